Context: an optimization exercise on an open-source flow, tuned for small area, a short achievable clock period and few clock cycles. The choices shown serve that exercise and are no tape-out recipe. The RTL was checked by simulation tests, not by an equivalence proof against the original design. Order is by start time. A run may have started before the one above it ended, and the first run may already hold edits. The series may have gaps, and a smaller design here may also do less where the tests do not look.

==> design.v <==
`default_nettype none
package vrm_pkg;
    localparam int unsigned SEQ_W      = 64;
    localparam int unsigned TIME_W     = 64;
    localparam int unsigned HOST_W     = 63;
    localparam int unsigned ADV_W      = 31;
    localparam int unsigned RATE_W     = 32;
    localparam int unsigned VERDICT_W  = 3;
    localparam int unsigned PPM_W      = 20;
    localparam int unsigned WIN_W      = 40;
    localparam int unsigned SLEW_W     = 30;
    localparam int unsigned STREAK_W   = 8;
    localparam int unsigned MUL_W      = 32;
    localparam int unsigned CFG_IDX_W  = 3;
    localparam int unsigned CFG_DATA_W = 40;
    localparam logic REQ_SETUP  = 1'b0;
    localparam logic REQ_VBLANK = 1'b1;
    localparam logic [VERDICT_W-1:0] V_NONE      = 3'd0;
    localparam logic [VERDICT_W-1:0] V_IN_BAND   = 3'd1;
    localparam logic [VERDICT_W-1:0] V_CANDIDATE = 3'd2;
    localparam logic [VERDICT_W-1:0] V_CONFIRMED = 3'd3;
    localparam logic [VERDICT_W-1:0] V_DISCARDED = 3'd4;
    localparam logic [CFG_IDX_W-1:0] CFG_CLOCK_RATE   = 3'd0;
    localparam logic [CFG_IDX_W-1:0] CFG_WINDOW       = 3'd1;
    localparam logic [CFG_IDX_W-1:0] CFG_MISMATCH_MIN = 3'd2;
    localparam logic [CFG_IDX_W-1:0] CFG_MISMATCH_MAX = 3'd3;
    localparam logic [CFG_IDX_W-1:0] CFG_AGREE        = 3'd4;
    localparam logic [CFG_IDX_W-1:0] CFG_MAX_SLEW     = 3'd5;
    localparam logic [RATE_W-1:0] CLOCK_RATE_RST   = 32'd0;
    localparam logic [WIN_W-1:0]  WINDOW_RST       = 40'd5000000000;
    localparam logic [PPM_W-1:0]  MISMATCH_MIN_RST = 20'd300;
    localparam logic [PPM_W-1:0]  MISMATCH_MAX_RST = 20'd5000;
    localparam logic [PPM_W-1:0]  AGREE_RST        = 20'd100;
    localparam logic [SLEW_W-1:0] MAX_SLEW_RST     = 30'd1000000;
    localparam logic [MUL_W-1:0]    NS_PER_S    = 32'd1000000000;
    localparam logic [MUL_W-1:0]    PPM_SCALE   = 32'd1000000;
    localparam logic [ADV_W-1:0]    SEQ_ADV_MAX = 31'h7FFF_FFFF;
    localparam logic [RATE_W-1:0]   RATE_MAX    = 32'hFFFF_FFFF;
    localparam logic [STREAK_W-1:0] WARN_STREAK = 8'd3;
    localparam logic [STREAK_W-1:0] STREAK_MAX  = 8'hFF;
    typedef struct packed {
        logic              req_type;
        logic [SEQ_W-1:0]  vblank_seq;
        logic [TIME_W-1:0] vblank_time_ns;
        logic [HOST_W-1:0] host_time_ns;
    } vrm_req_t;
    typedef struct packed {
        logic [ADV_W-1:0]     seq_advance;
        logic [TIME_W-1:0]    corrected_time_ns;
        logic [VERDICT_W-1:0] verdict;
        logic [RATE_W-1:0]    measured_rate_q;
        logic                 streak_warning;
    } vrm_res_t;
    typedef struct packed {
        logic [RATE_W-1:0] clock_rate_q;
        logic [WIN_W-1:0]  window_ns;
        logic [PPM_W-1:0]  mismatch_min_ppm;
        logic [PPM_W-1:0]  mismatch_max_ppm;
        logic [PPM_W-1:0]  agree_ppm;
        logic [SLEW_W-1:0] max_slew_ns;
    } vrm_cfg_t;
endpackage
`default_nettype wire
`default_nettype none
import vrm_pkg::*;
module vrm_engine
(
    input  logic     clk,
    input  logic     rst_n,
    input  vrm_pkg::vrm_cfg_t cfg,
    input  logic     start,
    input  vrm_pkg::vrm_req_t req,
    output logic          idle,
    output logic          res_valid,
    input  logic     res_ready,
    output vrm_pkg::vrm_res_t      res
);
    localparam int unsigned CNT_W = $clog2(RATE_W);
    localparam logic [4:0] S_IDLE   = 5'd0;
    localparam logic [4:0] S_DRIFT  = 5'd1;
    localparam logic [4:0] S_NEG    = 5'd2;
    localparam logic [4:0] S_OFFS   = 5'd3;
    localparam logic [4:0] S_COR    = 5'd4;
    localparam logic [4:0] S_ADV    = 5'd5;
    localparam logic [4:0] S_DT     = 5'd6;
    localparam logic [4:0] S_WIN    = 5'd7;
    localparam logic [4:0] S_DSEQ   = 5'd8;
    localparam logic [4:0] S_MLO    = 5'd9;
    localparam logic [4:0] S_MHI    = 5'd10;
    localparam logic [4:0] S_MACC   = 5'd11;
    localparam logic [4:0] S_SAT    = 5'd12;
    localparam logic [4:0] S_DIV    = 5'd13;
    localparam logic [4:0] S_AD     = 5'd14;
    localparam logic [4:0] S_ABS    = 5'd15;
    localparam logic [4:0] S_DEVM   = 5'd16;
    localparam logic [4:0] S_LIMM   = 5'd17;
    localparam logic [4:0] S_CMPA   = 5'd18;
    localparam logic [4:0] S_MINM   = 5'd19;
    localparam logic [4:0] S_CMPMIN = 5'd20;
    localparam logic [4:0] S_EMIT   = 5'd21;
    logic [4:0]          state_reg;
    logic [4:0]          state_next;
    logic                running_reg;
    logic [SEQ_W-1:0]    last_seq_reg;
    logic [TIME_W-1:0]   offset_reg;
    logic [SEQ_W-1:0]    anchor_seq_reg;
    logic [TIME_W-1:0]   anchor_time_reg;
    logic                anchor_valid_reg;
    logic [RATE_W-1:0]   pending_reg;
    logic [STREAK_W-1:0] streak_reg;
    logic [SEQ_W-1:0]     seq_reg;
    logic [TIME_W-1:0]    vt_reg;
    logic [63:0]          tmp_reg;
    logic [63:0]          neg_reg;
    logic [TIME_W-1:0]    dt_reg;
    logic [61:0]          plo_reg;
    logic [63:0]          mul_reg;
    logic [63:0]          dev_reg;
    logic [63:0]          rem_reg;
    logic [RATE_W-1:0]    nsh_reg;
    logic [RATE_W-1:0]    q_reg;
    logic [CNT_W-1:0]     cnt_reg;
    logic                 neg_flag_reg;
    logic                 phase_reg;
    logic [ADV_W-1:0]     adv_reg;
    logic [TIME_W-1:0]    cor_reg;
    logic [VERDICT_W-1:0] verdict_reg;
    logic [RATE_W-1:0]    rate_reg;
    logic                 warn_reg;
    logic [64:0]         add_a;
    logic [64:0]         add_b;
    logic                add_sub;
    logic [65:0]         add_res;
    logic                add_borrow;
    logic [MUL_W-1:0]    mul_a;
    logic [MUL_W-1:0]    mul_b;
    logic [63:0]         mul_p;
    logic [RATE_W-1:0]   ref_rate;
    logic [WIN_W-1:0]    win;
    logic [63:0]         p_mid;
    logic                rate_sat;
    logic [64:0]         div_shift;
    logic                div_ge;
    logic                div_last;
    logic [STREAK_W-1:0] streak_inc;
    logic                take_vblank;
    assign ref_rate    = phase_reg ? pending_reg : cfg.clock_rate_q;
    assign win         = (cfg.window_ns == '0) ? WIN_W'(1) : cfg.window_ns;
    assign p_mid       = {tmp_reg[39:0], plo_reg[31:8]};
    assign div_shift   = {rem_reg, nsh_reg[RATE_W-1]};
    assign div_last    = (cnt_reg == CNT_W'(RATE_W - 1));
    assign streak_inc  = (streak_reg == STREAK_MAX) ? streak_reg : streak_reg + 8'd1;
    assign take_vblank = start && (req.req_type == REQ_VBLANK) && running_reg
                         && (req.vblank_seq != last_seq_reg);
    always_comb
    begin
        add_a   = '0;
        add_b   = '0;
        add_sub = 1'b1;
        case (state_reg)
            S_IDLE:
            begin
                add_a = {2'b0, req.host_time_ns};
                add_b = {1'b0, req.vblank_time_ns};
            end
            S_DRIFT:
            begin
                add_a = {1'b0, tmp_reg};
                add_b = {1'b0, offset_reg};
            end
            S_NEG:
            begin
                add_b = {1'b0, tmp_reg};
            end
            S_OFFS:
            begin
                add_a = {1'b0, offset_reg};
                if (!tmp_reg[63] && (tmp_reg > {34'b0, cfg.max_slew_ns}))
                begin
                    add_b   = {35'b0, cfg.max_slew_ns};
                    add_sub = 1'b0;
                end
                else if (tmp_reg[63] && (neg_reg > {34'b0, cfg.max_slew_ns}))
                begin
                    add_b = {35'b0, cfg.max_slew_ns};
                end
                else
                begin
                    add_b   = {1'b0, tmp_reg};
                    add_sub = 1'b0;
                end
            end
            S_COR:
            begin
                add_a   = {1'b0, vt_reg};
                add_b   = {1'b0, offset_reg};
                add_sub = 1'b0;
            end
            S_ADV:
            begin
                add_a = {1'b0, seq_reg};
                add_b = {1'b0, last_seq_reg};
            end
            S_DT:
            begin
                add_a = {1'b0, vt_reg};
                add_b = {1'b0, anchor_time_reg};
            end
            S_WIN:
            begin
                add_a = {1'b0, dt_reg};
                add_b = {25'b0, win};
            end
            S_DSEQ:
            begin
                add_a = {1'b0, seq_reg};
                add_b = {1'b0, anchor_seq_reg};
            end
            S_MACC:
            begin
                add_a   = {1'b0, mul_reg};
                add_b   = {35'b0, plo_reg[61:32]};
                add_sub = 1'b0;
            end
            S_SAT:
            begin
                add_a = {1'b0, p_mid};
                add_b = {1'b0, dt_reg};
            end
            S_DIV:
            begin
                add_a = div_shift;
                add_b = {1'b0, dt_reg};
            end
            S_AD:
            begin
                add_a = {33'b0, rate_reg};
                add_b = {33'b0, ref_rate};
            end
            S_ABS:
            begin
                add_a = {33'b0, ref_rate};
                add_b = {33'b0, rate_reg};
            end
            S_CMPA:
            begin
                if (phase_reg)
                begin
                    add_a = {1'b0, dev_reg};
                    add_b = {1'b0, mul_reg};
                end
                else
                begin
                    add_a = {1'b0, mul_reg};
                    add_b = {1'b0, dev_reg};
                end
            end
            S_CMPMIN:
            begin
                add_a = {1'b0, mul_reg};
                add_b = {1'b0, dev_reg};
            end
            default:
            begin
            end
        endcase
    end
    assign add_res    = add_sub ? ({1'b0, add_a} - {1'b0, add_b})
                                : ({1'b0, add_a} + {1'b0, add_b});
    assign add_borrow = add_res[65];
    assign div_ge     = !add_borrow;
    assign rate_sat   = (|tmp_reg[61:40]) || !add_borrow;
    always_comb
    begin
        mul_a = '0;
        mul_b = '0;
        case (state_reg)
            S_MLO:
            begin
                mul_a = tmp_reg[31:0];
                mul_b = NS_PER_S;
            end
            S_MHI:
            begin
                mul_a = tmp_reg[63:32];
                mul_b = NS_PER_S;
            end
            S_DEVM:
            begin
                mul_a = tmp_reg[31:0];
                mul_b = PPM_SCALE;
            end
            S_LIMM:
            begin
                mul_a = ref_rate;
                mul_b = phase_reg ? {12'b0, cfg.agree_ppm} : {12'b0, cfg.mismatch_max_ppm};
            end
            S_MINM:
            begin
                mul_a = cfg.clock_rate_q;
                mul_b = {12'b0, cfg.mismatch_min_ppm};
            end
            default:
            begin
            end
        endcase
    end
    assign mul_p = mul_a * mul_b;
    always_comb
    begin
        state_next = state_reg;
        case (state_reg)
            S_IDLE:   if (take_vblank) state_next = S_DRIFT;
            S_DRIFT:  state_next = S_NEG;
            S_NEG:    state_next = S_OFFS;
            S_OFFS:   state_next = S_COR;
            S_COR:    state_next = S_ADV;
            S_ADV:    state_next = anchor_valid_reg ? S_DT : S_EMIT;
            S_DT:     state_next = S_WIN;
            S_WIN:    state_next = add_borrow ? S_EMIT : S_DSEQ;
            S_DSEQ:   state_next = S_MLO;
            S_MLO:    state_next = S_MHI;
            S_MHI:    state_next = S_MACC;
            S_MACC:   state_next = S_SAT;
            S_SAT:
            begin
                if (!rate_sat)
                    state_next = S_DIV;
                else
                    state_next = (cfg.clock_rate_q == '0) ? S_EMIT : S_AD;
            end
            S_DIV:
            begin
                if (div_last)
                    state_next = (cfg.clock_rate_q == '0) ? S_EMIT : S_AD;
            end
            S_AD:     state_next = S_ABS;
            S_ABS:    state_next = S_DEVM;
            S_DEVM:   state_next = S_LIMM;
            S_LIMM:   state_next = S_CMPA;
            S_CMPA:   state_next = (phase_reg || add_borrow) ? S_EMIT : S_MINM;
            S_MINM:   state_next = S_CMPMIN;
            S_CMPMIN: state_next = (add_borrow && (pending_reg != '0)) ? S_AD : S_EMIT;
            S_EMIT:   if (res_ready) state_next = S_IDLE;
            default:  state_next = S_IDLE;
        endcase
    end
    always_ff @(posedge clk or negedge rst_n)
    begin
        if (!rst_n)
        begin
            state_reg        <= S_IDLE;
            running_reg      <= 1'b0;
            last_seq_reg     <= '0;
            offset_reg       <= '0;
            anchor_seq_reg   <= '0;
            anchor_time_reg  <= '0;
            anchor_valid_reg <= 1'b0;
            pending_reg      <= '0;
            streak_reg       <= '0;
        end
        else
        begin
            state_reg <= state_next;
            case (state_reg)
                S_IDLE:
                begin
                    if (start && (req.req_type == REQ_SETUP))
                    begin
                        running_reg      <= 1'b1;
                        last_seq_reg     <= req.vblank_seq;
                        offset_reg       <= add_res[63:0];
                        anchor_seq_reg   <= '0;
                        anchor_time_reg  <= '0;
                        anchor_valid_reg <= 1'b0;
                        pending_reg      <= '0;
                    end
                end
                S_OFFS:
                begin
                    offset_reg <= add_res[63:0];
                end
                S_ADV:
                begin
                    last_seq_reg <= seq_reg;
                    if (!anchor_valid_reg)
                    begin
                        anchor_seq_reg   <= seq_reg;
                        anchor_time_reg  <= vt_reg;
                        anchor_valid_reg <= 1'b1;
                    end
                end
                S_DSEQ:
                begin
                    anchor_seq_reg  <= seq_reg;
                    anchor_time_reg <= vt_reg;
                end
                S_CMPA:
                begin
                    if (!phase_reg && add_borrow)
                    begin
                        streak_reg  <= streak_inc;
                        pending_reg <= '0;
                    end
                    else if (phase_reg && add_borrow)
                    begin
                        streak_reg  <= '0;
                        running_reg <= 1'b0;
                    end
                    else if (phase_reg)
                    begin
                        pending_reg <= rate_reg;
                    end
                end
                S_CMPMIN:
                begin
                    if (!add_borrow)
                    begin
                        pending_reg <= '0;
                        streak_reg  <= '0;
                    end
                    else if (pending_reg == '0)
                    begin
                        pending_reg <= rate_reg;
                    end
                end
                default:
                begin
                end
            endcase
        end
    end
    always_ff @(posedge clk)
    begin
        case (state_reg)
            S_IDLE:
            begin
                if (take_vblank)
                begin
                    seq_reg     <= req.vblank_seq;
                    vt_reg      <= req.vblank_time_ns;
                    tmp_reg     <= add_res[63:0];
                    verdict_reg <= V_NONE;
                    rate_reg    <= '0;
                    warn_reg    <= 1'b0;
                end
            end
            S_DRIFT: tmp_reg <= add_res[63:0];
            S_NEG:   neg_reg <= add_res[63:0];
            S_COR:   cor_reg <= add_res[63:0];
            S_ADV:   adv_reg <= (|add_res[63:ADV_W]) ? SEQ_ADV_MAX : add_res[ADV_W-1:0];
            S_DT:    dt_reg  <= add_res[63:0];
            S_DSEQ:  tmp_reg <= add_res[63:0];
            S_MLO:   mul_reg <= mul_p;
            S_MHI:
            begin
                plo_reg <= mul_reg[61:0];
                mul_reg <= mul_p;
            end
            S_MACC:  tmp_reg <= add_res[63:0];
            S_SAT:
            begin
                rem_reg   <= p_mid;
                nsh_reg   <= {plo_reg[7:0], 24'b0};
                q_reg     <= '0;
                cnt_reg   <= '0;
                phase_reg <= 1'b0;
                if (rate_sat)
                    rate_reg <= RATE_MAX;
            end
            S_DIV:
            begin
                rem_reg <= div_ge ? add_res[63:0] : div_shift[63:0];
                nsh_reg <= {nsh_reg[RATE_W-2:0], 1'b0};
                q_reg   <= {q_reg[RATE_W-2:0], div_ge};
                cnt_reg <= cnt_reg + CNT_W'(1);
                if (div_last)
                    rate_reg <= {q_reg[RATE_W-2:0], div_ge};
            end
            S_AD:
            begin
                tmp_reg      <= add_res[63:0];
                neg_flag_reg <= add_borrow;
            end
            S_ABS:
            begin
                if (neg_flag_reg)
                    tmp_reg <= add_res[63:0];
            end
            S_DEVM:  mul_reg <= mul_p;
            S_LIMM:
            begin
                dev_reg <= mul_reg;
                mul_reg <= mul_p;
            end
            S_CMPA:
            begin
                if (!phase_reg && add_borrow)
                begin
                    verdict_reg <= V_DISCARDED;
                    warn_reg    <= (streak_inc == WARN_STREAK);
                end
                else if (phase_reg)
                begin
                    verdict_reg <= add_borrow ? V_CONFIRMED : V_CANDIDATE;
                end
            end
            S_MINM:  mul_reg <= mul_p;
            S_CMPMIN:
            begin
                if (!add_borrow)
                    verdict_reg <= V_IN_BAND;
                else if (pending_reg == '0)
                    verdict_reg <= V_CANDIDATE;
                else
                    phase_reg <= 1'b1;
            end
            default:
            begin
            end
        endcase
    end
    assign idle      = (state_reg == S_IDLE);
    assign res_valid = (state_reg == S_EMIT);
    always_comb
    begin
        res.seq_advance       = adv_reg;
        res.corrected_time_ns = cor_reg;
        res.verdict           = verdict_reg;
        res.measured_rate_q   = rate_reg;
        res.streak_warning    = warn_reg;
    end
endmodule
`default_nettype wire
`default_nettype none
import vrm_pkg::*;
module vblank_rate_monitor_core
(
    input  logic                  clk,
    input  logic                  rst_n,
    input  logic                  in_valid,
    output logic                       in_stall,
    input  vrm_pkg::vrm_req_t              in_req,
    output logic                       out_valid,
    input  logic                  out_stall,
    output vrm_pkg::vrm_res_t                   out_res,
    input  logic                  cfg_we,
    input  logic [CFG_IDX_W-1:0]  cfg_index,
    input  logic [CFG_DATA_W-1:0] cfg_data
);
    vrm_pkg::vrm_cfg_t cfg_reg;
    logic     out_valid_reg;
    vrm_pkg::vrm_res_t out_res_reg;
    logic     eng_idle;
    logic     eng_res_valid;
    vrm_pkg::vrm_res_t eng_res;
    logic     out_free;
    always_ff @(posedge clk or negedge rst_n)
    begin
        if (!rst_n)
        begin
            cfg_reg.clock_rate_q     <= CLOCK_RATE_RST;
            cfg_reg.window_ns        <= WINDOW_RST;
            cfg_reg.mismatch_min_ppm <= MISMATCH_MIN_RST;
            cfg_reg.mismatch_max_ppm <= MISMATCH_MAX_RST;
            cfg_reg.agree_ppm        <= AGREE_RST;
            cfg_reg.max_slew_ns      <= MAX_SLEW_RST;
        end
        else if (cfg_we)
        begin
            case (cfg_index)
                CFG_CLOCK_RATE:   cfg_reg.clock_rate_q     <= cfg_data[RATE_W-1:0];
                CFG_WINDOW:       cfg_reg.window_ns        <= cfg_data[WIN_W-1:0];
                CFG_MISMATCH_MIN: cfg_reg.mismatch_min_ppm <= cfg_data[PPM_W-1:0];
                CFG_MISMATCH_MAX: cfg_reg.mismatch_max_ppm <= cfg_data[PPM_W-1:0];
                CFG_AGREE:        cfg_reg.agree_ppm        <= cfg_data[PPM_W-1:0];
                CFG_MAX_SLEW:     cfg_reg.max_slew_ns      <= cfg_data[SLEW_W-1:0];
                default:
                begin
                end
            endcase
        end
    end
    assign in_stall = !eng_idle;
    assign out_free = !out_valid_reg || !out_stall;
    vrm_engine u_engine (
        .clk       (clk),
        .rst_n     (rst_n),
        .cfg       (cfg_reg),
        .start     (in_valid && eng_idle),
        .req       (in_req),
        .idle      (eng_idle),
        .res_valid (eng_res_valid),
        .res_ready (out_free),
        .res       (eng_res)
    );
    always_ff @(posedge clk or negedge rst_n)
    begin
        if (!rst_n)
            out_valid_reg <= 1'b0;
        else if (eng_res_valid && out_free)
            out_valid_reg <= 1'b1;
        else if (!out_stall)
            out_valid_reg <= 1'b0;
    end
    always_ff @(posedge clk)
    begin
        if (eng_res_valid && out_free)
            out_res_reg <= eng_res;
    end
    assign out_valid = out_valid_reg;
    assign out_res   = out_res_reg;
endmodule
`default_nettype wire
`default_nettype none
import vrm_pkg::*;
module vblank_rate_monitor
(
    input  logic                  clk,
    input  logic                  rst_n,
    input  logic                  in_valid,
    output logic                       in_stall,
    input  logic                  in_req_type,
    input  logic [SEQ_W-1:0]      in_vblank_seq,
    input  logic [TIME_W-1:0]     in_vblank_time_ns,
    input  logic [HOST_W-1:0]     in_host_time_ns,
    output logic                       out_valid,
    input  logic                  out_stall,
    output logic [ADV_W-1:0]           out_seq_advance,
    output logic [TIME_W-1:0]          out_corrected_time_ns,
    output logic [VERDICT_W-1:0]       out_verdict,
    output logic [RATE_W-1:0]          out_measured_rate_q,
    output logic                       out_streak_warning,
    input  logic                  cfg_we,
    input  logic [CFG_IDX_W-1:0]  cfg_index,
    input  logic [CFG_DATA_W-1:0] cfg_data
);
    vrm_pkg::vrm_req_t req;
    vrm_pkg::vrm_res_t res;
    assign req.req_type       = in_req_type;
    assign req.vblank_seq     = in_vblank_seq;
    assign req.vblank_time_ns = in_vblank_time_ns;
    assign req.host_time_ns   = in_host_time_ns;
    vblank_rate_monitor_core u_core (
        .clk       (clk),
        .rst_n     (rst_n),
        .in_valid  (in_valid),
        .in_stall  (in_stall),
        .in_req    (req),
        .out_valid (out_valid),
        .out_stall (out_stall),
        .out_res   (res),
        .cfg_we    (cfg_we),
        .cfg_index (cfg_index),
        .cfg_data  (cfg_data)
    );
    assign out_seq_advance       = res.seq_advance;
    assign out_corrected_time_ns = res.corrected_time_ns;
    assign out_verdict           = res.verdict;
    assign out_measured_rate_q   = res.measured_rate_q;
    assign out_streak_warning    = res.streak_warning;
endmodule
`default_nettype wire
==> run.sh <==
#!/bin/bash
# synth_recipe.tcl (not shown) runs the flow's synth.tcl, then flattens the netlist and writes it again
# the make line also repeats each setting of config.mk as NAME=value (left out here)
make -C /OpenROAD-flow-scripts/flow DESIGN_CONFIG=/design/flow/config.mk WORK_HOME=/design/flow/orfs CLKGATE_MAP_FILE= SYNTH_SCRIPT=/design/flow/synth_recipe.tcl finish
==> config.mk <==
export PLATFORM = sky130hd
export DESIGN_NAME = vblank_rate_monitor
export DESIGN_NICKNAME = vblank_rate_monitor
export VERILOG_FILES = /design/flow/design.v
export SDC_FILE = /design/flow/constraint.sdc
export NUM_CORES = 4
export LEC_CHECK = 0
export CAP_MARGIN = 20
export CORE_MARGIN = 2
export CORE_UTILIZATION = 40
export SLEW_MARGIN = 20
==> constraint.sdc <==
create_clock -name core_clock -period 12.0 [get_ports {clk}]
set_input_delay 2.4000 -clock core_clock [delete_from_list [all_inputs] [get_ports {clk}]]
set_output_delay 2.4000 -clock core_clock [all_outputs]
set_load 0.01 [all_outputs]
==> flow_summary.toml, run 1 <==
[yosys]
synth_enable_flop_cells = 882
synth_common_cells = "nand2_1, inv_1, edfxtp_1"
syn_inst = 8525
yosysSeqAreaShare = 0.416
synthAdderAreaFrac = 0.222
synth_compound_area_frac = 0.129
synth.ff_latch_count = 1348
synth-async-reset-ratio = 0.346
yosysMostFrequentCell = "nand2_1"
synth_area_leaders = "edfxtp_1, fa_1, dfrtp_1"
synth_top_cell_area_share = 0.288
synth-xor-area-share = 0.0226
synthDistinctLibCells = 87
synth_comb_area_leader = "adder cells"
netlist_area_sq_mm = 0.0919
synth_area_leader_cell = "edfxtp_1"
yosys.area_share.simple = 0.117
ys_warn_count = 2
synthMuxAreaShare = 0.0356
synth_ff_type = "edfxtp_1"
synth_fp_nets = 9952
syn_avg_cell_area_sq_um = 10.8

[timing]
min_period_over_period = 0.958
finalHoldViolations = 0
relSlewSlack = 0.129
fin_setup_tns_ns = 0
skew_ns = 0.0453
rsz0062_at_grt = "no"
clock.fmax_ghz = 0.0869
setup_viol = 0
min_period_ns = 11.50
worst_pin_slew_ns = 1.30
slew_violations = 0

[status]
outcome = "no timing/DRC/antenna violations"

[worst_setup_path]
critical_path_arrival_ns = 12.08
path_max_fanout = 31
rr_startpoint = "u_core.cfg_reg[27]$_DFFE_PN0P_"
cp.required_ns = 12.58
rr_worst_depth = 36
end_kind = "flop"
worstReg2RegEnd = "u_core.u_engine.adv_reg[3]$_SDFFCE_PP1P_"
critical_path.max_stage_delay_ns = 0.87
ff2ff_setup_slack_ns = 0.50
start_kind = "flop"
crit_path_top_delay_cell = "nor4_1"
worstSetupPathType = "reg -> reg"

[routing]
wl_um = 430000
num_vias = 76521
routed_via_density = 6.26
post-route-drc-count = 0
dr.pass1.iters = 9
wl_per_cell_um = 35.2
drt_iter0_drc = 11460
postRouteAntennaNets = 0

[global_route]
grt_max_degree = 178
grt_pass1_vias = 75524
grt_overflow_total = 0
antenna_found_initial = 42
groute.usage.overall = 0.362
grt_pass1_wl_um = 597000

[clock_network]
ctsLongestPathBuffers = 3
cts-buffers-inserted = 154
root_buffer = "clkbuf_16"
cts_tree = "done"
cts_sinks = 1348
htreeDepth = 4
clk_pin_slew_worst_paths_ns = 0.06
cts_resized = 0
cts_hold_buf = 0
postCtsSetupBuffers = 0
clk-insertion-delay-late_ns = 0.85

[hold_path]
whs_endpoint = "u_core.out_res_reg[82]$_DFFE_PP_"
whs_path_depth = 0
min-delay-start = "u_core.u_engine.cor_reg[46]$_DFFE_PP_"
min_path_type = "reg -> reg"

[placed_design]
dp_cells = 11915
dp_hpwl_um = 327000
io_buffers = 372
gp_congestion = 1.03

[floorplan]
num_rows = 175
die_y_um = 483
core_area_sq_mm = 0.228
die_x_um = 483
die_area_sq_mm = 0.233
initial_core_util = 0.403
ioPinCount = 373

[layout]
layout.cells.non_filler = 12216
drive_gt1_frac = 0.120
nets = 10489
syn2layout_area_growth_pct = 16.6
largest_reg_flops = 162
utilization = 0.470
fill_cells = 20948

[run]
drv_cap = 0
area by class of cell:
class / count / area, sq um / share of cell area
well taps: 3009 / 3760 / 0.0351
diodes: 12 / 30.0 / 0.000280
flip-flops and latches: 1348 / 38200 / 0.356
repair buffers: 867 / 7730 / 0.0722
inverters: 895 / 3370 / 0.0314
clock inverters: 77 / 882 / 0.00823
clock buffers: 212 / 4290 / 0.0400
multi-input cells: 5796 / 48900 / 0.456
metrics by stage:
step           hold slack, ns  area (sq um)  setup slack, ns
6_report                0.404        107000            0.498
5_1_grt                 0.421        107000            0.454
4_1_cts                 0.391        107000            0.803
3_5_place_dp            0.405        102000            0.576
3_3_place_gp            0.401        102000            0.476
2_1_floorplan           0.400         91900            0.666
how the worst max path moves through the flow:
| stage | startpoint | to | slack, ns |
|---|---|---|---|
| 6_report | u_core.cfg_reg[27]$_DFFE_PN0P_ | u_core.u_engine.adv_reg[3]$_SDFFCE_PP1P_ | 0.50 |
| 5_1_grt | u_core.cfg_reg[27]$_DFFE_PN0P_ | u_core.u_engine.adv_reg[3]$_SDFFCE_PP1P_ | 0.45 |
| 4_1_cts | u_core.cfg_reg[27]$_DFFE_PN0P_ | u_core.u_engine.adv_reg[3]$_SDFFCE_PP1P_ | 0.80 |
| 3_5_place_dp | in_vblank_time_ns[3] | u_core.u_engine.adv_reg[10]$_SDFFCE_PP1P_ | 0.58 |
| 3_3_place_gp | in_vblank_time_ns[3] | u_core.u_engine.adv_reg[8]$_SDFFCE_PP1P_ | 0.48 |
| 2_1_floorplan | u_core.u_engine.state_reg[4]$_DFFE_PN0P_ | u_core.u_engine.mul_reg[62]$_DFFE_PP_ | 0.67 |
per-layer routing:
metal	track usage	wire length, um	vias up	share of wire
met3	0.140	60100	1107	0.14
met1	0.479	166000	38835	0.39
met4	0.209	30300	28	0.070
met2	0.503	173000	5415	0.40
li1	-	-	31136	-
met5	0	186	-	0.00043
layout by cell type, fill, tap and decap left out, types with 267 or more instances in the layout:
master	count
a22oi_1	347
nand2_1	1087
nor2_1	481
o21ai_0	267
fa_1	743
ha_1	444
inv_1	891
dfrtp_1	436
clkdlybuf4s50_1	371
edfxtp_1	882
buf_4	472
cells by family after synthesis:
| kind of cell | count (synthesis) |
|---|---|
| multiplexers | 298 |
| adder cells (fa/ha/maj) | 1187 |
| AO/OA/AOI/OAI | 1682 |
| buffers and inverters | 1381 |
| flip-flops | 1348 |
| AND/OR/NAND/NOR | 2394 |
| XOR/XNOR | 235 |
critical path: cells and delay by family (launching register included):
kind	cells	cell delay [ns]
compound gates	10	3.12
buf+inv	7	1.34
simple gates	15	5.25
flops	1	0.35
fa+ha+maj	2	0.54
xor+xnor	2	0.53
Testbench counts, summed over its fixed seeds: cycles 65,877.
Power of run 1 is not shown: the default activity estimate is doubtful for this run.
==> run 2: changes to the inputs <==
==> design.v (replaced) <==
`default_nettype none
package vrm_pkg;
    localparam int unsigned SEQ_W      = 64;
    localparam int unsigned TIME_W     = 64;
    localparam int unsigned HOST_W     = 63;
    localparam int unsigned ADV_W      = 31;
    localparam int unsigned RATE_W     = 32;
    localparam int unsigned VERDICT_W  = 3;
    localparam int unsigned PPM_W      = 20;
    localparam int unsigned WIN_W      = 40;
    localparam int unsigned SLEW_W     = 30;
    localparam int unsigned STREAK_W   = 8;
    localparam int unsigned MUL_W      = 32;
    localparam int unsigned CFG_IDX_W  = 3;
    localparam int unsigned CFG_DATA_W = 40;
    localparam logic REQ_SETUP  = 1'b0;
    localparam logic REQ_VBLANK = 1'b1;
    localparam logic [VERDICT_W-1:0] V_NONE      = 3'd0;
    localparam logic [VERDICT_W-1:0] V_IN_BAND   = 3'd1;
    localparam logic [VERDICT_W-1:0] V_CANDIDATE = 3'd2;
    localparam logic [VERDICT_W-1:0] V_CONFIRMED = 3'd3;
    localparam logic [VERDICT_W-1:0] V_DISCARDED = 3'd4;
    localparam logic [CFG_IDX_W-1:0] CFG_CLOCK_RATE   = 3'd0;
    localparam logic [CFG_IDX_W-1:0] CFG_WINDOW       = 3'd1;
    localparam logic [CFG_IDX_W-1:0] CFG_MISMATCH_MIN = 3'd2;
    localparam logic [CFG_IDX_W-1:0] CFG_MISMATCH_MAX = 3'd3;
    localparam logic [CFG_IDX_W-1:0] CFG_AGREE        = 3'd4;
    localparam logic [CFG_IDX_W-1:0] CFG_MAX_SLEW     = 3'd5;
    localparam logic [RATE_W-1:0] CLOCK_RATE_RST   = 32'd0;
    localparam logic [WIN_W-1:0]  WINDOW_RST       = 40'd5000000000;
    localparam logic [PPM_W-1:0]  MISMATCH_MIN_RST = 20'd300;
    localparam logic [PPM_W-1:0]  MISMATCH_MAX_RST = 20'd5000;
    localparam logic [PPM_W-1:0]  AGREE_RST        = 20'd100;
    localparam logic [SLEW_W-1:0] MAX_SLEW_RST     = 30'd1000000;
    localparam logic [MUL_W-1:0]    NS_PER_S    = 32'd1000000000;
    localparam logic [MUL_W-1:0]    PPM_SCALE   = 32'd1000000;
    localparam logic [ADV_W-1:0]    SEQ_ADV_MAX = 31'h7FFF_FFFF;
    localparam logic [RATE_W-1:0]   RATE_MAX    = 32'hFFFF_FFFF;
    localparam logic [STREAK_W-1:0] WARN_STREAK = 8'd3;
    localparam logic [STREAK_W-1:0] STREAK_MAX  = 8'hFF;
    typedef struct packed {
        logic              req_type;
        logic [SEQ_W-1:0]  vblank_seq;
        logic [TIME_W-1:0] vblank_time_ns;
        logic [HOST_W-1:0] host_time_ns;
    } vrm_req_t;
    typedef struct packed {
        logic [ADV_W-1:0]     seq_advance;
        logic [TIME_W-1:0]    corrected_time_ns;
        logic [VERDICT_W-1:0] verdict;
        logic [RATE_W-1:0]    measured_rate_q;
        logic                 streak_warning;
    } vrm_res_t;
    typedef struct packed {
        logic [RATE_W-1:0] clock_rate_q;
        logic [WIN_W-1:0]  window_ns;
        logic [PPM_W-1:0]  mismatch_min_ppm;
        logic [PPM_W-1:0]  mismatch_max_ppm;
        logic [PPM_W-1:0]  agree_ppm;
        logic [SLEW_W-1:0] max_slew_ns;
    } vrm_cfg_t;
endpackage
`default_nettype wire
`default_nettype none
module vblank_rate_monitor
(
    input  logic        clk,
    input  logic        rst_n,
    input  logic        in_valid,
    output logic        in_stall,
    input  logic        in_req_type,
    input  logic [63:0] in_vblank_seq,
    input  logic [63:0] in_vblank_time_ns,
    input  logic [62:0] in_host_time_ns,
    output logic        out_valid,
    input  logic        out_stall,
    output logic [30:0] out_seq_advance,
    output logic [63:0] out_corrected_time_ns,
    output logic [2:0]  out_verdict,
    output logic [31:0] out_measured_rate_q,
    output logic        out_streak_warning,
    input  logic        cfg_we,
    input  logic [2:0]  cfg_index,
    input  logic [39:0] cfg_data
);
    localparam logic [21:0] C_NS   = 22'd3906250;    
    localparam logic [21:0] PPM1   = 22'd1000000;
    localparam logic [21:0] PPM2   = 22'd2000000;
    localparam logic [21:0] PPM3   = 22'd3000000;
    localparam logic [1:0] S_IDLE = 2'd0;
    localparam logic [1:0] S_MUL  = 2'd1;
    localparam logic [1:0] S_DIV  = 2'd2;
    localparam logic [1:0] S_FIN  = 2'd3;
    logic [31:0] clock_rate_q;
    logic [39:0] window_ns;
    logic [19:0] mismatch_min_ppm;
    logic [19:0] mismatch_max_ppm;
    logic [19:0] agree_ppm;
    logic [29:0] max_slew_ns;
    always_ff @(posedge clk or negedge rst_n)
    begin
        if (!rst_n)
        begin
            clock_rate_q     <= 32'd0;
            window_ns        <= 40'd5000000000;
            mismatch_min_ppm <= 20'd300;
            mismatch_max_ppm <= 20'd5000;
            agree_ppm        <= 20'd100;
            max_slew_ns      <= 30'd1000000;
        end
        else if (cfg_we)
        begin
            case (cfg_index)
                3'd0: clock_rate_q     <= cfg_data[31:0];
                3'd1: window_ns        <= cfg_data[39:0];
                3'd2: mismatch_min_ppm <= cfg_data[19:0];
                3'd3: mismatch_max_ppm <= cfg_data[19:0];
                3'd4: agree_ppm        <= cfg_data[19:0];
                3'd5: max_slew_ns      <= cfg_data[29:0];
                default:
                begin
                end
            endcase
        end
    end
    logic [1:0]  state;
    logic        running;
    logic [63:0] last_seq;
    logic [63:0] offset;
    logic [63:0] anchor_seq;
    logic [63:0] anchor_time;
    logic        anchor_valid;
    logic [31:0] pending;
    logic [7:0]  streak;
    logic        out_valid_r;
    logic [30:0] adv_r;
    logic [63:0] cor_r;
    logic [2:0]  verdict_r;
    logic        warn_r;
    logic        rate_on;
    logic [63:0] dt_r;
    logic [47:0] n_r;
    logic        nhi_r;
    logic [63:0] rem_r;
    logic [31:0] q_r;
    logic [3:0]  cnt_r;
    logic [2:0]  chunk_r;
    logic        ovf_r;
    logic [1:0]  pj_job;       
    logic        pj_busy;
    logic        pj_cfg;       
    logic [4:0]  pj_bit;
    logic [32:0] pj_q;
    logic [19:0] pj_r;
    logic [32:0] t_min;
    logic [32:0] t_max;
    logic        out_free;
    logic        accept;
    logic        is_setup;
    logic        take;
    logic [63:0] host;
    logic [63:0] d;
    logic        d_pos_big;
    logic        d_neg_big;
    logic [30:0] d_lo_sum;
    logic [63:0] off_new;
    logic [63:0] cor_new;
    logic [63:0] adv_full;
    logic [63:0] dt;
    logic [63:0] n_full;
    logic [39:0] win;
    logic        closes;
    assign out_free = !out_valid_r || !out_stall;
    assign in_stall = (state != S_IDLE) || pj_cfg || !out_free;
    assign accept   = in_valid && !in_stall;
    assign is_setup = (in_req_type == 1'b0);
    assign take     = accept && !is_setup && running && (in_vblank_seq != last_seq);
    assign host = {1'b0, in_host_time_ns};
    assign d    = host - in_vblank_time_ns - offset;
    assign d_pos_big = !d[63] && ((|d[62:30]) || (d[29:0] > max_slew_ns));
    assign d_lo_sum  = {1'b0, d[29:0]} + {1'b0, max_slew_ns};
    assign d_neg_big = d[63] && !(d_lo_sum[30] && (&d[62:30]));
    always_comb
    begin
        if (d_pos_big)
        begin
            off_new = offset + {34'b0, max_slew_ns};
            cor_new = in_vblank_time_ns + offset + {34'b0, max_slew_ns};
        end
        else if (d_neg_big)
        begin
            off_new = offset - {34'b0, max_slew_ns};
            cor_new = in_vblank_time_ns + offset - {34'b0, max_slew_ns};
        end
        else
        begin
            off_new = host - in_vblank_time_ns;
            cor_new = host;
        end
    end
    assign adv_full = in_vblank_seq - last_seq;
    assign dt       = in_vblank_time_ns - anchor_time;
    assign n_full   = in_vblank_seq - anchor_seq;
    assign win      = (window_ns == 40'd0) ? 40'd1 : window_ns;
    assign closes   = anchor_valid && (dt >= {24'b0, win});
    logic [7:0]  chunk;
    logic [29:0] chunk_p;
    logic [64:0] acc_next;
    logic        ovf_next;
    logic        sat_next;
    logic        fast_mul;
    assign fast_mul = !nhi_r && (n_r[47:8] == 40'd0);
    always_comb
    begin
        case (fast_mul ? 3'd0 : chunk_r)
            3'd5:    chunk = n_r[47:40];
            3'd4:    chunk = n_r[39:32];
            3'd3:    chunk = n_r[31:24];
            3'd2:    chunk = n_r[23:16];
            3'd1:    chunk = n_r[15:8];
            default: chunk = n_r[7:0];
        endcase
    end
    assign chunk_p  = chunk * C_NS;
    assign acc_next = fast_mul ? {35'b0, chunk_p} : ({1'b0, rem_r[55:0], 8'b0} + {35'b0, chunk_p});
    assign ovf_next = !fast_mul && (ovf_r || (|rem_r[63:56]) || acc_next[64]);
    assign sat_next = ovf_next || (acc_next[63:0] >= dt_r);
    logic [65:0] s1_t;
    logic        s1_ge;
    logic [63:0] s1_r;
    logic [65:0] s2_t;
    logic        s2_ge;
    logic [63:0] s2_r;
    assign s1_t  = {1'b0, rem_r, 1'b0} - {2'b0, dt_r};
    assign s1_ge = !s1_t[65];
    assign s1_r  = s1_ge ? s1_t[63:0] : {rem_r[62:0], 1'b0};
    assign s2_t  = {1'b0, s1_r, 1'b0} - {2'b0, dt_r};
    assign s2_ge = !s2_t[65];
    assign s2_r  = s2_ge ? s2_t[63:0] : {s1_r[62:0], 1'b0};
    logic [31:0] rate;
    logic [32:0] dc;
    logic [31:0] xc;
    logic [32:0] dp;
    logic [31:0] xp;
    logic        discard;
    logic        in_band;
    logic        agree;
    logic [7:0]  streak_inc;
    assign rate = q_r;
    assign dc   = {1'b0, rate} - {1'b0, clock_rate_q};
    assign xc   = dc[32] ? (clock_rate_q - rate) : dc[31:0];
    assign dp   = {1'b0, rate} - {1'b0, pending};
    assign xp   = dp[32] ? (pending - rate) : dp[31:0];
    assign discard = {1'b0, xc} > t_max;
    assign in_band = {1'b0, xc} <= t_min;
    assign agree   = ({1'b0, xp} < pj_q) || (({1'b0, xp} == pj_q) && (pj_r != 20'd0));
    assign streak_inc = (streak == 8'hFF) ? streak : streak + 8'd1;
    logic fin_go;
    assign fin_go = (state == S_FIN) && !pj_busy;
    logic fin_cand;
    assign fin_cand = fin_go && (clock_rate_q != 32'd0) && !discard && !in_band
                      && ((pending == 32'd0) || !agree);
    always_ff @(posedge clk or negedge rst_n)
    begin
        if (!rst_n)
        begin
            state        <= S_IDLE;
            running      <= 1'b0;
            last_seq     <= 64'd0;
            offset       <= 64'd0;
            anchor_valid <= 1'b0;
            pending      <= 32'd0;
            streak       <= 8'd0;
            out_valid_r  <= 1'b0;
        end
        else
        begin
            if (!out_stall)
                out_valid_r <= 1'b0;
            case (state)
                S_IDLE:
                begin
                    if (accept && is_setup)
                    begin
                        running      <= 1'b1;
                        last_seq     <= in_vblank_seq;
                        offset       <= host - in_vblank_time_ns;
                        anchor_valid <= 1'b0;
                        pending      <= 32'd0;
                    end
                    else if (take)
                    begin
                        offset   <= off_new;
                        last_seq <= in_vblank_seq;
                        if (!anchor_valid)
                            anchor_valid <= 1'b1;
                        if (closes)
                            state <= S_MUL;
                        else
                            out_valid_r <= 1'b1;
                    end
                end
                S_MUL:
                begin
                    if (chunk_r == 3'd0 || fast_mul)
                        state <= (sat_next || ovf_next) ? S_FIN : S_DIV;
                end
                S_DIV:
                begin
                    if (cnt_r == 4'd15)
                        state <= S_FIN;
                end
                default:
                begin
                    if (fin_go)
                    begin
                        state       <= S_IDLE;
                        out_valid_r <= 1'b1;
                        if (clock_rate_q != 32'd0)
                        begin
                            if (discard)
                            begin
                                streak  <= streak_inc;
                                pending <= 32'd0;
                            end
                            else if (in_band)
                            begin
                                pending <= 32'd0;
                                streak  <= 8'd0;
                            end
                            else if (pending == 32'd0 || !agree)
                            begin
                                pending <= rate;
                            end
                            else
                            begin
                                streak  <= 8'd0;
                                running <= 1'b0;
                            end
                        end
                    end
                end
            endcase
        end
    end
    always_ff @(posedge clk)
    begin
        case (state)
            S_IDLE:
            begin
                if (take)
                begin
                    adv_r     <= (|adv_full[63:31]) ? 31'h7FFF_FFFF : adv_full[30:0];
                    cor_r     <= cor_new;
                    verdict_r <= 3'd0;
                    warn_r    <= 1'b0;
                    rate_on   <= 1'b0;
                    if (!anchor_valid || closes)
                    begin
                        anchor_seq  <= in_vblank_seq;
                        anchor_time <= in_vblank_time_ns;
                    end
                    dt_r    <= dt;
                    n_r     <= n_full[47:0];
                    nhi_r   <= |n_full[63:48];
                    rem_r   <= 64'd0;
                    ovf_r   <= |n_full[63:48];
                    chunk_r <= 3'd5;
                    cnt_r   <= 4'd0;
                end
            end
            S_MUL:
            begin
                if (fast_mul)
                begin
                    chunk_r <= 3'd0;
                    rem_r   <= {34'b0, chunk_p};
                end
                else
                begin
                    chunk_r <= chunk_r - 3'd1;
                    rem_r   <= acc_next[63:0];
                    ovf_r   <= ovf_next;
                end
                if ((chunk_r == 3'd0 || fast_mul) && (sat_next || ovf_next))
                begin
                    q_r     <= 32'hFFFF_FFFF;
                    rate_on <= 1'b1;
                end
            end
            S_DIV:
            begin
                rem_r <= s2_r;
                q_r   <= {q_r[29:0], s1_ge, s2_ge};
                cnt_r <= cnt_r + 4'd1;
                if (cnt_r == 4'd15)
                    rate_on <= 1'b1;
            end
            default:
            begin
                if (fin_go && clock_rate_q != 32'd0)
                begin
                    if (discard)
                    begin
                        verdict_r <= 3'd4;
                        warn_r    <= (streak_inc == 8'd3);
                    end
                    else if (in_band)
                        verdict_r <= 3'd1;
                    else if (pending == 32'd0 || !agree)
                        verdict_r <= 3'd2;
                    else
                        verdict_r <= 3'd3;
                end
            end
        endcase
    end
    logic [31:0] pj_op;
    logic [19:0] pj_m;
    logic [21:0] pj_t;
    logic [1:0]  pj_k;
    logic [21:0] pj_sub;
    assign pj_op = (pj_job == 2'd2) ? pending : clock_rate_q;
    always_comb
    begin
        case (pj_job)
            2'd0:    pj_m = mismatch_min_ppm;
            2'd1:    pj_m = mismatch_max_ppm;
            default: pj_m = agree_ppm;
        endcase
    end
    assign pj_t = {1'b0, pj_r, 1'b0} + (pj_op[pj_bit] ? {2'b0, pj_m} : 22'd0);
    always_comb
    begin
        if (pj_t >= PPM3)
        begin
            pj_k   = 2'd3;
            pj_sub = PPM3;
        end
        else if (pj_t >= PPM2)
        begin
            pj_k   = 2'd2;
            pj_sub = PPM2;
        end
        else if (pj_t >= PPM1)
        begin
            pj_k   = 2'd1;
            pj_sub = PPM1;
        end
        else
        begin
            pj_k   = 2'd0;
            pj_sub = 22'd0;
        end
    end
    always_ff @(posedge clk or negedge rst_n)
    begin
        if (!rst_n)
        begin
            pj_busy <= 1'b0;
            pj_cfg  <= 1'b0;
            pj_job  <= 2'd0;
            pj_bit  <= 5'd31;
        end
        else if (cfg_we)
        begin
            pj_busy <= 1'b1;
            pj_cfg  <= 1'b1;
            pj_job  <= 2'd0;
            pj_bit  <= 5'd31;
        end
        else if (fin_cand)
        begin
            pj_busy <= 1'b1;
            pj_job  <= 2'd2;
            pj_bit  <= 5'd31;
        end
        else if (pj_busy)
        begin
            pj_bit <= pj_bit - 5'd1;
            if (pj_bit == 5'd0)
            begin
                if (pj_job == 2'd2)
                begin
                    pj_busy <= 1'b0;
                    pj_cfg  <= 1'b0;
                end
                else
                    pj_job <= pj_job + 2'd1;
            end
        end
    end
    always_ff @(posedge clk)
    begin
        if (cfg_we || fin_cand)
        begin
            pj_q <= 33'd0;
            pj_r <= 20'd0;
        end
        else if (pj_busy)
        begin
            if (pj_bit == 5'd0 && pj_job == 2'd0)
                t_min <= {pj_q[31:0], 1'b0} + {31'b0, pj_k};
            if (pj_bit == 5'd0 && pj_job == 2'd1)
                t_max <= {pj_q[31:0], 1'b0} + {31'b0, pj_k};
            if (pj_bit == 5'd0 && pj_job != 2'd2)
            begin
                pj_q <= 33'd0;
                pj_r <= 20'd0;
            end
            else
            begin
                pj_q <= {pj_q[31:0], 1'b0} + {31'b0, pj_k};
                pj_r <= 20'(pj_t - pj_sub);
            end
        end
    end
    assign out_valid             = out_valid_r;
    assign out_seq_advance       = adv_r;
    assign out_corrected_time_ns = cor_r;
    assign out_verdict           = verdict_r;
    assign out_measured_rate_q   = rate_on ? q_r : 32'd0;
    assign out_streak_warning    = warn_r;
endmodule
`default_nettype wire
==> flow_summary.toml, run 2 <==
[status]
outcome = "no timing/DRC/antenna violations"

[layout]
fill_cells = 23070
final_common_cell = "ha_1"
layout.cells.non_filler = 14833
utilization = 0.452
drive_gt1_frac = 0.0629
design_area_sq_mm = 0.106
nets = 13009
multiInputGateArea_sq_mm = 0.0641
syn2layout_area_growth_pct = 12.5
layout_common_cells = "ha_1, inv_1, a21oi_1, nand2_1, nor2_1"
seq_area_sq_mm = 0.0251

[routing]
routed_via_density = 6.08
drt_iter0_drc = 9376
num_vias = 90233
dr.pass1.iters = 9
wl_um = 382000
postRouteAntennaNets = 0
post-route-drc-count = 0
wl_per_cell_um = 25.7

[hold_path]
whs_endpoint = "pj_q[31]$_SDFFE_PP0P_"
whs_path_depth = 1
min_path_type = "reg -> reg"
min-delay-start = "pj_q[31]$_SDFFE_PP0P_"

[run]
drv_cap = 0

[timing]
min_period_ns = 11.27
min_period_over_period = 0.939
skew_ns = 0.0793
worst_pin_slew_ns = 1.20
setup_viol = 0
fin_setup_tns_ns = 0
slew_violations = 0
clock.fmax_ghz = 0.0888
finalHoldViolations = 0
relSlewSlack = 0.198

[yosys]
yosysSeqAreaShare = 0.265
yosysMostFrequentCell = "ha_1"
synth_area_leader_cell = "edfxtp_1"
synth_common_cells = "ha_1, inv_1, a21oi_1"
synth_area_leaders = "edfxtp_1, ha_1, dfrtp_1"
yosys.area_share.simple = 0.167
synth-xor-area-share = 0.0651
synth_comb_area_leader = "compound AO/OA/AOI/OAI gates"
synthMuxAreaShare = 0.0265
synth_enable_flop_cells = 511
synth_fp_nets = 12781
synth_top_cell_area_share = 0.162
synthDistinctLibCells = 126
syn_avg_cell_area_sq_um = 8.34
netlist_area_sq_mm = 0.0946
synthAdderAreaFrac = 0.165
synth_compound_area_frac = 0.252
synth_ff_type = "edfxtp_1"
ys_warn_count = 1
synth.ff_latch_count = 908
syn_inst = 11335
synth-async-reset-ratio = 0.379

[worst_setup_path]
path_max_fanout = 32
rr_startpoint = "n_r[8]$_DFFE_PP_"
ff2ff_setup_slack_ns = 0.73
critical_path_arrival_ns = 11.77
crit_top_cell = "ha_1"
start_kind = "flop"
cp.required_ns = 12.50
worstReg2RegEnd = "q_r[30]$_SDFFCE_PN1P_"
path_delay_family = "compound AO/OA/AOI/OAI gates"
crit_path_top_delay_cell = "fa_1"
rr_worst_depth = 47
path_buf_inv = 7
critical_path.max_stage_delay_ns = 0.51
end_kind = "flop"
worstSetupPathType = "reg -> reg"

[placed_design]
place_area_sq_mm = 0.102
io_buffers = 372
gp_congestion = 0.996
dp_cells = 14587
dp_hpwl_um = 309000

[global_route]
grt_pass1_wl_um = 563000
grt_pass1_vias = 85990
grt_max_degree = 129
groute.usage.overall = 0.305
antenna_found_initial = 29
grt_overflow_total = 0

[floorplan]
ioPinCount = 373
core_area_sq_mm = 0.235
initial_core_util = 0.402
num_rows = 178
die_y_um = 490
die_x_um = 490
die_area_sq_mm = 0.240

[clock_network]
cts_hold_buf = 0
cts-buffers-inserted = 119
htreeDepth = 3
cts_tree = "done"
clk-insertion-delay-late_ns = 0.83
cts_sinks = 908
root_buffer = "clkbuf_16"
clk_pin_slew_worst_paths_ns = 0.06
ctsLongestPathBuffers = 3
-- run 2: cell count changes in the layout (fill, tap and decap cells not counted), sizes merged, moves of 244 or more --
cell	change
a22oi	-282
ha	+700
nor2	+244
a21oi	+697
xnor2	+367
buf	-323
a21o	+418
o21ai	+447
edfxtp	-371
fa	-681
-- run 2: timing repair --
action,4_1_cts,5_1_grt
endpoints found under the setup margin,0,34
setup buffers,0,4
resized for setup,0,9
-- run 2: routing by layer --
| metal | part of all wire | wire length (um) | GRT usage |
|---|---|---|---|
| met1 | 0.44 | 168000 | 0.421 |
| met2 | 0.43 | 166000 | 0.473 |
| met3 | 0.083 | 31600 | 0.0531 |
| met4 | 0.041 | 15800 | 0.116 |
| met5 | 0.00018 | 68 | 0 |
-- run 2: cell type report --
type,instances,share of cell area
Antenna cell,13,0.000306
Multi-Input combinational cell,8950,0.602
Sequential cell,908,0.236
Clock inverter,75,0.00912
Timing Repair Buffer,544,0.0480
Clock buffer,153,0.0308
Inverter,1040,0.0368
Tap cell,3150,0.0371
-- run 2: worst max path at each step --
stage                               from                     end  slack [ns]  cells past startpoint
global placement       n_r[44]$_DFFE_PP_   q_r[22]$_SDFFCE_PN1P_        0.57                     49
finish                  n_r[8]$_DFFE_PP_   q_r[30]$_SDFFCE_PN1P_        0.73                     47
CTS                     n_r[8]$_DFFE_PP_   q_r[30]$_SDFFCE_PN1P_        0.49                     49
floorplan               n_r[8]$_DFFE_PP_    q_r[0]$_SDFFCE_PN1P_        0.79                     50
detailed placement  in_vblank_time_ns[0]  offset[44]$_DFFE_PN0P_        0.45                     39
global route           n_r[45]$_DFFE_PP_   q_r[27]$_SDFFCE_PN1P_      -0.002                     48
-- run 2: through the flow --
stage	hold WS, ns	setup slack, ns
floorplan	0.449	0.793
global placement	0.461	0.566
detailed placement	0.468	0.451
CTS	0.485	0.492
global route	0.505	-0.00193
finish	0.482	0.734
-- run 2: kinds of logic after synthesis --
group / Yosys count
AO/OA/AOI/OAI: 3600
XOR/XNOR: 702
adder cells (fa/ha/maj): 1206
buffers and inverters: 1477
flip-flops: 908
multiplexers: 213
AND/OR/NAND/NOR: 3229
Testbench counts for the RTL of run 2, summed over its fixed seeds: cycles 21,537.
Power of run 2 is not shown: the default activity estimate is doubtful for this run.
==> run 3: changes to the inputs <==
--- a/design.v
+++ b/design.v
@@ -62,6 +62,52 @@
 endpackage
 `default_nettype wire
 `default_nettype none
+module vrm_add #(parameter int W = 64)
+(
+    input  logic [W-1:0] a,
+    input  logic [W-1:0] b,
+    input  logic         ci,
+    output logic [W-1:0] s,
+    output logic         co
+);
+    localparam int L = $clog2(W);
+    logic [W-1:0] g [0:2*L];
+    logic [W-1:0] p [0:2*L];
+    always_comb
+    begin
+        g[0] = a & b;
+        p[0] = a ^ b;
+        g[0][0] = (a[0] & b[0]) | (ci & (a[0] ^ b[0]));
+        for (int l = 0; l < L; l++)
+        begin
+            g[l+1] = g[l];
+            p[l+1] = p[l];
+            for (int i = 0; i < W; i++)
+                if (((i + 1) % (1 << (l + 1))) == 0)
+                begin
+                    g[l+1][i] = g[l][i] | (p[l][i] & g[l][i - (1 << l)]);
+                    p[l+1][i] = p[l][i] & p[l][i - (1 << l)];
+                end
+        end
+        for (int l = L - 1; l >= 1; l--)
+        begin
+            g[2*L-l] = g[2*L-l-1];
+            p[2*L-l] = p[2*L-l-1];
+            for (int i = 0; i < W; i++)
+                if ((((i + 1) % (1 << l)) == (1 << (l - 1))) && (i >= (1 << l)))
+                begin
+                    g[2*L-l][i] = g[2*L-l-1][i] | (p[2*L-l-1][i] & g[2*L-l-1][i - (1 << (l - 1))]);
+                    p[2*L-l][i] = p[2*L-l-1][i] & p[2*L-l-1][i - (1 << (l - 1))];
+                end
+        end
+        s[0] = p[0][0] ^ ci;
+        for (int i = 1; i < W; i++)
+            s[i] = p[0][i] ^ g[2*L-1][i-1];
+        co = g[2*L-1][W-1];
+    end
+endmodule
+`default_nettype wire
+`default_nettype none
 module vblank_rate_monitor
 (
     input  logic        clk,
@@ -83,10 +129,10 @@
     input  logic [2:0]  cfg_index,
     input  logic [39:0] cfg_data
 );
-    localparam logic [21:0] C_NS   = 22'd3906250;    
-    localparam logic [21:0] PPM1   = 22'd1000000;
-    localparam logic [21:0] PPM2   = 22'd2000000;
-    localparam logic [21:0] PPM3   = 22'd3000000;
+    localparam logic [21:0] C_NS = 22'd3906250;    
+    localparam logic [21:0] PPM1 = 22'd1000000;
+    localparam logic [21:0] PPM2 = 22'd2000000;
+    localparam logic [21:0] PPM3 = 22'd3000000;
     localparam logic [1:0] S_IDLE = 2'd0;
     localparam logic [1:0] S_MUL  = 2'd1;
     localparam logic [1:0] S_DIV  = 2'd2;
@@ -132,6 +178,11 @@
     logic        anchor_valid;
     logic [31:0] pending;
     logic [7:0]  streak;
+    logic        ir_v;
+    logic        ir_type;
+    logic [63:0] ir_seq;
+    logic [63:0] ir_vt;
+    logic [63:0] ir_hv;
     logic        out_valid_r;
     logic [30:0] adv_r;
     logic [63:0] cor_r;
@@ -140,79 +191,135 @@
     logic        rate_on;
     logic [63:0] dt_r;
     logic [47:0] n_r;
-    logic        nhi_r;
     logic [63:0] rem_r;
     logic [31:0] q_r;
     logic [3:0]  cnt_r;
     logic [2:0]  chunk_r;
     logic        ovf_r;
+    logic        first_r;
     logic [1:0]  pj_job;       
     logic        pj_busy;
-    logic        pj_cfg;       
-    logic [4:0]  pj_bit;
+    logic        pj_cfg;
+    logic [3:0]  pj_pos;
     logic [32:0] pj_q;
     logic [19:0] pj_r;
     logic [32:0] t_min;
     logic [32:0] t_max;
     logic        out_free;
+    logic        consume;
     logic        accept;
+    logic [63:0] hv_in;
+    assign out_free = !out_valid_r || !out_stall;
+    assign consume  = ir_v && (state == S_IDLE) && out_free && !pj_cfg;
+    assign in_stall = ir_v && !consume;
+    assign accept   = in_valid && !in_stall;
+    vrm_add #(64) u_hv (.a({1'b0, in_host_time_ns}), .b(~in_vblank_time_ns), .ci(1'b1),
+                        .s(hv_in), .co());
+    always_ff @(posedge clk or negedge rst_n)
+    begin
+        if (!rst_n)
+            ir_v <= 1'b0;
+        else if (accept)
+            ir_v <= 1'b1;
+        else if (consume)
+            ir_v <= 1'b0;
+    end
+    always_ff @(posedge clk)
+    begin
+        if (accept)
+        begin
+            ir_type <= in_req_type;
+            ir_seq  <= in_vblank_seq;
+            ir_vt   <= in_vblank_time_ns;
+            ir_hv   <= hv_in;
+        end
+    end
     logic        is_setup;
+    logic        same_seq;
     logic        take;
     logic [63:0] host;
     logic [63:0] d;
     logic        d_pos_big;
     logic        d_neg_big;
-    logic [30:0] d_lo_sum;
+    logic        lo_gt;
+    logic        lo_c;
+    logic [63:0] u;
+    logic [29:0] off_lp;
+    logic        off_lpc;
+    logic [29:0] off_lm;
+    logic        off_lmc;
+    logic [29:0] u_lp;
+    logic        u_lpc;
+    logic [29:0] u_lm;
+    logic        u_lmc;
+    logic [63:0] off_p;
+    logic [63:0] off_m;
+    logic [63:0] cor_p;
+    logic [63:0] cor_m;
     logic [63:0] off_new;
     logic [63:0] cor_new;
     logic [63:0] adv_full;
     logic [63:0] dt;
     logic [63:0] n_full;
     logic [39:0] win;
+    logic        dt_ge_win;
     logic        closes;
-    assign out_free = !out_valid_r || !out_stall;
-    assign in_stall = (state != S_IDLE) || pj_cfg || !out_free;
-    assign accept   = in_valid && !in_stall;
-    assign is_setup = (in_req_type == 1'b0);
-    assign take     = accept && !is_setup && running && (in_vblank_seq != last_seq);
-    assign host = {1'b0, in_host_time_ns};
-    assign d    = host - in_vblank_time_ns - offset;
-    assign d_pos_big = !d[63] && ((|d[62:30]) || (d[29:0] > max_slew_ns));
-    assign d_lo_sum  = {1'b0, d[29:0]} + {1'b0, max_slew_ns};
-    assign d_neg_big = d[63] && !(d_lo_sum[30] && (&d[62:30]));
+    logic        fast_n;
+    logic [29:0] prod0;
+    assign is_setup = (ir_type == 1'b0);
+    assign same_seq = (ir_seq == last_seq);
+    assign take     = consume && !is_setup && running && !same_seq;
+    vrm_add #(64) u_host (.a(ir_vt), .b(ir_hv), .ci(1'b0), .s(host), .co());
+    vrm_add #(64) u_d    (.a(ir_hv), .b(~offset), .ci(1'b1), .s(d), .co());
+    vrm_add #(64) u_u    (.a(ir_vt), .b(offset), .ci(1'b0), .s(u), .co());
+    assign lo_gt = (d[29:0] > max_slew_ns);
+    vrm_add #(30) u_lo (.a(d[29:0]), .b(max_slew_ns), .ci(1'b0), .s(), .co(lo_c));
+    assign d_pos_big = !d[63] && ((|d[62:30]) || lo_gt);
+    assign d_neg_big = d[63] && !(lo_c && (&d[62:30]));
+    vrm_add #(30) u_olp (.a(offset[29:0]), .b(max_slew_ns), .ci(1'b0), .s(off_lp), .co(off_lpc));
+    vrm_add #(30) u_olm (.a(offset[29:0]), .b(~max_slew_ns), .ci(1'b1), .s(off_lm), .co(off_lmc));
+    vrm_add #(30) u_ulp (.a(u[29:0]), .b(max_slew_ns), .ci(1'b0), .s(u_lp), .co(u_lpc));
+    vrm_add #(30) u_ulm (.a(u[29:0]), .b(~max_slew_ns), .ci(1'b1), .s(u_lm), .co(u_lmc));
+    assign off_p = {offset[63:30] + {33'b0, off_lpc}, off_lp};
+    assign off_m = {offset[63:30] - {33'b0, !off_lmc}, off_lm};
+    assign cor_p = {u[63:30] + {33'b0, u_lpc}, u_lp};
+    assign cor_m = {u[63:30] - {33'b0, !u_lmc}, u_lm};
     always_comb
     begin
         if (d_pos_big)
         begin
-            off_new = offset + {34'b0, max_slew_ns};
-            cor_new = in_vblank_time_ns + offset + {34'b0, max_slew_ns};
+            off_new = off_p;
+            cor_new = cor_p;
         end
         else if (d_neg_big)
         begin
-            off_new = offset - {34'b0, max_slew_ns};
-            cor_new = in_vblank_time_ns + offset - {34'b0, max_slew_ns};
+            off_new = off_m;
+            cor_new = cor_m;
         end
         else
         begin
-            off_new = host - in_vblank_time_ns;
+            off_new = ir_hv;
             cor_new = host;
         end
     end
-    assign adv_full = in_vblank_seq - last_seq;
-    assign dt       = in_vblank_time_ns - anchor_time;
-    assign n_full   = in_vblank_seq - anchor_seq;
-    assign win      = (window_ns == 40'd0) ? 40'd1 : window_ns;
-    assign closes   = anchor_valid && (dt >= {24'b0, win});
+    vrm_add #(64) u_adv (.a(ir_seq), .b(~last_seq), .ci(1'b1), .s(adv_full), .co());
+    vrm_add #(64) u_dt  (.a(ir_vt), .b(~anchor_time), .ci(1'b1), .s(dt), .co());
+    vrm_add #(64) u_n   (.a(ir_seq), .b(~anchor_seq), .ci(1'b1), .s(n_full), .co());
+    assign win       = (window_ns == 40'd0) ? 40'd1 : window_ns;
+    assign dt_ge_win = (|dt[63:40]) || (dt[39:0] >= win);
+    assign closes    = anchor_valid && dt_ge_win;
+    assign fast_n    = (n_full[63:8] == 56'd0);
+    assign prod0     = n_full[7:0] * C_NS;
     logic [7:0]  chunk;
     logic [29:0] chunk_p;
-    logic [64:0] acc_next;
+    logic [21:0] acc_mid;
+    logic        acc_c;
+    logic [33:0] acc_hi;
+    logic [63:0] acc_next;
     logic        ovf_next;
-    logic        sat_next;
-    logic        fast_mul;
-    assign fast_mul = !nhi_r && (n_r[47:8] == 40'd0);
     always_comb
     begin
-        case (fast_mul ? 3'd0 : chunk_r)
+        case (chunk_r)
             3'd5:    chunk = n_r[47:40];
             3'd4:    chunk = n_r[39:32];
             3'd3:    chunk = n_r[31:24];
@@ -221,22 +328,27 @@
             default: chunk = n_r[7:0];
         endcase
     end
-    assign chunk_p  = chunk * C_NS;
-    assign acc_next = fast_mul ? {35'b0, chunk_p} : ({1'b0, rem_r[55:0], 8'b0} + {35'b0, chunk_p});
-    assign ovf_next = !fast_mul && (ovf_r || (|rem_r[63:56]) || acc_next[64]);
-    assign sat_next = ovf_next || (acc_next[63:0] >= dt_r);
-    logic [65:0] s1_t;
+    assign chunk_p = chunk * C_NS;
+    vrm_add #(22) u_acc (.a(rem_r[21:0]), .b(chunk_p[29:8]), .ci(1'b0), .s(acc_mid), .co(acc_c));
+    assign acc_hi   = rem_r[55:22] + {33'b0, acc_c};
+    assign acc_next = {acc_hi, acc_mid, chunk_p[7:0]};
+    assign ovf_next = ovf_r || (|rem_r[63:56]) || (acc_c && (&rem_r[55:22]));
+    logic [64:0] s1_t;
+    logic        s1_c;
     logic        s1_ge;
     logic [63:0] s1_r;
-    logic [65:0] s2_t;
+    logic [64:0] s2_t;
+    logic        s2_c;
     logic        s2_ge;
     logic [63:0] s2_r;
-    assign s1_t  = {1'b0, rem_r, 1'b0} - {2'b0, dt_r};
-    assign s1_ge = !s1_t[65];
+    logic        sat_now;
+    vrm_add #(65) u_s1 (.a({rem_r, 1'b0}), .b(~{1'b0, dt_r}), .ci(1'b1), .s(s1_t), .co(s1_c));
+    assign s1_ge = s1_c;
     assign s1_r  = s1_ge ? s1_t[63:0] : {rem_r[62:0], 1'b0};
-    assign s2_t  = {1'b0, s1_r, 1'b0} - {2'b0, dt_r};
-    assign s2_ge = !s2_t[65];
+    vrm_add #(65) u_s2 (.a({s1_r, 1'b0}), .b(~{1'b0, dt_r}), .ci(1'b1), .s(s2_t), .co(s2_c));
+    assign s2_ge = s2_c;
     assign s2_r  = s2_ge ? s2_t[63:0] : {s1_r[62:0], 1'b0};
+    assign sat_now = first_r && (ovf_r || (rem_r >= dt_r));
     logic [31:0] rate;
     logic [32:0] dc;
     logic [31:0] xc;
@@ -246,20 +358,21 @@
     logic        in_band;
     logic        agree;
     logic [7:0]  streak_inc;
+    logic        fin_go;
+    logic        fin_cmp;
+    logic        fin_cand;
     assign rate = q_r;
-    assign dc   = {1'b0, rate} - {1'b0, clock_rate_q};
-    assign xc   = dc[32] ? (clock_rate_q - rate) : dc[31:0];
-    assign dp   = {1'b0, rate} - {1'b0, pending};
-    assign xp   = dp[32] ? (pending - rate) : dp[31:0];
+    vrm_add #(33) u_dc (.a({1'b0, rate}), .b(~{1'b0, clock_rate_q}), .ci(1'b1), .s(dc), .co());
+    vrm_add #(33) u_dp (.a({1'b0, rate}), .b(~{1'b0, pending}), .ci(1'b1), .s(dp), .co());
+    assign xc = dc[32] ? (~dc[31:0] + 32'd1) : dc[31:0];
+    assign xp = dp[32] ? (~dp[31:0] + 32'd1) : dp[31:0];
     assign discard = {1'b0, xc} > t_max;
     assign in_band = {1'b0, xc} <= t_min;
     assign agree   = ({1'b0, xp} < pj_q) || (({1'b0, xp} == pj_q) && (pj_r != 20'd0));
     assign streak_inc = (streak == 8'hFF) ? streak : streak + 8'd1;
-    logic fin_go;
-    assign fin_go = (state == S_FIN) && !pj_busy;
-    logic fin_cand;
-    assign fin_cand = fin_go && (clock_rate_q != 32'd0) && !discard && !in_band
-                      && ((pending == 32'd0) || !agree);
+    assign fin_go   = (state == S_FIN) && !pj_busy && out_free;
+    assign fin_cmp  = fin_go && (clock_rate_q != 32'd0);
+    assign fin_cand = fin_cmp && !discard && !in_band && ((pending == 32'd0) || !agree);
     always_ff @(posedge clk or negedge rst_n)
     begin
         if (!rst_n)
@@ -280,34 +393,33 @@
             case (state)
                 S_IDLE:
                 begin
-                    if (accept && is_setup)
+                    if (consume && is_setup)
                     begin
                         running      <= 1'b1;
-                        last_seq     <= in_vblank_seq;
-                        offset       <= host - in_vblank_time_ns;
+                        last_seq     <= ir_seq;
+                        offset       <= ir_hv;
                         anchor_valid <= 1'b0;
                         pending      <= 32'd0;
                     end
                     else if (take)
                     begin
-                        offset   <= off_new;
-                        last_seq <= in_vblank_seq;
-                        if (!anchor_valid)
-                            anchor_valid <= 1'b1;
+                        offset       <= off_new;
+                        last_seq     <= ir_seq;
+                        anchor_valid <= 1'b1;
                         if (closes)
-                            state <= S_MUL;
+                            state <= fast_n ? S_DIV : S_MUL;
                         else
                             out_valid_r <= 1'b1;
                     end
                 end
                 S_MUL:
                 begin
-                    if (chunk_r == 3'd0 || fast_mul)
-                        state <= (sat_next || ovf_next) ? S_FIN : S_DIV;
+                    if (chunk_r == 3'd0)
+                        state <= S_DIV;
                 end
                 S_DIV:
                 begin
-                    if (cnt_r == 4'd15)
+                    if (sat_now || cnt_r == 4'd15)
                         state <= S_FIN;
                 end
                 default:
@@ -316,7 +428,7 @@
                     begin
                         state       <= S_IDLE;
                         out_valid_r <= 1'b1;
-                        if (clock_rate_q != 32'd0)
+                        if (fin_cmp)
                         begin
                             if (discard)
                             begin
@@ -357,48 +469,44 @@
                     rate_on   <= 1'b0;
                     if (!anchor_valid || closes)
                     begin
-                        anchor_seq  <= in_vblank_seq;
-                        anchor_time <= in_vblank_time_ns;
+                        anchor_seq  <= ir_seq;
+                        anchor_time <= ir_vt;
                     end
                     dt_r    <= dt;
                     n_r     <= n_full[47:0];
-                    nhi_r   <= |n_full[63:48];
-                    rem_r   <= 64'd0;
                     ovf_r   <= |n_full[63:48];
+                    rem_r   <= fast_n ? {34'b0, prod0} : 64'd0;
                     chunk_r <= 3'd5;
                     cnt_r   <= 4'd0;
+                    first_r <= 1'b1;
                 end
             end
             S_MUL:
             begin
-                if (fast_mul)
+                chunk_r <= chunk_r - 3'd1;
+                rem_r   <= acc_next;
+                ovf_r   <= ovf_next;
+            end
+            S_DIV:
+            begin
+                first_r <= 1'b0;
+                rem_r   <= s2_r;
+                cnt_r   <= cnt_r + 4'd1;
+                if (sat_now)
                 begin
-                    chunk_r <= 3'd0;
-                    rem_r   <= {34'b0, chunk_p};
+                    q_r     <= 32'hFFFF_FFFF;
+                    rate_on <= 1'b1;
                 end
                 else
                 begin
-                    chunk_r <= chunk_r - 3'd1;
-                    rem_r   <= acc_next[63:0];
-                    ovf_r   <= ovf_next;
-                end
-                if ((chunk_r == 3'd0 || fast_mul) && (sat_next || ovf_next))
-                begin
-                    q_r     <= 32'hFFFF_FFFF;
-                    rate_on <= 1'b1;
+                    q_r <= {q_r[29:0], s1_ge, s2_ge};
+                    if (cnt_r == 4'd15)
+                        rate_on <= 1'b1;
                 end
             end
-            S_DIV:
-            begin
-                rem_r <= s2_r;
-                q_r   <= {q_r[29:0], s1_ge, s2_ge};
-                cnt_r <= cnt_r + 4'd1;
-                if (cnt_r == 4'd15)
-                    rate_on <= 1'b1;
-            end
             default:
             begin
-                if (fin_go && clock_rate_q != 32'd0)
+                if (fin_cmp)
                 begin
                     if (discard)
                     begin
@@ -417,9 +525,15 @@
     end
     logic [31:0] pj_op;
     logic [19:0] pj_m;
-    logic [21:0] pj_t;
-    logic [1:0]  pj_k;
-    logic [21:0] pj_sub;
+    logic        pj_b1;
+    logic        pj_b0;
+    logic [21:0] pj_t1;
+    logic [1:0]  pj_k1;
+    logic [19:0] pj_r1;
+    logic [21:0] pj_t2;
+    logic [1:0]  pj_k2;
+    logic [19:0] pj_r2;
+    logic [32:0] pj_qn;
     assign pj_op = (pj_job == 2'd2) ? pending : clock_rate_q;
     always_comb
     begin
@@ -428,30 +542,51 @@
             2'd1:    pj_m = mismatch_max_ppm;
             default: pj_m = agree_ppm;
         endcase
-    end
-    assign pj_t = {1'b0, pj_r, 1'b0} + (pj_op[pj_bit] ? {2'b0, pj_m} : 22'd0);
-    always_comb
-    begin
-        if (pj_t >= PPM3)
+        pj_b1 = pj_op[{pj_pos, 1'b1}];
+        pj_b0 = pj_op[{pj_pos, 1'b0}];
+        pj_t1 = {1'b0, pj_r, 1'b0} + (pj_b1 ? {2'b0, pj_m} : 22'd0);
+        if (pj_t1 >= PPM3)
+        begin
+            pj_k1 = 2'd3;
+            pj_r1 = 20'(pj_t1 - PPM3);
+        end
+        else if (pj_t1 >= PPM2)
+        begin
+            pj_k1 = 2'd2;
+            pj_r1 = 20'(pj_t1 - PPM2);
+        end
+        else if (pj_t1 >= PPM1)
+        begin
+            pj_k1 = 2'd1;
+            pj_r1 = 20'(pj_t1 - PPM1);
+        end
+        else
+        begin
+            pj_k1 = 2'd0;
+            pj_r1 = pj_t1[19:0];
+        end
+        pj_t2 = {1'b0, pj_r1, 1'b0} + (pj_b0 ? {2'b0, pj_m} : 22'd0);
+        if (pj_t2 >= PPM3)
         begin
-            pj_k   = 2'd3;
-            pj_sub = PPM3;
+            pj_k2 = 2'd3;
+            pj_r2 = 20'(pj_t2 - PPM3);
         end
-        else if (pj_t >= PPM2)
+        else if (pj_t2 >= PPM2)
         begin
-            pj_k   = 2'd2;
-            pj_sub = PPM2;
+            pj_k2 = 2'd2;
+            pj_r2 = 20'(pj_t2 - PPM2);
         end
-        else if (pj_t >= PPM1)
+        else if (pj_t2 >= PPM1)
         begin
-            pj_k   = 2'd1;
-            pj_sub = PPM1;
+            pj_k2 = 2'd1;
+            pj_r2 = 20'(pj_t2 - PPM1);
         end
         else
         begin
-            pj_k   = 2'd0;
-            pj_sub = 22'd0;
+            pj_k2 = 2'd0;
+            pj_r2 = pj_t2[19:0];
         end
+        pj_qn = {pj_q[30:0], 2'b0} + {29'b0, pj_k1, 1'b0} + {31'b0, pj_k2};
     end
     always_ff @(posedge clk or negedge rst_n)
     begin
@@ -460,25 +595,25 @@
             pj_busy <= 1'b0;
             pj_cfg  <= 1'b0;
             pj_job  <= 2'd0;
-            pj_bit  <= 5'd31;
+            pj_pos  <= 4'd15;
         end
         else if (cfg_we)
         begin
             pj_busy <= 1'b1;
             pj_cfg  <= 1'b1;
             pj_job  <= 2'd0;
-            pj_bit  <= 5'd31;
+            pj_pos  <= 4'd15;
         end
         else if (fin_cand)
         begin
             pj_busy <= 1'b1;
             pj_job  <= 2'd2;
-            pj_bit  <= 5'd31;
+            pj_pos  <= 4'd15;
         end
         else if (pj_busy)
         begin
-            pj_bit <= pj_bit - 5'd1;
-            if (pj_bit == 5'd0)
+            pj_pos <= pj_pos - 4'd1;
+            if (pj_pos == 4'd0)
             begin
                 if (pj_job == 2'd2)
                 begin
@@ -499,19 +634,19 @@
         end
         else if (pj_busy)
         begin
-            if (pj_bit == 5'd0 && pj_job == 2'd0)
-                t_min <= {pj_q[31:0], 1'b0} + {31'b0, pj_k};
-            if (pj_bit == 5'd0 && pj_job == 2'd1)
-                t_max <= {pj_q[31:0], 1'b0} + {31'b0, pj_k};
-            if (pj_bit == 5'd0 && pj_job != 2'd2)
+            if (pj_pos == 4'd0 && pj_job == 2'd0)
+                t_min <= pj_qn;
+            if (pj_pos == 4'd0 && pj_job == 2'd1)
+                t_max <= pj_qn;
+            if (pj_pos == 4'd0 && pj_job != 2'd2)
             begin
                 pj_q <= 33'd0;
                 pj_r <= 20'd0;
             end
             else
             begin
-                pj_q <= {pj_q[31:0], 1'b0} + {31'b0, pj_k};
-                pj_r <= 20'(pj_t - pj_sub);
+                pj_q <= pj_qn;
+                pj_r <= pj_r2;
             end
         end
     end
--- a/config.mk
+++ b/config.mk
@@ -8,4 +8,5 @@
 export CAP_MARGIN = 20
 export CORE_MARGIN = 2
 export CORE_UTILIZATION = 40
+export SETUP_SLACK_MARGIN = 2.5
 export SLEW_MARGIN = 20
==> flow_summary.toml, run 3 <==
[floorplan]
num_rows = 179
die_x_um = 493
die_area_sq_mm = 0.243
ioPinCount = 373
initial_core_util = 0.402
die_y_um = 493
core_area_sq_mm = 0.238

[global_route]
grt_pass1_wl_um = 475000
grt_overflow_total = 0
grt_max_degree = 129
groute.usage.overall = 0.255
antenna_found_initial = 21
grt_pass1_vias = 76737

[worst_setup_path]
path_max_fanout = 6
worstReg2RegEnd = "pj_q[31]$_SDFFE_PP0P_"
critical_path_arrival_ns = 10.38
cp.required_ns = 12.71
rr_worst_depth = 48
cp-startpoint = "pj_job[0]$_DFFE_PN0P_"
crit_top_cell = "inv_2"
start_kind = "flop"
rr_startpoint = "pj_job[0]$_DFFE_PN0P_"
end_kind = "flop"
cp-endpoint = "pj_q[31]$_SDFFE_PP0P_"
worstSetupPathType = "reg -> reg"
crit_path_top_delay_cell = "mux4_2"
critical_path.max_stage_delay_ns = 0.51
ff2ff_setup_slack_ns = 2.34

[yosys]
netlist_area_sq_mm = 0.0958
syn_avg_cell_area_sq_um = 9.82
yosysMostFrequentCell = "ha_1"
synth-async-reset-ratio = 0.312
syn_inst = 9756
synth.ff_latch_count = 1101
synth_enable_flop_cells = 704
synth_common_cells = "ha_1, inv_1, edfxtp_1"
synth_top_cell_area_share = 0.221
synth_area_leaders = "edfxtp_1, ha_1, fa_1"
synth_area_leader_cell = "edfxtp_1"
ys_warn_count = 16
synth_ff_type = "edfxtp_1"
yosysSeqAreaShare = 0.322
synth_fp_nets = 11717
synthDistinctLibCells = 102

[clock_network]
cts_tree = "done"
root_buffer = "clkbuf_16"
clk_pin_slew_worst_paths_ns = 0.06
cts_sinks = 1101
cts-buffers-inserted = 136
clk-insertion-delay-late_ns = 0.85
ctsLongestPathBuffers = 3
htreeDepth = 4

[layout]
final_common_cell = "inv_1"
multiInputGateArea_sq_mm = 0.0616
syn2layout_area_growth_pct = 16.7
nets = 12250
drive_gt1_frac = 0.0980
seq_area_sq_mm = 0.0309
fill_cells = 21941
layout_common_cells = "inv_1, ha_1, edfxtp_1, nand2_1, nor2_1"

[timing]
rsz0062_at_grt = "yes"
worst_pin_slew_ns = 1.15
clock.fmax_ghz = 0.103
min_period_ns = 9.66
min_period_over_period = 0.805
slew_violations = 0
fin_setup_tns_ns = 0
whs_ns = 0.491
finalHoldViolations = 0
setup_viol = 0
worst_slack_ns = 2.34
skew_ns = 0.0369
relSlewSlack = 0.226

[routing]
wl_met2_um = 149000
dr.pass1.iters = 8
wl_um = 318000
post-route-drc-count = 0
met3_length_um = 18200
postRouteAntennaNets = 0
drt_iter0_drc = 6340
drt-met1-wl_um = 136000
topRoutingLayerUsed = "met5"
num_vias = 77177
wl_per_cell_um = 23.4
routed_via_density = 5.68

[placed_design]
dp_hpwl_um = 250000
place_worst_setup_slack_ns = 0.719
io_buffers = 372
gp_congestion = 0.948

[hold_path]
min_path_type = "reg -> reg"

[status]
outcome = "no timing/DRC/antenna violations"

[run]
drv_cap = 0
-- run 3: cell types whose count changed after synthesis, sizes merged, moves of 129 or more --
cell | previous run | this run
a21o | 509 | 323
inv | 1038 | 1225
o21ai | 731 | 564
clkbuf | 344 | 215
a21oi | 953 | 577
fa | 62 | 489
nor2 | 730 | 593
nand2 | 915 | 608
edfxtp | 511 | 704
-- run 3: final cells by class --
cell class              instances  share of cell area
clock inverters                83             0.00911
inverters                    1226              0.0414
diodes                         15            0.000336
repair buffers                642              0.0542
repair inverters                1           0.0000672
multi-input cells            7181               0.551
clock buffers                 166              0.0323
flip-flops and latches       1101               0.276
well taps                    3167              0.0354
-- run 3: cells by family (layout without fill, tap and decap cells) --
kind of cell / after synthesis / after routing / synth area share
fa+ha+maj: 1721 / 1721 / 0.263
compound gates: 2369 / 2369 / 0.162
mux: 143 / 143 / 0.0184
buf+inv: 1474 / 2118 / 0.0580
simple gates: 2321 / 2321 / 0.119
flops: 1101 / 1101 / 0.322
xor+xnor: 627 / 627 / 0.0573
other cells: 0 / 15 / 0
-- run 3: repair_timing --
item | in CTS | in global routing
hold buffers | 0 | 0
setup buffers | 79 | 87
setup endpoints to repair | 316 | 485
gates cloned | 2 | 1
pin swaps | 69 | 150
resized for setup | 176 | 229
-- run 3: critical path: cells and delay by family (launching register included) --
kind	cells	cell delay, ns
adder cells (fa/ha/maj)	6	1.62
XOR/XNOR	2	0.36
flip-flops	1	0.39
AO/OA/AOI/OAI	13	2.91
AND/OR/NAND/NOR	16	2.39
buffers and inverters	7	0.71
multiplexers	4	1.12
-- run 3: worst min-delay path by stage --
stage / from / end / slack, ns / cells past startpoint
6_report: last_seq[63]$_DFFE_PN0P_ / last_seq[63]$_DFFE_PN0P_ / 0.49 / 2
5_1_grt: pj_cfg$_DFFE_PN0P_ / pj_cfg$_DFFE_PN0P_ / 0.51 / 1
4_1_cts: pj_cfg$_DFFE_PN0P_ / pj_cfg$_DFFE_PN0P_ / 0.49 / 1
3_5_place_dp: pj_cfg$_DFFE_PN0P_ / pj_cfg$_DFFE_PN0P_ / 0.46 / 1
3_3_place_gp: pj_cfg$_DFFE_PN0P_ / pj_cfg$_DFFE_PN0P_ / 0.46 / 1
2_1_floorplan: ir_seq[0]$_DFFE_PP_ / anchor_seq[0]$_DFFE_PP_ / 0.43 / 0
-- run 3: layer usage --
metal | global-route usage | vias to the layer above
li1 | - | 35780
met1 | 0.338 | 38397
met2 | 0.416 | 2498
met3 | 0.0355 | 496
met4 | 0.110 | 6
met5 | 0 | -
-- run 3: stage by stage --
stage,util,cells,cell area [sq um]
CTS,0.461,13479,110000
detailed placement,0.436,13149,104000
global placement,0.436,13148,104000
global route,0.469,13573,112000
finish,0.470,13582,112000
floorplan,-,9756,96000
Testbench counts for the RTL of run 3, summed over its fixed seeds: cycles 18,424.
Power of run 3 is not shown: the default activity estimate is doubtful for this run.
==> run 4: changes to the inputs <==
--- a/design.v
+++ b/design.v
@@ -178,7 +178,6 @@
     logic        anchor_valid;
     logic [31:0] pending;
     logic [7:0]  streak;
-    logic        ir_v;
     logic        ir_type;
     logic [63:0] ir_seq;
     logic [63:0] ir_vt;
@@ -189,15 +188,13 @@
     logic [2:0]  verdict_r;
     logic        warn_r;
     logic        rate_on;
-    logic [63:0] dt_r;
-    logic [47:0] n_r;
     logic [63:0] rem_r;
     logic [31:0] q_r;
     logic [3:0]  cnt_r;
     logic [2:0]  chunk_r;
     logic        ovf_r;
     logic        first_r;
-    logic [1:0]  pj_job;       
+    logic [1:0]  pj_job;
     logic        pj_busy;
     logic        pj_cfg;
     logic [3:0]  pj_pos;
@@ -207,57 +204,31 @@
     logic [32:0] t_max;
     logic        out_free;
     logic        consume;
-    logic        accept;
     logic [63:0] hv_in;
     assign out_free = !out_valid_r || !out_stall;
-    assign consume  = ir_v && (state == S_IDLE) && out_free && !pj_cfg;
-    assign in_stall = ir_v && !consume;
-    assign accept   = in_valid && !in_stall;
+    assign in_stall = (state != S_IDLE) || !out_free || pj_cfg;
+    assign consume  = in_valid && !in_stall;
+    assign ir_type = in_req_type;
+    assign ir_seq  = in_vblank_seq;
+    assign ir_vt   = in_vblank_time_ns;
+    assign ir_hv   = hv_in;
     vrm_add #(64) u_hv (.a({1'b0, in_host_time_ns}), .b(~in_vblank_time_ns), .ci(1'b1),
                         .s(hv_in), .co());
-    always_ff @(posedge clk or negedge rst_n)
-    begin
-        if (!rst_n)
-            ir_v <= 1'b0;
-        else if (accept)
-            ir_v <= 1'b1;
-        else if (consume)
-            ir_v <= 1'b0;
-    end
-    always_ff @(posedge clk)
-    begin
-        if (accept)
-        begin
-            ir_type <= in_req_type;
-            ir_seq  <= in_vblank_seq;
-            ir_vt   <= in_vblank_time_ns;
-            ir_hv   <= hv_in;
-        end
-    end
     logic        is_setup;
     logic        same_seq;
     logic        take;
-    logic [63:0] host;
     logic [63:0] d;
     logic        d_pos_big;
     logic        d_neg_big;
     logic        lo_gt;
     logic        lo_c;
-    logic [63:0] u;
     logic [29:0] off_lp;
     logic        off_lpc;
     logic [29:0] off_lm;
     logic        off_lmc;
-    logic [29:0] u_lp;
-    logic        u_lpc;
-    logic [29:0] u_lm;
-    logic        u_lmc;
     logic [63:0] off_p;
     logic [63:0] off_m;
-    logic [63:0] cor_p;
-    logic [63:0] cor_m;
     logic [63:0] off_new;
-    logic [63:0] cor_new;
     logic [63:0] adv_full;
     logic [63:0] dt;
     logic [63:0] n_full;
@@ -269,47 +240,51 @@
     assign is_setup = (ir_type == 1'b0);
     assign same_seq = (ir_seq == last_seq);
     assign take     = consume && !is_setup && running && !same_seq;
-    vrm_add #(64) u_host (.a(ir_vt), .b(ir_hv), .ci(1'b0), .s(host), .co());
-    vrm_add #(64) u_d    (.a(ir_hv), .b(~offset), .ci(1'b1), .s(d), .co());
-    vrm_add #(64) u_u    (.a(ir_vt), .b(offset), .ci(1'b0), .s(u), .co());
+    logic [63:0] d_s;
+    logic [63:0] d_c;
+    assign d_s = {1'b0, in_host_time_ns} ^ ~in_vblank_time_ns ^ ~offset;
+    assign d_c = ({1'b0, in_host_time_ns} & ~in_vblank_time_ns)
+               | ({1'b0, in_host_time_ns} & ~offset)
+               | (~in_vblank_time_ns & ~offset);
+    vrm_add #(64) u_d    (.a(d_s), .b({d_c[62:0], 1'b1}), .ci(1'b1), .s(d), .co());
     assign lo_gt = (d[29:0] > max_slew_ns);
     vrm_add #(30) u_lo (.a(d[29:0]), .b(max_slew_ns), .ci(1'b0), .s(), .co(lo_c));
     assign d_pos_big = !d[63] && ((|d[62:30]) || lo_gt);
     assign d_neg_big = d[63] && !(lo_c && (&d[62:30]));
     vrm_add #(30) u_olp (.a(offset[29:0]), .b(max_slew_ns), .ci(1'b0), .s(off_lp), .co(off_lpc));
     vrm_add #(30) u_olm (.a(offset[29:0]), .b(~max_slew_ns), .ci(1'b1), .s(off_lm), .co(off_lmc));
-    vrm_add #(30) u_ulp (.a(u[29:0]), .b(max_slew_ns), .ci(1'b0), .s(u_lp), .co(u_lpc));
-    vrm_add #(30) u_ulm (.a(u[29:0]), .b(~max_slew_ns), .ci(1'b1), .s(u_lm), .co(u_lmc));
     assign off_p = {offset[63:30] + {33'b0, off_lpc}, off_lp};
     assign off_m = {offset[63:30] - {33'b0, !off_lmc}, off_lm};
-    assign cor_p = {u[63:30] + {33'b0, u_lpc}, u_lp};
-    assign cor_m = {u[63:30] - {33'b0, !u_lmc}, u_lm};
     always_comb
     begin
         if (d_pos_big)
-        begin
             off_new = off_p;
-            cor_new = cor_p;
-        end
         else if (d_neg_big)
-        begin
             off_new = off_m;
-            cor_new = cor_m;
-        end
         else
-        begin
             off_new = ir_hv;
-            cor_new = host;
-        end
     end
     vrm_add #(64) u_adv (.a(ir_seq), .b(~last_seq), .ci(1'b1), .s(adv_full), .co());
-    vrm_add #(64) u_dt  (.a(ir_vt), .b(~anchor_time), .ci(1'b1), .s(dt), .co());
+    logic        vt_ge_at;
+    vrm_add #(64) u_dt  (.a(ir_vt), .b(~anchor_time), .ci(1'b1), .s(dt), .co(vt_ge_at));
     vrm_add #(64) u_n   (.a(ir_seq), .b(~anchor_seq), .ci(1'b1), .s(n_full), .co());
     assign win       = (window_ns == 40'd0) ? 40'd1 : window_ns;
-    assign dt_ge_win = (|dt[63:40]) || (dt[39:0] >= win);
+    logic [65:0] e_a;
+    logic [65:0] e_b;
+    logic [65:0] e_c;
+    logic [65:0] e_s;
+    logic [65:0] e_cy;
+    logic [65:0] e;
+    assign e_a  = {2'b0, ir_vt};
+    assign e_b  = ~{2'b0, anchor_time};
+    assign e_c  = ~{26'b0, win};
+    assign e_s  = e_a ^ e_b ^ e_c;
+    assign e_cy = (e_a & e_b) | (e_a & e_c) | (e_b & e_c);
+    vrm_add #(66) u_e (.a(e_s), .b({e_cy[64:0], 1'b1}), .ci(1'b1), .s(e), .co());
+    assign dt_ge_win = vt_ge_at ? !e[65] : !(e[65] && !e[64]);
     assign closes    = anchor_valid && dt_ge_win;
     assign fast_n    = (n_full[63:8] == 56'd0);
-    assign prod0     = n_full[7:0] * C_NS;
+    assign prod0     = chunk_p;
     logic [7:0]  chunk;
     logic [29:0] chunk_p;
     logic [21:0] acc_mid;
@@ -319,13 +294,14 @@
     logic        ovf_next;
     always_comb
     begin
-        case (chunk_r)
-            3'd5:    chunk = n_r[47:40];
-            3'd4:    chunk = n_r[39:32];
-            3'd3:    chunk = n_r[31:24];
-            3'd2:    chunk = n_r[23:16];
-            3'd1:    chunk = n_r[15:8];
-            default: chunk = n_r[7:0];
+        case ((state == S_MUL) ? chunk_r : 3'd6)
+            3'd6:    chunk = n_full[7:0];
+            3'd5:    chunk = anchor_seq[47:40];
+            3'd4:    chunk = anchor_seq[39:32];
+            3'd3:    chunk = anchor_seq[31:24];
+            3'd2:    chunk = anchor_seq[23:16];
+            3'd1:    chunk = anchor_seq[15:8];
+            default: chunk = anchor_seq[7:0];
         endcase
     end
     assign chunk_p = chunk * C_NS;
@@ -342,13 +318,13 @@
     logic        s2_ge;
     logic [63:0] s2_r;
     logic        sat_now;
-    vrm_add #(65) u_s1 (.a({rem_r, 1'b0}), .b(~{1'b0, dt_r}), .ci(1'b1), .s(s1_t), .co(s1_c));
+    vrm_add #(65) u_s1 (.a({rem_r, 1'b0}), .b(~{1'b0, anchor_time}), .ci(1'b1), .s(s1_t), .co(s1_c));
     assign s1_ge = s1_c;
     assign s1_r  = s1_ge ? s1_t[63:0] : {rem_r[62:0], 1'b0};
-    vrm_add #(65) u_s2 (.a({s1_r, 1'b0}), .b(~{1'b0, dt_r}), .ci(1'b1), .s(s2_t), .co(s2_c));
+    vrm_add #(65) u_s2 (.a({s1_r, 1'b0}), .b(~{1'b0, anchor_time}), .ci(1'b1), .s(s2_t), .co(s2_c));
     assign s2_ge = s2_c;
     assign s2_r  = s2_ge ? s2_t[63:0] : {s1_r[62:0], 1'b0};
-    assign sat_now = first_r && (ovf_r || (rem_r >= dt_r));
+    assign sat_now = first_r && (ovf_r || (rem_r >= anchor_time));
     logic [31:0] rate;
     logic [32:0] dc;
     logic [31:0] xc;
@@ -463,17 +439,20 @@
                 if (take)
                 begin
                     adv_r     <= (|adv_full[63:31]) ? 31'h7FFF_FFFF : adv_full[30:0];
-                    cor_r     <= cor_new;
+                    cor_r     <= ir_vt;
                     verdict_r <= 3'd0;
                     warn_r    <= 1'b0;
                     rate_on   <= 1'b0;
-                    if (!anchor_valid || closes)
+                    if (!anchor_valid)
                     begin
                         anchor_seq  <= ir_seq;
                         anchor_time <= ir_vt;
                     end
-                    dt_r    <= dt;
-                    n_r     <= n_full[47:0];
+                    else if (closes)
+                    begin
+                        anchor_seq  <= n_full;
+                        anchor_time <= dt;
+                    end
                     ovf_r   <= |n_full[63:48];
                     rem_r   <= fast_n ? {34'b0, prod0} : 64'd0;
                     chunk_r <= 3'd5;
@@ -506,6 +485,11 @@
             end
             default:
             begin
+                if (fin_go)
+                begin
+                    anchor_seq  <= last_seq;
+                    anchor_time <= cor_r;
+                end
                 if (fin_cmp)
                 begin
                     if (discard)
@@ -523,18 +507,18 @@
             end
         endcase
     end
-    logic [31:0] pj_op;
+    logic        pj_ld;        
+    logic        pj_fold;      
+    logic [31:0] pj_opr;
+    logic [3:0]  pj_v;
     logic [19:0] pj_m;
-    logic        pj_b1;
-    logic        pj_b0;
     logic [21:0] pj_t1;
     logic [1:0]  pj_k1;
     logic [19:0] pj_r1;
     logic [21:0] pj_t2;
     logic [1:0]  pj_k2;
     logic [19:0] pj_r2;
-    logic [32:0] pj_qn;
-    assign pj_op = (pj_job == 2'd2) ? pending : clock_rate_q;
+    logic [32:0] pj_qf;
     always_comb
     begin
         case (pj_job)
@@ -542,9 +526,7 @@
             2'd1:    pj_m = mismatch_max_ppm;
             default: pj_m = agree_ppm;
         endcase
-        pj_b1 = pj_op[{pj_pos, 1'b1}];
-        pj_b0 = pj_op[{pj_pos, 1'b0}];
-        pj_t1 = {1'b0, pj_r, 1'b0} + (pj_b1 ? {2'b0, pj_m} : 22'd0);
+        pj_t1 = {1'b0, pj_r, 1'b0} + (pj_opr[31] ? {2'b0, pj_m} : 22'd0);
         if (pj_t1 >= PPM3)
         begin
             pj_k1 = 2'd3;
@@ -565,7 +547,7 @@
             pj_k1 = 2'd0;
             pj_r1 = pj_t1[19:0];
         end
-        pj_t2 = {1'b0, pj_r1, 1'b0} + (pj_b0 ? {2'b0, pj_m} : 22'd0);
+        pj_t2 = {1'b0, pj_r1, 1'b0} + (pj_opr[30] ? {2'b0, pj_m} : 22'd0);
         if (pj_t2 >= PPM3)
         begin
             pj_k2 = 2'd3;
@@ -586,14 +568,18 @@
             pj_k2 = 2'd0;
             pj_r2 = pj_t2[19:0];
         end
-        pj_qn = {pj_q[30:0], 2'b0} + {29'b0, pj_k1, 1'b0} + {31'b0, pj_k2};
+        pj_qf = {pj_q[30:0], 2'b0} + {29'b0, pj_v};
     end
+    logic pj_step;
+    assign pj_step = pj_busy && !pj_ld && !pj_fold;
     always_ff @(posedge clk or negedge rst_n)
     begin
         if (!rst_n)
         begin
             pj_busy <= 1'b0;
             pj_cfg  <= 1'b0;
+            pj_ld   <= 1'b0;
+            pj_fold <= 1'b0;
             pj_job  <= 2'd0;
             pj_pos  <= 4'd15;
         end
@@ -601,58 +587,73 @@
         begin
             pj_busy <= 1'b1;
             pj_cfg  <= 1'b1;
+            pj_ld   <= 1'b1;
+            pj_fold <= 1'b0;
             pj_job  <= 2'd0;
-            pj_pos  <= 4'd15;
         end
         else if (fin_cand)
         begin
             pj_busy <= 1'b1;
+            pj_ld   <= 1'b0;
+            pj_fold <= 1'b0;
             pj_job  <= 2'd2;
             pj_pos  <= 4'd15;
         end
+        else if (pj_ld)
+        begin
+            pj_ld  <= 1'b0;
+            pj_pos <= 4'd15;
+        end
+        else if (pj_fold)
+        begin
+            pj_fold <= 1'b0;
+            if (pj_job == 2'd2)
+            begin
+                pj_busy <= 1'b0;
+                pj_cfg  <= 1'b0;
+            end
+            else
+            begin
+                pj_job <= pj_job + 2'd1;
+                pj_ld  <= 1'b1;
+            end
+        end
         else if (pj_busy)
         begin
             pj_pos <= pj_pos - 4'd1;
             if (pj_pos == 4'd0)
-            begin
-                if (pj_job == 2'd2)
-                begin
-                    pj_busy <= 1'b0;
-                    pj_cfg  <= 1'b0;
-                end
-                else
-                    pj_job <= pj_job + 2'd1;
-            end
+                pj_fold <= 1'b1;
         end
     end
     always_ff @(posedge clk)
     begin
-        if (cfg_we || fin_cand)
-        begin
-            pj_q <= 33'd0;
-            pj_r <= 20'd0;
-        end
-        else if (pj_busy)
+        if (fin_cand || pj_ld)
         begin
-            if (pj_pos == 4'd0 && pj_job == 2'd0)
-                t_min <= pj_qn;
-            if (pj_pos == 4'd0 && pj_job == 2'd1)
-                t_max <= pj_qn;
-            if (pj_pos == 4'd0 && pj_job != 2'd2)
-            begin
-                pj_q <= 33'd0;
-                pj_r <= 20'd0;
-            end
-            else
-            begin
-                pj_q <= pj_qn;
-                pj_r <= pj_r2;
-            end
+            pj_q   <= 33'd0;
+            pj_r   <= 20'd0;
+            pj_v   <= 4'd0;
+            pj_opr <= fin_cand ? rate : ((pj_job == 2'd2) ? pending : clock_rate_q);
+        end
+        else if (pj_fold)
+        begin
+            pj_q <= pj_qf;
+            pj_v <= 4'd0;
+            if (pj_job == 2'd0)
+                t_min <= pj_qf;
+            if (pj_job == 2'd1)
+                t_max <= pj_qf;
+        end
+        else if (pj_step)
+        begin
+            pj_q   <= pj_qf;
+            pj_v   <= {1'b0, pj_k1, 1'b0} + {2'b0, pj_k2};
+            pj_r   <= pj_r2;
+            pj_opr <= {pj_opr[29:0], 2'b0};
         end
     end
     assign out_valid             = out_valid_r;
     assign out_seq_advance       = adv_r;
-    assign out_corrected_time_ns = cor_r;
+    vrm_add #(64) u_cor (.a(cor_r), .b(offset), .ci(1'b0), .s(out_corrected_time_ns), .co());
     assign out_verdict           = verdict_r;
     assign out_measured_rate_q   = rate_on ? q_r : 32'd0;
     assign out_streak_warning    = warn_r;
--- a/config.mk
+++ b/config.mk
@@ -8,5 +8,5 @@
 export CAP_MARGIN = 20
 export CORE_MARGIN = 2
 export CORE_UTILIZATION = 40
-export SETUP_SLACK_MARGIN = 2.5
+export SETUP_SLACK_MARGIN = 3
 export SLEW_MARGIN = 20
==> flow_summary.toml, run 4 <==
[floorplan]
die_x_um = 463
die_area_sq_mm = 0.214
num_rows = 168
core_area_sq_mm = 0.209
ioPinCount = 373
die_y_um = 463
initial_core_util = 0.402

[worst_setup_path]
cp-startpoint = "in_vblank_seq[0]"
path_buf_inv = 7
rr_worst_depth = 36
worstReg2RegEnd = "rem_r[62]$_DFFE_PP_"
rr_startpoint = "state[1]$_DFFE_PN0P_"
ff2ff_setup_slack_ns = 2.56
path_delay_family = "compound AO/OA/AOI/OAI gates"
critical_path_arrival_ns = 11.28
worstSetupPathType = "in -> reg"
path_max_fanout = 3
crit_cells = 48
crit_path_top_delay_cell = "fa_1"
cp-endpoint = "rem_r[62]$_DFFE_PP_"
end_kind = "flop"
start_kind = "primary input"
cp.required_ns = 12.52
critical_path.max_stage_delay_ns = 0.51

[yosys]
synth_ff_type = "edfxtp_1"
netlist_area_sq_mm = 0.0842
ys_warn_count = 19
yosysSeqAreaShare = 0.270
yosysMostFrequentCell = "ha_1"
syn_inst = 9114
synthDistinctLibCells = 102
synth_fp_nets = 10919
synth_area_leader_cell = "ha_1"
synth_top_cell_area_share = 0.161
syn_avg_cell_area_sq_um = 9.24
synth-async-reset-ratio = 0.414
synth.ff_latch_count = 833
synth_enable_flop_cells = 431
synth_common_cells = "ha_1, inv_1, nand2_1"
synth_area_leaders = "ha_1, edfxtp_1, fa_1"

[clock_network]
htreeDepth = 3
cts_tree = "done"
clk_pin_slew_worst_paths_ns = 0.06
cts_sinks = 833
cts_hold_buf = 0
cts-buffers-inserted = 104
root_buffer = "clkbuf_16"
ctsLongestPathBuffers = 3
clk-insertion-delay-late_ns = 0.81

[layout]
layout_common_cells = "ha_1, inv_1, nand2_1, a21oi_1, nor2_1"
layout.cells.non_filler = 12550
nets = 11455
seq_area_sq_mm = 0.0228
fill_cells = 19943
final_common_cell = "ha_1"
utilization = 0.473
multiInputGateArea_sq_mm = 0.0585
syn2layout_area_growth_pct = 17.6
drive_gt1_frac = 0.114

[global_route]
grt_overflow_total = 0
groute.usage.overall = 0.271
grt_max_degree = 163
antenna_found_initial = 18
grt_pass1_wl_um = 448000
grt_pass1_vias = 72019

[hold_path]
min-delay-start = "last_seq[8]$_DFFE_PN0P_"
min_path_type = "reg -> reg"

[placed_design]
dp_cells = 12203
io_buffers = 372
dp_hpwl_um = 235000
place_worst_setup_slack_ns = -0.0909
gp_congestion = 0.956

[timing]
min_period_ns = 10.76
worst_slack_ns = 1.24
finalHoldViolations = 0
clock.fmax_ghz = 0.0929
rsz0062_at_grt = "yes"
setup_viol = 0
skew_ns = 0.104
worst_pin_slew_ns = 1.03
relSlewSlack = 0.306
whs_ns = 0.480
slew_violations = 0
min_period_over_period = 0.897

[routing]
routed_via_density = 5.77
post-route-drc-count = 0
wl_um = 299000
postRouteAntennaNets = 0
wl_per_cell_um = 23.9
dr.pass1.iters = 6
num_vias = 72369
drt_iter0_drc = 5823

[status]
outcome = "no timing/DRC/antenna violations"

[run]
drv_cap = 0
## run 4: worst min-delay path by stage
| stage | endpoint | slack (ns) | depth (start not counted) |
|---|---|---|---|
| final | last_seq[8]$_DFFE_PN0P_ | 0.48 | 2 |
| after global routing | last_seq[8]$_DFFE_PN0P_ | 0.50 | 2 |
| after CTS | last_seq[8]$_DFFE_PN0P_ | 0.48 | 2 |
| after detailed placement | last_seq[8]$_DFFE_PN0P_ | 0.47 | 2 |
| after global placement | last_seq[8]$_DFFE_PN0P_ | 0.47 | 2 |
| after floorplan | t_max[1]$_DFFE_PP_ | 0.45 | 0 |
## run 4: worst reg2reg max path: cells and delay by family, from the launching register on
family / cells / cell delay (ns)
buffers and inverters: 6 / 1.26
AND/OR/NAND/NOR: 7 / 0.86
adder cells (fa/ha/maj): 8 / 3.08
XOR/XNOR: 2 / 0.28
flip-flops: 1 / 0.44
AO/OA/AOI/OAI: 13 / 3.27
## run 4: layout make-up
class                      count  share of cell area
inverter                    1029              0.0398
tap                         2805              0.0354
clock inverter                57             0.00723
multi-input combinational   6967               0.590
sequential                   833               0.230
timing repair buffer         715              0.0684
clock buffer                 141              0.0290
antenna                        3           0.0000758
## run 4: metrics by stage
step           setup TNS (ns)  instance area (sq um)
2_1_floorplan               0                  84500
3_3_place_gp         -0.00572                  92400
3_5_place_dp           -0.353                  92400
4_1_cts                     0                  97100
5_1_grt                     0                  99100
6_report                    0                  99100
## run 4: logic make-up after synthesis
kind of cell / synth area share
xor gates and xnor gates: 0.0530
muxes: 0.0353
DFF: 0.270
buffers and inverters: 0.0592
adders and majority gates: 0.275
AOI/OAI and AO/OA: 0.180
and+or+nand+nor: 0.128
## run 4: routing by layer
metal / GRT usage / wire length, um
met5: 0 / 63
met4: 0.126 / 15800
met3: 0.0443 / 21100
met2: 0.448 / 139000
met1: 0.346 / 123000
## run 4: timing repair
action / 4_1_cts / 5_1_grt
resized for setup: 172 / 312
setup endpoints to repair: 396 / 397
setup buffers: 47 / 89
pin swaps: 71 / 155
gates cloned: 4 / 6
Testbench counts for the RTL of run 4, summed over its fixed seeds: cycles 18,040.
Power of run 4 is not shown: the default activity estimate is doubtful for this run.
==> run 5: changes to the inputs <==
--- a/design.v
+++ b/design.v
@@ -130,9 +130,9 @@
     input  logic [39:0] cfg_data
 );
     localparam logic [21:0] C_NS = 22'd3906250;    
-    localparam logic [21:0] PPM1 = 22'd1000000;
-    localparam logic [21:0] PPM2 = 22'd2000000;
-    localparam logic [21:0] PPM3 = 22'd3000000;
+    localparam logic [15:0] K1 = 16'd15625;       
+    localparam logic [15:0] K2 = 16'd31250;
+    localparam logic [15:0] K3 = 16'd46875;
     localparam logic [1:0] S_IDLE = 2'd0;
     localparam logic [1:0] S_MUL  = 2'd1;
     localparam logic [1:0] S_DIV  = 2'd2;
@@ -206,7 +206,7 @@
     logic        consume;
     logic [63:0] hv_in;
     assign out_free = !out_valid_r || !out_stall;
-    assign in_stall = (state != S_IDLE) || !out_free || pj_cfg;
+    assign in_stall = (state != S_IDLE) || adj_r || !out_free || pj_cfg;
     assign consume  = in_valid && !in_stall;
     assign ir_type = in_req_type;
     assign ir_seq  = in_vblank_seq;
@@ -222,13 +222,9 @@
     logic        d_neg_big;
     logic        lo_gt;
     logic        lo_c;
-    logic [29:0] off_lp;
-    logic        off_lpc;
-    logic [29:0] off_lm;
-    logic        off_lmc;
-    logic [63:0] off_p;
-    logic [63:0] off_m;
-    logic [63:0] off_new;
+    logic        adj_r;
+    logic        adj_neg;
+    logic [63:0] cor_sum;
     logic [63:0] adv_full;
     logic [63:0] dt;
     logic [63:0] n_full;
@@ -251,19 +247,6 @@
     vrm_add #(30) u_lo (.a(d[29:0]), .b(max_slew_ns), .ci(1'b0), .s(), .co(lo_c));
     assign d_pos_big = !d[63] && ((|d[62:30]) || lo_gt);
     assign d_neg_big = d[63] && !(lo_c && (&d[62:30]));
-    vrm_add #(30) u_olp (.a(offset[29:0]), .b(max_slew_ns), .ci(1'b0), .s(off_lp), .co(off_lpc));
-    vrm_add #(30) u_olm (.a(offset[29:0]), .b(~max_slew_ns), .ci(1'b1), .s(off_lm), .co(off_lmc));
-    assign off_p = {offset[63:30] + {33'b0, off_lpc}, off_lp};
-    assign off_m = {offset[63:30] - {33'b0, !off_lmc}, off_lm};
-    always_comb
-    begin
-        if (d_pos_big)
-            off_new = off_p;
-        else if (d_neg_big)
-            off_new = off_m;
-        else
-            off_new = ir_hv;
-    end
     vrm_add #(64) u_adv (.a(ir_seq), .b(~last_seq), .ci(1'b1), .s(adv_full), .co());
     logic        vt_ge_at;
     vrm_add #(64) u_dt  (.a(ir_vt), .b(~anchor_time), .ci(1'b1), .s(dt), .co(vt_ge_at));
@@ -357,6 +340,7 @@
             running      <= 1'b0;
             last_seq     <= 64'd0;
             offset       <= 64'd0;
+            adj_r        <= 1'b0;
             anchor_valid <= 1'b0;
             pending      <= 32'd0;
             streak       <= 8'd0;
@@ -366,6 +350,13 @@
         begin
             if (!out_stall)
                 out_valid_r <= 1'b0;
+            if (adj_r)
+            begin
+                adj_r  <= 1'b0;
+                offset <= cor_sum;
+                if (state == S_IDLE)
+                    out_valid_r <= 1'b1;
+            end
             case (state)
                 S_IDLE:
                 begin
@@ -379,12 +370,14 @@
                     end
                     else if (take)
                     begin
-                        offset       <= off_new;
+                        if (!d_pos_big && !d_neg_big)
+                            offset <= ir_hv;
+                        adj_r        <= d_pos_big || d_neg_big;
                         last_seq     <= ir_seq;
                         anchor_valid <= 1'b1;
                         if (closes)
                             state <= fast_n ? S_DIV : S_MUL;
-                        else
+                        else if (!d_pos_big && !d_neg_big)
                             out_valid_r <= 1'b1;
                     end
                 end
@@ -440,6 +433,7 @@
                 begin
                     adv_r     <= (|adv_full[63:31]) ? 31'h7FFF_FFFF : adv_full[30:0];
                     cor_r     <= ir_vt;
+                    adj_neg   <= d_neg_big;
                     verdict_r <= 3'd0;
                     warn_r    <= 1'b0;
                     rate_on   <= 1'b0;
@@ -512,11 +506,15 @@
     logic [31:0] pj_opr;
     logic [3:0]  pj_v;
     logic [19:0] pj_m;
-    logic [21:0] pj_t1;
+    logic [7:0]  pj_s1;
+    logic [15:0] pj_t1;
     logic [1:0]  pj_k1;
+    logic [13:0] pj_h1;
     logic [19:0] pj_r1;
-    logic [21:0] pj_t2;
+    logic [7:0]  pj_s2;
+    logic [15:0] pj_t2;
     logic [1:0]  pj_k2;
+    logic [13:0] pj_h2;
     logic [19:0] pj_r2;
     logic [32:0] pj_qf;
     always_comb
@@ -526,48 +524,54 @@
             2'd1:    pj_m = mismatch_max_ppm;
             default: pj_m = agree_ppm;
         endcase
-        pj_t1 = {1'b0, pj_r, 1'b0} + (pj_opr[31] ? {2'b0, pj_m} : 22'd0);
-        if (pj_t1 >= PPM3)
+        pj_s1  = {1'b0, pj_r[5:0], 1'b0} + (pj_opr[31] ? {2'b0, pj_m[5:0]} : 8'd0);
+        pj_t1  = {1'b0, pj_r[19:6], 1'b0} + (pj_opr[31] ? {2'b0, pj_m[19:6]} : 16'd0)
+               + {14'b0, pj_s1[7:6]};
+        if (pj_t1 >= K3)
         begin
             pj_k1 = 2'd3;
-            pj_r1 = 20'(pj_t1 - PPM3);
+            pj_h1 = 14'(pj_t1 - K3);
         end
-        else if (pj_t1 >= PPM2)
+        else if (pj_t1 >= K2)
         begin
             pj_k1 = 2'd2;
-            pj_r1 = 20'(pj_t1 - PPM2);
+            pj_h1 = 14'(pj_t1 - K2);
         end
-        else if (pj_t1 >= PPM1)
+        else if (pj_t1 >= K1)
         begin
             pj_k1 = 2'd1;
-            pj_r1 = 20'(pj_t1 - PPM1);
+            pj_h1 = 14'(pj_t1 - K1);
         end
         else
         begin
             pj_k1 = 2'd0;
-            pj_r1 = pj_t1[19:0];
+            pj_h1 = pj_t1[13:0];
         end
-        pj_t2 = {1'b0, pj_r1, 1'b0} + (pj_opr[30] ? {2'b0, pj_m} : 22'd0);
-        if (pj_t2 >= PPM3)
+        pj_r1 = {pj_h1, pj_s1[5:0]};
+        pj_s2  = {1'b0, pj_r1[5:0], 1'b0} + (pj_opr[30] ? {2'b0, pj_m[5:0]} : 8'd0);
+        pj_t2  = {1'b0, pj_r1[19:6], 1'b0} + (pj_opr[30] ? {2'b0, pj_m[19:6]} : 16'd0)
+               + {14'b0, pj_s2[7:6]};
+        if (pj_t2 >= K3)
         begin
             pj_k2 = 2'd3;
-            pj_r2 = 20'(pj_t2 - PPM3);
+            pj_h2 = 14'(pj_t2 - K3);
         end
-        else if (pj_t2 >= PPM2)
+        else if (pj_t2 >= K2)
         begin
             pj_k2 = 2'd2;
-            pj_r2 = 20'(pj_t2 - PPM2);
+            pj_h2 = 14'(pj_t2 - K2);
         end
-        else if (pj_t2 >= PPM1)
+        else if (pj_t2 >= K1)
         begin
             pj_k2 = 2'd1;
-            pj_r2 = 20'(pj_t2 - PPM1);
+            pj_h2 = 14'(pj_t2 - K1);
         end
         else
         begin
             pj_k2 = 2'd0;
-            pj_r2 = pj_t2[19:0];
+            pj_h2 = pj_t2[13:0];
         end
+        pj_r2 = {pj_h2, pj_s2[5:0]};
         pj_qf = {pj_q[30:0], 2'b0} + {29'b0, pj_v};
     end
     logic pj_step;
@@ -653,7 +657,9 @@
     end
     assign out_valid             = out_valid_r;
     assign out_seq_advance       = adv_r;
-    vrm_add #(64) u_cor (.a(cor_r), .b(offset), .ci(1'b0), .s(out_corrected_time_ns), .co());
+    vrm_add #(64) u_cor (.a(adj_r ? (adj_neg ? ~{34'b0, max_slew_ns} : {34'b0, max_slew_ns}) : cor_r),
+                         .b(offset), .ci(adj_r && adj_neg), .s(cor_sum), .co());
+    assign out_corrected_time_ns = cor_sum;
     assign out_verdict           = verdict_r;
     assign out_measured_rate_q   = rate_on ? q_r : 32'd0;
     assign out_streak_warning    = warn_r;
==> flow_summary.toml, run 5 <==
[worst_setup_path]
start_kind = "primary input"
end_kind = "flop"
cp.required_ns = 12.46
critical_path.max_stage_delay_ns = 0.57
worstSetupPathType = "in -> reg"
critical_path_arrival_ns = 10.82
crit_path_top_delay_cell = "fa_1"
path_max_fanout = 5
crit_top_cell = "ha_4"

[global_route]
grt_pass1_vias = 67837
grt_max_degree = 132
grt_pass1_wl_um = 421000
groute.usage.overall = 0.263
antenna_found_initial = 32
grt_overflow_total = 0

[yosys]
ys_warn_count = 19
synth_area_leader_cell = "ha_1"
syn_inst = 8664
yosysSeqAreaShare = 0.279
netlist_area_sq_mm = 0.0817
syn_avg_cell_area_sq_um = 9.43
synth-async-reset-ratio = 0.414
yosysMostFrequentCell = "inv_1"
synth_fp_nets = 10409
synth_top_cell_area_share = 0.161
synthDistinctLibCells = 102
synth.ff_latch_count = 835
synth_area_leaders = "ha_1, edfxtp_1, fa_1"
synth_enable_flop_cells = 432
synth_ff_type = "edfxtp_1"
synth_common_cells = "inv_1, ha_1, nand2_1"

[layout]
multiInputGateArea_sq_mm = 0.0562
seq_area_sq_mm = 0.0228
nets = 10895
drive_gt1_frac = 0.113
syn2layout_area_growth_pct = 17.6
fill_cells = 18931
layout_common_cells = "inv_1, ha_1, nand2_1, a21oi_1, nor2_1"
final_common_cell = "inv_1"

[timing]
slew_violations = 0
min_period_ns = 10.37
clock.fmax_ghz = 0.0964
setup_viol = 0
worst_slack_ns = 1.63
rsz0062_at_grt = "yes"
worst_pin_slew_ns = 1.19
finalHoldViolations = 0
skew_ns = 0.0613
relSlewSlack = 0.200
min_period_over_period = 0.864

[placed_design]
gp_congestion = 0.972
io_buffers = 372
dp_hpwl_um = 218000
place_worst_setup_slack_ns = -0.0260

[clock_network]
clk_pin_slew_worst_paths_ns = 0.06
clk-insertion-delay-late_ns = 0.78
cts_tree = "done"
cts_sinks = 835
htreeDepth = 3
cts-buffers-inserted = 106
ctsLongestPathBuffers = 3
cts_hold_buf = 0
root_buffer = "clkbuf_16"

[routing]
dr.pass1.iters = 5
num_vias = 67248
drt_iter0_drc = 4739
routed_via_density = 5.63
postRouteAntennaNets = 0
post-route-drc-count = 0
wl_per_cell_um = 23.4
wl_um = 279000

[floorplan]
num_rows = 165
die_area_sq_mm = 0.208
die_x_um = 456
core_area_sq_mm = 0.203
initial_core_util = 0.404
ioPinCount = 373
die_y_um = 456

[status]
outcome = "no timing/DRC/antenna violations"

[run]
drv_cap = 0

[hold_path]
min_path_type = "reg -> reg"
-- run 5: routing by layer --
metal	vias up	wire length, um	track usage	part of all wire
met5	-	22	0	0.000079
met4	4	15900	0.129	0.057
met3	539	13800	0.0326	0.050
met2	1947	135000	0.452	0.49
met1	33287	114000	0.324	0.41
li1	31471	-	-	-
-- run 5: area by class of cell --
class                           instances  share of cell area
Timing Repair Buffer                  624              0.0620
Multi-Input combinational cell       6508               0.584
Tap cell                             2672              0.0348
Inverter                             1075              0.0423
Antenna cell                           19            0.000495
Clock buffer                          156              0.0334
Sequential cell                       835               0.237
Clock inverter                         46             0.00532
-- run 5: timing repair --
| action | in CTS | in global routing |
|---|---|---|
| pin swaps | 131 | 119 |
| gates cloned | 4 | 2 |
| endpoints found under the setup margin | 388 | 307 |
| gates resized for setup | 259 | 194 |
| setup buffers | 122 | 44 |
-- run 5: final timing paths --
check                      slack [ns]                  start  cells after the start                       end
setup / recovery                 1.63       in_vblank_seq[0]                     47       rem_r[54]$_DFFE_PP_
hold / removal                   0.48  pj_pos[3]$_DFFE_PN1P_                      2     pj_pos[3]$_DFFE_PN1P_
setup reg to reg                 2.30  pj_job[1]$_DFFE_PN0P_                     48     pj_r[13]$_SDFFE_PN0P_
hold reg to reg                  0.48  pj_pos[3]$_DFFE_PN1P_                      2     pj_pos[3]$_DFFE_PN1P_
max in group asynchronous        8.24                  rst_n                      3           pj_ld$_DFF_PN0_
min in group asynchronous        1.60                  rst_n                      1  last_seq[29]$_DFFE_PN0P_
-- run 5: worst max-delay path, delay by kind of cell --
kind	cells	cell delay [ns]
buf+inv	8	0.57
fa+ha+maj	11	3.43
simple gates	12	1.44
xor+xnor	2	0.29
compound gates	14	2.65
-- run 5: cell families (layout without fill, tap and decap cells) --
logic type	count (synthesis)	count (layout)	share of synthesized area
adder cells (fa/ha/maj)	1505	1505	0.272
multiplexers	438	438	0.0562
AO/OA/AOI/OAI	2041	2041	0.158
other	0	19	0
flip-flops	835	835	0.279
XOR/XNOR	520	520	0.0559
AND/OR/NAND/NOR	1999	2004	0.117
buffers and inverters	1326	1901	0.0619
-- run 5: stage by stage --
step | hold slack (ns) | std cells | util | setup TNS (ns) | instance area, sq um
final | 0.481 | 11935 | 0.475 | 0 | 96100
after global routing | 0.520 | 11931 | 0.475 | 0 | 96100
after CTS | 0.481 | 11869 | 0.469 | 0 | 95000
after detailed placement | 0.472 | 11541 | 0.441 | -0.0394 | 89300
after global placement | 0.466 | 11541 | 0.441 | 0 | 89300
after floorplan | 0.447 | 8664 | - | 0 | 82400
Testbench counts for the RTL of run 5, summed over its fixed seeds: cycles 18,116.
Power of run 5 is not shown: the default activity estimate is doubtful for this run.
==> run 6: changes to the inputs <==
--- a/design.v
+++ b/design.v
@@ -267,6 +267,8 @@
     assign dt_ge_win = vt_ge_at ? !e[65] : !(e[65] && !e[64]);
     assign closes    = anchor_valid && dt_ge_win;
     assign fast_n    = (n_full[63:8] == 56'd0);
+    logic [7:0] n_lo;
+    assign n_lo = ir_seq[7:0] - anchor_seq[7:0];
     assign prod0     = chunk_p;
     logic [7:0]  chunk;
     logic [29:0] chunk_p;
@@ -278,7 +280,7 @@
     always_comb
     begin
         case ((state == S_MUL) ? chunk_r : 3'd6)
-            3'd6:    chunk = n_full[7:0];
+            3'd6:    chunk = n_lo;
             3'd5:    chunk = anchor_seq[47:40];
             3'd4:    chunk = anchor_seq[39:32];
             3'd3:    chunk = anchor_seq[31:24];
@@ -323,11 +325,15 @@
     assign rate = q_r;
     vrm_add #(33) u_dc (.a({1'b0, rate}), .b(~{1'b0, clock_rate_q}), .ci(1'b1), .s(dc), .co());
     vrm_add #(33) u_dp (.a({1'b0, rate}), .b(~{1'b0, pending}), .ci(1'b1), .s(dp), .co());
-    assign xc = dc[32] ? (~dc[31:0] + 32'd1) : dc[31:0];
-    assign xp = dp[32] ? (~dp[31:0] + 32'd1) : dp[31:0];
-    assign discard = {1'b0, xc} > t_max;
-    assign in_band = {1'b0, xc} <= t_min;
-    assign agree   = ({1'b0, xp} < pj_q) || (({1'b0, xp} == pj_q) && (pj_r != 20'd0));
+    logic [32:0] pj_qm1;
+    assign xc = dc[32] ? ~dc[31:0] : dc[31:0];
+    assign xp = dp[32] ? ~dp[31:0] : dp[31:0];
+    assign pj_qm1  = pj_q - 33'd1;
+    assign discard = dc[32] ? ({1'b0, xc} >= t_max) : ({1'b0, xc} > t_max);
+    assign in_band = dc[32] ? ({1'b0, xc} < t_min) : ({1'b0, xc} <= t_min);
+    assign agree   = dp[32] ? ((pj_q != 33'd0)
+                               && (({1'b0, xp} < pj_qm1) || (({1'b0, xp} == pj_qm1) && (pj_r != 20'd0))))
+                            : (({1'b0, xp} < pj_q) || (({1'b0, xp} == pj_q) && (pj_r != 20'd0)));
     assign streak_inc = (streak == 8'hFF) ? streak : streak + 8'd1;
     assign fin_go   = (state == S_FIN) && !pj_busy && out_free;
     assign fin_cmp  = fin_go && (clock_rate_q != 32'd0);
--- a/config.mk
+++ b/config.mk
@@ -7,6 +7,6 @@
 export LEC_CHECK = 0
 export CAP_MARGIN = 20
 export CORE_MARGIN = 2
-export CORE_UTILIZATION = 40
+export CORE_UTILIZATION = 55
 export SETUP_SLACK_MARGIN = 3
 export SLEW_MARGIN = 20
==> flow_summary.toml, run 6 <==
[layout]
utilization = 0.643
drive_gt1_frac = 0.107
final_common_cell = "ha_1"
fill_cells = 12621
nets = 11065
design_area_sq_mm = 0.0961
layout_common_cells = "ha_1, inv_1, nand2_1, a21oi_1, nor2_1"
syn2layout_area_growth_pct = 16.3

[floorplan]
num_rows = 142
die_area_sq_mm = 0.153
die_y_um = 392
core_area_sq_mm = 0.150
die_x_um = 392
ioPinCount = 373
initial_core_util = 0.553

[worst_setup_path]
path_max_fanout = 5
end_kind = "flop"
crit_cells = 42
critical_path_arrival_ns = 10.73
worstSetupPathType = "in -> reg"
rr_worst_depth = 43
path_delay_family = "adder cells"
cp.required_ns = 12.47
crit_path_top_delay_cell = "fa_1"
crit_top_cell = "ha_4"
path_buf_inv = 9
start_kind = "primary input"
critical_path.max_stage_delay_ns = 0.54

[yosys]
yosysMostFrequentCell = "ha_1"
syn_inst = 8786
synthAdderAreaFrac = 0.274
yosys.area_share.simple = 0.116
synth.ff_latch_count = 835
netlist_area_sq_mm = 0.0827
synth_enable_flop_cells = 432
yosysSeqAreaShare = 0.276
ys_warn_count = 19
synth_fp_nets = 10566
synth_top_cell_area_share = 0.164
synthDistinctLibCells = 109
synthMuxAreaShare = 0.0496
synth_area_leaders = "ha_1, edfxtp_1, fa_1"
synth-async-reset-ratio = 0.414
synth_area_leader_cell = "ha_1"
syn_avg_cell_area_sq_um = 9.41
synth_compound_area_frac = 0.164
synth_common_cells = "ha_1, inv_1, nand2_1"
synth_ff_type = "edfxtp_1"
synth-xor-area-share = 0.0593
synth_comb_area_leader = "adder cells"

[routing]
postRouteAntennaNets = 0
routed_via_density = 5.99
num_vias = 68268
post-route-drc-count = 0
drt_iter0_drc = 5248
dr.pass1.iters = 6
wl_um = 269000
wl_per_cell_um = 23.6

[timing]
setup_viol = 0
slew_violations = 0
min_period_ns = 10.25
rsz0062_at_grt = "yes"
worst_slack_ns = 1.75
skew_ns = 0.0374
min_period_over_period = 0.854
worst_pin_slew_ns = 1.22
clock.fmax_ghz = 0.0975
fin_setup_tns_ns = 0
relSlewSlack = 0.184
finalHoldViolations = 0

[placed_design]
place_worst_setup_slack_ns = 0.108
gp_congestion = 0.953
io_buffers = 372
place_area_sq_mm = 0.0892
dp_hpwl_um = 208000

[hold_path]
min_path_type = "reg -> reg"
whs_path_depth = 2

[clock_network]
cts-buffers-inserted = 104
root_buffer = "clkbuf_16"
cts_tree = "done"
clk-insertion-delay-late_ns = 0.74
cts_sinks = 835
htreeDepth = 3
ctsLongestPathBuffers = 3
cts_hold_buf = 0
clk_pin_slew_worst_paths_ns = 0.07

[global_route]
antenna_found_initial = 13
grt_overflow_total = 0
grt_pass1_vias = 67733
grt_max_degree = 108
grt_pass1_wl_um = 409000
groute.usage.overall = 0.346

[run]
drv_cap = 0

[status]
outcome = "no timing/DRC/antenna violations"
[run 6: cell families (layout without fill, tap and decap cells)]
kind of cell               Yosys count  count (layout)
DFF                                835             835
buffers and inverters             1324            1912
adders and majority gates         1540            1540
AOI/OAI and AO/OA                 2137            2137
and+or+nand+nor                   2000            2000
other                                0               2
xor gates and xnor gates           559             559
muxes                              391             391
[run 6: area by class of cell]
cell class	instances	area, sq um	area share
Sequential cell	835	22800	0.237
Multi-Input combinational cell	6627	57000	0.592
Clock buffer	156	3100	0.0323
Timing Repair Buffer	653	6160	0.0641
Inverter	1064	4050	0.0421
Clock inverter	39	523	0.00544
Tap cell	2016	2520	0.0262
Antenna cell	2	5.00	0.0000521
[run 6: per-layer routing]
| metal | GRT usage | routed length, um | part of all wire | up-vias |
|---|---|---|---|---|
| li1 | - | - | - | 31919 |
| met5 | 0 | 93 | 0.00035 | - |
| met3 | 0.0490 | 17300 | 0.064 | 501 |
| met2 | 0.566 | 126000 | 0.47 | 2296 |
| met4 | 0.126 | 11300 | 0.042 | 14 |
| met1 | 0.467 | 115000 | 0.43 | 33538 |
[run 6: repair_timing]
| action | CTS | global route |
|---|---|---|
| gates cloned | 3 | 2 |
| pin swaps | 143 | 128 |
| setup buffers | 123 | 63 |
| resized for setup | 287 | 130 |
| setup endpoints to repair | 149 | 135 |
| endpoints found under the hold margin | 0 | 0 |
[run 6: final timing paths]
check	start	endpoint	slack, ns
hold / removal	pj_r[6]$_SDFFE_PN0P_	pj_r[6]$_SDFFE_PN0P_	0.49
setup reg to reg	state[1]$_DFFE_PN0P_	rem_r[34]$_DFFE_PP_	2.35
setup / recovery	in_vblank_seq[0]	rem_r[34]$_DFFE_PP_	1.75
max in group asynchronous	rst_n	streak[4]$_DFFE_PN0P_	8.43
hold reg to reg	pj_r[6]$_SDFFE_PN0P_	pj_r[6]$_SDFFE_PN0P_	0.49
min in group asynchronous	rst_n	offset[53]$_DFF_PN0_	1.59
[run 6: worst reg2reg max path: cells and delay by family (launching register included)]
kind,cells,cell delay [ns]
flops,1,0.45
fa+ha+maj,9,2.73
buf+inv,11,1.58
xor+xnor,2,0.27
compound gates,15,3.11
simple gates,6,1.27
[run 6: per-stage QoR]
stage	cells	hold WS (ns)
floorplan	8786	0.447
finish	11392	0.487
global route	11392	0.504
global placement	11004	0.471
detailed placement	11004	0.471
CTS	11325	0.486
Testbench counts for the RTL of run 6, summed over its fixed seeds: cycles 18,116.
Power of run 6 is not shown: the default activity estimate is doubtful for this run.
==> run 7: changes to the inputs <==
--- a/design.v
+++ b/design.v
@@ -108,6 +108,102 @@
 endmodule
 `default_nettype wire
 `default_nettype none
+module vrm_div4
+(
+    input  logic [33:0] r,
+    input  logic [33:0] d,
+    input  logic [35:0] d3,
+    output logic [1:0]  q,
+    output logic [33:0] rn
+);
+    logic [35:0] w;
+    logic [35:0] t1;
+    logic [35:0] t2;
+    logic [35:0] t3;
+    logic        ge1;
+    logic        ge2;
+    logic        ge3;
+    assign w = {r, 2'b00};
+    vrm_add #(36) u_t1 (.a(w), .b(~{2'b0, d}), .ci(1'b1), .s(t1), .co(ge1));
+    vrm_add #(36) u_t2 (.a(w), .b(~{1'b0, d, 1'b0}), .ci(1'b1), .s(t2), .co(ge2));
+    vrm_add #(36) u_t3 (.a(w), .b(~d3), .ci(1'b1), .s(t3), .co(ge3));
+    always_comb
+    begin
+        if (ge3)
+        begin
+            q  = 2'd3;
+            rn = t3[33:0];
+        end
+        else if (ge2)
+        begin
+            q  = 2'd2;
+            rn = t2[33:0];
+        end
+        else if (ge1)
+        begin
+            q  = 2'd1;
+            rn = t1[33:0];
+        end
+        else
+        begin
+            q  = 2'd0;
+            rn = w[33:0];
+        end
+    end
+endmodule
+`default_nettype wire
+`default_nettype none
+module vrm_ppm4
+(
+    input  logic [19:0] r,
+    input  logic [1:0]  d,
+    input  logic [19:0] m,
+    input  logic [15:0] m3h,      
+    input  logic [7:0]  m3l,      
+    output logic [2:0]  k,
+    output logic [19:0] rn
+);
+    localparam logic [16:0] K1 = 17'd15625;
+    logic [7:0]  dml;
+    logic [15:0] dmh;
+    logic [8:0]  s;
+    logic [16:0] t;
+    logic [16:0] sub;
+    logic [16:0] th;
+    always_comb
+    begin
+        case (d)
+            2'd0:    begin dml = 8'd0;               dmh = 16'd0;               end
+            2'd1:    begin dml = {2'b0, m[5:0]};     dmh = {2'b0, m[19:6]};     end
+            2'd2:    begin dml = {1'b0, m[5:0], 1'b0}; dmh = {1'b0, m[19:6], 1'b0}; end
+            default: begin dml = m3l;                dmh = m3h;                 end
+        endcase
+        s = {1'b0, r[5:0], 2'b00} + {1'b0, dml};
+        t = {1'b0, r[19:6], 2'b00} + {1'b0, dmh} + {14'b0, s[8:6]};
+        if (t >= 7 * K1)      k = 3'd7;
+        else if (t >= 6 * K1) k = 3'd6;
+        else if (t >= 5 * K1) k = 3'd5;
+        else if (t >= 4 * K1) k = 3'd4;
+        else if (t >= 3 * K1) k = 3'd3;
+        else if (t >= 2 * K1) k = 3'd2;
+        else if (t >= K1)     k = 3'd1;
+        else                  k = 3'd0;
+        case (k)
+            3'd7:    sub = 7 * K1;
+            3'd6:    sub = 6 * K1;
+            3'd5:    sub = 5 * K1;
+            3'd4:    sub = 4 * K1;
+            3'd3:    sub = 3 * K1;
+            3'd2:    sub = 2 * K1;
+            3'd1:    sub = K1;
+            default: sub = 17'd0;
+        endcase
+        th = t - sub;
+        rn = {th[13:0], s[5:0]};
+    end
+endmodule
+`default_nettype wire
+`default_nettype none
 module vblank_rate_monitor
 (
     input  logic        clk,
@@ -130,9 +226,6 @@
     input  logic [39:0] cfg_data
 );
     localparam logic [21:0] C_NS = 22'd3906250;    
-    localparam logic [15:0] K1 = 16'd15625;       
-    localparam logic [15:0] K2 = 16'd31250;
-    localparam logic [15:0] K3 = 16'd46875;
     localparam logic [1:0] S_IDLE = 2'd0;
     localparam logic [1:0] S_MUL  = 2'd1;
     localparam logic [1:0] S_DIV  = 2'd2;
@@ -191,9 +284,12 @@
     logic [63:0] rem_r;
     logic [31:0] q_r;
     logic [3:0]  cnt_r;
-    logic [2:0]  chunk_r;
+    logic [5:0]  chunk_r;
+    logic [29:0] chunk_p;
     logic        ovf_r;
     logic        first_r;
+    logic        narrow_r;     
+    logic [35:0] d3_r;         
     logic [1:0]  pj_job;
     logic        pj_busy;
     logic        pj_cfg;
@@ -270,30 +366,18 @@
     logic [7:0] n_lo;
     assign n_lo = ir_seq[7:0] - anchor_seq[7:0];
     assign prod0     = chunk_p;
-    logic [7:0]  chunk;
-    logic [29:0] chunk_p;
-    logic [21:0] acc_mid;
+    logic        mbit;
+    logic [21:0] acc_lo;
     logic        acc_c;
-    logic [33:0] acc_hi;
+    logic [41:0] acc_hi;
     logic [63:0] acc_next;
     logic        ovf_next;
-    always_comb
-    begin
-        case ((state == S_MUL) ? chunk_r : 3'd6)
-            3'd6:    chunk = n_lo;
-            3'd5:    chunk = anchor_seq[47:40];
-            3'd4:    chunk = anchor_seq[39:32];
-            3'd3:    chunk = anchor_seq[31:24];
-            3'd2:    chunk = anchor_seq[23:16];
-            3'd1:    chunk = anchor_seq[15:8];
-            default: chunk = anchor_seq[7:0];
-        endcase
-    end
-    assign chunk_p = chunk * C_NS;
-    vrm_add #(22) u_acc (.a(rem_r[21:0]), .b(chunk_p[29:8]), .ci(1'b0), .s(acc_mid), .co(acc_c));
-    assign acc_hi   = rem_r[55:22] + {33'b0, acc_c};
-    assign acc_next = {acc_hi, acc_mid, chunk_p[7:0]};
-    assign ovf_next = ovf_r || (|rem_r[63:56]) || (acc_c && (&rem_r[55:22]));
+    assign chunk_p  = n_lo * C_NS;
+    assign mbit     = anchor_seq[chunk_r];
+    vrm_add #(22) u_acc (.a({rem_r[20:0], 1'b0}), .b(mbit ? C_NS : 22'd0), .ci(1'b0), .s(acc_lo), .co(acc_c));
+    assign acc_hi   = rem_r[62:21] + {41'b0, acc_c};
+    assign acc_next = {acc_hi, acc_lo};
+    assign ovf_next = ovf_r || rem_r[63] || (acc_c && (&rem_r[62:21]));
     logic [64:0] s1_t;
     logic        s1_c;
     logic        s1_ge;
@@ -310,6 +394,32 @@
     assign s2_ge = s2_c;
     assign s2_r  = s2_ge ? s2_t[63:0] : {s1_r[62:0], 1'b0};
     assign sat_now = first_r && (ovf_r || (rem_r >= anchor_time));
+    logic [1:0]  n4_q1;
+    logic [33:0] n4_r1;
+    logic [1:0]  n4_q2;
+    logic [33:0] n4_r2;
+    vrm_div4 u_n4a (.r(rem_r[33:0]), .d(anchor_time[33:0]), .d3(d3_r), .q(n4_q1), .rn(n4_r1));
+    vrm_div4 u_n4b (.r(n4_r1), .d(anchor_time[33:0]), .d3(d3_r), .q(n4_q2), .rn(n4_r2));
+    logic        div_last;
+    assign div_last = narrow_r ? (cnt_r == 4'd7) : (cnt_r == 4'd15);
+    logic [35:0] t3_a;
+    logic [35:0] t3_b;
+    logic [35:0] t3_c;
+    logic [35:0] t3_d;
+    logic [35:0] t3_s1;
+    logic [35:0] t3_c1;
+    logic [35:0] t3_s2;
+    logic [35:0] t3_c2;
+    logic [35:0] d3;
+    assign t3_a  = ir_vt[35:0];
+    assign t3_b  = {ir_vt[34:0], 1'b0};
+    assign t3_c  = ~anchor_time[35:0];
+    assign t3_d  = ~{anchor_time[34:0], 1'b0};
+    assign t3_s1 = t3_a ^ t3_b ^ t3_c;
+    assign t3_c1 = (t3_a & t3_b) | (t3_a & t3_c) | (t3_b & t3_c);
+    assign t3_s2 = t3_s1 ^ {t3_c1[34:0], 1'b0} ^ t3_d;
+    assign t3_c2 = (t3_s1 & {t3_c1[34:0], 1'b0}) | (t3_s1 & t3_d) | ({t3_c1[34:0], 1'b0} & t3_d);
+    vrm_add #(36) u_d3 (.a(t3_s2), .b({t3_c2[34:0], 1'b1}), .ci(1'b1), .s(d3), .co());
     logic [31:0] rate;
     logic [32:0] dc;
     logic [31:0] xc;
@@ -389,12 +499,12 @@
                 end
                 S_MUL:
                 begin
-                    if (chunk_r == 3'd0)
+                    if (chunk_r == 6'd0)
                         state <= S_DIV;
                 end
                 S_DIV:
                 begin
-                    if (sat_now || cnt_r == 4'd15)
+                    if (sat_now || div_last)
                         state <= S_FIN;
                 end
                 default:
@@ -455,21 +565,23 @@
                     end
                     ovf_r   <= |n_full[63:48];
                     rem_r   <= fast_n ? {34'b0, prod0} : 64'd0;
-                    chunk_r <= 3'd5;
+                    chunk_r <= 6'd47;
                     cnt_r   <= 4'd0;
                     first_r <= 1'b1;
+                    narrow_r <= (dt[63:34] == 30'd0);
+                    d3_r     <= d3;
                 end
             end
             S_MUL:
             begin
-                chunk_r <= chunk_r - 3'd1;
+                chunk_r <= chunk_r - 6'd1;
                 rem_r   <= acc_next;
                 ovf_r   <= ovf_next;
             end
             S_DIV:
             begin
                 first_r <= 1'b0;
-                rem_r   <= s2_r;
+                rem_r   <= narrow_r ? {30'b0, n4_r2} : s2_r;
                 cnt_r   <= cnt_r + 4'd1;
                 if (sat_now)
                 begin
@@ -478,8 +590,8 @@
                 end
                 else
                 begin
-                    q_r <= {q_r[29:0], s1_ge, s2_ge};
-                    if (cnt_r == 4'd15)
+                    q_r <= narrow_r ? {q_r[27:0], n4_q1, n4_q2} : {q_r[29:0], s1_ge, s2_ge};
+                    if (div_last)
                         rate_on <= 1'b1;
                 end
             end
@@ -510,17 +622,13 @@
     logic        pj_ld;        
     logic        pj_fold;      
     logic [31:0] pj_opr;
-    logic [3:0]  pj_v;
+    logic [5:0]  pj_v;
     logic [19:0] pj_m;
-    logic [7:0]  pj_s1;
-    logic [15:0] pj_t1;
-    logic [1:0]  pj_k1;
-    logic [13:0] pj_h1;
+    logic [15:0] pj_m3h;
+    logic [7:0]  pj_m3l;
+    logic [2:0]  pj_k1;
     logic [19:0] pj_r1;
-    logic [7:0]  pj_s2;
-    logic [15:0] pj_t2;
-    logic [1:0]  pj_k2;
-    logic [13:0] pj_h2;
+    logic [2:0]  pj_k2;
     logic [19:0] pj_r2;
     logic [32:0] pj_qf;
     always_comb
@@ -530,56 +638,14 @@
             2'd1:    pj_m = mismatch_max_ppm;
             default: pj_m = agree_ppm;
         endcase
-        pj_s1  = {1'b0, pj_r[5:0], 1'b0} + (pj_opr[31] ? {2'b0, pj_m[5:0]} : 8'd0);
-        pj_t1  = {1'b0, pj_r[19:6], 1'b0} + (pj_opr[31] ? {2'b0, pj_m[19:6]} : 16'd0)
-               + {14'b0, pj_s1[7:6]};
-        if (pj_t1 >= K3)
-        begin
-            pj_k1 = 2'd3;
-            pj_h1 = 14'(pj_t1 - K3);
-        end
-        else if (pj_t1 >= K2)
-        begin
-            pj_k1 = 2'd2;
-            pj_h1 = 14'(pj_t1 - K2);
-        end
-        else if (pj_t1 >= K1)
-        begin
-            pj_k1 = 2'd1;
-            pj_h1 = 14'(pj_t1 - K1);
-        end
-        else
-        begin
-            pj_k1 = 2'd0;
-            pj_h1 = pj_t1[13:0];
-        end
-        pj_r1 = {pj_h1, pj_s1[5:0]};
-        pj_s2  = {1'b0, pj_r1[5:0], 1'b0} + (pj_opr[30] ? {2'b0, pj_m[5:0]} : 8'd0);
-        pj_t2  = {1'b0, pj_r1[19:6], 1'b0} + (pj_opr[30] ? {2'b0, pj_m[19:6]} : 16'd0)
-               + {14'b0, pj_s2[7:6]};
-        if (pj_t2 >= K3)
-        begin
-            pj_k2 = 2'd3;
-            pj_h2 = 14'(pj_t2 - K3);
-        end
-        else if (pj_t2 >= K2)
-        begin
-            pj_k2 = 2'd2;
-            pj_h2 = 14'(pj_t2 - K2);
-        end
-        else if (pj_t2 >= K1)
-        begin
-            pj_k2 = 2'd1;
-            pj_h2 = 14'(pj_t2 - K1);
-        end
-        else
-        begin
-            pj_k2 = 2'd0;
-            pj_h2 = pj_t2[13:0];
-        end
-        pj_r2 = {pj_h2, pj_s2[5:0]};
-        pj_qf = {pj_q[30:0], 2'b0} + {29'b0, pj_v};
+        pj_m3h = {2'b0, pj_m[19:6]} + {1'b0, pj_m[19:6], 1'b0};
+        pj_m3l = {2'b0, pj_m[5:0]} + {1'b0, pj_m[5:0], 1'b0};
+        pj_qf  = {pj_q[28:0], 4'b0} + {27'b0, pj_v};
     end
+    vrm_ppm4 u_pj1 (.r(pj_r), .d(pj_opr[31:30]), .m(pj_m), .m3h(pj_m3h), .m3l(pj_m3l),
+                    .k(pj_k1), .rn(pj_r1));
+    vrm_ppm4 u_pj2 (.r(pj_r1), .d(pj_opr[29:28]), .m(pj_m), .m3h(pj_m3h), .m3l(pj_m3l),
+                    .k(pj_k2), .rn(pj_r2));
     logic pj_step;
     assign pj_step = pj_busy && !pj_ld && !pj_fold;
     always_ff @(posedge clk or negedge rst_n)
@@ -591,7 +657,7 @@
             pj_ld   <= 1'b0;
             pj_fold <= 1'b0;
             pj_job  <= 2'd0;
-            pj_pos  <= 4'd15;
+            pj_pos  <= 4'd7;
         end
         else if (cfg_we)
         begin
@@ -607,12 +673,12 @@
             pj_ld   <= 1'b0;
             pj_fold <= 1'b0;
             pj_job  <= 2'd2;
-            pj_pos  <= 4'd15;
+            pj_pos  <= 4'd7;
         end
         else if (pj_ld)
         begin
             pj_ld  <= 1'b0;
-            pj_pos <= 4'd15;
+            pj_pos <= 4'd7;
         end
         else if (pj_fold)
         begin
@@ -641,13 +707,13 @@
         begin
             pj_q   <= 33'd0;
             pj_r   <= 20'd0;
-            pj_v   <= 4'd0;
+            pj_v   <= 6'd0;
             pj_opr <= fin_cand ? rate : ((pj_job == 2'd2) ? pending : clock_rate_q);
         end
         else if (pj_fold)
         begin
             pj_q <= pj_qf;
-            pj_v <= 4'd0;
+            pj_v <= 6'd0;
             if (pj_job == 2'd0)
                 t_min <= pj_qf;
             if (pj_job == 2'd1)
@@ -656,9 +722,9 @@
         else if (pj_step)
         begin
             pj_q   <= pj_qf;
-            pj_v   <= {1'b0, pj_k1, 1'b0} + {2'b0, pj_k2};
+            pj_v   <= {1'b0, pj_k1, 2'b0} + {3'b0, pj_k2};
             pj_r   <= pj_r2;
-            pj_opr <= {pj_opr[29:0], 2'b0};
+            pj_opr <= {pj_opr[27:0], 4'b0};
         end
     end
     assign out_valid             = out_valid_r;
==> flow_summary.toml, run 7 <==
[floorplan]
die_x_um = 428
ioPinCount = 373
die_y_um = 428
num_rows = 155
core_area_sq_mm = 0.178
die_area_sq_mm = 0.183
initial_core_util = 0.554

[yosys]
synth_area_leaders = "ha_1, edfxtp_1, fa_1"
yosysMostFrequentCell = "ha_1"
netlist_area_sq_mm = 0.0988
syn_avg_cell_area_sq_um = 9.37
synthAdderAreaFrac = 0.295
synth_enable_flop_cells = 472
synth_common_cells = "ha_1, inv_1, nand2_1"
synth-async-reset-ratio = 0.395
synth_fp_nets = 12731
ys_warn_count = 24
synthDistinctLibCells = 113
synth_ff_type = "edfxtp_1"
syn_inst = 10541
synth-xor-area-share = 0.0615
synth.ff_latch_count = 877
synth_top_cell_area_share = 0.167
synth_compound_area_frac = 0.170
yosys.area_share.simple = 0.113
synthMuxAreaShare = 0.0576
synth_comb_area_leader = "adder cells"
synth_area_leader_cell = "ha_1"
yosysSeqAreaShare = 0.243

[timing]
worst_slack_ns = -0.689
rsz0062_at_grt = "yes"
skew_ns = 0.0892
slew_violations = 0
min_period_ns = 12.69
setup_viol = 8
clock.fmax_ghz = 0.0788
min_period_over_period = 1.06
finalHoldViolations = 0
relSlewSlack = 0.227
worst_pin_slew_ns = 1.16

[worst_setup_path]
path_max_fanout = 7
end_kind = "flop"
cp.required_ns = 12.68
crit_top_cell = "ha_4"
cp-startpoint = "pj_job[0]$_DFFE_PN0P_"
worstSetupPathType = "reg -> reg"
critical_path.max_stage_delay_ns = 0.53
crit_path_top_delay_cell = "or4_4"
critical_path_arrival_ns = 13.37
rr_startpoint = "pj_job[0]$_DFFE_PN0P_"
start_kind = "flop"

[global_route]
grt_pass1_wl_um = 510000
grt_pass1_vias = 84886
grt_overflow_total = 0
grt_max_degree = 144
antenna_found_initial = 15
groute.usage.overall = 0.360

[clock_network]
cts_sinks = 877
htreeDepth = 3
clk_pin_slew_worst_paths_ns = 0.06
cts_tree = "done"
ctsLongestPathBuffers = 3
cts_hold_buf = 0
cts-buffers-inserted = 112
clk-insertion-delay-late_ns = 0.82
root_buffer = "clkbuf_16"

[routing]
wl_um = 335000
post-route-drc-count = 0
wl_per_cell_um = 24.5
routed_via_density = 6.13
postRouteAntennaNets = 0
dr.pass1.iters = 6
num_vias = 83881
drt_iter0_drc = 6656

[layout]
final_common_cell = "ha_1"
drive_gt1_frac = 0.115
syn2layout_area_growth_pct = 15.7
layout_common_cells = "ha_1, inv_1, nand2_1, a21oi_1, fa_1"
nets = 13406
design_area_sq_mm = 0.114

[status]
outcome = "finished with violations"
so_faults = "setup timing"

[hold_path]
min-delay-start = "pj_r[0]$_SDFFE_PN0P_"
min_path_type = "reg -> reg"

[placed_design]
io_buffers = 372
gp_congestion = 1.02
dp_hpwl_um = 266000
place_worst_setup_slack_ns = -0.887
place_area_sq_mm = 0.108

[run]
drv_cap = 0
## run 7: cell count changes after synthesis, sizes merged, moves of 86 or more
cell	previous run	this run
a21o	370	512
a21oi	610	696
fa	455	630
ha	1085	1320
inv	1057	1215
nand2	668	813
## run 7: final timing paths
| kind | to | slack (ns) | cells past startpoint |
|---|---|---|---|
| max | pj_r[14]$_SDFFE_PN0P_ | -0.69 | 70 |
| min | pj_r[0]$_SDFFE_PN0P_ | 0.50 | 2 |
| max reg2reg | pj_r[14]$_SDFFE_PN0P_ | -0.69 | 70 |
| min reg2reg | pj_r[0]$_SDFFE_PN0P_ | 0.50 | 2 |
| max in group asynchronous | mismatch_max_ppm[19]$_DFFE_PN0P_ | 8.32 | 3 |
| min in group asynchronous | offset[25]$_DFF_PN0_ | 1.48 | 1 |
## run 7: area by class of cell
class | count | area (sq um)
inverters | 1221 | 4680
well taps | 2355 | 2950
clock inverters | 64 | 851
repair buffers | 865 | 7780
fillers | 15039 | 64100
flip-flops and latches | 877 | 24100
multi-input cells | 8139 | 70800
clock buffers | 150 | 3110
diodes | 13 | 32.5
## run 7: cell families (layout without fill, tap and decap cells)
group | Yosys count | in the layout
AO/OA/AOI/OAI | 2625 | 2625
AND/OR/NAND/NOR | 2348 | 2348
adder cells (fa/ha/maj) | 1952 | 1952
buffers and inverters | 1525 | 2300
flip-flops | 877 | 877
XOR/XNOR | 694 | 694
multiplexers | 520 | 520
other | 0 | 13
## run 7: timing repair
| item | CTS | global route |
|---|---|---|
| pin swaps | 98 | 93 |
| gates cloned | 2 | 0 |
| setup buffers | 74 | 71 |
| setup endpoints to repair | 399 | 239 |
| resized for setup | 195 | 197 |
## run 7: worst max-delay path, delay by kind of cell, from the launching register on
family / cells / cell delay, ns
compound gates: 29 / 4.94
xor+xnor: 3 / 0.48
fa+ha+maj: 12 / 3.11
buf+inv: 10 / 1.14
flops: 1 / 0.42
mux: 1 / 0.31
simple gates: 15 / 2.13
## run 7: routing by layer
layer	part of all wire	global-route usage
met5	0.00012	0
met4	0.063	0.191
met3	0.063	0.0481
met2	0.47	0.602
met1	0.40	0.454
## run 7: stage by stage
| step | util | setup TNS, ns | std cells | hold WS (ns) |
|---|---|---|---|---|
| 2_1_floorplan | - | -0.0838 | 10541 | 0.440 |
| 3_3_place_gp | 0.603 | -2.18 | 13309 | 0.486 |
| 3_5_place_dp | 0.603 | -3.57 | 13310 | 0.495 |
| 4_1_cts | 0.633 | -1.95 | 13600 | 0.504 |
| 5_1_grt | 0.641 | -9.77 | 13680 | 0.517 |
| 6_report | 0.641 | -3.26 | 13684 | 0.503 |
Testbench counts for the RTL of run 7, summed over its fixed seeds: cycles 11,140.
Power of run 7 is not shown: default switching activity piles up to over one toggle a cycle in this logic, so the estimate is an artifact.
==> run 8: changes to the inputs <==
--- a/design.v
+++ b/design.v
@@ -110,100 +110,49 @@
 `default_nettype none
 module vrm_div4
 (
-    input  logic [33:0] r,
-    input  logic [33:0] d,
-    input  logic [35:0] d3,
+    input  logic [29:0] r,
+    input  logic [29:0] d,
+    input  logic [31:0] d3,
     output logic [1:0]  q,
-    output logic [33:0] rn
+    output logic [29:0] rn
 );
-    logic [35:0] w;
-    logic [35:0] t1;
-    logic [35:0] t2;
-    logic [35:0] t3;
+    logic [31:0] w;
+    logic [31:0] t1;
+    logic [31:0] t2;
+    logic [31:0] t3;
     logic        ge1;
     logic        ge2;
     logic        ge3;
     assign w = {r, 2'b00};
-    vrm_add #(36) u_t1 (.a(w), .b(~{2'b0, d}), .ci(1'b1), .s(t1), .co(ge1));
-    vrm_add #(36) u_t2 (.a(w), .b(~{1'b0, d, 1'b0}), .ci(1'b1), .s(t2), .co(ge2));
-    vrm_add #(36) u_t3 (.a(w), .b(~d3), .ci(1'b1), .s(t3), .co(ge3));
+    vrm_add #(32) u_t1 (.a(w), .b(~{2'b0, d}), .ci(1'b1), .s(t1), .co(ge1));
+    vrm_add #(32) u_t2 (.a(w), .b(~{1'b0, d, 1'b0}), .ci(1'b1), .s(t2), .co(ge2));
+    vrm_add #(32) u_t3 (.a(w), .b(~d3), .ci(1'b1), .s(t3), .co(ge3));
     always_comb
     begin
         if (ge3)
         begin
             q  = 2'd3;
-            rn = t3[33:0];
+            rn = t3[29:0];
         end
         else if (ge2)
         begin
             q  = 2'd2;
-            rn = t2[33:0];
+            rn = t2[29:0];
         end
         else if (ge1)
         begin
             q  = 2'd1;
-            rn = t1[33:0];
+            rn = t1[29:0];
         end
         else
         begin
             q  = 2'd0;
-            rn = w[33:0];
+            rn = w[29:0];
         end
     end
 endmodule
 `default_nettype wire
 `default_nettype none
-module vrm_ppm4
-(
-    input  logic [19:0] r,
-    input  logic [1:0]  d,
-    input  logic [19:0] m,
-    input  logic [15:0] m3h,      
-    input  logic [7:0]  m3l,      
-    output logic [2:0]  k,
-    output logic [19:0] rn
-);
-    localparam logic [16:0] K1 = 17'd15625;
-    logic [7:0]  dml;
-    logic [15:0] dmh;
-    logic [8:0]  s;
-    logic [16:0] t;
-    logic [16:0] sub;
-    logic [16:0] th;
-    always_comb
-    begin
-        case (d)
-            2'd0:    begin dml = 8'd0;               dmh = 16'd0;               end
-            2'd1:    begin dml = {2'b0, m[5:0]};     dmh = {2'b0, m[19:6]};     end
-            2'd2:    begin dml = {1'b0, m[5:0], 1'b0}; dmh = {1'b0, m[19:6], 1'b0}; end
-            default: begin dml = m3l;                dmh = m3h;                 end
-        endcase
-        s = {1'b0, r[5:0], 2'b00} + {1'b0, dml};
-        t = {1'b0, r[19:6], 2'b00} + {1'b0, dmh} + {14'b0, s[8:6]};
-        if (t >= 7 * K1)      k = 3'd7;
-        else if (t >= 6 * K1) k = 3'd6;
-        else if (t >= 5 * K1) k = 3'd5;
-        else if (t >= 4 * K1) k = 3'd4;
-        else if (t >= 3 * K1) k = 3'd3;
-        else if (t >= 2 * K1) k = 3'd2;
-        else if (t >= K1)     k = 3'd1;
-        else                  k = 3'd0;
-        case (k)
-            3'd7:    sub = 7 * K1;
-            3'd6:    sub = 6 * K1;
-            3'd5:    sub = 5 * K1;
-            3'd4:    sub = 4 * K1;
-            3'd3:    sub = 3 * K1;
-            3'd2:    sub = 2 * K1;
-            3'd1:    sub = K1;
-            default: sub = 17'd0;
-        endcase
-        th = t - sub;
-        rn = {th[13:0], s[5:0]};
-    end
-endmodule
-`default_nettype wire
-`default_nettype none
 module vblank_rate_monitor
 (
     input  logic        clk,
@@ -226,6 +175,9 @@
     input  logic [39:0] cfg_data
 );
     localparam logic [21:0] C_NS = 22'd3906250;    
+    localparam logic [15:0] K1 = 16'd15625;       
+    localparam logic [15:0] K2 = 16'd31250;
+    localparam logic [15:0] K3 = 16'd46875;
     localparam logic [1:0] S_IDLE = 2'd0;
     localparam logic [1:0] S_MUL  = 2'd1;
     localparam logic [1:0] S_DIV  = 2'd2;
@@ -283,13 +235,13 @@
     logic        rate_on;
     logic [63:0] rem_r;
     logic [31:0] q_r;
-    logic [3:0]  cnt_r;
+    logic [4:0]  cnt_r;
     logic [5:0]  chunk_r;
     logic [29:0] chunk_p;
     logic        ovf_r;
     logic        first_r;
     logic        narrow_r;     
-    logic [35:0] d3_r;         
+    logic [31:0] d3_r;         
     logic [1:0]  pj_job;
     logic        pj_busy;
     logic        pj_cfg;
@@ -382,44 +334,37 @@
     logic        s1_c;
     logic        s1_ge;
     logic [63:0] s1_r;
-    logic [64:0] s2_t;
-    logic        s2_c;
-    logic        s2_ge;
-    logic [63:0] s2_r;
     logic        sat_now;
     vrm_add #(65) u_s1 (.a({rem_r, 1'b0}), .b(~{1'b0, anchor_time}), .ci(1'b1), .s(s1_t), .co(s1_c));
     assign s1_ge = s1_c;
     assign s1_r  = s1_ge ? s1_t[63:0] : {rem_r[62:0], 1'b0};
-    vrm_add #(65) u_s2 (.a({s1_r, 1'b0}), .b(~{1'b0, anchor_time}), .ci(1'b1), .s(s2_t), .co(s2_c));
-    assign s2_ge = s2_c;
-    assign s2_r  = s2_ge ? s2_t[63:0] : {s1_r[62:0], 1'b0};
     assign sat_now = first_r && (ovf_r || (rem_r >= anchor_time));
     logic [1:0]  n4_q1;
-    logic [33:0] n4_r1;
+    logic [29:0] n4_r1;
     logic [1:0]  n4_q2;
-    logic [33:0] n4_r2;
-    vrm_div4 u_n4a (.r(rem_r[33:0]), .d(anchor_time[33:0]), .d3(d3_r), .q(n4_q1), .rn(n4_r1));
-    vrm_div4 u_n4b (.r(n4_r1), .d(anchor_time[33:0]), .d3(d3_r), .q(n4_q2), .rn(n4_r2));
+    logic [29:0] n4_r2;
+    vrm_div4 u_n4a (.r(rem_r[29:0]), .d(anchor_time[29:0]), .d3(d3_r), .q(n4_q1), .rn(n4_r1));
+    vrm_div4 u_n4b (.r(n4_r1), .d(anchor_time[29:0]), .d3(d3_r), .q(n4_q2), .rn(n4_r2));
     logic        div_last;
-    assign div_last = narrow_r ? (cnt_r == 4'd7) : (cnt_r == 4'd15);
-    logic [35:0] t3_a;
-    logic [35:0] t3_b;
-    logic [35:0] t3_c;
-    logic [35:0] t3_d;
-    logic [35:0] t3_s1;
-    logic [35:0] t3_c1;
-    logic [35:0] t3_s2;
-    logic [35:0] t3_c2;
-    logic [35:0] d3;
-    assign t3_a  = ir_vt[35:0];
-    assign t3_b  = {ir_vt[34:0], 1'b0};
-    assign t3_c  = ~anchor_time[35:0];
-    assign t3_d  = ~{anchor_time[34:0], 1'b0};
+    assign div_last = narrow_r ? (cnt_r == 5'd7) : (cnt_r == 5'd31);
+    logic [31:0] t3_a;
+    logic [31:0] t3_b;
+    logic [31:0] t3_c;
+    logic [31:0] t3_d;
+    logic [31:0] t3_s1;
+    logic [31:0] t3_c1;
+    logic [31:0] t3_s2;
+    logic [31:0] t3_c2;
+    logic [31:0] d3;
+    assign t3_a  = ir_vt[31:0];
+    assign t3_b  = {ir_vt[30:0], 1'b0};
+    assign t3_c  = ~anchor_time[31:0];
+    assign t3_d  = ~{anchor_time[30:0], 1'b0};
     assign t3_s1 = t3_a ^ t3_b ^ t3_c;
     assign t3_c1 = (t3_a & t3_b) | (t3_a & t3_c) | (t3_b & t3_c);
-    assign t3_s2 = t3_s1 ^ {t3_c1[34:0], 1'b0} ^ t3_d;
-    assign t3_c2 = (t3_s1 & {t3_c1[34:0], 1'b0}) | (t3_s1 & t3_d) | ({t3_c1[34:0], 1'b0} & t3_d);
-    vrm_add #(36) u_d3 (.a(t3_s2), .b({t3_c2[34:0], 1'b1}), .ci(1'b1), .s(d3), .co());
+    assign t3_s2 = t3_s1 ^ {t3_c1[30:0], 1'b0} ^ t3_d;
+    assign t3_c2 = (t3_s1 & {t3_c1[30:0], 1'b0}) | (t3_s1 & t3_d) | ({t3_c1[30:0], 1'b0} & t3_d);
+    vrm_add #(32) u_d3 (.a(t3_s2), .b({t3_c2[30:0], 1'b1}), .ci(1'b1), .s(d3), .co());
     logic [31:0] rate;
     logic [32:0] dc;
     logic [31:0] xc;
@@ -566,9 +511,9 @@
                     ovf_r   <= |n_full[63:48];
                     rem_r   <= fast_n ? {34'b0, prod0} : 64'd0;
                     chunk_r <= 6'd47;
-                    cnt_r   <= 4'd0;
+                    cnt_r   <= 5'd0;
                     first_r <= 1'b1;
-                    narrow_r <= (dt[63:34] == 30'd0);
+                    narrow_r <= (dt[63:30] == 34'd0);
                     d3_r     <= d3;
                 end
             end
@@ -581,8 +526,8 @@
             S_DIV:
             begin
                 first_r <= 1'b0;
-                rem_r   <= narrow_r ? {30'b0, n4_r2} : s2_r;
-                cnt_r   <= cnt_r + 4'd1;
+                rem_r   <= narrow_r ? {34'b0, n4_r2} : s1_r;
+                cnt_r   <= cnt_r + 5'd1;
                 if (sat_now)
                 begin
                     q_r     <= 32'hFFFF_FFFF;
@@ -590,7 +535,7 @@
                 end
                 else
                 begin
-                    q_r <= narrow_r ? {q_r[27:0], n4_q1, n4_q2} : {q_r[29:0], s1_ge, s2_ge};
+                    q_r <= narrow_r ? {q_r[27:0], n4_q1, n4_q2} : {q_r[30:0], s1_ge};
                     if (div_last)
                         rate_on <= 1'b1;
                 end
@@ -622,13 +567,17 @@
     logic        pj_ld;        
     logic        pj_fold;      
     logic [31:0] pj_opr;
-    logic [5:0]  pj_v;
+    logic [3:0]  pj_v;
     logic [19:0] pj_m;
-    logic [15:0] pj_m3h;
-    logic [7:0]  pj_m3l;
-    logic [2:0]  pj_k1;
+    logic [7:0]  pj_s1;
+    logic [15:0] pj_t1;
+    logic [1:0]  pj_k1;
+    logic [13:0] pj_h1;
     logic [19:0] pj_r1;
-    logic [2:0]  pj_k2;
+    logic [7:0]  pj_s2;
+    logic [15:0] pj_t2;
+    logic [1:0]  pj_k2;
+    logic [13:0] pj_h2;
     logic [19:0] pj_r2;
     logic [32:0] pj_qf;
     always_comb
@@ -638,14 +587,56 @@
             2'd1:    pj_m = mismatch_max_ppm;
             default: pj_m = agree_ppm;
         endcase
-        pj_m3h = {2'b0, pj_m[19:6]} + {1'b0, pj_m[19:6], 1'b0};
-        pj_m3l = {2'b0, pj_m[5:0]} + {1'b0, pj_m[5:0], 1'b0};
-        pj_qf  = {pj_q[28:0], 4'b0} + {27'b0, pj_v};
+        pj_s1  = {1'b0, pj_r[5:0], 1'b0} + (pj_opr[31] ? {2'b0, pj_m[5:0]} : 8'd0);
+        pj_t1  = {1'b0, pj_r[19:6], 1'b0} + (pj_opr[31] ? {2'b0, pj_m[19:6]} : 16'd0)
+               + {14'b0, pj_s1[7:6]};
+        if (pj_t1 >= K3)
+        begin
+            pj_k1 = 2'd3;
+            pj_h1 = 14'(pj_t1 - K3);
+        end
+        else if (pj_t1 >= K2)
+        begin
+            pj_k1 = 2'd2;
+            pj_h1 = 14'(pj_t1 - K2);
+        end
+        else if (pj_t1 >= K1)
+        begin
+            pj_k1 = 2'd1;
+            pj_h1 = 14'(pj_t1 - K1);
+        end
+        else
+        begin
+            pj_k1 = 2'd0;
+            pj_h1 = pj_t1[13:0];
+        end
+        pj_r1 = {pj_h1, pj_s1[5:0]};
+        pj_s2  = {1'b0, pj_r1[5:0], 1'b0} + (pj_opr[30] ? {2'b0, pj_m[5:0]} : 8'd0);
+        pj_t2  = {1'b0, pj_r1[19:6], 1'b0} + (pj_opr[30] ? {2'b0, pj_m[19:6]} : 16'd0)
+               + {14'b0, pj_s2[7:6]};
+        if (pj_t2 >= K3)
+        begin
+            pj_k2 = 2'd3;
+            pj_h2 = 14'(pj_t2 - K3);
+        end
+        else if (pj_t2 >= K2)
+        begin
+            pj_k2 = 2'd2;
+            pj_h2 = 14'(pj_t2 - K2);
+        end
+        else if (pj_t2 >= K1)
+        begin
+            pj_k2 = 2'd1;
+            pj_h2 = 14'(pj_t2 - K1);
+        end
+        else
+        begin
+            pj_k2 = 2'd0;
+            pj_h2 = pj_t2[13:0];
+        end
+        pj_r2 = {pj_h2, pj_s2[5:0]};
+        pj_qf = {pj_q[30:0], 2'b0} + {29'b0, pj_v};
     end
-    vrm_ppm4 u_pj1 (.r(pj_r), .d(pj_opr[31:30]), .m(pj_m), .m3h(pj_m3h), .m3l(pj_m3l),
-                    .k(pj_k1), .rn(pj_r1));
-    vrm_ppm4 u_pj2 (.r(pj_r1), .d(pj_opr[29:28]), .m(pj_m), .m3h(pj_m3h), .m3l(pj_m3l),
-                    .k(pj_k2), .rn(pj_r2));
     logic pj_step;
     assign pj_step = pj_busy && !pj_ld && !pj_fold;
     always_ff @(posedge clk or negedge rst_n)
@@ -657,7 +648,7 @@
             pj_ld   <= 1'b0;
             pj_fold <= 1'b0;
             pj_job  <= 2'd0;
-            pj_pos  <= 4'd7;
+            pj_pos  <= 4'd15;
         end
         else if (cfg_we)
         begin
@@ -673,12 +664,12 @@
             pj_ld   <= 1'b0;
             pj_fold <= 1'b0;
             pj_job  <= 2'd2;
-            pj_pos  <= 4'd7;
+            pj_pos  <= 4'd15;
         end
         else if (pj_ld)
         begin
             pj_ld  <= 1'b0;
-            pj_pos <= 4'd7;
+            pj_pos <= 4'd15;
         end
         else if (pj_fold)
         begin
@@ -707,13 +698,13 @@
         begin
             pj_q   <= 33'd0;
             pj_r   <= 20'd0;
-            pj_v   <= 6'd0;
+            pj_v   <= 4'd0;
             pj_opr <= fin_cand ? rate : ((pj_job == 2'd2) ? pending : clock_rate_q);
         end
         else if (pj_fold)
         begin
             pj_q <= pj_qf;
-            pj_v <= 6'd0;
+            pj_v <= 4'd0;
             if (pj_job == 2'd0)
                 t_min <= pj_qf;
             if (pj_job == 2'd1)
@@ -722,9 +713,9 @@
         else if (pj_step)
         begin
             pj_q   <= pj_qf;
-            pj_v   <= {1'b0, pj_k1, 2'b0} + {3'b0, pj_k2};
+            pj_v   <= {1'b0, pj_k1, 1'b0} + {2'b0, pj_k2};
             pj_r   <= pj_r2;
-            pj_opr <= {pj_opr[27:0], 4'b0};
+            pj_opr <= {pj_opr[29:0], 2'b0};
         end
     end
     assign out_valid             = out_valid_r;
==> flow_summary.toml, run 8 <==
[timing]
fin_setup_tns_ns = 0
worst_pin_slew_ns = 1.14
rsz0062_at_grt = "yes"
relSlewSlack = 0.240
clock.fmax_ghz = 0.110
min_period_over_period = 0.758
slew_violations = 0
min_period_ns = 9.09
setup_viol = 0
skew_ns = 0.0498
finalHoldViolations = 0

[yosys]
synth.ff_latch_count = 872
synth_common_cells = "ha_1, inv_1, a21oi_1"
ys_warn_count = 23
yosys.area_share.simple = 0.111
yosysSeqAreaShare = 0.261
synth_enable_flop_cells = 469
synth_top_cell_area_share = 0.164
syn_inst = 9639
synth-async-reset-ratio = 0.397
netlist_area_sq_mm = 0.0915
synth_compound_area_frac = 0.166
synthDistinctLibCells = 107
synth_fp_nets = 11652
synth_area_leader_cell = "ha_1"
yosysMostFrequentCell = "ha_1"
synth_comb_area_leader = "adder cells"
synth_area_leaders = "ha_1, edfxtp_1, fa_1"
synth-xor-area-share = 0.0593
synth_ff_type = "edfxtp_1"
synthMuxAreaShare = 0.0543
syn_avg_cell_area_sq_um = 9.49
synthAdderAreaFrac = 0.290

[floorplan]
die_area_sq_mm = 0.170
num_rows = 149
initial_core_util = 0.554
die_x_um = 412
die_y_um = 412
ioPinCount = 373
core_area_sq_mm = 0.165

[routing]
num_vias = 75522
drt_iter0_drc = 6697
dr.pass1.iters = 6
routed_via_density = 6.12
topRoutingLayerUsed = "met5"
met3_length_um = 22100
wl_met2_um = 137000
postRouteAntennaNets = 0
drt-met1-wl_um = 132000
post-route-drc-count = 0
wl_um = 303000
wl_per_cell_um = 24.6

[run]
drv_cap = 0

[global_route]
antenna_found_initial = 12
grt_pass1_wl_um = 461000
grt_pass1_vias = 75418
grt_max_degree = 154
grt_overflow_total = 0
groute.usage.overall = 0.355

[worst_setup_path]
start_kind = "flop"
critical_path.max_stage_delay_ns = 0.48
rr_worst_depth = 45
rr_startpoint = "pj_job[0]$_DFFE_PN0P_"
ff2ff_setup_slack_ns = 2.91
crit_path_top_delay_cell = "fa_1"
path_max_fanout = 4
end_kind = "flop"
critical_path_arrival_ns = 9.71
crit_top_cell = "a21o_1"
worstReg2RegEnd = "pj_r[13]$_SDFFE_PN0P_"
cp.required_ns = 12.62
worstSetupPathType = "reg -> reg"

[placed_design]
io_buffers = 372
gp_congestion = 0.974
dp_hpwl_um = 238000

[hold_path]
whs_endpoint = "pj_pos[3]$_DFFE_PN1P_"
min-delay-start = "pj_pos[3]$_DFFE_PN1P_"
min_path_type = "reg -> reg"
whs_path_depth = 2

[clock_network]
ctsLongestPathBuffers = 3
root_buffer = "clkbuf_16"
clk-insertion-delay-late_ns = 0.79
cts_sinks = 872
htreeDepth = 3
cts_tree = "done"
cts_hold_buf = 0
clk_pin_slew_worst_paths_ns = 0.06
cts-buffers-inserted = 108

[status]
outcome = "no timing/DRC/antenna violations"

[layout]
multiInputGateArea_sq_mm = 0.0635
layout_common_cells = "ha_1, inv_1, a21oi_1, nor2_1, nand2_1"
seq_area_sq_mm = 0.0239
drive_gt1_frac = 0.0842
nets = 12073
final_common_cell = "ha_1"
syn2layout_area_growth_pct = 13.3
fill_cells = 14154
[run 8: per-stage QoR]
step	std cells	cell area [sq um]	hold slack [ns]	worst slack [ns]	utilization
after detailed placement	12032	98000	0.481	0.847	0.593
final	12350	104000	0.488	2.91	0.628
after CTS	12307	103000	0.490	2.98	0.622
after floorplan	9639	91600	0.445	3.02	-
after global routing	12348	104000	0.523	2.56	0.628
after global placement	12031	98000	0.469	0.935	0.593
[run 8: worst max-delay path: cells and delay by family (launching register included)]
family | cells | cell delay, ns
xor+xnor | 3 | 0.39
flops | 1 | 0.42
fa+ha+maj | 8 | 2.58
buf+inv | 6 | 0.74
simple gates | 9 | 1.35
compound gates | 19 | 3.43
[run 8: cells by family (layout without fill, tap and decap cells)]
family / count (synthesis) / after routing
muxes: 451 / 451
xor gates and xnor gates: 620 / 620
and+or+nand+nor: 2125 / 2125
buffers and inverters: 1408 / 1923
DFF: 872 / 872
AOI/OAI and AO/OA: 2389 / 2391
adders and majority gates: 1774 / 1774
other: 0 / 5
[run 8: routing by layer]
| layer | up-vias | track usage |
|---|---|---|
| met2 | 2715 | 0.561 |
| met3 | 539 | 0.0592 |
| li1 | 34926 | - |
| met5 | - | 0 |
| met1 | 37326 | 0.493 |
| met4 | 16 | 0.123 |
[run 8: worst max path at each step]
| stage | from | to | cells past startpoint |
|---|---|---|---|
| after floorplan | pj_job[0]$_DFFE_PN0P_ | pj_r[16]$_SDFFE_PN0P_ | 47 |
| after global placement | pj_job[0]$_DFFE_PN0P_ | pj_r[16]$_SDFFE_PN0P_ | 44 |
| after detailed placement | pj_job[0]$_DFFE_PN0P_ | pj_r[16]$_SDFFE_PN0P_ | 44 |
| after CTS | pj_job[0]$_DFFE_PN0P_ | pj_r[16]$_SDFFE_PN0P_ | 46 |
| after global routing | pj_job[0]$_DFFE_PN0P_ | pj_r[13]$_SDFFE_PN0P_ | 48 |
| final | pj_job[0]$_DFFE_PN0P_ | pj_r[13]$_SDFFE_PN0P_ | 45 |
[run 8: timing repair]
action / 4_1_cts / 5_1_grt
gates resized for setup: 106 / 142
pin swaps: 44 / 66
cloned: 1 / 1
setup buffers: 68 / 37
setup endpoints to repair: 132 / 114
[run 8: area by class of cell]
cell class,count,area share
clock buffers,152,0.0299
diodes,5,0.000121
multi-input cells,7361,0.612
inverters,1138,0.0413
flip-flops and latches,872,0.231
clock inverters,54,0.00589
well taps,2189,0.0264
repair buffers,579,0.0532
Testbench counts for the RTL of run 8, summed over its fixed seeds: cycles 12,399.
Power of run 8 is not shown: the default activity estimate is doubtful for this run.
==> run 9: changes to the inputs <==
--- a/design.v
+++ b/design.v
@@ -153,6 +153,53 @@
 endmodule
 `default_nettype wire
 `default_nettype none
+module vrm_ppmcs
+(
+    input  logic [22:0] rs,
+    input  logic [22:0] rc,
+    input  logic        b,
+    input  logic [19:0] m,
+    output logic [1:0]  k,
+    output logic [22:0] rs_n,
+    output logic [22:0] rc_n
+);
+    logic [22:0] a1;
+    logic [22:0] a2;
+    logic [22:0] a3;
+    logic [22:0] ts;
+    logic [22:0] tc;
+    logic [5:0]  e;
+    logic [22:0] neg;
+    always_comb
+    begin
+        a1 = {rs[21:0], 1'b0};
+        a2 = {rc[21:0], 1'b0};
+        a3 = b ? {3'b0, m} : 23'd0;
+        ts = a1 ^ a2 ^ a3;
+        tc = {((a1[21:0] & a2[21:0]) | (a1[21:0] & a3[21:0]) | (a2[21:0] & a3[21:0])), 1'b0};
+        e  = ts[22:17] + tc[22:17];
+        if (e[5])
+            k = 2'd0;
+        else if (e >= 6'd23)
+            k = 2'd3;
+        else if (e >= 6'd16)
+            k = 2'd2;
+        else if (e >= 6'd8)
+            k = 2'd1;
+        else
+            k = 2'd0;
+        case (k)
+            2'd3:    neg = 23'(-23'sd3000000);
+            2'd2:    neg = 23'(-23'sd2000000);
+            2'd1:    neg = 23'(-23'sd1000000);
+            default: neg = 23'd0;
+        endcase
+        rs_n = ts ^ tc ^ neg;
+        rc_n = {((ts[21:0] & tc[21:0]) | (ts[21:0] & neg[21:0]) | (tc[21:0] & neg[21:0])), 1'b0};
+    end
+endmodule
+`default_nettype wire
+`default_nettype none
 module vblank_rate_monitor
 (
     input  logic        clk,
@@ -175,9 +222,6 @@
     input  logic [39:0] cfg_data
 );
     localparam logic [21:0] C_NS = 22'd3906250;    
-    localparam logic [15:0] K1 = 16'd15625;       
-    localparam logic [15:0] K2 = 16'd31250;
-    localparam logic [15:0] K3 = 16'd46875;
     localparam logic [1:0] S_IDLE = 2'd0;
     localparam logic [1:0] S_MUL  = 2'd1;
     localparam logic [1:0] S_DIV  = 2'd2;
@@ -247,7 +291,7 @@
     logic        pj_cfg;
     logic [3:0]  pj_pos;
     logic [32:0] pj_q;
-    logic [19:0] pj_r;
+    logic        pj_nz;
     logic [32:0] t_min;
     logic [32:0] t_max;
     logic        out_free;
@@ -387,8 +431,8 @@
     assign discard = dc[32] ? ({1'b0, xc} >= t_max) : ({1'b0, xc} > t_max);
     assign in_band = dc[32] ? ({1'b0, xc} < t_min) : ({1'b0, xc} <= t_min);
     assign agree   = dp[32] ? ((pj_q != 33'd0)
-                               && (({1'b0, xp} < pj_qm1) || (({1'b0, xp} == pj_qm1) && (pj_r != 20'd0))))
-                            : (({1'b0, xp} < pj_q) || (({1'b0, xp} == pj_q) && (pj_r != 20'd0)));
+                               && (({1'b0, xp} < pj_qm1) || (({1'b0, xp} == pj_qm1) && pj_nz)))
+                            : (({1'b0, xp} < pj_q) || (({1'b0, xp} == pj_q) && pj_nz));
     assign streak_inc = (streak == 8'hFF) ? streak : streak + 8'd1;
     assign fin_go   = (state == S_FIN) && !pj_busy && out_free;
     assign fin_cmp  = fin_go && (clock_rate_q != 32'd0);
@@ -566,20 +610,24 @@
     end
     logic        pj_ld;        
     logic        pj_fold;      
-    logic [31:0] pj_opr;
-    logic [3:0]  pj_v;
+    logic [32:0] pj_opr;
+    logic [4:0]  pj_v;
+    logic [22:0] pj_rs;
+    logic [22:0] pj_rc;
     logic [19:0] pj_m;
-    logic [7:0]  pj_s1;
-    logic [15:0] pj_t1;
+    logic [19:0] pj_mr;
     logic [1:0]  pj_k1;
-    logic [13:0] pj_h1;
-    logic [19:0] pj_r1;
-    logic [7:0]  pj_s2;
-    logic [15:0] pj_t2;
     logic [1:0]  pj_k2;
-    logic [13:0] pj_h2;
-    logic [19:0] pj_r2;
+    logic [1:0]  pj_k3;
+    logic [22:0] pj_s1;
+    logic [22:0] pj_c1;
+    logic [22:0] pj_s2;
+    logic [22:0] pj_c2;
+    logic [22:0] pj_s3;
+    logic [22:0] pj_c3;
     logic [32:0] pj_qf;
+    logic [22:0] pj_rf;
+    logic        pj_corr;
     always_comb
     begin
         case (pj_job)
@@ -587,56 +635,13 @@
             2'd1:    pj_m = mismatch_max_ppm;
             default: pj_m = agree_ppm;
         endcase
-        pj_s1  = {1'b0, pj_r[5:0], 1'b0} + (pj_opr[31] ? {2'b0, pj_m[5:0]} : 8'd0);
-        pj_t1  = {1'b0, pj_r[19:6], 1'b0} + (pj_opr[31] ? {2'b0, pj_m[19:6]} : 16'd0)
-               + {14'b0, pj_s1[7:6]};
-        if (pj_t1 >= K3)
-        begin
-            pj_k1 = 2'd3;
-            pj_h1 = 14'(pj_t1 - K3);
-        end
-        else if (pj_t1 >= K2)
-        begin
-            pj_k1 = 2'd2;
-            pj_h1 = 14'(pj_t1 - K2);
-        end
-        else if (pj_t1 >= K1)
-        begin
-            pj_k1 = 2'd1;
-            pj_h1 = 14'(pj_t1 - K1);
-        end
-        else
-        begin
-            pj_k1 = 2'd0;
-            pj_h1 = pj_t1[13:0];
-        end
-        pj_r1 = {pj_h1, pj_s1[5:0]};
-        pj_s2  = {1'b0, pj_r1[5:0], 1'b0} + (pj_opr[30] ? {2'b0, pj_m[5:0]} : 8'd0);
-        pj_t2  = {1'b0, pj_r1[19:6], 1'b0} + (pj_opr[30] ? {2'b0, pj_m[19:6]} : 16'd0)
-               + {14'b0, pj_s2[7:6]};
-        if (pj_t2 >= K3)
-        begin
-            pj_k2 = 2'd3;
-            pj_h2 = 14'(pj_t2 - K3);
-        end
-        else if (pj_t2 >= K2)
-        begin
-            pj_k2 = 2'd2;
-            pj_h2 = 14'(pj_t2 - K2);
-        end
-        else if (pj_t2 >= K1)
-        begin
-            pj_k2 = 2'd1;
-            pj_h2 = 14'(pj_t2 - K1);
-        end
-        else
-        begin
-            pj_k2 = 2'd0;
-            pj_h2 = pj_t2[13:0];
-        end
-        pj_r2 = {pj_h2, pj_s2[5:0]};
-        pj_qf = {pj_q[30:0], 2'b0} + {29'b0, pj_v};
+        pj_qf = {pj_q[29:0], 3'b0} + {28'b0, pj_v};
     end
+    vrm_ppmcs u_pj1 (.rs(pj_rs), .rc(pj_rc), .b(pj_opr[32]), .m(pj_mr), .k(pj_k1), .rs_n(pj_s1), .rc_n(pj_c1));
+    vrm_ppmcs u_pj2 (.rs(pj_s1), .rc(pj_c1), .b(pj_opr[31]), .m(pj_mr), .k(pj_k2), .rs_n(pj_s2), .rc_n(pj_c2));
+    vrm_ppmcs u_pj3 (.rs(pj_s2), .rc(pj_c2), .b(pj_opr[30]), .m(pj_mr), .k(pj_k3), .rs_n(pj_s3), .rc_n(pj_c3));
+    vrm_add #(23) u_pjf (.a(pj_rs), .b(pj_rc), .ci(1'b0), .s(pj_rf), .co());
+    assign pj_corr = (pj_rf >= 23'd1000000);
     logic pj_step;
     assign pj_step = pj_busy && !pj_ld && !pj_fold;
     always_ff @(posedge clk or negedge rst_n)
@@ -648,7 +653,7 @@
             pj_ld   <= 1'b0;
             pj_fold <= 1'b0;
             pj_job  <= 2'd0;
-            pj_pos  <= 4'd15;
+            pj_pos  <= 4'd10;
         end
         else if (cfg_we)
         begin
@@ -664,12 +669,12 @@
             pj_ld   <= 1'b0;
             pj_fold <= 1'b0;
             pj_job  <= 2'd2;
-            pj_pos  <= 4'd15;
+            pj_pos  <= 4'd10;
         end
         else if (pj_ld)
         begin
             pj_ld  <= 1'b0;
-            pj_pos <= 4'd15;
+            pj_pos <= 4'd10;
         end
         else if (pj_fold)
         begin
@@ -697,25 +702,28 @@
         if (fin_cand || pj_ld)
         begin
             pj_q   <= 33'd0;
-            pj_r   <= 20'd0;
-            pj_v   <= 4'd0;
-            pj_opr <= fin_cand ? rate : ((pj_job == 2'd2) ? pending : clock_rate_q);
+            pj_rs  <= 23'd0;
+            pj_rc  <= 23'd0;
+            pj_v   <= 5'd0;
+            pj_mr  <= fin_cand ? agree_ppm : pj_m;
+            pj_opr <= {1'b0, fin_cand ? rate : ((pj_job == 2'd2) ? pending : clock_rate_q)};
         end
         else if (pj_fold)
         begin
-            pj_q <= pj_qf;
-            pj_v <= 4'd0;
+            pj_q  <= pj_qf + {32'b0, pj_corr};
+            pj_nz <= (pj_rf != 23'd0) && (pj_rf != 23'd1000000);
             if (pj_job == 2'd0)
-                t_min <= pj_qf;
+                t_min <= pj_qf + {32'b0, pj_corr};
             if (pj_job == 2'd1)
-                t_max <= pj_qf;
+                t_max <= pj_qf + {32'b0, pj_corr};
         end
         else if (pj_step)
         begin
             pj_q   <= pj_qf;
-            pj_v   <= {1'b0, pj_k1, 1'b0} + {2'b0, pj_k2};
-            pj_r   <= pj_r2;
-            pj_opr <= {pj_opr[29:0], 2'b0};
+            pj_v   <= {1'b0, pj_k1, 2'b0} + {2'b0, pj_k2, 1'b0} + {3'b0, pj_k3};
+            pj_rs  <= pj_s3;
+            pj_rc  <= pj_c3;
+            pj_opr <= {pj_opr[29:0], 3'b0};
         end
     end
     assign out_valid             = out_valid_r;
==> flow_summary.toml, run 9 <==
[status]
outcome = "no timing/DRC/antenna violations"

[yosys]
synth_area_leader_cell = "ha_1"
syn_inst = 9894
syn_avg_cell_area_sq_um = 9.62
synth_comb_area_leader = "adder cells"
synth_enable_flop_cells = 490
synth-xor-area-share = 0.0586
yosysMostFrequentCell = "inv_1"
synth_fp_nets = 11994
synth_ff_type = "edfxtp_1"
synth_top_cell_area_share = 0.157
synthMuxAreaShare = 0.0522
synth_common_cells = "inv_1, ha_1, a21oi_1"
synth_area_leaders = "ha_1, edfxtp_1, fa_1"
netlist_area_sq_mm = 0.0951
synth.ff_latch_count = 918
synth-async-reset-ratio = 0.377
yosysSeqAreaShare = 0.263
ys_warn_count = 27
synth_compound_area_frac = 0.156
yosys.area_share.simple = 0.110
synthDistinctLibCells = 109
synthAdderAreaFrac = 0.297

[routing]
dr.pass1.iters = 6
wl_um = 309000
drt_iter0_drc = 6185
wl_per_cell_um = 24.4
post-route-drc-count = 0
postRouteAntennaNets = 0
num_vias = 76609
routed_via_density = 6.03

[clock_network]
cts-buffers-inserted = 112
clk_pin_slew_worst_paths_ns = 0.07
root_buffer = "clkbuf_16"
cts_hold_buf = 0
clk-insertion-delay-late_ns = 0.79
cts_tree = "done"
htreeDepth = 3
cts_sinks = 918
ctsLongestPathBuffers = 3

[floorplan]
num_rows = 152
die_x_um = 420
die_area_sq_mm = 0.176
core_area_sq_mm = 0.172
ioPinCount = 373
initial_core_util = 0.554
die_y_um = 420

[timing]
relSlewSlack = 0.216
skew_ns = 0.0385
min_period_over_period = 0.767
rsz0062_at_grt = "yes"
clock.fmax_ghz = 0.109
min_period_ns = 9.20
finalHoldViolations = 0
fin_setup_tns_ns = 0
slew_violations = 0
worst_pin_slew_ns = 1.16
setup_viol = 0

[layout]
design_area_sq_mm = 0.107
layout_common_cells = "inv_1, ha_1, a21oi_1, nand2_1, fa_1"
nets = 12389
utilization = 0.624
drive_gt1_frac = 0.0834
fill_cells = 14619
final_common_cell = "inv_1"
syn2layout_area_growth_pct = 12.6

[worst_setup_path]
end_kind = "flop"
worstSetupPathType = "reg -> reg"
path_max_fanout = 4
critical_path.max_stage_delay_ns = 0.60
critical_path_arrival_ns = 9.91
ff2ff_setup_slack_ns = 2.80
crit_top_cell = "fa_1"
cp.required_ns = 12.71
start_kind = "flop"
crit_path_top_delay_cell = "fa_2"

[global_route]
groute.usage.overall = 0.350
antenna_found_initial = 8
grt_overflow_total = 0
grt_max_degree = 106
grt_pass1_wl_um = 470000
grt_pass1_vias = 77655

[hold_path]
min_path_type = "reg -> reg"

[placed_design]
gp_congestion = 0.953
place_area_sq_mm = 0.101
io_buffers = 372
dp_hpwl_um = 244000

[run]
drv_cap = 0
==> run 9: cell count changes in the layout (fill, tap and decap cells not counted), sizes merged, moves of 20 or more <==
cell and delta:
and4 +20, edfxtp +21, a21oi -36, xnor2 +33, fa +94, nor2 -40
a21o -53, inv +83, o2bb2ai +22, nand2 +67, dfxtp +25
==> run 9: final cells by class <==
| class | instances | area (sq um) | area share |
|---|---|---|---|
| Timing Repair Buffer | 582 | 5550 | 0.0518 |
| Clock inverter | 68 | 766 | 0.00715 |
| Multi-Input combinational cell | 7453 | 65000 | 0.607 |
| Sequential cell | 918 | 25100 | 0.234 |
| Tap cell | 2310 | 2890 | 0.0270 |
| Antenna cell | 4 | 10.0 | 0.0000934 |
| Clock buffer | 146 | 3190 | 0.0298 |
| Inverter | 1222 | 4620 | 0.0431 |
==> run 9: what timing repair did <==
action	in CTS	in global routing
cloned	2	0
setup buffers	75	39
gates resized for setup	85	120
setup endpoints to repair	137	307
pin swaps	55	84
==> run 9: path summary, 6_finish.rpt <==
kind                                         from                       end  depth (start not counted)
max in group asynchronous                   rst_n  anchor_valid$_DFFE_PN0P_                          3
min in group asynchronous                   rst_n       offset[1]$_DFF_PN0_                          1
min reg2reg                pj_rs[19]$_SDFFE_PN0P_    pj_rs[19]$_SDFFE_PN0P_                          2
min                        pj_rs[19]$_SDFFE_PN0P_    pj_rs[19]$_SDFFE_PN0P_                          2
max reg2reg                   pj_mr[18]$_DFFE_PN_    pj_rs[13]$_SDFFE_PN0P_                         42
max                           pj_mr[18]$_DFFE_PN_    pj_rs[13]$_SDFFE_PN0P_                         42
==> run 9: per-layer routing <==
layer,share of wire,up-vias,GRT usage
li1,-,35565,-
met1,0.41,37848,0.445
met2,0.48,2561,0.596
met3,0.057,631,0.0406
met4,0.055,4,0.165
met5,0.000071,-,0
==> run 9: per-stage QoR <==
step | instances | setup slack, ns | hold WS [ns]
global placement | 12366 | 1.51 | 0.449
CTS | 12658 | 3.00 | 0.462
global route | 12700 | 2.53 | 0.490
floorplan | 9894 | 2.88 | 0.440
finish | 12703 | 2.80 | 0.467
detailed placement | 12367 | 1.44 | 0.454
==> run 9: kinds of logic after synthesis <==
kind of cell,after synthesis
and+or+nand+nor,2170
xor gates and xnor gates,637
DFF,918
AOI/OAI and AO/OA,2336
adders and majority gates,1860
buffers and inverters,1523
muxes,450
==> run 9: worst max-delay path, delay by kind of cell, from the launching register on <==
kind | cells | cell delay, ns
flip-flops | 1 | 0.43
XOR/XNOR | 3 | 0.62
buffers and inverters | 10 | 0.84
adder cells (fa/ha/maj) | 14 | 5.00
AO/OA/AOI/OAI | 10 | 1.53
AND/OR/NAND/NOR | 5 | 0.68
Testbench counts for the RTL of run 9, summed over its fixed seeds: cycles 11,317.
Power of run 9 is not shown: the default activity estimate is doubtful for this run.
==> run 10: changes to the inputs <==
--- a/config.mk
+++ b/config.mk
@@ -8,5 +8,5 @@
 export CAP_MARGIN = 20
 export CORE_MARGIN = 2
 export CORE_UTILIZATION = 55
-export SETUP_SLACK_MARGIN = 3
+export SETUP_SLACK_MARGIN = 4.5
 export SLEW_MARGIN = 20
==> flow_summary.toml, run 10 <==
[layout]
utilization = 0.649
final_common_cell = "inv_1"
fill_cells = 14308
nets = 12625
syn2layout_area_growth_pct = 17.1
layout_common_cells = "inv_1, ha_1, a21oi_1, nand2_1, fa_1"
drive_gt1_frac = 0.139

[worst_setup_path]
critical_path.max_stage_delay_ns = 0.57
worstSetupPathType = "reg -> reg"
cp-startpoint = "pj_mr[17]$_DFFE_PN_"
cp.required_ns = 12.64
path_max_fanout = 4
critical_path_arrival_ns = 9.67
crit_path_top_delay_cell = "fa_2"
start_kind = "flop"
end_kind = "flop"
rr_startpoint = "pj_mr[17]$_DFFE_PN_"

[timing]
relSlewSlack = 0.163
rsz0062_at_grt = "yes"
min_period_over_period = 0.752
worst_pin_slew_ns = 1.24
slew_violations = 0
fin_setup_tns_ns = 0
clock.fmax_ghz = 0.111
setup_viol = 0
finalHoldViolations = 0
min_period_ns = 9.03
skew_ns = 0.0375

[yosys]
synth.ff_latch_count = 918
synth_fp_nets = 11994
synth-async-reset-ratio = 0.377
synthDistinctLibCells = 109
syn_inst = 9894
netlist_area_sq_mm = 0.0951
synth_area_leader_cell = "ha_1"
synth_enable_flop_cells = 490
yosysSeqAreaShare = 0.263
synthAdderAreaFrac = 0.297
syn_avg_cell_area_sq_um = 9.62
synth_top_cell_area_share = 0.157
ys_warn_count = 27
synth_area_leaders = "ha_1, edfxtp_1, fa_1"
synth-xor-area-share = 0.0586
yosys.area_share.simple = 0.110
synth_ff_type = "edfxtp_1"
synth_compound_area_frac = 0.156
synth_common_cells = "inv_1, ha_1, a21oi_1"
synth_comb_area_leader = "adder cells"
yosysMostFrequentCell = "inv_1"
synthMuxAreaShare = 0.0522

[floorplan]
num_rows = 152
core_area_sq_mm = 0.172
ioPinCount = 373
die_area_sq_mm = 0.176
die_x_um = 420
initial_core_util = 0.554
die_y_um = 420

[routing]
wl_per_cell_um = 25.0
dr.pass1.iters = 6
num_vias = 78519
postRouteAntennaNets = 0
drt_iter0_drc = 6258
routed_via_density = 6.07
wl_um = 323000
post-route-drc-count = 0

[placed_design]
io_buffers = 372
dp_hpwl_um = 249000
gp_congestion = 0.980

[clock_network]
cts-buffers-inserted = 114
clk_pin_slew_worst_paths_ns = 0.07
ctsLongestPathBuffers = 3
cts_sinks = 918
cts_tree = "done"
htreeDepth = 3
root_buffer = "clkbuf_16"
clk-insertion-delay-late_ns = 0.79
cts_hold_buf = 0

[hold_path]
min_path_type = "reg -> reg"
min-delay-start = "pj_rs[19]$_SDFFE_PN0P_"

[global_route]
grt_overflow_total = 0
grt_pass1_vias = 79602
grt_pass1_wl_um = 485000
groute.usage.overall = 0.363
antenna_found_initial = 15
grt_max_degree = 133

[run]
drv_cap = 0

[status]
outcome = "no timing/DRC/antenna violations"
[run 10: cell counts after synthesis]
Identical to the previous run, type by type.
[run 10: final timing paths]
kind | endpoint | slack (ns) | cells past startpoint
max | pj_rc[7]$_SDFFE_PN0P_ | 2.97 | 48
min | pj_rs[19]$_SDFFE_PN0P_ | 0.47 | 2
max reg2reg | pj_rc[7]$_SDFFE_PN0P_ | 2.97 | 48
min reg2reg | pj_rs[19]$_SDFFE_PN0P_ | 0.47 | 2
max in group asynchronous | anchor_valid$_DFFE_PN0P_ | 8.12 | 3
min in group asynchronous | window_ns[3]$_DFFE_PN0P_ | 1.58 | 1
[run 10: kinds of logic (layout without fill, tap and decap cells)]
logic type / count (synthesis) / in the layout
buffers and inverters: 1523 / 2254
muxes: 450 / 450
xor gates and xnor gates: 637 / 637
adders and majority gates: 1860 / 1860
other: 0 / 8
and+or+nand+nor: 2170 / 2170
DFF: 918 / 918
AOI/OAI and AO/OA: 2336 / 2337
[run 10: layout make-up]
class	count	area [sq um]	share of cell area
Timing Repair inverter	1	5.00	0.0000449
Multi-Input combinational cell	7454	67000	0.602
Clock inverter	65	748	0.00672
Sequential cell	918	25100	0.225
Clock buffer	152	3190	0.0286
Inverter	1222	4760	0.0428
Antenna cell	8	20.0	0.000180
Timing Repair Buffer	814	7690	0.0691
Tap cell	2310	2890	0.0259
[run 10: per-layer routing]
layer	wire, um	vias to the layer above	part of all wire	global-route usage
met1	130000	39010	0.40	0.455
li1	-	36040	-	-
met5	31	-	0.000096	0
met4	19800	6	0.061	0.187
met2	154000	2744	0.48	0.610
met3	18700	719	0.058	0.0509
[run 10: metrics by stage]
stage | worst slack, ns | cells | instance area, sq um | hold WS (ns)
floorplan | 3.22 | 9894 | 95900 | 0.440
global placement | 2.16 | 12370 | 102000 | 0.452
detailed placement | 1.97 | 12371 | 102000 | 0.458
CTS | 3.09 | 12774 | 109000 | 0.467
global route | 2.65 | 12940 | 111000 | 0.499
finish | 2.97 | 12944 | 111000 | 0.471
[run 10: what timing repair did]
item / in CTS / in global routing
gates cloned: 10 / 7
pin swaps: 185 / 146
gates resized for setup: 677 / 302
setup endpoints to repair: 640 / 572
setup buffers: 176 / 155
[run 10: critical path, delay by kind of cell, from the launching register on]
kind | cells | cell delay [ns]
AOI/OAI and AO/OA | 13 | 2.04
DFF | 1 | 0.41
and+or+nand+nor | 4 | 0.51
buffers and inverters | 15 | 1.33
adders and majority gates | 13 | 4.16
xor gates and xnor gates | 3 | 0.44
Power of run 10 is not shown: the default activity estimate is doubtful for this run.
==> run 11: changes to the inputs <==
--- a/config.mk
+++ b/config.mk
@@ -7,6 +7,6 @@
 export LEC_CHECK = 0
 export CAP_MARGIN = 20
 export CORE_MARGIN = 2
-export CORE_UTILIZATION = 55
-export SETUP_SLACK_MARGIN = 4.5
+export CORE_UTILIZATION = 60
+export SETUP_SLACK_MARGIN = 2
 export SLEW_MARGIN = 20
==> flow_summary.toml, run 11 <==
[hold_path]
whs_path_depth = 2
whs_endpoint = "pj_rc[19]$_SDFFE_PN0P_"
min-delay-start = "pj_rc[19]$_SDFFE_PN0P_"
min_path_type = "reg -> reg"

[routing]
drt_iter0_drc = 6661
postRouteAntennaNets = 0
wl_per_cell_um = 24.7
wl_um = 306000
routed_via_density = 6.22
post-route-drc-count = 0
dr.pass1.iters = 8
num_vias = 76982

[yosys]
synth-async-reset-ratio = 0.377
synth.ff_latch_count = 918
synthDistinctLibCells = 109
synth_area_leader_cell = "ha_1"
syn_avg_cell_area_sq_um = 9.62
synth_fp_nets = 11994
synth_area_leaders = "ha_1, edfxtp_1, fa_1"
netlist_area_sq_mm = 0.0951
synth_common_cells = "inv_1, ha_1, a21oi_1"
synth_enable_flop_cells = 490
syn_inst = 9894
ys_warn_count = 27
yosysMostFrequentCell = "inv_1"
synth_top_cell_area_share = 0.157
synth_ff_type = "edfxtp_1"
yosysSeqAreaShare = 0.263

[placed_design]
io_buffers = 372
place_area_sq_mm = 0.101
dp_cells = 12130
dp_hpwl_um = 243000
place_worst_setup_slack_ns = 1.51
gp_congestion = 0.971

[global_route]
busiest_layer = "met2"
grt_pass1_vias = 78188
grt_pass1_wl_um = 468000
groute.usage.overall = 0.376
antenna_found_initial = 19
grt_max_degree = 129
grtUsageMet2 = 0.630
grt_overflow_total = 0
use_met1 = 0.480
met3_usage = 0.0448

[worst_setup_path]
start_kind = "flop"
crit_path_top_delay_cell = "dfrtp_4"
crit_chain = "and2_1 -> buf_4 -> fa_1 -> inv_1 -> fa_1 -> nor2b_1 -> o21a_1 -> a311o_1 -> o211ai_1 -> o21a_2 -> o41ai_1 -> buf_4 -> a311o_1 -> o31a_1 -> a31o_2 -> a21o_1 -> a41oi_1 -> a21oi_1 -> fa_1 -> xor2_2 -> xnor2_2 -> buf_4 -> clkdlybuf4s50_1"
path_max_fanout = 35
end_kind = "output pin"
worstSetupPathType = "reg -> out"
worstReg2RegEnd = "pj_rs[8]$_SDFFE_PN0P_"
rr_worst_depth = 43
critical_path.max_stage_delay_ns = 0.58
ff2ff_setup_slack_ns = 2.38
cp.required_ns = 9.60
critical_path_arrival_ns = 7.46
rr_startpoint = "pj_opr[32]$_SDFFE_PN0P_"

[timing]
min_period_ns = 9.86
slew_violations = 0
clock.fmax_ghz = 0.101
skew_ns = 0.0456
min_period_over_period = 0.821
rsz0062_at_grt = "no"
worst_slack_ns = 2.14
fin_setup_tns_ns = 0
relSlewSlack = 0.138
worst_pin_slew_ns = 1.28
finalHoldViolations = 0
setup_viol = 0

[clock_network]
cts_sinks = 918
cts_tree = "done"
root_buffer = "clkbuf_16"
htreeDepth = 3
clk_pin_slew_worst_paths_ns = 0.06
cts-buffers-inserted = 108
ctsLongestPathBuffers = 3
clk-insertion-delay-late_ns = 0.78
cts_hold_buf = 0

[layout]
final_common_cell = "inv_1"
layout_common_cells = "inv_1, ha_1, a21oi_1, fa_1, nand2_1"
layout.cells.non_filler = 12371
drive_gt1_frac = 0.0628
syn2layout_area_growth_pct = 10.6
nets = 12291
design_area_sq_mm = 0.105

[run]
drv_cap = 0

[floorplan]
core_area_sq_mm = 0.158
die_x_um = 402
die_y_um = 402
num_rows = 146
initial_core_util = 0.603
die_area_sq_mm = 0.162
ioPinCount = 373

[status]
outcome = "no timing/DRC/antenna violations"
## run 11: worst max-delay path by stage
stage                            startpoint                   endpoint  cells after the start
floorplan           pj_opr[32]$_SDFFE_PN0P_      pj_rs[8]$_SDFFE_PN0P_                     45
global placement    pj_opr[32]$_SDFFE_PN0P_       pj_v[3]$_SDFFE_PN0P_                     49
detailed placement  pj_opr[32]$_SDFFE_PN0P_       pj_v[3]$_SDFFE_PN0P_                     49
CTS                         adj_r$_DFF_PN0_  out_corrected_time_ns[63]                     22
global route        pj_opr[32]$_SDFFE_PN0P_     pj_rs[13]$_SDFFE_PN0P_                     43
finish                      adj_r$_DFF_PN0_  out_corrected_time_ns[63]                     23
## run 11: what timing repair did
action | CTS | global route
setup buffers | 1 | 21
pin swaps | 2 | 29
cloned | 0 | 1
endpoints found under the setup margin | 28 | 32
gates resized for setup | 12 | 30
endpoints found under the hold margin | 0 | 0
## run 11: area by class of cell
type / count / area (sq um)
multi-input cells: 7453 / 64500
fillers: 12841 / 52600
flip-flops and latches: 918 / 25100
repair buffers: 488 / 4700
inverters: 1222 / 4600
clock buffers: 134 / 2950
well taps: 2072 / 2590
clock inverters: 70 / 797
diodes: 14 / 35.0
## run 11: kinds of logic (layout without fill, tap and decap cells)
family / after synthesis / after routing / share of synthesized area
flops: 918 / 918 / 0.263
mux: 450 / 450 / 0.0522
other cells: 0 / 14 / 0
compound gates: 2336 / 2336 / 0.156
buf+inv: 1523 / 1914 / 0.0620
simple gates: 2170 / 2170 / 0.110
fa+ha+maj: 1860 / 1860 / 0.297
xor+xnor: 637 / 637 / 0.0586
## run 11: layer usage
metal / wire [um] / up-vias
met5: 80 / -
met3: 19300 / 753
met1: 122000 / 37865
li1: - / 35380
met4: 18100 / 12
met2: 147000 / 2972
## run 11: metrics by stage
step | utilization | hold WS, ns
after floorplan | - | 0.440
after global placement | 0.640 | 0.450
after detailed placement | 0.640 | 0.463
after CTS | 0.664 | 0.471
after global routing | 0.667 | 0.485
final | 0.667 | 0.476
## run 11: critical path, delay by kind of cell (launching register included)
family / cells / cell delay [ns]
AO/OA/AOI/OAI: 11 / 3.07
XOR/XNOR: 2 / 0.37
adder cells (fa/ha/maj): 3 / 1.17
buffers and inverters: 5 / 1.22
flip-flops: 1 / 0.58
AND/OR/NAND/NOR: 2 / 0.24
Power of run 11 is not shown: the default activity estimate is doubtful for this run.

-- separate check: timing with driven ports --
The results above use ideal ports. As a check the final layouts listed here were re-extracted and re-timed, cells and wires unchanged. Step 1 (the two cells are an assumption about what drives the block):
set clk [get_ports {clk}]
set_driving_cell -lib_cell sky130_fd_sc_hd__clkbuf_16 $clk
set_driving_cell -lib_cell sky130_fd_sc_hd__buf_2 [delete_from_list [all_inputs] $clk]
Step 2 times the ports against the registers' clock, not the clock port: input delays grow and output delays shrink by t, the midpoint of the rising clock arrivals with the driver on. Slacks: ideal ports / drivers / drivers and shift; pairs: ideal ports / drivers.
run	t (ns)	setup slack, ns	worst register clock-pin slew, ns
run 1	0.939	0.498 / 0.498 / 0.293	0.07 / 0.07
run 2	0.898	0.734 / 0.734 / 0.126	0.07 / 0.07
run 3	0.915	2.337 / 2.337 / 2.337	0.07 / 0.07
run 4	0.847	1.241 / 1.293 / 0.446	0.07 / 0.07
run 5	0.834	1.631 / 1.633 / 0.799	0.07 / 0.07
run 6	0.807	1.746 / 1.764 / 0.957	0.07 / 0.07
run 7	0.869	-0.689 / -0.689 / -0.689	0.07 / 0.07
run 8	0.861	2.910 / 2.910 / 2.418	0.07 / 0.07
run 9	0.851	2.800 / 2.800 / 2.396	0.07 / 0.07
run 10	0.871	2.971 / 2.971 / 2.971	0.07 / 0.07
run 11	0.845	2.145 / 2.052 / 1.849	0.07 / 0.07
The setup slack of run 5, which loses most, moves by +0.002 ns with the drivers and by -0.832 ns with both steps.
